Background: an optimization exercise with open tools, aiming at small area. Do not read the settings as production practice.
Where RTL was checked, it was by simulation tests only, not by an equivalence proof against the original.
Runs are listed by start time; runs that overlapped did not see each other's results, and the first one shown may already differ from the original design.
The series may have gaps, and a smaller design here may also do less where the tests do not look.
Function not checked in runs 8 and 12: the RTL went through the layout flow alone.
Power is estimated from default activity; no workload was simulated.

--- flow/config.mk ---
export PLATFORM = sky130hd
export DESIGN_NAME = speech_synth
export DESIGN_NICKNAME = speech_synth
export VERILOG_FILES = /design/flow/design.v
export SDC_FILE = /design/flow/constraint.sdc
export NUM_CORES = 4
export LEC_CHECK = 0
export CAP_MARGIN = 20
export CORE_MARGIN = 2
export CORE_UTILIZATION = 40
export SLEW_MARGIN = 20
--- flow/constraint.sdc ---
create_clock -name core_clock -period 32.0 [get_ports {clk}]
set_input_delay 6.4000 -clock core_clock [delete_from_list [all_inputs] [get_ports {clk}]]
set_output_delay 6.4000 -clock core_clock [all_outputs]
set_load 0.01 [all_outputs]
--- flow/design.v ---
package speech_pkg;
   localparam int NSTAGES    = 4;
   localparam int SAMPLE_DIV = 20;    
   localparam int SAMPLE_W   = 14;
   localparam int COEF_W     = 10;
   localparam int COEF_FRAC  = 9;
   localparam int OUT_W      = 10;    
   localparam int DATA_W     = 10;
   localparam int ADDR_W     = 3;
   localparam int LFSR_W     = 13;
   localparam int PROD_W = SAMPLE_W + COEF_W;
   localparam int SUM_W  = PROD_W + 1;
   typedef logic [ADDR_W-1:0] addr_t;
   typedef logic [DATA_W-1:0] data_t;
   localparam addr_t REG_ENERGY = 3'd0;
   localparam addr_t REG_PITCH  = 3'd1;
   localparam addr_t REG_K0     = 3'd2;    
   localparam addr_t REG_CMD    = 3'd6;
   localparam addr_t REG_STATUS = 3'd7;
   localparam logic [LFSR_W-1:0] LFSR_SEED = '1;
   typedef logic signed [SAMPLE_W-1:0] sample_t;
   typedef logic signed [COEF_W-1:0]   coef_t;
   typedef logic [7:0]                 energy_t;
   typedef logic [7:0]                 pitch_t;    
   typedef logic signed [OUT_W-1:0]    out_t;
   typedef struct packed {
      energy_t                  energy;
      pitch_t                   pitch;
      coef_t [NSTAGES-1:0]      k;
   } frame_t;
endpackage
`timescale 1ns/10ps
module host_regs (
   input  logic                clk,
   input  logic                reset,
   input  logic                ws,
   input  logic                rs,
   input  speech_pkg::addr_t   addr,
   input  speech_pkg::data_t   dd,
   input  logic                tick,
   output speech_pkg::data_t   dq,
   output logic                rdy,
   output speech_pkg::frame_t  frame,
   output logic                talking,
   output logic                restart
);
   speech_pkg::frame_t shadow;
   speech_pkg::data_t  rd_data;
   speech_pkg::addr_t  k_idx;
   logic               k_sel;
   logic               req_pend;     
   logic               req_start;
   assign k_idx = addr - speech_pkg::REG_K0;
   assign k_sel = (k_idx < speech_pkg::addr_t'(speech_pkg::NSTAGES));
   assign restart = tick & req_pend;
   always_comb begin
      rd_data = '0;
      if (addr == speech_pkg::REG_ENERGY)
         rd_data = speech_pkg::data_t'(shadow.energy);
      else if (addr == speech_pkg::REG_PITCH)
         rd_data = speech_pkg::data_t'(shadow.pitch);
      else if (k_sel)
         case (k_idx[1:0])    
            2'd0:    rd_data = speech_pkg::data_t'(shadow.k[0]);
            2'd1:    rd_data = speech_pkg::data_t'(shadow.k[1]);
            2'd2:    rd_data = speech_pkg::data_t'(shadow.k[2]);
            default: rd_data = speech_pkg::data_t'(shadow.k[3]);
         endcase
      else if (addr == speech_pkg::REG_STATUS)
         rd_data = speech_pkg::data_t'(talking);
   end
   always_ff @(posedge clk) begin
      if (reset) begin
         shadow    <= '0;
         rdy       <= 1'b0;
         talking   <= 1'b0;
         req_pend  <= 1'b0;
         req_start <= 1'b0;
      end else begin
         rdy <= ws | rs;
         if (ws) begin
            if (addr == speech_pkg::REG_ENERGY)
               shadow.energy <= speech_pkg::energy_t'(dd);
            else if (addr == speech_pkg::REG_PITCH)
               shadow.pitch <= speech_pkg::pitch_t'(dd);
            else if (k_sel)
               case (k_idx[1:0])
                  2'd0:    shadow.k[0] <= speech_pkg::coef_t'(dd);
                  2'd1:    shadow.k[1] <= speech_pkg::coef_t'(dd);
                  2'd2:    shadow.k[2] <= speech_pkg::coef_t'(dd);
                  default: shadow.k[3] <= speech_pkg::coef_t'(dd);
               endcase
         end
         if (restart) begin
            talking  <= req_start;
            req_pend <= 1'b0;
         end
         if (ws && addr == speech_pkg::REG_CMD) begin    
            req_pend  <= 1'b1;
            req_start <= dd[0];
         end
      end
   end
   always_ff @(posedge clk) begin
      if (rs)
         dq <= rd_data;
      if (restart && req_start)
         frame <= shadow;
   end
endmodule
`timescale 1ns/10ps
module excitation_gen (
   input  logic                clk,
   input  logic                reset,
   input  speech_pkg::frame_t  frame,
   input  logic                talking,
   input  logic                restart,
   output logic                tick,
   output speech_pkg::sample_t link_fwd,
   output logic                link_tick,
   output logic                link_clear
);
   typedef logic [$clog2(speech_pkg::SAMPLE_DIV)-1:0] div_t;
   div_t                           div_cnt;
   speech_pkg::pitch_t             pulse_cnt;
   logic [speech_pkg::LFSR_W-1:0]  lfsr;
   speech_pkg::sample_t            amp;
   speech_pkg::sample_t            exc;
   assign tick = (div_cnt == div_t'(speech_pkg::SAMPLE_DIV - 1));
   assign amp  = speech_pkg::sample_t'({frame.energy, 4'b0000});    
   always_comb begin
      if (!talking)
         exc = '0;
      else if (frame.pitch == '0)
         exc = lfsr[0] ? amp : -amp;    
      else if (pulse_cnt == '0)
         exc = amp;
      else
         exc = '0;
   end
   always_ff @(posedge clk) begin
      if (reset) begin
         div_cnt   <= '0;
         pulse_cnt <= '0;
         lfsr      <= speech_pkg::LFSR_SEED;
      end else begin
         div_cnt <= tick ? '0 : div_cnt + 1'b1;
         if (tick) begin
            if (talking)    
               lfsr <= {lfsr[0], lfsr[12:4], lfsr[3] ^ lfsr[12],
                        lfsr[2] ^ lfsr[12], lfsr[1] ^ lfsr[0]};
            if (restart)
               pulse_cnt <= '0;
            else if (talking && frame.pitch != '0)
               pulse_cnt <= (pulse_cnt == '0) ? frame.pitch - 1'b1 : pulse_cnt - 1'b1;
         end
      end
   end
   assign link_fwd   = exc;
   assign link_tick  = tick;
   assign link_clear = restart;
endmodule
`timescale 1ns/10ps
module lattice_stage (
   input  logic                 clk,
   input  logic                 reset,
   input  speech_pkg::coef_t    k,
   input  speech_pkg::sample_t  up_fwd,
   input  logic                 up_tick,
   input  logic                 up_clear,
   output speech_pkg::sample_t  up_bwd,
   output speech_pkg::sample_t  dn_fwd,
   output logic                 dn_tick,
   output logic                 dn_clear,
   input  speech_pkg::sample_t  dn_bwd
);
   localparam int W = speech_pkg::SAMPLE_W;
   localparam int S = speech_pkg::SUM_W;
   speech_pkg::sample_t                 b;         
   speech_pkg::sample_t                 f_out;
   speech_pkg::sample_t                 b_next;
   logic signed [speech_pkg::PROD_W-1:0] kb_prod;
   logic signed [speech_pkg::PROD_W-1:0] kf_prod;
   logic signed [speech_pkg::SUM_W-1:0]  f_sum;
   logic signed [speech_pkg::SUM_W-1:0]  b_sum;
   function automatic speech_pkg::sample_t saturate(
      input logic signed [speech_pkg::SUM_W-1:0] v);
      if (v[S-1:W-1] == {(S-W+1){v[S-1]}})
         saturate = v[W-1:0];
      else if (v[S-1])
         saturate = {1'b1, {(W-1){1'b0}}};
      else
         saturate = {1'b0, {(W-1){1'b1}}};
   endfunction
   always_comb begin
      kb_prod = k * b;
      f_sum   = up_fwd - (kb_prod >>> speech_pkg::COEF_FRAC);
      f_out   = saturate(f_sum);
      kf_prod = k * f_out;
      b_sum   = dn_bwd + (kf_prod >>> speech_pkg::COEF_FRAC);
      b_next  = saturate(b_sum);
   end
   always_ff @(posedge clk) begin
      if (reset)
         b <= '0;
      else if (up_tick)
         b <= up_clear ? '0 : b_next;
   end
   assign up_bwd   = b;
   assign dn_fwd   = f_out;
   assign dn_tick  = up_tick;
   assign dn_clear = up_clear;
endmodule
`timescale 1ns/10ps
module sample_out (
   input  logic                clk,
   input  logic                reset,
   input  logic                talking,
   input  speech_pkg::sample_t link_fwd,
   input  logic                link_tick,
   input  logic                link_clear,
   output speech_pkg::sample_t link_bwd,
   output speech_pkg::out_t    dac_out,
   output logic                sample_valid
);
   logic take;
   assign take     = link_tick & talking;
   assign link_bwd = '0;    
   always_ff @(posedge clk) begin
      if (reset)
         sample_valid <= 1'b0;
      else
         sample_valid <= take;
   end
   always_ff @(posedge clk) begin
      if (take)
         dac_out <= link_fwd[speech_pkg::SAMPLE_W-1 -: speech_pkg::OUT_W];
   end
endmodule
`timescale 1ns/10ps
module speech_synth (
   input  logic               clk,
   input  logic               reset,
   input  logic               ws,
   input  logic               rs,
   input  speech_pkg::addr_t  addr,
   input  speech_pkg::data_t  dd,
   output speech_pkg::data_t  dq,
   output logic               rdy,
   output speech_pkg::out_t   dac_out,
   output logic               sample_valid
);
   speech_pkg::frame_t frame;
   logic               talking;
   logic               restart;
   logic               tick;
   speech_pkg::sample_t [speech_pkg::NSTAGES:0] link_fwd;
   speech_pkg::sample_t [speech_pkg::NSTAGES:0] link_bwd;
   logic [speech_pkg::NSTAGES:0]               link_tick;
   logic [speech_pkg::NSTAGES:0]               link_clear;
   host_regs u_host_regs (
      .clk     (clk),
      .reset   (reset),
      .ws      (ws),
      .rs      (rs),
      .addr    (addr),
      .dd      (dd),
      .tick    (tick),
      .dq      (dq),
      .rdy     (rdy),
      .frame   (frame),
      .talking (talking),
      .restart (restart)
   );
   excitation_gen u_excitation_gen (
      .clk        (clk),
      .reset      (reset),
      .frame      (frame),
      .talking    (talking),
      .restart    (restart),
      .tick       (tick),
      .link_fwd   (link_fwd[0]),
      .link_tick  (link_tick[0]),
      .link_clear (link_clear[0])
   );
   for (genvar gi = 0; gi < speech_pkg::NSTAGES; gi++) begin : g_stage
      lattice_stage u_stage (
         .clk      (clk),
         .reset    (reset),
         .k        (frame.k[gi]),
         .up_fwd   (link_fwd[gi]),
         .up_tick  (link_tick[gi]),
         .up_clear (link_clear[gi]),
         .up_bwd   (link_bwd[gi]),
         .dn_fwd   (link_fwd[gi+1]),
         .dn_tick  (link_tick[gi+1]),
         .dn_clear (link_clear[gi+1]),
         .dn_bwd   (link_bwd[gi+1])
      );
   end
   sample_out u_sample_out (
      .clk          (clk),
      .reset        (reset),
      .talking      (talking),
      .link_fwd     (link_fwd[speech_pkg::NSTAGES]),
      .link_tick    (link_tick[speech_pkg::NSTAGES]),
      .link_clear   (link_clear[speech_pkg::NSTAGES]),
      .link_bwd     (link_bwd[speech_pkg::NSTAGES]),
      .dac_out      (dac_out),
      .sample_valid (sample_valid)
   );
endmodule
--- flow/run.sh ---
#!/bin/bash
# synth_recipe.tcl (not shown) runs the flow's synth.tcl, then flattens the netlist and writes it again
# the make line also repeats each setting of config.mk as NAME=value (left out here)
make -C /OpenROAD-flow-scripts/flow DESIGN_CONFIG=/design/flow/config.mk WORK_HOME=/design/flow/orfs CLKGATE_MAP_FILE= SYNTH_SCRIPT=/design/flow/synth_recipe.tcl finish
==> summary.txt, run 1 <==
area post-placement=55,100 µm²; worst setup path start=u_host_regs.frame[9]; Placement Setup Slack=4369 ps; Fillers=12,959; routed len/inst=17.87 µm; GR Util All Layers=0.2056; WHS=462.9 ps; hold crit path type=flip-flop to flip-flop; Synth Area per Inst=8.947 µm²; Final Cell Area=56,160 µm²; IO Port Bufs=38; number of global-route vias before repair=41,539; Worst Path Arrival=28,150 ps; via/cell ratio=5.161; syn_nets=7,478; layout cell share with drive strength beyond 1=0.03732; setup TNS=0 ps; worst r2r src=u_host_regs.frame[9]; Synth warnings=4; family with the most delay on the worst path=compound AO/OA/AOI/OAI gates; GRT overflow=0; most frequent cells after synthesis=1,094 x inv_1, 983 x fa_1, 755 x nand2_1; Required @ worst endpoint=32,450 ps; drt first pass iters=6; count leader, synth=inv_1; total stage count of the critical path=109; initial antenna violation count=15; CTS-repair resized insts=0; standard-cell rows=133; final period utilization=0.8657; Max Slew Vio Count=0; CP endpoint kind=flip-flop; Reg2Reg Setup Slack=4300 ps; max incr delay on CP=820 ps; post-synthesis sequential area ratio=0.09677; Die Span Y=368.6 µm; crit-path most repeated cell=a21oi_1; die area=135,800 µm²; nature of the critical path startpoint=flip-flop; setup violators final=0; largest net degree at the start of global routing=87; CTS root buf=clkbuf_16; FMAX=36.10 MHz; setup ws final=4297 ps; placer congestion estimate=0.8799; status=timing/DRC/antenna clean; critical path class=flip-flop to flip-flop; core area=131,600 µm²; Post-Syn Area=53,160 µm²; Yosys cell types=103; # clock sinks=219; worst path buffer plus inverter count=12; first-pass GRT wire length=224.5 mm; via count=39,089; Setup Buffers After CTS=0; io pins=39; Max Root-Sink Buffers=3; # Max-Cap Violations=0; Crit Path Max Fanout=19; Iter 0 DRT Violations=2,162; area delta synth->final=5.634%; final wirelength=135.4 mm; post-route ant nets=0; Final Hold Viols=0; drt drc=0; Final nets=7,327; Cells after Synth=5,942; Critical Path End=g_stage[3].u_stage.b[2]; Worst-Margin Slew=1067 ps; Starting Density=0.4039; cell accounting for the most synthesized area=fa_1; Final Skew=40.82 ps; CTS tree=built; Synth Register Bits=219; Clock transition at path regs=60 ps; Clk Latency, worst-skew pair=620 ps; Slew headroom=0.2886; final critical-path required period=27,700 ps; DP HPWL=108.6 mm; top_reg_cell synth=dfxtp_1; Yosys top cell area share=0.3701; RSZ-0062 raised after global routing=false; Inserted Clock Buffers=30; Async SR Flop Fraction=0; worst r2r path cells=109; Slowest cell on crit path=a21oi_1; Post-synth EDFFs=76; Synth area leaders=fa_1 37%, ha_1 13%, inv_1 7.7%; die width=368.6 µm; CTS H-tree lvls=1; Worst R2R End=g_stage[3].u_stage.b[2]; cts-stage hold buffer count=0
-- area by class of cell --
| class | count | area (µm²) | area share |
|---|---|---|---|
| Clock buffer | 40 | 850.8 | 0.01515 |
| Clock inverter | 16 | 168.9 | 0.003008 |
| Tap cell | 1755 | 2196 | 0.03910 |
| Timing Repair Buffer | 96 | 818.3 | 0.01457 |
| Inverter | 1096 | 4114 | 0.07325 |
| Multi-Input combinational cell | 4348 | 42860 | 0.7631 |
| Sequential cell | 219 | 5145 | 0.09161 |
| Antenna cell | 4 | 10.01 | 0.0001782 |
-- metrics by stage --
stage / cells / util
6_report: 7574 / 0.4267
5_1_grt: 7570 / 0.4266
4_1_cts: 7569 / 0.4264
3_5_place_dp: 7513 / 0.4186
3_3_place_gp: 7513 / 0.4186
2_1_floorplan: 5942 / -
-- sequential cells by signal, summed over array words and instances (netlist names) --
signal                      cells
g_stage.u_stage.b              56
u_host_regs.frame              56
u_host_regs.shadow             56
u_excitation_gen.lfsr          13
u_host_regs.dq                 10
u_sample_out.dac_out           10
u_excitation_gen.pulse_cnt      8
u_excitation_gen.div_cnt        5
u_host_regs.rdy                 1
u_host_regs.req_pend            1
u_host_regs.req_start           1
u_host_regs.talking             1
u_sample_out.sample_valid       1
-- metal layers --
metal	vias up	global-route usage	part of all wire
met5	-	0	0.00093
met2	795	0.3579	0.49
met3	156	0.02729	0.052
met1	19889	0.2724	0.43
li1	18229	-	-
met4	20	0.04317	0.022
-- cell families after synthesis --
kind of cell,share of synthesized area
AOI/OAI and AO/OA,0.08788
xor gates and xnor gates,0.03591
adders and majority gates,0.4965
buffers and inverters,0.09769
DFF,0.09677
muxes,0.01577
and+or+nand+nor,0.1695
-- how the worst min path moves through the flow --
stage / to / from / cells past startpoint
after floorplan: u_host_regs.frame[1] / u_host_regs.shadow[1] / 0
after global placement: u_excitation_gen.div_cnt[0] / u_excitation_gen.div_cnt[0] / 1
after detailed placement: u_host_regs.frame[11] / u_host_regs.shadow[11] / 0
after CTS: u_host_regs.frame[39] / u_host_regs.shadow[39] / 0
after global routing: u_host_regs.frame[39] / u_host_regs.shadow[39] / 0
final: u_host_regs.frame[39] / u_host_regs.shadow[39] / 0
-- layout by cell type (no fill, tap or decap), types with 23 or more instances in the layout --
cell type	n
a211oi_1	27
a21o_1	103
a21oi_1	165
and2_1	439
and3_1	23
buf_4	57
clkbuf_16	32
clkdlybuf4s50_1	37
dfxtp_1	143
edfxtp_1	76
fa_1	983
ha_1	536
inv_1	1094
mux2i_1	50
nand2_1	755
nand2b_1	87
nand3_1	49
nor2_1	250
nor2b_1	37
nor3_1	63
o21a_1	66
o21ai_0	124
o21bai_1	34
or2_2	54
xnor2_1	162
xor2_1	56
Power of run 1 is not shown: the default activity estimate is doubtful for this run.
==> run 2: changes to the inputs <==
==> flow/design.v (replaced) <==
package speech_pkg;
   localparam int NSTAGES    = 4;
   localparam int SAMPLE_DIV = 20;    
   localparam int SAMPLE_W   = 14;
   localparam int COEF_W     = 10;
   localparam int COEF_FRAC  = 9;
   localparam int OUT_W      = 10;    
   localparam int DATA_W     = 10;
   localparam int ADDR_W     = 3;
   localparam int LFSR_W     = 13;
   localparam int PROD_W = SAMPLE_W + COEF_W;
   localparam int SUM_W  = PROD_W + 1;
   typedef logic [ADDR_W-1:0] addr_t;
   typedef logic [DATA_W-1:0] data_t;
   localparam addr_t REG_ENERGY = 3'd0;
   localparam addr_t REG_PITCH  = 3'd1;
   localparam addr_t REG_K0     = 3'd2;    
   localparam addr_t REG_CMD    = 3'd6;
   localparam addr_t REG_STATUS = 3'd7;
   localparam logic [LFSR_W-1:0] LFSR_SEED = '1;
   typedef logic signed [SAMPLE_W-1:0] sample_t;
   typedef logic signed [COEF_W-1:0]   coef_t;
   typedef logic [7:0]                 energy_t;
   typedef logic [7:0]                 pitch_t;    
   typedef logic signed [OUT_W-1:0]    out_t;
   typedef struct packed {
      energy_t                  energy;
      pitch_t                   pitch;
      coef_t [NSTAGES-1:0]      k;
   } frame_t;
endpackage
`timescale 1ns/10ps
module host_regs (
   input  logic                clk,
   input  logic                reset,
   input  logic                ws,
   input  logic                rs,
   input  speech_pkg::addr_t   addr,
   input  speech_pkg::data_t   dd,
   input  logic                tick,
   output speech_pkg::data_t   dq,
   output logic                rdy,
   output speech_pkg::frame_t  shadow,
   output logic                talking,
   output logic                restart,
   output logic                load
);
   speech_pkg::data_t  rd_data;
   logic               req_pend;     
   logic               req_start;
   assign restart = tick & req_pend;
   assign load    = restart & req_start;
   always_comb begin
      case (addr)
         3'd0:    rd_data = speech_pkg::data_t'(shadow.energy);
         3'd1:    rd_data = speech_pkg::data_t'(shadow.pitch);
         3'd2:    rd_data = shadow.k[0];
         3'd3:    rd_data = shadow.k[1];
         3'd4:    rd_data = shadow.k[2];
         3'd5:    rd_data = shadow.k[3];
         3'd6:    rd_data = '0;
         default: rd_data = speech_pkg::data_t'(talking);
      endcase
   end
   always_ff @(posedge clk) begin
      if (reset) begin
         shadow    <= '0;
         rdy       <= 1'b0;
         talking   <= 1'b0;
         req_pend  <= 1'b0;
         req_start <= 1'b0;
      end else begin
         rdy <= ws | rs;
         if (ws) begin
            case (addr)
               3'd0: shadow.energy <= dd[7:0];
               3'd1: shadow.pitch  <= dd[7:0];
               3'd2: shadow.k[0]   <= dd;
               3'd3: shadow.k[1]   <= dd;
               3'd4: shadow.k[2]   <= dd;
               3'd5: shadow.k[3]   <= dd;
               default: ;
            endcase
         end
         if (restart) begin
            talking  <= req_start;
            req_pend <= 1'b0;
         end
         if (ws && addr == speech_pkg::REG_CMD) begin    
            req_pend  <= 1'b1;
            req_start <= dd[0];
         end
      end
   end
   always_ff @(posedge clk)
      dq <= rd_data;
endmodule
`timescale 1ns/10ps
module excitation_gen (
   input  logic                clk,
   input  logic                reset,
   input  speech_pkg::energy_t energy,
   input  speech_pkg::pitch_t  pitch,
   input  logic                talking,
   input  logic                restart,
   output logic [4:0]          div_cnt,
   output logic                tick,
   output speech_pkg::sample_t exc
);
   speech_pkg::pitch_t             pulse_cnt;
   logic [speech_pkg::LFSR_W-1:0]  lfsr;
   speech_pkg::sample_t            amp;
   assign tick = (div_cnt == 5'd19);
   assign amp  = speech_pkg::sample_t'({energy, 4'b0000});    
   always_comb begin
      if (!talking)
         exc = '0;
      else if (pitch == '0)
         exc = lfsr[0] ? amp : -amp;    
      else if (pulse_cnt == '0)
         exc = amp;
      else
         exc = '0;
   end
   always_ff @(posedge clk) begin
      if (reset) begin
         div_cnt   <= '0;
         pulse_cnt <= '0;
         lfsr      <= speech_pkg::LFSR_SEED;
      end else begin
         div_cnt <= tick ? '0 : div_cnt + 1'b1;
         if (tick) begin
            if (talking)
               lfsr <= {lfsr[0], lfsr[12:4], lfsr[3] ^ lfsr[12],
                        lfsr[2] ^ lfsr[12], lfsr[1] ^ lfsr[0]};
            if (restart)
               pulse_cnt <= '0;
            else if (talking && pitch != '0)
               pulse_cnt <= (pulse_cnt == '0) ? pitch - 1'b1 : pulse_cnt - 1'b1;
         end
      end
   end
endmodule
`timescale 1ns/10ps
module lattice_stage (
   input  logic                 clk,
   input  logic                 reset,
   input  logic [4:0]           div_cnt,
   input  logic                 restart,
   input  logic                 load,
   input  speech_pkg::coef_t [3:0] k_new,
   input  speech_pkg::sample_t  exc,
   output speech_pkg::sample_t  f_out
);
   speech_pkg::coef_t   [3:0] kr;     
   speech_pkg::sample_t [3:0] br;     
   speech_pkg::sample_t       f;
   logic                      zb;     
   logic                      f_step, b_step, first, last;
   speech_pkg::sample_t       init, x, initx, res;
   logic signed [23:0]        prod;
   logic signed [15:0]        s;
   logic signed [9:0]         kc;
   logic signed [13:0]        xs;
   always_comb begin
      f_step = (div_cnt == 5'd0) | (div_cnt == 5'd5) | (div_cnt == 5'd10) | (div_cnt == 5'd15);
      b_step = (div_cnt == 5'd4) | (div_cnt == 5'd9) | (div_cnt == 5'd14) | (div_cnt == 5'd19);
      first  = (div_cnt == 5'd0);
      last   = (div_cnt == 5'd19);
      if (b_step) begin
         init = (zb | last) ? '0 : br[1];
         x    = f;
      end else begin
         init = first ? exc : f;
         x    = zb ? '0 : br[0];
      end
      initx = b_step ? init : ~init;
      kc    = kr[0];
      xs    = x;
      prod  = kc * xs;
      s     = {{2{initx[13]}}, initx} + {prod[23], prod[23:9]};
      if (s[15:13] == {3{s[15]}})
         res = s[13:0];
      else
         res = {s[15], {13{~s[15]}}};
      if (!b_step)
         res = ~res;
   end
   always_ff @(posedge clk) begin
      kr <= load ? k_new : {kr[0], kr[3:1]};
      br <= {b_step ? res : br[0], br[3:1]};
      if (f_step)
         f <= res;
      if (reset)
         zb <= 1'b1;
      else if (last)
         zb <= restart;
   end
   assign f_out = f;
endmodule
`timescale 1ns/10ps
module sample_out (
   input  logic                clk,
   input  logic                reset,
   input  logic                talking,
   input  logic                tick,
   output logic                sample_valid
);
   always_ff @(posedge clk) begin
      if (reset)
         sample_valid <= 1'b0;
      else
         sample_valid <= tick & talking;
   end
endmodule
`timescale 1ns/10ps
module speech_synth (
   input  logic               clk,
   input  logic               reset,
   input  logic               ws,
   input  logic               rs,
   input  speech_pkg::addr_t  addr,
   input  speech_pkg::data_t  dd,
   output speech_pkg::data_t  dq,
   output logic               rdy,
   output speech_pkg::out_t   dac_out,
   output logic               sample_valid
);
   speech_pkg::frame_t  shadow;
   speech_pkg::energy_t energy;    
   speech_pkg::pitch_t  pitch;
   logic                talking;
   logic                restart;
   logic                load;
   logic                tick;
   logic [4:0]          div_cnt;
   speech_pkg::sample_t exc;
   speech_pkg::sample_t f3;
   host_regs u_host_regs (
      .clk     (clk),
      .reset   (reset),
      .ws      (ws),
      .rs      (rs),
      .addr    (addr),
      .dd      (dd),
      .tick    (tick),
      .dq      (dq),
      .rdy     (rdy),
      .shadow  (shadow),
      .talking (talking),
      .restart (restart),
      .load    (load)
   );
   always_ff @(posedge clk)
      if (load) begin
         energy <= shadow.energy;
         pitch  <= shadow.pitch;
      end
   excitation_gen u_excitation_gen (
      .clk     (clk),
      .reset   (reset),
      .energy  (energy),
      .pitch   (pitch),
      .talking (talking),
      .restart (restart),
      .div_cnt (div_cnt),
      .tick    (tick),
      .exc     (exc)
   );
   lattice_stage u_lattice (
      .clk     (clk),
      .reset   (reset),
      .div_cnt (div_cnt),
      .restart (restart),
      .load    (load),
      .k_new   (shadow.k),
      .exc     (exc),
      .f_out   (f3)
   );
   assign dac_out = f3[13:4];
   sample_out u_sample_out (
      .clk          (clk),
      .reset        (reset),
      .talking      (talking),
      .tick         (tick),
      .sample_valid (sample_valid)
   );
endmodule
==> run 2 against run 1 <==
Compared with the run above: flip-flop and latch count rose by 5; maximum frequency grew to 2.6 times the previous value; die area is 72% lower; design area decreased by 71%; hold slack lost 140 ps; non-clock buffer count fell by 43; area after synthesis decreased by 73%; via count is 72% lower; highest routed layer is now met4.
==> summary.txt, run 2 <==
most frequent cells after synthesis=254 x nand2_1, 196 x inv_1, 194 x dfxtp_1; Cells after Synth=1,587 (-73%); final wirelength=36.32 mm (-73%); met3 usage=0.02776 (+0.0004742); critical path class=flip-flop to flip-flop; Slowest cell on crit path=o31ai_2; area post-placement=15,350 µm² (-72%); Max IR drop VDD=0.00003936 V; Worst Path Arrival=11,100 ps (-17,050 ps); Clk Latency, worst-skew pair=520 ps (-100 ps); GR Util All Layers=0.1921 (-0.01349); pwr dens=45.01 nW/µm²; IO Port Bufs=38 (unchanged); RSZ-0062 raised after global routing=false; Synth Area per Inst=9.189 µm² (+2.7%); top_reg_cell synth=dfxtp_1; GR Layer Usage met1=0.2609 (-0.01158); Max Root-Sink Buffers=3 (unchanged); commonest cells after routing, fill and taps aside=254 x nand2_1, 196 x inv_1, 194 x dfxtp_1, 124 x fa_1, 99 x nor2_1; Setup Buffers After CTS=0 (unchanged); routed len/inst=17.50 µm (-2.1%); family with the most delay on the worst path=compound AO/OA/AOI/OAI gates; layout cell share with drive strength beyond 1=0.07435 (+0.03703); Die Span Y=194.9 µm (-47%); Slew headroom=0.3095 (+0.02086); post-synthesis sequential area ratio=0.3281 (+0.2313); DP HPWL=26.99 mm (-75%); setup ws final=21,260 ps (+16,960 ps); final period utilization=0.3357 (-0.5301); Post-Syn Area=14,580 µm² (-73%); Final nets=1,813 (-75%); Worst-Margin Slew=1029 ps (-38.19 ps); CTS root buf=clkbuf_16; Post-synth EDFFs=30 (-61%); busiest grt layer=met2; final critical-path required period=10,740 ps (-16,960 ps); Final Skew=22.00 ps (-18.82 ps); drt first pass iters=7 (+1); Yosys top cell area share=0.2663 (-0.1038); met2 Resource Use GR=0.3237 (-0.03422); drt drc=0 (unchanged); Yosys cell types=73 (-29%); cell accounting for the most synthesized area=dfxtp_1; post-route ant nets=0 (unchanged); placer congestion estimate=0.8064 (-8.4%); Reg2Reg Setup Slack=21,260 ps (+16,960 ps); Flop pwr share=0.486; # clock sinks=224 (+2.3%); via/cell ratio=5.258 (+1.9%); crit-path most repeated cell=fa_1; largest net degree at the start of global routing=85 (-2.3%); WHS=323.9 ps (-139.0 ps); Placement Setup Slack=21,310 ps (+16,940 ps); hold crit path type=flip-flop to flip-flop; area delta synth->final=10.52%; via count=10,911 (-72%); # Max-Cap Violations=0 (unchanged); die width=194.9 µm (-47%); count leader, synth=nand2_1; CP endpoint kind=flip-flop; die area=38,000 µm² (-72%); Required @ worst endpoint=32,360 ps (-90 ps); CTS H-tree lvls=1 (unchanged); CTS-repair resized insts=0 (unchanged); commonest non-fill, non-tap cell in the layout=nand2_1; Starting Density=0.4080 (+0.004107); Clock transition at path regs=60 ps (about the same); standard-cell rows=69 (-48%); Max Slew Vio Count=0 (unchanged); max incr delay on CP=790 ps (-30 ps); Async SR Flop Fraction=0 (unchanged); P_leak=7.008 nW; hold path endpoint=u_lattice.br[22]; top flop regs=u_host_regs.shadow x56, u_lattice.br x56, u_lattice.kr x40; Iter 0 DRT Violations=738 (-66%); Inserted Clock Buffers=23 (-23%); Clock Power Share=0.375; number of global-route vias before repair=10,809 (-74%); setup violators final=0 (unchanged); Tot Pwr=0.0007254 W; hold path startpoint=u_lattice.br[36]; worst path buffer plus inverter count=5 (-7); nature of the critical path startpoint=flip-flop; CTS tree=built; Synth Register Bits=224 (+2.3%); io pins=39 (unchanged); P_sw=0.0001939 W; first-pass GRT wire length=58.14 mm (-74%); Synth warnings=5 (+1); cts-stage hold buffer count=0 (unchanged); Worst R2R End=u_lattice.f[11]; Final Hold Viols=0 (unchanged); worst r2r src=u_excitation_gen.div_cnt[0]; setup TNS=0 ps (unchanged); core area=35,740 µm² (-73%); Switching Share=0.2674; Comb pwr share=0.139; FMAX=93.10 MHz (+160%); Int Pwr=0.0005315 W; status=timing/DRC/antenna clean; Hold Path Stages=0 (unchanged); GRT overflow=0 (unchanged); initial antenna violation count=0 (-15); Final Cell Area=16,120 µm² (-71%); Synth area leaders=dfxtp_1 27%, fa_1 17%, nand2_1 6.5%; worst r2r path cells=33 (-70%); syn_nets=1,803 (-76%); # diodes=0 (-4); Crit Path Max Fanout=58 (+39)
[run 2: cell count changes in the layout (fill, tap and decap cells not counted), moves of 68 or more]
| cell | delta |
|---|---|
| a21o_1 | -81 |
| a21oi_1 | -68 |
| and2_1 | -381 |
| fa_1 | -859 |
| ha_1 | -461 |
| inv_1 | -898 |
| nand2_1 | -501 |
| nand2b_1 | -68 |
| nor2_1 | -151 |
| o21ai_0 | -103 |
| xnor2_1 | -126 |
[run 2: power groups by stage]
stage	clock [W]	combinational (W)	sequential [W]
floorplan	0	0.0000701	0.000346
global placement	0	0.0000976	0.000359
detailed placement	0	0.0000986	0.000358
CTS	0.000277	0.0000996	0.000353
global route	0.000287	0.000109	0.000356
finish	0.000272	0.000101	0.000352
[run 2: worst max-delay path by stage]
stage	endpoint	slack (ps)	from	cells past startpoint
2_1_floorplan	u_lattice.f[10]	22390	u_excitation_gen.div_cnt[0]	35
3_3_place_gp	u_lattice.f[12]	21720	u_excitation_gen.div_cnt[0]	34
3_5_place_dp	u_lattice.f[11]	21310	u_excitation_gen.div_cnt[0]	33
4_1_cts	u_lattice.f[7]	21240	u_excitation_gen.div_cnt[0]	33
5_1_grt	u_lattice.f[7]	20640	u_excitation_gen.div_cnt[0]	33
6_report	u_lattice.f[11]	21260	u_excitation_gen.div_cnt[0]	33
[run 2: cells by family after synthesis]
kind of cell,count (synthesis),synth area share
DFF,224,0.3281
AOI/OAI and AO/OA,278,0.1280
adders and majority gates,199,0.2346
muxes,68,0.05208
buffers and inverters,264,0.07104
and+or+nand+nor,511,0.1604
xor gates and xnor gates,43,0.02583
[run 2: layout make-up]
class	count	area (µm²)
inverter	196	735.7
tap	461	576.8
clock buffer	32	629.4
clock inverter	10	133.9
fill	3495	19630
sequential	224	4785
timing repair buffer	53	488.0
multi-input combinational	1099	8768
[run 2: through the flow]
step / util / cells
CTS: 0.4509 / 2075
finish: 0.4509 / 2075
global route: 0.4509 / 2075
floorplan: - / 1587
global placement: 0.4296 / 2033
detailed placement: 0.4296 / 2033
[run 2: per-layer routing]
layer,vias up,share of wire
met5,-,0
met4,0,0.016
met3,40,0.050
met2,279,0.49
met1,5341,0.45
li1,5251,-
==> run 3: changes to the inputs <==
--- a/flow/design.v
+++ b/flow/design.v
@@ -103,32 +103,34 @@
    input  speech_pkg::pitch_t  pitch,
    input  logic                talking,
    input  logic                restart,
-   output logic [4:0]          div_cnt,
+   output logic [2:0]          m5,         
+   output logic [1:0]          m4,         
    output logic                tick,
-   output speech_pkg::sample_t exc
+   output speech_pkg::sample_t nexc        
 );
    speech_pkg::pitch_t             pulse_cnt;
    logic [speech_pkg::LFSR_W-1:0]  lfsr;
-   speech_pkg::sample_t            amp;
-   assign tick = (div_cnt == 5'd19);
-   assign amp  = speech_pkg::sample_t'({energy, 4'b0000});    
+   logic                           pos, neg;
+   assign tick = (m5 == 3'd4) & (m4 == 2'd3);
+   assign pos = talking & ((pitch == '0) ? lfsr[0] : (pulse_cnt == '0));
+   assign neg = talking & (pitch == '0) & ~lfsr[0];
    always_comb begin
-      if (!talking)
-         exc = '0;
-      else if (pitch == '0)
-         exc = lfsr[0] ? amp : -amp;    
-      else if (pulse_cnt == '0)
-         exc = amp;
+      if (pos)
+         nexc = {2'b11, ~energy, 4'b1111};
+      else if (neg)
+         nexc = {10'({2'b00, energy} - 10'd1), 4'b1111};
       else
-         exc = '0;
+         nexc = '1;
    end
    always_ff @(posedge clk) begin
       if (reset) begin
-         div_cnt   <= '0;
+         m5        <= '0;
+         m4        <= '0;
          pulse_cnt <= '0;
          lfsr      <= speech_pkg::LFSR_SEED;
       end else begin
-         div_cnt <= tick ? '0 : div_cnt + 1'b1;
+         m5 <= (m5 == 3'd4) ? 3'd0 : m5 + 3'd1;
+         m4 <= m4 + 2'd1;
          if (tick) begin
             if (talking)
                lfsr <= {lfsr[0], lfsr[12:4], lfsr[3] ^ lfsr[12],
@@ -145,58 +147,340 @@
 module lattice_stage (
    input  logic                 clk,
    input  logic                 reset,
-   input  logic [4:0]           div_cnt,
+   input  logic                 f_step,
+   input  logic                 b_step,
+   input  logic                 first,
+   input  logic                 last,
    input  logic                 restart,
    input  logic                 load,
    input  speech_pkg::coef_t [3:0] k_new,
-   input  speech_pkg::sample_t  exc,
-   output speech_pkg::sample_t  f_out
+   input  speech_pkg::sample_t  nexc,
+   output speech_pkg::sample_t  g_out
 );
    speech_pkg::coef_t   [3:0] kr;     
    speech_pkg::sample_t [3:0] br;     
-   speech_pkg::sample_t       f;
+   speech_pkg::sample_t       g;
    logic                      zb;     
-   logic                      f_step, b_step, first, last;
-   speech_pkg::sample_t       init, x, initx, res;
-   logic signed [23:0]        prod;
+   speech_pkg::sample_t       a, x, res;
    logic signed [15:0]        s;
-   logic signed [9:0]         kc;
-   logic signed [13:0]        xs;
    always_comb begin
-      f_step = (div_cnt == 5'd0) | (div_cnt == 5'd5) | (div_cnt == 5'd10) | (div_cnt == 5'd15);
-      b_step = (div_cnt == 5'd4) | (div_cnt == 5'd9) | (div_cnt == 5'd14) | (div_cnt == 5'd19);
-      first  = (div_cnt == 5'd0);
-      last   = (div_cnt == 5'd19);
       if (b_step) begin
-         init = (zb | last) ? '0 : br[1];
-         x    = f;
+         a = (zb | last) ? '0 : br[1];
+         x = g;                       
       end else begin
-         init = first ? exc : f;
-         x    = zb ? '0 : br[0];
+         a = first ? nexc : g;
+         x = zb ? '0 : br[0];
       end
-      initx = b_step ? init : ~init;
-      kc    = kr[0];
-      xs    = x;
-      prod  = kc * xs;
-      s     = {{2{initx[13]}}, initx} + {prod[23], prod[23:9]};
       if (s[15:13] == {3{s[15]}})
          res = s[13:0];
       else
          res = {s[15], {13{~s[15]}}};
-      if (!b_step)
-         res = ~res;
    end
+   lattice_mac u_mac (
+      .inv (b_step),
+      .k   (kr[0]),
+      .x   (x),
+      .a   (a),
+      .y   (s)
+   );
    always_ff @(posedge clk) begin
       kr <= load ? k_new : {kr[0], kr[3:1]};
       br <= {b_step ? res : br[0], br[3:1]};
       if (f_step)
-         f <= res;
+         g <= res;
       if (reset)
          zb <= 1'b1;
       else if (last)
          zb <= restart;
    end
-   assign f_out = f;
+   assign g_out = g;
+endmodule
+module lattice_mac (
+   input  logic inv,
+   input  logic [9:0] k,
+   input  logic [13:0] x,
+   input  logic [13:0] a,
+   output logic [15:0] y
+);
+   wire bo0 = k[0] ^ 1'b0;
+   wire bt0 = (k[1] & ~k[0] & ~1'b0) | (~k[1] & k[0] & 1'b0);
+   wire bn0 = k[1];
+   wire bs0 = k[1] ^ (inv & (bo0 | bt0));
+   wire pp0_0 = (bo0 & (x[0] ^ inv)) ^ bn0;
+   wire pp0_1 = ((bo0 & x[1]) | (bt0 & x[0])) ^ bs0;
+   wire pp0_2 = ((bo0 & x[2]) | (bt0 & x[1])) ^ bs0;
+   wire pp0_3 = ((bo0 & x[3]) | (bt0 & x[2])) ^ bs0;
+   wire pp0_4 = ((bo0 & x[4]) | (bt0 & x[3])) ^ bs0;
+   wire pp0_5 = ((bo0 & x[5]) | (bt0 & x[4])) ^ bs0;
+   wire pp0_6 = ((bo0 & x[6]) | (bt0 & x[5])) ^ bs0;
+   wire pp0_7 = ((bo0 & x[7]) | (bt0 & x[6])) ^ bs0;
+   wire pp0_8 = ((bo0 & x[8]) | (bt0 & x[7])) ^ bs0;
+   wire pp0_9 = ((bo0 & x[9]) | (bt0 & x[8])) ^ bs0;
+   wire pp0_10 = ((bo0 & x[10]) | (bt0 & x[9])) ^ bs0;
+   wire pp0_11 = ((bo0 & x[11]) | (bt0 & x[10])) ^ bs0;
+   wire pp0_12 = ((bo0 & x[12]) | (bt0 & x[11])) ^ bs0;
+   wire pp0_13 = ((bo0 & x[13]) | (bt0 & x[12])) ^ bs0;
+   wire pp0_14 = ~(((bo0 & x[13]) | (bt0 & x[13])) ^ bs0);
+   wire bo1 = k[2] ^ k[1];
+   wire bt1 = (k[3] & ~k[2] & ~k[1]) | (~k[3] & k[2] & k[1]);
+   wire bn1 = k[3];
+   wire bs1 = k[3] ^ (inv & (bo1 | bt1));
+   wire pp1_0 = (bo1 & (x[0] ^ inv)) ^ bn1;
+   wire pp1_1 = ((bo1 & x[1]) | (bt1 & x[0])) ^ bs1;
+   wire pp1_2 = ((bo1 & x[2]) | (bt1 & x[1])) ^ bs1;
+   wire pp1_3 = ((bo1 & x[3]) | (bt1 & x[2])) ^ bs1;
+   wire pp1_4 = ((bo1 & x[4]) | (bt1 & x[3])) ^ bs1;
+   wire pp1_5 = ((bo1 & x[5]) | (bt1 & x[4])) ^ bs1;
+   wire pp1_6 = ((bo1 & x[6]) | (bt1 & x[5])) ^ bs1;
+   wire pp1_7 = ((bo1 & x[7]) | (bt1 & x[6])) ^ bs1;
+   wire pp1_8 = ((bo1 & x[8]) | (bt1 & x[7])) ^ bs1;
+   wire pp1_9 = ((bo1 & x[9]) | (bt1 & x[8])) ^ bs1;
+   wire pp1_10 = ((bo1 & x[10]) | (bt1 & x[9])) ^ bs1;
+   wire pp1_11 = ((bo1 & x[11]) | (bt1 & x[10])) ^ bs1;
+   wire pp1_12 = ((bo1 & x[12]) | (bt1 & x[11])) ^ bs1;
+   wire pp1_13 = ((bo1 & x[13]) | (bt1 & x[12])) ^ bs1;
+   wire pp1_14 = ~(((bo1 & x[13]) | (bt1 & x[13])) ^ bs1);
+   wire bo2 = k[4] ^ k[3];
+   wire bt2 = (k[5] & ~k[4] & ~k[3]) | (~k[5] & k[4] & k[3]);
+   wire bn2 = k[5];
+   wire bs2 = k[5] ^ (inv & (bo2 | bt2));
+   wire pp2_0 = (bo2 & (x[0] ^ inv)) ^ bn2;
+   wire pp2_1 = ((bo2 & x[1]) | (bt2 & x[0])) ^ bs2;
+   wire pp2_2 = ((bo2 & x[2]) | (bt2 & x[1])) ^ bs2;
+   wire pp2_3 = ((bo2 & x[3]) | (bt2 & x[2])) ^ bs2;
+   wire pp2_4 = ((bo2 & x[4]) | (bt2 & x[3])) ^ bs2;
+   wire pp2_5 = ((bo2 & x[5]) | (bt2 & x[4])) ^ bs2;
+   wire pp2_6 = ((bo2 & x[6]) | (bt2 & x[5])) ^ bs2;
+   wire pp2_7 = ((bo2 & x[7]) | (bt2 & x[6])) ^ bs2;
+   wire pp2_8 = ((bo2 & x[8]) | (bt2 & x[7])) ^ bs2;
+   wire pp2_9 = ((bo2 & x[9]) | (bt2 & x[8])) ^ bs2;
+   wire pp2_10 = ((bo2 & x[10]) | (bt2 & x[9])) ^ bs2;
+   wire pp2_11 = ((bo2 & x[11]) | (bt2 & x[10])) ^ bs2;
+   wire pp2_12 = ((bo2 & x[12]) | (bt2 & x[11])) ^ bs2;
+   wire pp2_13 = ((bo2 & x[13]) | (bt2 & x[12])) ^ bs2;
+   wire pp2_14 = ~(((bo2 & x[13]) | (bt2 & x[13])) ^ bs2);
+   wire bo3 = k[6] ^ k[5];
+   wire bt3 = (k[7] & ~k[6] & ~k[5]) | (~k[7] & k[6] & k[5]);
+   wire bn3 = k[7];
+   wire bs3 = k[7] ^ (inv & (bo3 | bt3));
+   wire pp3_0 = (bo3 & (x[0] ^ inv)) ^ bn3;
+   wire pp3_1 = ((bo3 & x[1]) | (bt3 & x[0])) ^ bs3;
+   wire pp3_2 = ((bo3 & x[2]) | (bt3 & x[1])) ^ bs3;
+   wire pp3_3 = ((bo3 & x[3]) | (bt3 & x[2])) ^ bs3;
+   wire pp3_4 = ((bo3 & x[4]) | (bt3 & x[3])) ^ bs3;
+   wire pp3_5 = ((bo3 & x[5]) | (bt3 & x[4])) ^ bs3;
+   wire pp3_6 = ((bo3 & x[6]) | (bt3 & x[5])) ^ bs3;
+   wire pp3_7 = ((bo3 & x[7]) | (bt3 & x[6])) ^ bs3;
+   wire pp3_8 = ((bo3 & x[8]) | (bt3 & x[7])) ^ bs3;
+   wire pp3_9 = ((bo3 & x[9]) | (bt3 & x[8])) ^ bs3;
+   wire pp3_10 = ((bo3 & x[10]) | (bt3 & x[9])) ^ bs3;
+   wire pp3_11 = ((bo3 & x[11]) | (bt3 & x[10])) ^ bs3;
+   wire pp3_12 = ((bo3 & x[12]) | (bt3 & x[11])) ^ bs3;
+   wire pp3_13 = ((bo3 & x[13]) | (bt3 & x[12])) ^ bs3;
+   wire pp3_14 = ~(((bo3 & x[13]) | (bt3 & x[13])) ^ bs3);
+   wire bo4 = k[8] ^ k[7];
+   wire bt4 = (k[9] & ~k[8] & ~k[7]) | (~k[9] & k[8] & k[7]);
+   wire bn4 = k[9];
+   wire bs4 = k[9] ^ (inv & (bo4 | bt4));
+   wire pp4_0 = (bo4 & (x[0] ^ inv)) ^ bn4;
+   wire pp4_1 = ((bo4 & x[1]) | (bt4 & x[0])) ^ bs4;
+   wire pp4_2 = ((bo4 & x[2]) | (bt4 & x[1])) ^ bs4;
+   wire pp4_3 = ((bo4 & x[3]) | (bt4 & x[2])) ^ bs4;
+   wire pp4_4 = ((bo4 & x[4]) | (bt4 & x[3])) ^ bs4;
+   wire pp4_5 = ((bo4 & x[5]) | (bt4 & x[4])) ^ bs4;
+   wire pp4_6 = ((bo4 & x[6]) | (bt4 & x[5])) ^ bs4;
+   wire pp4_7 = ((bo4 & x[7]) | (bt4 & x[6])) ^ bs4;
+   wire pp4_8 = ((bo4 & x[8]) | (bt4 & x[7])) ^ bs4;
+   wire pp4_9 = ((bo4 & x[9]) | (bt4 & x[8])) ^ bs4;
+   wire pp4_10 = ((bo4 & x[10]) | (bt4 & x[9])) ^ bs4;
+   wire pp4_11 = ((bo4 & x[11]) | (bt4 & x[10])) ^ bs4;
+   wire pp4_12 = ((bo4 & x[12]) | (bt4 & x[11])) ^ bs4;
+   wire pp4_13 = ((bo4 & x[13]) | (bt4 & x[12])) ^ bs4;
+   wire pp4_14 = ~(((bo4 & x[13]) | (bt4 & x[13])) ^ bs4);
+   wire an = ~a[13];
+   wire s1 = pp0_14 ^ pp1_12;
+   wire c2 = pp0_14 & pp1_12;
+   wire s3 = pp1_13 ^ pp2_11;
+   wire c4 = pp1_13 & pp2_11;
+   wire s5 = pp0_6 ^ pp1_4;
+   wire c6 = pp0_6 & pp1_4;
+   wire s7 = pp0_7 ^ pp1_5;
+   wire c8 = pp0_7 & pp1_5;
+   wire s9 = pp0_8 ^ pp1_6 ^ pp2_4;
+   wire c10 = (pp0_8 & pp1_6) | (pp0_8 & pp2_4) | (pp1_6 & pp2_4);
+   wire s11 = pp3_2 ^ pp4_0;
+   wire c12 = pp3_2 & pp4_0;
+   wire s13 = pp0_9 ^ pp1_7 ^ pp2_5;
+   wire c14 = (pp0_9 & pp1_7) | (pp0_9 & pp2_5) | (pp1_7 & pp2_5);
+   wire s15 = pp3_3 ^ pp4_1 ^ a[0];
+   wire c16 = (pp3_3 & pp4_1) | (pp3_3 & a[0]) | (pp4_1 & a[0]);
+   wire s17 = pp0_10 ^ pp1_8 ^ pp2_6;
+   wire c18 = (pp0_10 & pp1_8) | (pp0_10 & pp2_6) | (pp1_8 & pp2_6);
+   wire s19 = pp3_4 ^ pp4_2 ^ a[1];
+   wire c20 = (pp3_4 & pp4_2) | (pp3_4 & a[1]) | (pp4_2 & a[1]);
+   wire s21 = pp0_11 ^ pp1_9 ^ pp2_7;
+   wire c22 = (pp0_11 & pp1_9) | (pp0_11 & pp2_7) | (pp1_9 & pp2_7);
+   wire s23 = pp3_5 ^ pp4_3 ^ a[2];
+   wire c24 = (pp3_5 & pp4_3) | (pp3_5 & a[2]) | (pp4_3 & a[2]);
+   wire s25 = pp0_12 ^ pp1_10 ^ pp2_8;
+   wire c26 = (pp0_12 & pp1_10) | (pp0_12 & pp2_8) | (pp1_10 & pp2_8);
+   wire s27 = pp3_6 ^ pp4_4 ^ a[3];
+   wire c28 = (pp3_6 & pp4_4) | (pp3_6 & a[3]) | (pp4_4 & a[3]);
+   wire s29 = pp0_13 ^ pp1_11 ^ pp2_9;
+   wire c30 = (pp0_13 & pp1_11) | (pp0_13 & pp2_9) | (pp1_11 & pp2_9);
+   wire s31 = pp3_7 ^ pp4_5 ^ a[4];
+   wire c32 = (pp3_7 & pp4_5) | (pp3_7 & a[4]) | (pp4_5 & a[4]);
+   wire s33 = pp2_10 ^ pp3_8 ^ pp4_6;
+   wire c34 = (pp2_10 & pp3_8) | (pp2_10 & pp4_6) | (pp3_8 & pp4_6);
+   wire s35 = a[5] ^ 1'b1 ^ s1;
+   wire c36 = (a[5] & 1'b1) | (a[5] & s1) | (1'b1 & s1);
+   wire s37 = pp3_9 ^ pp4_7 ^ a[6];
+   wire c38 = (pp3_9 & pp4_7) | (pp3_9 & a[6]) | (pp4_7 & a[6]);
+   wire s39 = 1'b1 ^ c2 ^ s3;
+   wire c40 = (1'b1 & c2) | (1'b1 & s3) | (c2 & s3);
+   wire s41 = pp1_14 ^ pp2_12 ^ pp3_10;
+   wire c42 = (pp1_14 & pp2_12) | (pp1_14 & pp3_10) | (pp2_12 & pp3_10);
+   wire s43 = pp4_8 ^ a[7] ^ c4;
+   wire c44 = (pp4_8 & a[7]) | (pp4_8 & c4) | (a[7] & c4);
+   wire s45 = pp2_13 ^ pp3_11 ^ pp4_9;
+   wire c46 = (pp2_13 & pp3_11) | (pp2_13 & pp4_9) | (pp3_11 & pp4_9);
+   wire s47 = a[8] ^ 1'b1;
+   wire c48 = a[8] & 1'b1;
+   wire s49 = pp2_14 ^ pp3_12 ^ pp4_10;
+   wire c50 = (pp2_14 & pp3_12) | (pp2_14 & pp4_10) | (pp3_12 & pp4_10);
+   wire s51 = pp3_13 ^ pp4_11;
+   wire c52 = pp3_13 & pp4_11;
+   wire s53 = pp0_4 ^ pp1_2;
+   wire c54 = pp0_4 & pp1_2;
+   wire s55 = pp0_5 ^ pp1_3;
+   wire c56 = pp0_5 & pp1_3;
+   wire s57 = pp2_2 ^ pp3_0 ^ bn3;
+   wire c58 = (pp2_2 & pp3_0) | (pp2_2 & bn3) | (pp3_0 & bn3);
+   wire s59 = pp2_3 ^ pp3_1 ^ c6;
+   wire c60 = (pp2_3 & pp3_1) | (pp2_3 & c6) | (pp3_1 & c6);
+   wire s61 = bn4 ^ c8 ^ s9;
+   wire c62 = (bn4 & c8) | (bn4 & s9) | (c8 & s9);
+   wire s63 = c10 ^ c12 ^ s13;
+   wire c64 = (c10 & c12) | (c10 & s13) | (c12 & s13);
+   wire s65 = c14 ^ c16 ^ s17;
+   wire c66 = (c14 & c16) | (c14 & s17) | (c16 & s17);
+   wire s67 = c18 ^ c20 ^ s21;
+   wire c68 = (c18 & c20) | (c18 & s21) | (c20 & s21);
+   wire s69 = c22 ^ c24 ^ s25;
+   wire c70 = (c22 & c24) | (c22 & s25) | (c24 & s25);
+   wire s71 = c26 ^ c28 ^ s29;
+   wire c72 = (c26 & c28) | (c26 & s29) | (c28 & s29);
+   wire s73 = c30 ^ c32 ^ s33;
+   wire c74 = (c30 & c32) | (c30 & s33) | (c32 & s33);
+   wire s75 = c34 ^ c36 ^ s37;
+   wire c76 = (c34 & c36) | (c34 & s37) | (c36 & s37);
+   wire s77 = c38 ^ c40 ^ s41;
+   wire c78 = (c38 & c40) | (c38 & s41) | (c40 & s41);
+   wire s79 = c42 ^ c44 ^ s45;
+   wire c80 = (c42 & c44) | (c42 & s45) | (c44 & s45);
+   wire s81 = a[9] ^ c46 ^ c48;
+   wire c82 = (a[9] & c46) | (a[9] & c48) | (c46 & c48);
+   wire s83 = a[10] ^ 1'b1 ^ c50;
+   wire c84 = (a[10] & 1'b1) | (a[10] & c50) | (1'b1 & c50);
+   wire s85 = pp3_14 ^ pp4_12 ^ a[11];
+   wire c86 = (pp3_14 & pp4_12) | (pp3_14 & a[11]) | (pp4_12 & a[11]);
+   wire s87 = pp4_13 ^ a[12];
+   wire c88 = pp4_13 & a[12];
+   wire s89 = pp4_14 ^ an;
+   wire c90 = pp4_14 & an;
+   wire s91 = pp0_2 ^ pp1_0;
+   wire c92 = pp0_2 & pp1_0;
+   wire s93 = pp0_3 ^ pp1_1;
+   wire c94 = pp0_3 & pp1_1;
+   wire s95 = pp2_0 ^ bn2 ^ s53;
+   wire c96 = (pp2_0 & bn2) | (pp2_0 & s53) | (bn2 & s53);
+   wire s97 = pp2_1 ^ c54 ^ s55;
+   wire c98 = (pp2_1 & c54) | (pp2_1 & s55) | (c54 & s55);
+   wire s99 = s5 ^ c56 ^ s57;
+   wire c100 = (s5 & c56) | (s5 & s57) | (c56 & s57);
+   wire s101 = s7 ^ c58 ^ s59;
+   wire c102 = (s7 & c58) | (s7 & s59) | (c58 & s59);
+   wire s103 = s11 ^ c60 ^ s61;
+   wire c104 = (s11 & c60) | (s11 & s61) | (c60 & s61);
+   wire s105 = s15 ^ c62 ^ s63;
+   wire c106 = (s15 & c62) | (s15 & s63) | (c62 & s63);
+   wire s107 = s19 ^ c64 ^ s65;
+   wire c108 = (s19 & c64) | (s19 & s65) | (c64 & s65);
+   wire s109 = s23 ^ c66 ^ s67;
+   wire c110 = (s23 & c66) | (s23 & s67) | (c66 & s67);
+   wire s111 = s27 ^ c68 ^ s69;
+   wire c112 = (s27 & c68) | (s27 & s69) | (c68 & s69);
+   wire s113 = s31 ^ c70 ^ s71;
+   wire c114 = (s31 & c70) | (s31 & s71) | (c70 & s71);
+   wire s115 = s35 ^ c72 ^ s73;
+   wire c116 = (s35 & c72) | (s35 & s73) | (c72 & s73);
+   wire s117 = s39 ^ c74 ^ s75;
+   wire c118 = (s39 & c74) | (s39 & s75) | (c74 & s75);
+   wire s119 = s43 ^ c76 ^ s77;
+   wire c120 = (s43 & c76) | (s43 & s77) | (c76 & s77);
+   wire s121 = s47 ^ c78 ^ s79;
+   wire c122 = (s47 & c78) | (s47 & s79) | (c78 & s79);
+   wire s123 = s49 ^ c80 ^ s81;
+   wire c124 = (s49 & c80) | (s49 & s81) | (c80 & s81);
+   wire s125 = s51 ^ c82 ^ s83;
+   wire c126 = (s51 & c82) | (s51 & s83) | (c82 & s83);
+   wire s127 = c52 ^ c84 ^ s85;
+   wire c128 = (c52 & c84) | (c52 & s85) | (c84 & s85);
+   wire s129 = 1'b1 ^ c86 ^ s87;
+   wire c130 = (1'b1 & c86) | (1'b1 & s87) | (c86 & s87);
+   wire s131 = 1'b1 ^ c88 ^ s89;
+   wire c132 = (1'b1 & c88) | (1'b1 & s89) | (c88 & s89);
+   wire s133 = pp0_0 ^ bn0;
+   wire c134 = pp0_0 & bn0;
+   wire s135 = pp0_1 ^ c134;
+   wire c136 = pp0_1 & c134;
+   wire s137 = bn1 ^ s91 ^ c136;
+   wire c138 = (bn1 & s91) | (bn1 & c136) | (s91 & c136);
+   wire s139 = c92 ^ s93 ^ c138;
+   wire c140 = (c92 & s93) | (c92 & c138) | (s93 & c138);
+   wire s141 = c94 ^ s95 ^ c140;
+   wire c142 = (c94 & s95) | (c94 & c140) | (s95 & c140);
+   wire s143 = c96 ^ s97 ^ c142;
+   wire c144 = (c96 & s97) | (c96 & c142) | (s97 & c142);
+   wire s145 = c98 ^ s99 ^ c144;
+   wire c146 = (c98 & s99) | (c98 & c144) | (s99 & c144);
+   wire s147 = c100 ^ s101 ^ c146;
+   wire c148 = (c100 & s101) | (c100 & c146) | (s101 & c146);
+   wire s149 = c102 ^ s103 ^ c148;
+   wire c150 = (c102 & s103) | (c102 & c148) | (s103 & c148);
+   wire s151 = c104 ^ s105 ^ c150;
+   wire c152 = (c104 & s105) | (c104 & c150) | (s105 & c150);
+   wire s153 = c106 ^ s107 ^ c152;
+   wire c154 = (c106 & s107) | (c106 & c152) | (s107 & c152);
+   wire s155 = c108 ^ s109 ^ c154;
+   wire c156 = (c108 & s109) | (c108 & c154) | (s109 & c154);
+   wire s157 = c110 ^ s111 ^ c156;
+   wire c158 = (c110 & s111) | (c110 & c156) | (s111 & c156);
+   wire s159 = c112 ^ s113 ^ c158;
+   wire c160 = (c112 & s113) | (c112 & c158) | (s113 & c158);
+   wire s161 = c114 ^ s115 ^ c160;
+   wire c162 = (c114 & s115) | (c114 & c160) | (s115 & c160);
+   wire s163 = c116 ^ s117 ^ c162;
+   wire c164 = (c116 & s117) | (c116 & c162) | (s117 & c162);
+   wire s165 = c118 ^ s119 ^ c164;
+   wire c166 = (c118 & s119) | (c118 & c164) | (s119 & c164);
+   wire s167 = c120 ^ s121 ^ c166;
+   wire c168 = (c120 & s121) | (c120 & c166) | (s121 & c166);
+   wire s169 = c122 ^ s123 ^ c168;
+   wire c170 = (c122 & s123) | (c122 & c168) | (s123 & c168);
+   wire s171 = c124 ^ s125 ^ c170;
+   wire c172 = (c124 & s125) | (c124 & c170) | (s125 & c170);
+   wire s173 = c126 ^ s127 ^ c172;
+   wire c174 = (c126 & s127) | (c126 & c172) | (s127 & c172);
+   wire s175 = c128 ^ s129 ^ c174;
+   wire c176 = (c128 & s129) | (c128 & c174) | (s129 & c174);
+   wire s177 = c130 ^ s131 ^ c176;
+   wire c178 = (c130 & s131) | (c130 & c176) | (s131 & c176);
+   wire s179 = c90 ^ c132 ^ c178;
+   wire c180 = (c90 & c132) | (c90 & c178) | (c132 & c178);
+   wire s181 = 1'b1 ^ c180;
+   wire c182 = 1'b1 & c180;
+   assign y = {s181, s179, s177, s175, s173, s171, s169, s167, s165, s163, s161, s159, s157, s155, s153, s151};
 endmodule
 `timescale 1ns/10ps
 module sample_out (
@@ -233,9 +517,10 @@
    logic                restart;
    logic                load;
    logic                tick;
-   logic [4:0]          div_cnt;
-   speech_pkg::sample_t exc;
-   speech_pkg::sample_t f3;
+   logic [2:0]          m5;
+   logic [1:0]          m4;
+   speech_pkg::sample_t nexc;
+   speech_pkg::sample_t g3;
    host_regs u_host_regs (
       .clk     (clk),
       .reset   (reset),
@@ -263,21 +548,25 @@
       .pitch   (pitch),
       .talking (talking),
       .restart (restart),
-      .div_cnt (div_cnt),
+      .m5      (m5),
+      .m4      (m4),
       .tick    (tick),
-      .exc     (exc)
+      .nexc    (nexc)
    );
    lattice_stage u_lattice (
       .clk     (clk),
       .reset   (reset),
-      .div_cnt (div_cnt),
+      .f_step  (m5 == 3'd0),
+      .b_step  (m5 == 3'd4),
+      .first   ((m5 == 3'd0) & (m4 == 2'd0)),
+      .last    (tick),
       .restart (restart),
       .load    (load),
       .k_new   (shadow.k),
-      .exc     (exc),
-      .f_out   (f3)
+      .nexc    (nexc),
+      .g_out   (g3)
    );
-   assign dac_out = f3[13:4];
+   assign dac_out = ~g3[13:4];
    sample_out u_sample_out (
       .clk          (clk),
       .reset        (reset),
--- a/flow/config.mk
+++ b/flow/config.mk
@@ -5,6 +5,7 @@
 export SDC_FILE = /design/flow/constraint.sdc
 export NUM_CORES = 4
 export LEC_CHECK = 0
+export ABC_AREA = 1
 export CAP_MARGIN = 20
 export CORE_MARGIN = 2
 export CORE_UTILIZATION = 40
==> run 3 against run 2 <==
Compared with the run above: still clean on timing, DRC and antenna; count of clock-buffer cells in the layout increased by 1; core utilization is 0.64 points higher; hold slack gained 1.4 ps; non-clock buffer count shrank 7; clock skew up 2.5 ps; synthesized cell count shrank 15%; maximum frequency shrank 8.3%; critical path depth increased by 6; power grew 21%; largest cell class unchanged.
==> summary.txt, run 3 <==
Synth warnings=5 (unchanged); CTS-repair resized insts=0 (unchanged); cell accounting for the most synthesized area=dfxtp_1; nature of the critical path startpoint=flip-flop; GR Util All Layers=0.1945 (+0.002342); Clock transition at path regs=60 ps (about the same); initial antenna violation count=0 (unchanged); die area=30,420 µm² (-20%); Hold Path Stages=0 (unchanged); # clock sinks=224 (unchanged); final critical-path required period=11,710 ps (+968.8 ps); via/cell ratio=5.089 (-3.2%); top flop regs=u_host_regs.shadow x56, u_lattice.br x56, u_lattice.kr x40; Inserted Clock Buffers=24 (+4.3%); # diodes=0 (unchanged); Post-Syn Area=11,620 µm² (-20%); RSZ-0062 raised after global routing=false; Synth Area per Inst=8.585 µm² (-6.6%); Synth area leaders=dfxtp_1 33%, fa_1 11%, nand2_1 7.8%; io pins=39 (unchanged); Slowest cell on crit path=xor2_2; Reg2Reg Setup Slack=20,290 ps (-970 ps); crit-path most repeated cell=fa_1; hold path endpoint=u_lattice.br[30]; Max IR drop VDD=0.00005901 V (+50%); final period utilization=0.3659 (+0.03028); Clk Latency, worst-skew pair=530 ps (about the same); layout cell share with drive strength beyond 1=0.07482 (+0.0004707); pwr dens=66.81 nW/µm² (+48%); Max Root-Sink Buffers=3 (unchanged); CTS H-tree lvls=1 (unchanged); final wirelength=29.10 mm (-20%); fin util=0.4573 (+0.006418); syn_nets=1,454 (-19%); worst r2r path cells=39 (+18%); GRT overflow=0 (unchanged); Die Span Y=174.4 µm (-11%); critical path class=flip-flop to flip-flop; IO Port Bufs=38 (unchanged); drt drc=0 (unchanged); Async SR Flop Fraction=0 (unchanged); first-pass GRT wire length=47.32 mm (-19%); Final Skew=24.45 ps (+2.454 ps); worst r2r src=u_excitation_gen.m5[0]; placed cell count=1,731 (-15%); Yosys cell types=46 (-37%); Cells after Synth=1,353 (-15%); count leader, synth=nand2_1; Worst R2R End=u_lattice.g[6]; Worst-Margin Slew=936.0 ps (-92.91 ps); FMAX=85.40 MHz (-8.3%); drt first pass iters=5 (-2); Final Hold Viols=0 (unchanged); post-route ant nets=0 (unchanged); Setup Buffers After CTS=0 (unchanged); most frequent cells after synthesis=242 x nand2_1, 194 x dfxtp_1, 172 x inv_1; max incr delay on CP=760 ps (-30 ps); area post-placement=12,280 µm² (-20%); area delta synth->final=12.70%; Synth Register Bits=224 (unchanged); CP endpoint kind=flip-flop; number of global-route vias before repair=8,904 (-18%); Finished Layout Cells=1,774 (-15%); Final nets=1,474 (-19%); P_leak=5.409 nW (-23%); die width=174.4 µm (-11%); setup TNS=0 ps (unchanged); DP HPWL=21.02 mm (-22%); Post-synth EDFFs=30 (unchanged); # Max-Cap Violations=0 (unchanged); setup violators final=0 (unchanged); hold path startpoint=u_lattice.br[44]; standard-cell rows=62 (-10%); worst setup path start=u_excitation_gen.m5[0]; via count=9,028 (-17%); commonest non-fill, non-tap cell in the layout=nand2_1; CTS root buf=clkbuf_16; placer congestion estimate=0.8524 (+5.7%); largest net degree at the start of global routing=67 (-21%); routed len/inst=16.40 µm (-6.3%); core area=28,630 µm² (-20%); status=timing/DRC/antenna clean; commonest cells after routing, fill and taps aside=241 x nand2_1, 194 x dfxtp_1, 172 x inv_1, 116 x o21ai_0, 102 x nor2_1; Worst Path Arrival=11,920 ps (+820 ps); Crit Path Max Fanout=37 (-36%); post-synthesis sequential area ratio=0.4119 (+0.08379); top_reg_cell synth=dfxtp_1; hold crit path type=flip-flop to flip-flop; Slew headroom=0.3755 (+0.06602); Final Cell Area=13,090 µm² (-19%); Required @ worst endpoint=32,210 ps (-150 ps); CTS tree=built; Yosys top cell area share=0.3343 (+0.06802); cts-stage hold buffer count=0 (unchanged); Iter 0 DRT Violations=618 (-16%); Max Slew Vio Count=0 (unchanged); Starting Density=0.4058 (-0.002198)
==> run 3: cell count changes after synthesis, sizes merged, moves of 24 or more <==
cell / delta
o21ai: +110
fa: -63
o22ai: +63
and2: -58
ha: -52
mux2: -47
xor2: +40
nand3: +24
==> run 3: stage by stage <==
step,total power (W),setup slack (ps),hold slack [ps]
2_1_floorplan,0.0005108,21980,309.6
3_3_place_gp,0.0005890,20460,310.3
3_5_place_dp,0.0005922,20270,312.1
4_1_cts,0.0008804,20230,325.9
5_1_grt,0.0009308,19500,329.2
6_report,0.0008746,20290,325.3
==> run 3: how the worst max path moves through the flow <==
stage / slack [ps] / endpoint / depth (start not counted)
after global placement: 20460 / u_lattice.g[12] / 38
after detailed placement: 20270 / u_lattice.g[10] / 39
after global routing: 19500 / u_lattice.g[12] / 39
after CTS: 20230 / u_lattice.g[4] / 39
final: 20290 / u_lattice.g[6] / 39
after floorplan: 21980 / u_lattice.g[10] / 37
==> run 3: layer usage <==
| metal | part of all wire | GRT usage | vias up |
|---|---|---|---|
| met3 | 0.052 | 0.02165 | 42 |
| met2 | 0.47 | 0.3231 | 247 |
| met4 | 0.024 | 0.05917 | 0 |
| met1 | 0.45 | 0.2665 | 4288 |
| li1 | - | - | 4451 |
| met5 | 0 | 0 | - |
==> run 3: worst max-delay path: cells and delay by family (launching register included) <==
family                   cells  cell delay [ps]
flip-flops                   1              320
buffers and inverters        8             1240
AO/OA/AOI/OAI                5              600
AND/OR/NAND/NOR              5              910
XOR/XNOR                     2              950
adder cells (fa/ha/maj)     19             7330
==> run 3: power by group <==
group	leakage, nW	internal [W]	switching [W]	total (W)
Sequential	1.86	0.000343	0.0000226	0.000366
Combinational	3.15	0.0000823	0.000141	0.000223
Clock	0.404	0.000172	0.000113	0.000285
Total	5.41	0.000598	0.000277	0.000875
==> run 3: cell type report <==
| cell class | instances | area [µm²] |
|---|---|---|
| fillers | 2817 | 15530 |
| well taps | 384 | 480.5 |
| flip-flops and latches | 224 | 4785 |
| clock buffers | 33 | 674.4 |
| repair buffers | 46 | 440.4 |
| multi-input cells | 891 | 5866 |
| inverters | 186 | 704.4 |
| clock inverters | 10 | 141.4 |
==> run 3: cell families after synthesis <==
logic type | count (synthesis) | share of synthesized area
AOI/OAI and AO/OA | 316 | 0.1643
xor gates and xnor gates | 80 | 0.06646
adders and majority gates | 84 | 0.1299
buffers and inverters | 238 | 0.08337
DFF | 224 | 0.4119
and+or+nand+nor | 411 | 0.1441
==> run 4: changes to the inputs <==
--- a/flow/config.mk
+++ b/flow/config.mk
@@ -9,4 +9,6 @@
 export CAP_MARGIN = 20
 export CORE_MARGIN = 2
 export CORE_UTILIZATION = 40
+export CTS_BUF_LIST = sky130_fd_sc_hd__clkbuf_4
+export CTS_CLUSTER_SIZE = 30
 export SLEW_MARGIN = 20
==> run 4 against run 3 <==
Compared with the run above: still clean on timing, DRC and antenna; clock skew grew 33 ps; power fell by 5.6%; worst setup slack improved by 12 ps; routed wire length is 0.73% higher; hold slack lost 1.6 ps; clock power down 18%; critical path depth unchanged; sequential share of layout area up 0.31 points; first-iteration DRC count grew 2.4%; sequential power about the same; core utilization down 0.38 points.
==> summary.txt, run 4 <==
status=timing/DRC/antenna clean; largest net degree at the start of global routing=67 (unchanged); Synth Area per Inst=8.585 µm² (unchanged); CTS H-tree lvls=2 (+1); DP HPWL=21.02 mm (unchanged); GRT overflow=0 (unchanged); Slowest cell on crit path=xor2_2; Max IR drop VDD=0.00006023 V (+2.1%); RSZ-0062 raised after global routing=false; commonest non-fill, non-tap cell in the layout=nand2_1; Synth warnings=5 (unchanged); Switching Share=0.3378 (+0.02143); CTS tree=built; commonest cells after routing, fill and taps aside=241 x nand2_1, 194 x dfxtp_1, 172 x inv_1, 116 x o21ai_0, 102 x nor2_1; WHS=323.7 ps (-1.613 ps); Flop pwr share=0.443 (+0.024); Int Pwr=0.0005467 W (-8.6%); drt drc=0 (unchanged); FMAX=85.49 MHz (+0.10%); nature of the critical path startpoint=flip-flop; Required @ worst endpoint=32,360 ps (+150 ps); most frequent cells after synthesis=242 x nand2_1, 194 x dfxtp_1, 172 x inv_1; die area=30,420 µm² (unchanged); CTS-repair resized insts=0 (unchanged); # clock sinks=224 (unchanged); worst r2r path cells=39 (unchanged); Yosys cell types=46 (unchanged); IO Port Bufs=38 (unchanged); Yosys top cell area share=0.3343 (unchanged); cell accounting for the most synthesized area=dfxtp_1; placer congestion estimate=0.8524 (unchanged); setup TNS=0 ps (unchanged); critical path class=flip-flop to flip-flop; Synth area leaders=dfxtp_1 33%, fa_1 11%, nand2_1 7.8%; Worst-Margin Slew=952.9 ps (+16.89 ps); setup violators final=0 (unchanged); via/cell ratio=4.993 (-1.9%); Max Slew Vio Count=0 (unchanged); CTS root buf=clkbuf_4; Post-Syn Area=11,620 µm² (unchanged); die width=174.4 µm (unchanged); # Max-Cap Violations=0 (unchanged); Worst Path Arrival=12,060 ps (+140 ps); Post-synth EDFFs=30 (unchanged); max incr delay on CP=770 ps (about the same); CP endpoint kind=flip-flop; io pins=39 (unchanged); post-synthesis sequential area ratio=0.4119 (unchanged); cts-stage hold buffer count=0 (unchanged); final critical-path required period=11,700 ps (-12.20 ps); hold crit path type=flip-flop to flip-flop; worst r2r src=u_excitation_gen.m5[0]; final wirelength=29.31 mm (+0.73%); area delta synth->final=11.76%; post-route ant nets=0 (unchanged); Max Root-Sink Buffers=3 (unchanged); GR Util All Layers=0.1958 (+0.001388); syn_nets=1,454 (unchanged); Final Skew=57.06 ps (+32.61 ps); core area=28,630 µm² (unchanged); layout cell share with drive strength beyond 1=0.1079 (+0.03306); crit-path most repeated cell=fa_1; via count=9,143 (+1.3%); Inserted Clock Buffers=57 (+140%); drt first pass iters=5 (unchanged); Worst R2R End=u_lattice.g[5]; Cells after Synth=1,353 (unchanged); Clock transition at path regs=70 ps (about the same); final period utilization=0.3656 (-0.0003812); Clock Power Share=0.285 (-0.041); Setup Buffers After CTS=0 (unchanged); Crit Path Max Fanout=37 (unchanged); Clk Latency, worst-skew pair=700 ps (+170 ps); Die Span Y=174.4 µm (unchanged); initial antenna violation count=1 (+1); standard-cell rows=62 (unchanged); routed len/inst=16.01 µm (-2.4%); Synth Register Bits=224 (unchanged); Async SR Flop Fraction=0 (unchanged); Final Cell Area=12,980 µm² (-0.83%); hold path endpoint=u_lattice.br[15]; hold path startpoint=u_lattice.br[29]; count leader, synth=nand2_1; P_leak=5.418 nW (+0.17%); top_reg_cell synth=dfxtp_1; top flop regs=u_host_regs.shadow x56, u_lattice.br x56, u_lattice.kr x40; Tot Pwr=0.0008256 W (-5.6%); Comb pwr share=0.272 (+0.016); Iter 0 DRT Violations=633 (+2.4%); P_sw=0.0002789 W (+0.79%); area post-placement=12,280 µm² (unchanged); Hold Path Stages=0 (unchanged); Final Hold Viols=0 (unchanged); pwr dens=63.59 nW/µm² (-4.8%); Final nets=1,507 (+2.2%); Starting Density=0.4058 (unchanged); Reg2Reg Setup Slack=20,300 ps (about the same); Slew headroom=0.3642 (-0.01127); first-pass GRT wire length=47.52 mm (+0.42%); number of global-route vias before repair=9,134 (+2.6%)
[run 4: kinds of logic (layout without fill, tap and decap cells)]
group,Yosys count,count (layout),synth area share
AND/OR/NAND/NOR,411,411,0.1441
AO/OA/AOI/OAI,316,316,0.1643
buffers and inverters,238,331,0.08337
flip-flops,224,224,0.4119
adder cells (fa/ha/maj),84,84,0.1299
XOR/XNOR,80,80,0.06646
other,0,1,0
[run 4: how the worst max path moves through the flow]
stage / startpoint / to
CTS: u_excitation_gen.m5[0] / u_lattice.g[4]
global route: u_excitation_gen.m5[0] / u_lattice.g[12]
finish: u_excitation_gen.m5[0] / u_lattice.g[5]
floorplan: u_excitation_gen.m5[0] / u_lattice.g[10]
global placement: u_excitation_gen.m5[0] / u_lattice.g[12]
detailed placement: u_excitation_gen.m5[0] / u_lattice.g[10]
[run 4: layer usage]
| layer | track usage | part of all wire | vias to the layer above | wire (µm) |
|---|---|---|---|---|
| li1 | - | - | 4539 | - |
| met1 | 0.2615 | 0.47 | 4334 | 13650 |
| met2 | 0.3257 | 0.47 | 222 | 13850 |
| met3 | 0.03040 | 0.041 | 48 | 1211 |
| met4 | 0.06268 | 0.020 | 0 | 598 |
| met5 | 0 | 0 | - | 0 |
[run 4: worst max-delay path: cells and delay by family, from the launching register on]
kind                     cells  cell delay, ps
flip-flops                   1             320
adder cells (fa/ha/maj)     19            7350
AO/OA/AOI/OAI                5             580
XOR/XNOR                     2             960
buffers and inverters        8            1230
AND/OR/NAND/NOR              5             940
[run 4: cell type report]
cell class / instances / area (µm²)
Clock buffer: 85 / 638.1
Tap cell: 384 / 480.5
Antenna cell: 1 / 2.502
Inverter: 186 / 704.4
Timing Repair Buffer: 46 / 440.4
Clock inverter: 14 / 66.31
Multi-Input combinational cell: 891 / 5866
Fill cell: 2872 / 15640
Sequential cell: 224 / 4785
[run 4: metrics by stage]
stage,instances,util,worst slack [ps]
global route,1831,0.4535,19540
finish,1831,0.4535,20300
floorplan,1353,-,21980
global placement,1731,0.4288,20460
CTS,1830,0.4534,20270
detailed placement,1731,0.4288,20270
[run 4: power by group through the flow]
stage / registers, W / logic [W] / clock network (W)
finish: 0.000366 / 0.000224 / 0.000235
global route: 0.000370 / 0.000257 / 0.000255
CTS: 0.000366 / 0.000223 / 0.000242
detailed placement: 0.000371 / 0.000221 / 0
global placement: 0.000371 / 0.000218 / 0
floorplan: 0.000362 / 0.000149 / 0
==> run 5: changes to the inputs <==
--- a/flow/config.mk
+++ b/flow/config.mk
@@ -8,7 +8,7 @@
 export ABC_AREA = 1
 export CAP_MARGIN = 20
 export CORE_MARGIN = 2
-export CORE_UTILIZATION = 40
-export CTS_BUF_LIST = sky130_fd_sc_hd__clkbuf_4
-export CTS_CLUSTER_SIZE = 30
+export CORE_UTILIZATION = 60
+export CTS_BUF_LIST = sky130_fd_sc_hd__clkbuf_8
+export PLACE_DENSITY = 0.7
 export SLEW_MARGIN = 20
==> run 5 against run 4 <==
Compared with the run above: power rose by 3.1%; clock power up 11%; combinational power hardly changed; synthesized cell count unchanged; sequential share of layout area grew 0.27 points; hold slack better by 1.2 ps; count of clock-buffer cells in the layout is 41 lower; register-to-register slack improved by 250 ps; clock skew shrank 32 ps; design area down 0.72%.
==> summary.txt, run 5 <==
status=timing/DRC/antenna clean; Setup Buffers After CTS=0 (unchanged); Slowest cell on crit path=inv_4; post-route ant nets=0 (unchanged); Starting Density=0.6169 (+0.2111); top flop regs=u_host_regs.shadow x56, u_lattice.br x56, u_lattice.kr x40; Slew headroom=0.2865 (-0.07775); CTS-repair resized insts=0 (unchanged); CTS tree=built; IO Port Bufs=38 (unchanged); Iter 0 DRT Violations=693 (+9.5%); initial antenna violation count=0 (-1); number of global-route vias before repair=9,051 (-0.91%); top_reg_cell synth=dfxtp_1; CTS root buf=clkbuf_8; placed cell count=1,608 (-7.1%); Final Hold Viols=0 (unchanged); pwr dens=66.03 nW/µm² (+3.8%); Yosys cell types=46 (unchanged); cts-stage hold buffer count=0 (unchanged); # Max-Cap Violations=0 (unchanged); DP HPWL=21.02 mm (about the same); Cells after Synth=1,353 (unchanged); standard-cell rows=50 (-19%); fin util=0.6845 (+0.2309); Worst-Margin Slew=1063 ps (+110.3 ps); Post-Syn Area=11,620 µm² (unchanged); CTS H-tree lvls=2 (unchanged); Die Span Y=143.1 µm (-18%); P_sw=0.0002826 W (+1.3%); syn_nets=1,454 (unchanged); Critical Path End=u_lattice.g[7]; Worst R2R End=u_lattice.g[7]; first-pass GRT wire length=46.69 mm (-1.8%); Max IR drop VDD=0.00005976 V (-0.77%); via/cell ratio=5.565 (+11%); worst setup path start=u_excitation_gen.m5[0]; Finished Layout Cells=1,670 (-8.8%); worst r2r path cells=39 (unchanged); drt first pass iters=5 (unchanged); Synth Area per Inst=8.585 µm² (unchanged); post-synthesis sequential area ratio=0.4119 (unchanged); most frequent cells after synthesis=242 x nand2_1, 194 x dfxtp_1, 172 x inv_1; Synth warnings=5 (unchanged); cell accounting for the most synthesized area=dfxtp_1; area delta synth->final=10.95%; Synth Register Bits=224 (unchanged); P_leak=5.442 nW (+0.43%); Inserted Clock Buffers=38 (-33%); # clock sinks=224 (unchanged); crit-path most repeated cell=fa_1; Final nets=1,489 (-1.2%); via count=9,293 (+1.6%); Clock Power Share=0.305 (+0.020); RSZ-0062 raised after global routing=false; drt drc=0 (unchanged); final period utilization=0.3578 (-0.007763); Crit Path Max Fanout=37 (unchanged); final wirelength=29.12 mm (-0.64%); Placement Setup Slack=20,540 ps (+272.9 ps); die area=20,490 µm² (-33%); Required @ worst endpoint=32,250 ps (-110 ps); FMAX=87.34 MHz (+2.2%); CP endpoint kind=flip-flop; core area=18,830 µm² (-34%); placer congestion estimate=0.9247 (+8.5%); Switching Share=0.3321 (-0.005764); GRT overflow=0 (unchanged); setup violators final=0 (unchanged); # diodes=0 (-1); Int Pwr=0.0005684 W (+4.0%); Worst Path Arrival=11,690 ps (-370 ps); Final Skew=24.66 ps (-32.40 ps); Final Cell Area=12,890 µm² (-0.72%); setup ws final=20,550 ps (+248.4 ps); critical path class=flip-flop to flip-flop; io pins=39 (unchanged); GR Util All Layers=0.2940 (+0.09812); Max Slew Vio Count=0 (unchanged); largest net degree at the start of global routing=66 (-1.5%); layout cell share with drive strength beyond 1=0.08369 (-0.02420); Clock transition at path regs=60 ps (about the same); Async SR Flop Fraction=0 (unchanged); commonest non-fill, non-tap cell in the layout=nand2_1; worst r2r src=u_excitation_gen.m5[0]; Max Root-Sink Buffers=3 (unchanged); Reg2Reg Setup Slack=20,550 ps (+250 ps); Synth area leaders=dfxtp_1 33%, fa_1 11%, nand2_1 7.8%; Flop pwr share=0.431 (-0.012); routed len/inst=17.44 µm (+8.9%); Post-synth EDFFs=30 (unchanged); Yosys top cell area share=0.3343 (unchanged); Clk Latency, worst-skew pair=560 ps (-140 ps); Comb pwr share=0.264 (-0.008); setup TNS=0 ps (unchanged); hold crit path type=flip-flop to flip-flop; max incr delay on CP=650 ps (-120 ps); die width=143.1 µm (-18%); final critical-path required period=11,450 ps (-248.4 ps); count leader, synth=nand2_1; nature of the critical path startpoint=flip-flop; commonest cells after routing, fill and taps aside=241 x nand2_1, 194 x dfxtp_1, 183 x inv_1, 116 x o21ai_0, 102 x nor2_1; area post-placement=12,130 µm² (-1.2%)
run 5: cell counts after synthesis:
Identical to the previous run, type by type.
run 5: power groups by stage:
stage	sequential, W	clock (W)	combinational (W)
floorplan	0.000362	0	0.000149
global placement	0.000371	0	0.000215
detailed placement	0.000371	0	0.000225
CTS	0.000366	0.000264	0.000224
global route	0.000370	0.000277	0.000254
finish	0.000367	0.000260	0.000225
run 5: worst max-delay path, delay by kind of cell (launching register included):
kind | cells | cell delay (ps)
buf+inv | 8 | 1240
compound gates | 5 | 580
fa+ha+maj | 19 | 7260
simple gates | 5 | 920
flops | 1 | 320
xor+xnor | 2 | 780
run 5: worst min path at each step:
stage | startpoint | to | slack, ps | cells past startpoint
floorplan | u_lattice.br[28] | u_lattice.br[14] | 310 | 0
global placement | u_lattice.br[33] | u_lattice.br[19] | 310 | 0
detailed placement | u_lattice.br[42] | u_lattice.br[28] | 310 | 0
CTS | u_lattice.br[35] | u_lattice.br[21] | 320 | 0
global route | u_lattice.br[35] | u_lattice.br[21] | 330 | 0
finish | u_lattice.br[33] | u_lattice.br[19] | 320 | 0
run 5: area by class of cell:
type,instances,area [µm²]
Tap cell,260,325.3
Fill cell,1565,5942
Clock buffer,44,605.6
Multi-Input combinational cell,891,5866
Timing Repair Buffer,47,447.9
Clock inverter,18,155.1
Inverter,186,704.4
Sequential cell,224,4785
run 5: cell families (layout without fill, tap and decap cells):
logic type	Yosys count	after routing	share of synthesized area
XOR/XNOR	80	80	0.06646
flip-flops	224	224	0.4119
AO/OA/AOI/OAI	316	316	0.1643
adder cells (fa/ha/maj)	84	84	0.1299
buffers and inverters	238	295	0.08337
AND/OR/NAND/NOR	411	411	0.1441
run 5: through the flow:
| step | power [W] | hold slack (ps) |
|---|---|---|
| floorplan | 0.0005108 | 309.6 |
| global placement | 0.0005867 | 309.9 |
| detailed placement | 0.0005959 | 312.1 |
| CTS | 0.0008542 | 324.5 |
| global route | 0.0009009 | 327.9 |
| finish | 0.0008511 | 324.8 |
run 5: layer usage:
| layer | vias to the layer above | global-route usage | part of all wire |
|---|---|---|---|
| li1 | 4481 | - | - |
| met1 | 4384 | 0.3841 | 0.43 |
| met2 | 356 | 0.4890 | 0.47 |
| met3 | 72 | 0.04628 | 0.073 |
| met4 | 0 | 0.1188 | 0.034 |
| met5 | - | 0 | 0 |
==> run 6: changes to the inputs <==
--- a/flow/config.mk
+++ b/flow/config.mk
@@ -8,7 +8,8 @@
 export ABC_AREA = 1
 export CAP_MARGIN = 20
 export CORE_MARGIN = 2
-export CORE_UTILIZATION = 60
-export CTS_BUF_LIST = sky130_fd_sc_hd__clkbuf_8
-export PLACE_DENSITY = 0.7
+export CORE_UTILIZATION = 40
+export CTS_BUF_LIST = sky130_fd_sc_hd__clkbuf_16
+export CTS_CLUSTER_DIAMETER = 80
+export CTS_CLUSTER_SIZE = 30
 export SLEW_MARGIN = 20
==> run 6 against run 5 <==
Compared with the run above: largest cell class unchanged; register-to-register slack lost 190 ps; clock skew shrank 3.8 ps; global-route usage down 10 points; worst setup slack worse by 190 ps; die area grew 48%; routed wire length fell by 1.8%.
==> summary.txt, run 6 <==
Worst-Margin Slew=933.5 ps (-129.6 ps); max incr delay on CP=760 ps (+110 ps); initial antenna violation count=0 (unchanged); area delta synth->final=9.037%; Final Hold Viols=0 (unchanged); critical path class=flip-flop to flip-flop; Critical Path End=u_lattice.g[4]; Inserted Clock Buffers=12 (-68%); count leader, synth=nand2_1; Cells after Synth=1,353 (unchanged); largest net degree at the start of global routing=67 (+1.5%); core area=28,630 µm² (+52%); Synth warnings=5 (unchanged); Worst R2R End=u_lattice.g[4]; Fillers=2,846 (+82%); die area=30,420 µm² (+48%); GR Util All Layers=0.1906 (-0.1033); Clock transition at path regs=110 ps (+50 ps); top flop regs=u_host_regs.shadow x56, u_lattice.br x56, u_lattice.kr x40; status=timing/DRC/antenna clean; final critical-path required period=11,640 ps (+193.1 ps); io pins=39 (unchanged); final period utilization=0.3638 (+0.006034); area post-placement=12,280 µm² (+1.2%); syn_nets=1,454 (unchanged); final wirelength=28.59 mm (-1.8%); Crit Path Max Fanout=37 (unchanged); post-route ant nets=0 (unchanged); routed len/inst=16.33 µm (-6.4%); FMAX=85.89 MHz (-1.7%); Yosys cell types=46 (unchanged); Hold Path Stages=0 (unchanged); pwr dens=60.10 nW/µm² (-9.0%); hold crit path type=flip-flop to flip-flop; RSZ-0062 raised after global routing=false; standard-cell rows=62 (+24%); post-synthesis sequential area ratio=0.4119 (unchanged); Post-Syn Area=11,620 µm² (unchanged); Placement Setup Slack=20,270 ps (-272.9 ps); # diodes=0 (unchanged); Post-synth EDFFs=30 (unchanged); CTS tree=built; GRT overflow=0 (unchanged); commonest non-fill, non-tap cell in the layout=nand2_1; Final Skew=20.88 ps (-3.784 ps); Worst Path Arrival=11,830 ps (+140 ps); CTS H-tree lvls=1 (-1); Final Cell Area=12,670 µm² (-1.7%); via count=8,868 (-4.6%); Required @ worst endpoint=32,190 ps (-60 ps); Synth area leaders=dfxtp_1 33%, fa_1 11%, nand2_1 7.8%; top_reg_cell synth=dfxtp_1; cts-stage hold buffer count=0 (unchanged); Slew headroom=0.3771 (+0.09064); CP endpoint kind=flip-flop; Die Span Y=174.4 µm (+22%); Max Slew Vio Count=0 (unchanged); Final nets=1,462 (-1.8%); IO Port Bufs=38 (unchanged); via/cell ratio=5.065 (-9.0%); most frequent cells after synthesis=242 x nand2_1, 194 x dfxtp_1, 172 x inv_1; worst setup path start=u_excitation_gen.m5[0]; setup TNS=0 ps (unchanged); Async SR Flop Fraction=0 (unchanged); Setup Buffers After CTS=0 (unchanged); setup ws final=20,360 ps (-193.1 ps); Slowest cell on crit path=xor2_2; number of global-route vias before repair=8,644 (-4.5%); Max IR drop VDD=0.00005484 V (-8.2%); placer congestion estimate=0.8524 (-7.8%); Synth Register Bits=224 (unchanged); Reg2Reg Setup Slack=20,360 ps (-190 ps); Iter 0 DRT Violations=743 (+7.2%); layout cell share with drive strength beyond 1=0.06145 (-0.02224); setup violators final=0 (unchanged); CTS root buf=clkbuf_16; Clk Latency, worst-skew pair=490 ps (-70 ps); # Max-Cap Violations=0 (unchanged); drt first pass iters=5 (unchanged); die width=174.4 µm (+22%); CTS-repair resized insts=0 (unchanged); worst r2r path cells=39 (unchanged); DP HPWL=21.02 mm (about the same); crit-path most repeated cell=fa_1; Starting Density=0.4058 (-0.2111); Yosys top cell area share=0.3343 (unchanged); commonest cells after routing, fill and taps aside=241 x nand2_1, 194 x dfxtp_1, 173 x inv_1, 116 x o21ai_0, 102 x nor2_1; P_leak=5.195 nW (-4.5%); nature of the critical path startpoint=flip-flop; # clock sinks=224 (unchanged); drt drc=0 (unchanged); first-pass GRT wire length=46.34 mm (-0.74%); Max Root-Sink Buffers=3 (unchanged); worst r2r src=u_excitation_gen.m5[0]; hold path startpoint=u_lattice.br[31]; Tot Pwr=0.0007612 W (-11%); Synth Area per Inst=8.585 µm² (unchanged); cell accounting for the most synthesized area=dfxtp_1
## run 6: cell counts after synthesis
No cell type changed its count.
## run 6: worst min path at each step
stage / to / slack [ps]
after floorplan: u_lattice.br[14] / 310
after global placement: u_lattice.br[14] / 310
after detailed placement: u_lattice.br[18] / 310
after CTS: u_lattice.br[33] / 330
after global routing: u_lattice.br[22] / 340
final: u_lattice.br[17] / 330
## run 6: kinds of logic (layout without fill, tap and decap cells)
group                      after synthesis  after routing  synth area share
xor gates and xnor gates                80             80           0.06646
AOI/OAI and AO/OA                      316            316            0.1643
and+or+nand+nor                        411            411            0.1441
adders and majority gates               84             84            0.1299
buffers and inverters                  238            252           0.08337
DFF                                    224            224            0.4119
## run 6: stage by stage
step | instances | hold slack, ps | utilization
2_1_floorplan | 1353 | 309.6 | -
3_3_place_gp | 1731 | 310.3 | 0.4288
3_5_place_dp | 1731 | 312.1 | 0.4288
4_1_cts | 1751 | 333.4 | 0.4425
5_1_grt | 1751 | 343.4 | 0.4425
6_report | 1751 | 332.7 | 0.4425
## run 6: per-layer routing
layer | GRT usage | up-vias | routed length [µm] | part of all wire
met5 | 0 | - | 0 | 0
met4 | 0.04972 | 0 | 570 | 0.020
met1 | 0.2650 | 4233 | 13500 | 0.47
met3 | 0.01903 | 34 | 1078 | 0.038
met2 | 0.3180 | 191 | 13440 | 0.47
li1 | - | 4410 | - | -
## run 6: worst max-delay path, delay by kind of cell (launching register included)
family / cells / cell delay (ps)
AO/OA/AOI/OAI: 5 / 570
flip-flops: 1 / 340
buffers and inverters: 8 / 1230
AND/OR/NAND/NOR: 5 / 890
adder cells (fa/ha/maj): 19 / 7350
XOR/XNOR: 2 / 950
## run 6: cell type report
| class | count | area [µm²] | area share |
|---|---|---|---|
| Timing Repair Buffer | 46 | 440.4 | 0.03477 |
| Clock buffer | 13 | 325.3 | 0.02568 |
| Clock inverter | 7 | 65.06 | 0.005137 |
| Multi-Input combinational cell | 891 | 5866 | 0.4631 |
| Sequential cell | 224 | 4785 | 0.3778 |
| Inverter | 186 | 704.4 | 0.05562 |
| Tap cell | 384 | 480.5 | 0.03793 |
## run 6: power breakdown
part	internal, W	switching, W	leakage, nW
clock	0.0000773	0.0000964	0.190
combinational	0.0000823	0.000140	3.15
sequential	0.000343	0.0000224	1.86
total	0.000503	0.000259	5.20
==> run 7: changes to the inputs <==
==> flow/flow/run.sh (new file) <==
#!/bin/bash
set -euo pipefail
W=$PWD
rm -rf "$W/scripts_area"
cp -r "$FLOW_HOME/scripts" "$W/scripts_area"
cp "$W/flow/abc_area.script" "$W/scripts_area/abc_area.script"
V=("SCRIPTS_DIR=$W/scripts_area" "BUFFER_PORTS_ARGS=-buffer_cell sky130_fd_sc_hd__buf_1")
for step in synth floorplan place cts route finish; do
  bash standard.sh "${V[@]}" "$step" > "$W/flow_$step.log" 2>&1
done
test -f "$W/out/final.def"
==> flow/flow/abc_area.script (new file) <==
strash
dch
amap
topo
stime -c
==> flow/standard.sh (new file) <==
#!/bin/bash
# synth_recipe.tcl (not shown) runs the flow's synth.tcl, then flattens the netlist and writes it again
# the make line also repeats each setting of config.mk as NAME=value (left out here)
make -C /OpenROAD-flow-scripts/flow DESIGN_CONFIG=/design/flow/config.mk WORK_HOME=/design/flow/orfs CLKGATE_MAP_FILE= SYNTH_SCRIPT=/design/flow/synth_recipe.tcl "${@:-finish}"
removed: flow/run.sh
==> run 7 against run 6 <==
Compared with the run above: worst setup slack lost 500 ps; sequential share of layout area grew 2.0 points; routed wire length shrank 2.7%; clock power grew 6%; flip-flop and latch count is the same; core utilization grew 0.80 points; power grew 0.66%; register-to-register slack lost 500 ps; count of clock-buffer cells in the layout is the same; maximum frequency shrank 4.1%; largest cell class unchanged.
==> summary.txt, run 7 <==
cell accounting for the most synthesized area=dfxtp_1; die area=28,350 µm² (-6.8%); Final nets=1,404 (-4.0%); Synth Area per Inst=8.853 µm² (+3.1%); nature of the critical path startpoint=flip-flop; FMAX=82.34 MHz (-4.1%); top_reg_cell synth=dfxtp_1; first-pass GRT wire length=45.39 mm (-2.1%); RSZ-0062 raised after global routing=false; most frequent cells after synthesis=203 x clkinv_1, 194 x dfxtp_1, 182 x o21ai_0; Cells after Synth=1,221 (-9.8%); post-route ant nets=0 (unchanged); setup violators final=0 (unchanged); syn_nets=1,322 (-9.1%); Clock transition at path regs=110 ps (about the same); worst r2r src=u_excitation_gen.m5[0]; count leader, synth=clkinv_1; layout cell share with drive strength beyond 1=0.03893 (-0.02252); routed len/inst=16.85 µm (+3.2%); Synth area leaders=dfxtp_1 36%, fa_1 11%, o21ai_0 8.4%; Max Slew Vio Count=0 (unchanged); Placement Setup Slack=19,860 ps (-413.1 ps); io pins=39 (unchanged); Iter 0 DRT Violations=704 (-5.2%); Async SR Flop Fraction=0 (unchanged); Final Skew=35.54 ps (+14.66 ps); Finished Layout Cells=1,651 (-5.7%); placer congestion estimate=0.8766 (+2.8%); drt first pass iters=6 (+1); Max Root-Sink Buffers=3 (unchanged); GR Util All Layers=0.1989 (+0.008314); IO Port Bufs=38 (unchanged); worst setup path start=u_excitation_gen.m5[0]; CTS-repair resized insts=0 (unchanged); # clock sinks=224 (unchanged); area delta synth->final=11.38%; top flop regs=u_host_regs.shadow x56, u_lattice.br x56, u_lattice.kr x40; Die Span Y=168.4 µm (-3.5%); drt drc=0 (unchanged); largest net degree at the start of global routing=73 (+9.0%); status=timing/DRC/antenna clean; setup TNS=0 ps (unchanged); # Max-Cap Violations=0 (unchanged); Critical Path End=u_lattice.br[42]; commonest cells after routing, fill and taps aside=203 x clkinv_1, 194 x dfxtp_1, 182 x o21ai_0, 111 x nor2_1, 99 x nand2_1; cts-stage hold buffer count=0 (unchanged); setup ws final=19,860 ps (-502.0 ps); # diodes=0 (unchanged); commonest non-fill, non-tap cell in the layout=clkinv_1; final period utilization=0.3795 (+0.01569); standard-cell rows=60 (-3.2%); Setup Buffers After CTS=0 (unchanged); placed cell count=1,629 (-5.9%); core area=26,730 µm² (-6.6%); initial antenna violation count=0 (unchanged); post-synthesis sequential area ratio=0.4426 (+0.03075); max incr delay on CP=680 ps (-80 ps); Reg2Reg Setup Slack=19,860 ps (-500 ps); area post-placement=11,610 µm² (-5.4%); CP endpoint kind=flip-flop; Slowest cell on crit path=a32oi_1; Synth warnings=5 (unchanged); GRT overflow=0 (unchanged); Worst-Margin Slew=1044 ps (+110.9 ps); Worst R2R End=u_lattice.br[42]; Final Cell Area=12,040 µm² (-4.9%); CTS root buf=clkbuf_16; die width=168.4 µm (-3.5%); Slew headroom=0.2994 (-0.07774); Post-Syn Area=10,810 µm² (-6.9%); Crit Path Max Fanout=37 (unchanged); Required @ worst endpoint=32,370 ps (+180 ps); Post-synth EDFFs=30 (unchanged); hold crit path type=flip-flop to flip-flop; pwr dens=63.64 nW/µm² (+5.9%); DP HPWL=20.11 mm (-4.3%); via/cell ratio=5.354 (+5.7%); Final Hold Viols=0 (unchanged); CTS H-tree lvls=1 (unchanged); Max IR drop VDD=0.00005835 V (+6.4%); worst r2r path cells=40 (+2.6%); P_leak=4.253 nW (-18%); Clk Latency, worst-skew pair=500 ps (about the same); crit-path most repeated cell=fa_1; Yosys top cell area share=0.3593 (+0.02496); Inserted Clock Buffers=13 (+1); Starting Density=0.4044 (-0.001357); CTS tree=built; critical path class=flip-flop to flip-flop; WHS=310.7 ps (-22.01 ps); number of global-route vias before repair=8,398 (-2.8%); hold path startpoint=u_lattice.br[42]; Yosys cell types=39 (-15%); via count=8,840 (-0.32%); Synth Register Bits=224 (unchanged); final wirelength=27.82 mm (-2.7%); final critical-path required period=12,140 ps (+502.0 ps); Worst Path Arrival=12,510 ps (+680 ps)
[run 7: cell count changes after synthesis, moves of 26 or more]
cell      delta
xor2_1      -41
nand3_1     -31
xnor2_1     -33
inv_1      -172
o22ai_1     +32
clkinv_1   +203
o21ai_0     +66
a21oi_1     +26
nand2_1    -142
clkbuf_1    -33
[run 7: area by class of cell]
cell class / instances / area, µm²
multi-input combinational: 794 / 5274
tap: 341 / 426.7
fill: 2661 / 14690
sequential: 224 / 4785
clock inverter: 9 / 106.4
inverter: 203 / 762.0
timing repair buffer: 67 / 360.3
clock buffer: 13 / 325.3
[run 7: layer usage]
metal | routed length (µm) | GRT usage | vias up | part of all wire
li1 | - | - | 4472 | -
met1 | 12880 | 0.2724 | 4149 | 0.46
met2 | 13020 | 0.3330 | 185 | 0.47
met3 | 1221 | 0.02257 | 34 | 0.044
met4 | 700 | 0.05885 | 0 | 0.025
met5 | 0 | 0 | - | 0
[run 7: worst min path at each step]
stage                                  end  slack [ps]  cells past startpoint
after global placement    u_lattice.br[17]         310                      0
after global routing      u_lattice.br[28]         330                      0
final                     u_lattice.br[28]         310                      0
after floorplan           u_lattice.br[14]         310                      0
after detailed placement  u_lattice.br[21]         310                      0
after CTS                 u_lattice.br[28]         310                      0
[run 7: cell families (layout without fill, tap and decap cells)]
logic type,after synthesis,after routing,share of synthesized area
AOI/OAI and AO/OA,465,465,0.2563
xor gates and xnor gates,1,1,0.0008104
adders and majority gates,84,84,0.1396
buffers and inverters,203,292,0.07049
DFF,224,224,0.4426
and+or+nand+nor,244,244,0.09017
[run 7: metrics by stage]
| stage | power (W) | utilization |
|---|---|---|
| final | 0.0007662 | 0.4505 |
| after detailed placement | 0.0005903 | 0.4343 |
| after global routing | 0.0008273 | 0.4505 |
| after floorplan | 0.0005153 | - |
| after CTS | 0.0007751 | 0.4505 |
| after global placement | 0.0005845 | 0.4343 |
[run 7: worst max-delay path, delay by kind of cell (launching register included)]
family / cells / cell delay [ps]
compound gates: 8 / 2020
fa+ha+maj: 19 / 7270
buf+inv: 9 / 1710
flops: 1 / 370
simple gates: 4 / 630
[run 7: power by group]
part | total (W) | internal [W] | switching (W)
Combinational | 0.000206 | 0.0000742 | 0.000132
Clock | 0.000184 | 0.0000813 | 0.000103
Sequential | 0.000376 | 0.000351 | 0.0000255
==> run 8: changes to the inputs <==
--- a/flow/design.v
+++ b/flow/design.v
@@ -46,9 +46,11 @@
    output logic                load
 );
    speech_pkg::data_t  rd_data;
+   speech_pkg::frame_t shadow_n;     
    logic               req_pend;     
    logic               req_start;
    assign restart = tick & req_pend;
+   assign shadow  = ~shadow_n;
    assign load    = restart & req_start;
    always_comb begin
       case (addr)
@@ -64,7 +66,7 @@
    end
    always_ff @(posedge clk) begin
       if (reset) begin
-         shadow    <= '0;
+         shadow_n  <= '1;
          rdy       <= 1'b0;
          talking   <= 1'b0;
          req_pend  <= 1'b0;
@@ -73,12 +75,12 @@
          rdy <= ws | rs;
          if (ws) begin
             case (addr)
-               3'd0: shadow.energy <= dd[7:0];
-               3'd1: shadow.pitch  <= dd[7:0];
-               3'd2: shadow.k[0]   <= dd;
-               3'd3: shadow.k[1]   <= dd;
-               3'd4: shadow.k[2]   <= dd;
-               3'd5: shadow.k[3]   <= dd;
+               3'd0: shadow_n.energy <= ~dd[7:0];
+               3'd1: shadow_n.pitch  <= ~dd[7:0];
+               3'd2: shadow_n.k[0]   <= ~dd;
+               3'd3: shadow_n.k[1]   <= ~dd;
+               3'd4: shadow_n.k[2]   <= ~dd;
+               3'd5: shadow_n.k[3]   <= ~dd;
                default: ;
             endcase
          end
--- a/flow/config.mk
+++ b/flow/config.mk
@@ -12,4 +12,5 @@
 export CTS_BUF_LIST = sky130_fd_sc_hd__clkbuf_16
 export CTS_CLUSTER_DIAMETER = 80
 export CTS_CLUSTER_SIZE = 30
+export GPL_TIMING_DRIVEN = 0
 export SLEW_MARGIN = 20
==> run 8 against run 7 <==
Compared with the run above: maximum frequency fell by 9.0%; area after synthesis fell by 1.2%; worst setup slack got worse by 1200 ps; highest routed layer unchanged.
==> summary.txt, run 8 <==
status=timing/DRC/antenna clean; area delta synth->final=10.75%; CTS tree=built; # diodes=0 (unchanged); Yosys cell types=38 (-2.6%); mux share of post-synthesis cell area=0 (unchanged); number of global-route vias before repair=8,320 (-0.93%); GRT overflow=0 (unchanged); CTS H-tree lvls=1 (unchanged); Worst-Margin Slew=1046 ps (+1.218 ps); critical path class=flip-flop to flip-flop; FMAX=74.96 MHz (-9.0%); Reg2Reg Setup Slack=18,660 ps (-1200 ps); Final Cell Area=11,830 µm² (-1.7%); IO Port Bufs=38 (unchanged); Worst Path Arrival=13,750 ps (+1240 ps); io pins=39 (unchanged); CTS root buf=clkbuf_16; Final nets=1,341 (-4.5%); Async SR Flop Fraction=0 (unchanged); die width=167.4 µm (-0.58%); cell accounting for the most synthesized area=dfxtp_1; Adder-Cell Fraction of Synth Area=0.1413 (+0.001684); Clk Latency, worst-skew pair=510 ps (about the same); first-pass GRT wire length=43.01 mm (-5.2%); setup TNS=0 ps (unchanged); via/cell ratio=5.503 (+2.8%); CP endpoint kind=flip-flop; Synth area leaders=dfxtp_1 36%, fa_1 11%, edfxtp_1 8.4%; drt first pass iters=5 (-1); Worst R2R End=u_lattice.br[51]; post-synthesis sequential area ratio=0.4480 (+0.005341); worst r2r path cells=44 (+10%); GR Layer Usage met1=0.2608 (-0.01156); worst r2r src=u_excitation_gen.m5[0]; fin util=0.4526 (+0.002180); Cells after Synth=1,178 (-3.5%); # Max-Cap Violations=0 (unchanged); Flop pwr share=0.496 (+0.005); Switching Share=0.3326 (-0.006602); Clock transition at path regs=110 ps (about the same); DP HPWL=18.83 mm (-6.4%); via count=8,700 (-1.6%); cts-stage hold buffer count=0 (unchanged); Post-Syn Area=10,680 µm² (-1.2%); Hold Path Stages=0 (unchanged); most frequent cells after synthesis=194 x dfxtp_1, 177 x clkinv_1, 172 x o21ai_0; Compound-Gate Fraction of Synth Area=0.2596 (+0.003327); Comb pwr share=0.262 (-0.007); Synth Area per Inst=9.066 µm² (+2.4%); pwr dens=63.73 nW/µm² (+0.14%); P_leak=4.121 nW (-3.1%); Synth Register Bits=224 (unchanged); largest net degree at the start of global routing=51 (-30%); WHS=329.1 ps (+18.49 ps); nature of the critical path startpoint=flip-flop; routed len/inst=16.45 µm (-2.4%); CTS-repair resized insts=0 (unchanged); drt drc=0 (unchanged); die area=28,020 µm² (-1.2%); Int Pwr=0.0005032 W (-0.62%); P_sw=0.0002507 W (-3.5%); commonest non-fill, non-tap cell in the layout=dfxtp_1; final critical-path required period=13,340 ps (+1196 ps); syn_nets=1,279 (-3.3%); count leader, synth=dfxtp_1; Max IR drop VDD=0.00005097 V (-13%); Clock Power Share=0.241 (about the same); area post-placement=11,390 µm² (-1.9%); Max Root-Sink Buffers=3 (unchanged); standard-cell rows=59 (-1.7%); Setup Buffers After CTS=0 (unchanged); Yosys top cell area share=0.3636 (+0.004336); Slowest cell on crit path=o21ai_1; post-route ant nets=0 (unchanged); # clock sinks=224 (unchanged); met2 Resource Use GR=0.3135 (-0.01943); combinational family with the most area after synthesis=compound AO/OA/AOI/OAI gates; placer congestion estimate=0.8228 (-6.1%); final period utilization=0.4169 (+0.03737); layout cell share with drive strength beyond 1=0.03210 (-0.006829); RSZ-0062 raised after global routing=false; Iter 0 DRT Violations=604 (-14%); Synth warnings=5 (unchanged); hold path endpoint=u_lattice.br[34]; Final Skew=46.35 ps (+10.82 ps); Slew headroom=0.3029 (+0.003493); top_reg_cell synth=dfxtp_1; met3 usage=0.02434 (+0.001777); final wirelength=26.01 mm (-6.5%); setup violators final=0 (unchanged); Inserted Clock Buffers=13 (unchanged); crit-path most repeated cell=fa_1; Post-synth EDFFs=30 (unchanged); Crit Path Max Fanout=50 (+35%); Die Span Y=167.4 µm (-0.58%); Max Slew Vio Count=0 (unchanged); hold crit path type=flip-flop to flip-flop; max incr delay on CP=860 ps (+180 ps); core area=26,130 µm² (-2.2%); GR Util All Layers=0.1883 (-0.01063); busiest grt layer=met2; Required @ worst endpoint=32,410 ps (+40 ps); Finished Layout Cells=1,581 (-4.2%); top flop regs=u_host_regs.shadow_n x56, u_lattice.br x56, u_lattice.kr x40; xor and xnor area share after synthesis=0 (-0.0008103); Final Hold Viols=0 (unchanged); commonest cells after routing, fill and taps aside=194 x dfxtp_1, 176 x clkinv_1, 170 x o21ai_0, 101 x o22ai_1; simple-gate share of the synthesized area=0.08892 (-0.001255); placed cell count=1,559 (-4.3%); initial antenna violation count=0 (unchanged); hold path startpoint=u_lattice.br[48]; Starting Density=0.4087 (+0.004247)
[run 8: metrics by stage]
step	power, W	setup slack [ps]
global placement	0.0005705	16320
CTS	0.0007607	18030
detailed placement	0.0005785	18120
floorplan	0.0005147	19320
finish	0.0007539	18660
global route	0.0008091	17410
[run 8: layer usage]
layer | share of wire | wire length (µm)
met1 | 0.47 | 12170
met5 | 0 | 0
met2 | 0.46 | 12080
met4 | 0.021 | 544
met3 | 0.047 | 1215
[run 8: how the worst max path moves through the flow]
| stage | start | end | slack, ps | depth (start not counted) |
|---|---|---|---|---|
| 2_1_floorplan | u_excitation_gen.m5[0] | u_lattice.br[42] | 19320 | 44 |
| 3_3_place_gp | u_excitation_gen.m5[0] | u_lattice.br[51] | 16320 | 44 |
| 3_5_place_dp | u_excitation_gen.m5[0] | u_lattice.br[51] | 18120 | 44 |
| 4_1_cts | u_excitation_gen.m5[0] | u_lattice.br[51] | 18030 | 44 |
| 5_1_grt | u_excitation_gen.m5[0] | u_lattice.br[53] | 17410 | 44 |
| 6_report | u_excitation_gen.m5[0] | u_lattice.br[51] | 18660 | 44 |
[run 8: cell type report]
type,count,area [µm²]
clock inverters,7,75.07
clock buffers,14,350.3
inverters,177,665.6
multi-input cells,777,5271
repair buffers,47,262.8
flip-flops and latches,224,4785
fillers,2632,14300
well taps,335,419.2
[run 8: logic make-up after synthesis]
kind of cell	after synthesis
AO/OA/AOI/OAI	459
AND/OR/NAND/NOR	234
flip-flops	224
buffers and inverters	177
adder cells (fa/ha/maj)	84
[run 8: worst max-delay path: cells and delay by family, from the launching register on]
kind | cells | cell delay, ps
fa+ha+maj | 17 | 6240
simple gates | 6 | 1340
compound gates | 15 | 3730
buf+inv | 6 | 1550
flops | 1 | 380
[run 8: power by group through the flow]
stage / registers, W / clock network (W) / logic [W]
6_report: 0.000374 / 0.000182 / 0.000198
5_1_grt: 0.000380 / 0.000197 / 0.000232
4_1_cts: 0.000374 / 0.000187 / 0.000200
3_5_place_dp: 0.000379 / 0 / 0.000199
3_3_place_gp: 0.000379 / 0 / 0.000191
2_1_floorplan: 0.000371 / 0 / 0.000143
==> run 9: changes to the inputs <==
--- a/flow/design.v
+++ b/flow/design.v
@@ -112,8 +112,10 @@
 );
    speech_pkg::pitch_t             pulse_cnt;
    logic [speech_pkg::LFSR_W-1:0]  lfsr;
+   logic [speech_pkg::LFSR_W-1:0]  lfsr_n;     
    logic                           pos, neg;
    assign tick = (m5 == 3'd4) & (m4 == 2'd3);
+   assign lfsr = ~lfsr_n;
    assign pos = talking & ((pitch == '0) ? lfsr[0] : (pulse_cnt == '0));
    assign neg = talking & (pitch == '0) & ~lfsr[0];
    always_comb begin
@@ -129,14 +131,14 @@
          m5        <= '0;
          m4        <= '0;
          pulse_cnt <= '0;
-         lfsr      <= speech_pkg::LFSR_SEED;
+         lfsr_n    <= ~speech_pkg::LFSR_SEED;
       end else begin
          m5 <= (m5 == 3'd4) ? 3'd0 : m5 + 3'd1;
          m4 <= m4 + 2'd1;
          if (tick) begin
             if (talking)
-               lfsr <= {lfsr[0], lfsr[12:4], lfsr[3] ^ lfsr[12],
-                        lfsr[2] ^ lfsr[12], lfsr[1] ^ lfsr[0]};
+               lfsr_n <= ~{lfsr[0], lfsr[12:4], lfsr[3] ^ lfsr[12],
+                          lfsr[2] ^ lfsr[12], lfsr[1] ^ lfsr[0]};
             if (restart)
                pulse_cnt <= '0;
             else if (talking && pitch != '0)
==> flow/flow/run.sh (replaced) <==
#!/bin/bash
set -euo pipefail
W=$PWD
rm -rf "$W/scripts_area"
cp -r "$FLOW_HOME/scripts" "$W/scripts_area"
cp "$W/flow/abc_area.script" "$W/scripts_area/abc_area.script"
CTS="-sink_clustering_enable -repair_clock_nets -sink_clustering_size 30 -sink_clustering_max_diameter 80"
CTS="$CTS -buf_list sky130_fd_sc_hd__clkbuf_16 -root_buf sky130_fd_sc_hd__clkbuf_8 -tree_buf sky130_fd_sc_hd__clkbuf_8 -dont_use_dummy_load"
V=("SCRIPTS_DIR=$W/scripts_area" "BUFFER_PORTS_ARGS=-buffer_cell sky130_fd_sc_hd__buf_1" "CTS_ARGS=$CTS")
for step in synth floorplan place cts route finish; do
  bash standard.sh "${V[@]}" "$step" > "$W/flow_$step.log" 2>&1
done
test -f "$W/out/final.def"
==> run 9 against run 8 <==
Compared with the run above: power decreased by 2.2%; non-clock buffer count did not move; via count down 0.43%; maximum frequency rose by 4.8%; design area shrank 1.2%; synthesized cell count increased by 0.17%; first-iteration DRC count rose by 14%; critical path type unchanged; critical endpoint is now u_lattice.br[42]; largest cell class unchanged; largest power group unchanged.
==> summary.txt, run 9 <==
status=timing/DRC/antenna clean; routed len/inst=16.82 µm (+2.2%); core area=26,130 µm² (unchanged); # clock sinks=224 (unchanged); GRT overflow=0 (unchanged); count leader, synth=dfxtp_1; Inserted Clock Buffers=13 (unchanged); Synth warnings=5 (unchanged); Max Root-Sink Buffers=3 (unchanged); top flop regs=u_host_regs.shadow_n x56, u_lattice.br x56, u_lattice.kr x40; worst r2r src=u_excitation_gen.m5[0]; # diodes=0 (unchanged); pwr dens=63.08 nW/µm² (-1.0%); post-synthesis sequential area ratio=0.4485 (+0.0005254); worst setup path start=u_excitation_gen.m5[0]; layout cell share with drive strength beyond 1=0.02742 (-0.004683); cell accounting for the most synthesized area=dfxtp_1; Yosys top cell area share=0.3641 (+0.0004265); via count=8,663 (-0.43%); CP endpoint kind=flip-flop; Iter 0 DRT Violations=687 (+14%); Final nets=1,343 (+0.15%); Worst Path Arrival=13,080 ps (-670 ps); Post-synth EDFFs=30 (unchanged); Final Hold Viols=0 (unchanged); io pins=39 (unchanged); worst r2r path cells=39 (-11%); largest net degree at the start of global routing=50 (-2.0%); Synth area leaders=dfxtp_1 36%, fa_1 11%, edfxtp_1 8.4%; Async SR Flop Fraction=0 (unchanged); CTS H-tree lvls=1 (unchanged); Reg2Reg Setup Slack=19,270 ps (+610 ps); final critical-path required period=12,730 ps (-609.8 ps); placed cell count=1,561 (+0.13%); Clk Latency, worst-skew pair=560 ps (+50 ps); area delta synth->final=9.583%; most frequent cells after synthesis=194 x dfxtp_1, 172 x o21ai_0, 165 x clkinv_1; Yosys cell types=40 (+5.3%); die width=167.3 µm (about the same); IO Port Bufs=38 (unchanged); DP HPWL=18.83 mm (about the same); Synth Register Bits=224 (unchanged); CTS tree=built; Worst R2R End=u_lattice.br[42]; hold crit path type=flip-flop to flip-flop; Clock transition at path regs=100 ps (about the same); first-pass GRT wire length=43.48 mm (+1.1%); Hold Path Stages=0 (unchanged); nature of the critical path startpoint=flip-flop; Final Skew=102.3 ps (+55.95 ps); Crit Path Max Fanout=48 (-4.0%); top_reg_cell synth=dfxtp_1; final period utilization=0.3978 (-0.01906); syn_nets=1,281 (+0.16%); Max Slew Vio Count=0 (unchanged); P_leak=4.050 nW (-1.7%); Die Span Y=167.3 µm (about the same); WHS=308.7 ps (-20.40 ps); crit-path most repeated cell=fa_1; drt drc=0 (unchanged); Post-Syn Area=10,670 µm² (-0.12%); setup TNS=0 ps (unchanged); via/cell ratio=5.500 (about the same); CTS-repair resized insts=0 (unchanged); commonest non-fill, non-tap cell in the layout=dfxtp_1; Max IR drop VDD=0.00005930 V (+16%); Worst-Margin Slew=1113 ps (+67.37 ps); Fillers=2,617 (-0.57%); setup violators final=0 (unchanged); GR Util All Layers=0.1896 (+0.001287); cts-stage hold buffer count=0 (unchanged); RSZ-0062 raised after global routing=false; final wirelength=26.50 mm (+1.9%); Starting Density=0.4082 (-0.0004788); standard-cell rows=59 (unchanged); post-route ant nets=0 (unchanged); max incr delay on CP=760 ps (-100 ps); CTS root buf=clkbuf_8; Critical Path End=u_lattice.br[42]; FMAX=78.55 MHz (+4.8%); placer congestion estimate=0.8217 (-0.13%); Finished Layout Cells=1,575 (-0.38%); Slew headroom=0.2580 (-0.04491); Tot Pwr=0.0007374 W (-2.2%); critical path class=flip-flop to flip-flop; Slowest cell on crit path=clkinv_2; commonest cells after routing, fill and taps aside=194 x dfxtp_1, 170 x o21ai_0, 164 x clkinv_1, 116 x nor2_1, 97 x o22ai_1; Setup Buffers After CTS=0 (unchanged); number of global-route vias before repair=8,332 (+0.14%); drt first pass iters=18 (+13); Required @ worst endpoint=32,350 ps (-60 ps); Synth Area per Inst=9.040 µm² (-0.29%); die area=27,990 µm² (-0.12%); initial antenna violation count=1 (+1); # Max-Cap Violations=0 (unchanged); Cells after Synth=1,180 (+0.17%)
[run 9: changes by cell type after synthesis, sizes merged, moves of 2 or more]
cell    before  now
nor2        98  116
o22ai      104  101
clkinv     177  165
or3          3    1
nand2       99   96
o22a        11    9
a31oi        1    4
a22oi        1   10
o221ai      37   26
o211ai       1    3
[run 9: how the worst min path moves through the flow]
stage                                start          endpoint  slack [ps]
final                     u_lattice.br[49]  u_lattice.br[35]         310
after global routing      u_lattice.br[49]  u_lattice.br[35]         320
after CTS                 u_lattice.kr[30]  u_lattice.kr[20]         310
after detailed placement  u_lattice.br[47]  u_lattice.br[33]         310
after global placement    u_lattice.br[47]  u_lattice.br[33]         310
after floorplan           u_lattice.br[28]  u_lattice.br[14]         310
[run 9: area by class of cell]
cell class | instances | area [µm²] | share of cell area
multi-input combinational | 791 | 5315 | 0.4547
sequential | 224 | 4785 | 0.4093
inverter | 165 | 620.6 | 0.05309
tap | 335 | 419.2 | 0.03586
clock buffer | 13 | 291.5 | 0.02494
timing repair buffer | 47 | 259.0 | 0.02216
[run 9: cells by family (layout without fill, tap and decap cells)]
family,count (synthesis),after routing,synth area share
AO/OA/AOI/OAI,461,461,0.2597
flip-flops,224,224,0.4485
AND/OR/NAND/NOR,246,246,0.09231
buffers and inverters,165,225,0.05806
adder cells (fa/ha/maj),84,84,0.1414
[run 9: metrics by stage]
| stage | setup slack, ps | instance area, µm² | util |
|---|---|---|---|
| after detailed placement | 18990 | 11380 | 0.4357 |
| final | 19270 | 11690 | 0.4473 |
| after global routing | 18370 | 11690 | 0.4473 |
| after global placement | 16410 | 11230 | 0.4297 |
| after CTS | 18950 | 11680 | 0.4468 |
| after floorplan | 19520 | 10670 | - |
[run 9: worst max-delay path: cells and delay by family (launching register included)]
family | cells | cell delay, ps
buffers and inverters | 7 | 1660
and+or+nand+nor | 5 | 1180
adders and majority gates | 19 | 7460
AOI/OAI and AO/OA | 8 | 1790
DFF | 1 | 370
[run 9: report_power, final]
part | switching [W] | total [W] | leakage (nW) | internal [W]
logic | 0.000136 | 0.000211 | 2.01 | 0.0000752
clock network | 0.0000872 | 0.000152 | 0.145 | 0.0000644
registers | 0.0000242 | 0.000375 | 1.90 | 0.000351
[run 9: per-layer routing]
metal | vias to the layer above | GRT usage | share of wire
met5 | - | 0 | 0
met1 | 4077 | 0.2617 | 0.47
met4 | 0 | 0.05633 | 0.023
met2 | 203 | 0.3117 | 0.46
li1 | 4340 | - | -
met3 | 43 | 0.02576 | 0.045
==> run 10: changes to the inputs <==
--- a/flow/config.mk
+++ b/flow/config.mk
@@ -6,11 +6,11 @@
 export NUM_CORES = 4
 export LEC_CHECK = 0
 export ABC_AREA = 1
-export CAP_MARGIN = 20
+export CAP_MARGIN = 5
 export CORE_MARGIN = 2
 export CORE_UTILIZATION = 40
 export CTS_BUF_LIST = sky130_fd_sc_hd__clkbuf_16
 export CTS_CLUSTER_DIAMETER = 80
 export CTS_CLUSTER_SIZE = 30
 export GPL_TIMING_DRIVEN = 0
-export SLEW_MARGIN = 20
+export SLEW_MARGIN = 5
==> run 10 against run 9 <==
Compared with the run above: clock skew shrank 13 ps; cell count stayed put; still clean; critical path type unchanged; sequential share of layout area is essentially flat.
==> summary.txt, run 10 <==
status=timing/DRC/antenna clean; CP endpoint kind=flip-flop; first-pass GRT wire length=43.21 mm (-0.62%); Final Hold Viols=0 (unchanged); worst path buffer plus inverter count=6 (-1); setup violators final=0 (unchanged); Synth warnings=5 (unchanged); die area=27,990 µm² (unchanged); P_leak=4.045 nW (-0.12%); worst r2r path cells=33 (-15%); core area=26,130 µm² (unchanged); placed cell count=1,560 (-0.064%); hold path startpoint=u_lattice.br[49]; Post-synth EDFFs=30 (unchanged); Max Root-Sink Buffers=3 (unchanged); multi-input logic area=5286 µm² (-0.54%); Reg2Reg Setup Slack=18,320 ps (-940 ps); CTS root buf=clkbuf_8; Iter 0 DRT Violations=778 (+13%); die width=167.3 µm (unchanged); RSZ-0062 raised after global routing=false; CTS H-tree lvls=1 (unchanged); family with the most delay on the worst path=adder cells; Post-Syn Area=10,670 µm² (unchanged); Synth Register Bits=224 (unchanged); crit-path most repeated cell=fa_1; via count=8,685 (+0.25%); Worst-Margin Slew=1239 ps (+126.1 ps); placer congestion estimate=0.8217 (unchanged); Synth Area per Inst=9.040 µm² (unchanged); count leader, synth=dfxtp_1; final critical-path required period=13,680 ps (+944.9 ps); setup ws final=18,320 ps (-944.9 ps); top_reg_cell synth=dfxtp_1; worst r2r src=u_excitation_gen.m5[0]; Final Cell Area=11,680 µm² (-0.12%); Yosys cell types=40 (unchanged); Finished Layout Cells=1,575 (unchanged); largest net degree at the start of global routing=57 (+14%); Fillers=2,640 (+0.88%); most frequent cells after synthesis=194 x dfxtp_1, 172 x o21ai_0, 165 x clkinv_1; top flop regs=u_host_regs.shadow_n x56, u_lattice.br x56, u_lattice.kr x40; hold path endpoint=u_lattice.br[35]; drt drc=0 (unchanged); Reg area=4785 µm² (unchanged); Inserted Clock Buffers=13 (unchanged); critical path class=flip-flop to flip-flop; CTS tree=built; Setup Buffers After CTS=0 (unchanged); Worst Path Arrival=14,050 ps (+970 ps); Crit Path Max Fanout=35 (-27%); post-route ant nets=0 (unchanged); setup TNS=0 ps (unchanged); IO Port Bufs=38 (unchanged); Max IR drop VDD=0.00006546 V (+10%); Slowest cell on crit path=o21ai_0; Cells after Synth=1,180 (unchanged); Clock transition at path regs=110 ps (about the same); commonest non-fill, non-tap cell in the layout=dfxtp_1; Final nets=1,343 (unchanged); P_sw=0.0002441 W (-1.2%); Hold Path Stages=0 (unchanged); GR Util All Layers=0.1887 (-0.0008984); initial antenna violation count=0 (-1); area post-placement=11,370 µm² (-0.13%); Worst R2R End=u_lattice.br[54]; Async SR Flop Fraction=0 (unchanged); Int Pwr=0.0004897 W (-0.12%); # Max-Cap Violations=0 (unchanged); via/cell ratio=5.514 (+0.25%); cts-stage hold buffer count=0 (unchanged); io pins=39 (unchanged); final wirelength=26.25 mm (-0.93%); CTS-repair resized insts=0 (unchanged); hold crit path type=flip-flop to flip-flop; Clk Latency, worst-skew pair=550 ps (about the same); Max Slew Vio Count=0 (unchanged); area delta synth->final=9.453%; Flop pwr share=0.511 (+0.003); routed len/inst=16.67 µm (-0.93%); drt first pass iters=16 (-2); pwr dens=62.85 nW/µm² (-0.37%); standard-cell rows=59 (unchanged); syn_nets=1,281 (unchanged); Clock Power Share=0.204 (about the same); layout cell share with drive strength beyond 1=0.02339 (-0.004032); Die Span Y=167.3 µm (unchanged); Synth area leaders=dfxtp_1 36%, fa_1 11%, edfxtp_1 8.4%; Slew headroom=0.1719 (-0.08607); DP HPWL=18.96 mm (+0.66%); Yosys top cell area share=0.3641 (unchanged); # clock sinks=224 (unchanged); number of global-route vias before repair=8,226 (-1.3%); Switching Share=0.3326 (-0.002409); Starting Density=0.4082 (unchanged); cell accounting for the most synthesized area=dfxtp_1; Final Skew=88.99 ps (-13.32 ps); commonest cells after routing, fill and taps aside=194 x dfxtp_1, 171 x o21ai_0, 165 x clkinv_1, 116 x nor2_1, 100 x o22ai_1; FMAX=73.12 MHz (-6.9%); # diodes=0 (unchanged); GRT overflow=0 (unchanged); max incr delay on CP=1200 ps (+440 ps); final period utilization=0.4274 (+0.02953); post-synthesis sequential area ratio=0.4485 (unchanged); Comb pwr share=0.284 (-0.002); Placement Setup Slack=18,330 ps (-659.4 ps); Required @ worst endpoint=32,370 ps (+20 ps); nature of the critical path startpoint=flip-flop
==> run 10: worst max-delay path by stage <==
stage                                start          endpoint  cells after the start
finish              u_excitation_gen.m5[0]  u_lattice.br[54]                     33
global route        u_excitation_gen.m5[0]  u_lattice.br[52]                     34
CTS                 u_excitation_gen.m5[0]  u_lattice.br[52]                     33
detailed placement  u_excitation_gen.m5[0]  u_lattice.br[51]                     33
global placement    u_excitation_gen.m5[0]  u_lattice.br[51]                     40
floorplan           u_excitation_gen.m5[0]  u_lattice.br[42]                     40
==> run 10: per-layer routing <==
layer | global-route usage | vias to the layer above | share of wire
li1 | - | 4351 | -
met1 | 0.2638 | 4062 | 0.47
met2 | 0.3056 | 225 | 0.45
met3 | 0.02576 | 47 | 0.049
met4 | 0.05747 | 0 | 0.026
met5 | 0 | - | 0
==> run 10: power by group through the flow <==
stage | logic (W) | clock network, W | registers (W)
2_1_floorplan | 0.000143 | 0 | 0.000371
3_5_place_dp | 0.000210 | 0 | 0.000380
4_1_cts | 0.000211 | 0.000156 | 0.000375
5_1_grt | 0.000238 | 0.000166 | 0.000380
6_report | 0.000209 | 0.000150 | 0.000375
3_3_place_gp | 0.000195 | 0 | 0.000380
==> run 10: worst register-to-register path: cells and delay by family (launching register included) <==
| kind | cells | cell delay [ps] |
|---|---|---|
| adders and majority gates | 19 | 7380 |
| DFF | 1 | 370 |
| AOI/OAI and AO/OA | 6 | 2490 |
| and+or+nand+nor | 2 | 1230 |
| buffers and inverters | 6 | 2030 |
==> run 10: cell families (layout without fill, tap and decap cells) <==
logic type                 count (synthesis)  count (layout)  synth area share
DFF                                      224             224            0.4485
adders and majority gates                 84              84            0.1414
AOI/OAI and AO/OA                        461             461            0.2597
buffers and inverters                    165             225           0.05806
and+or+nand+nor                          246             246           0.09231
==> run 10: per-stage QoR <==
| step | total power, W | hold WS [ps] | util |
|---|---|---|---|
| after floorplan | 0.0005145 | 309.6 | - |
| after CTS | 0.0007421 | 310.6 | 0.4462 |
| after global routing | 0.0007848 | 316.7 | 0.4468 |
| after detailed placement | 0.0005899 | 312.1 | 0.4351 |
| after global placement | 0.0005750 | 310.0 | 0.4297 |
| final | 0.0007338 | 310.0 | 0.4468 |
==> run 10: area by class of cell <==
class / instances / area share
tap: 335 / 0.03590
timing repair buffer: 47 / 0.02357
sequential: 224 / 0.4098
multi-input combinational: 791 / 0.4527
inverter: 165 / 0.05304
clock buffer: 13 / 0.02497
==> run 11: changes to the inputs <==
--- a/flow/flow/run.sh
+++ b/flow/flow/run.sh
@@ -1,4 +1,10 @@
 #!/bin/bash
+# Own layout flow: the standard ORFS flow (standard.sh) with these changes:
+#  - the port buffers are sky130_fd_sc_hd__buf_1;
+#  - clock tree synthesis inserts no dummy loads, and uses clkbuf_8 for the root and
+#    inner tree buffers and clkbuf_16 at the leaves.
+# Every other script, setting and step is the standard one. Each step's output goes to
+# its own log in this folder; ORFS's own per-stage logs are under orfs/logs/.
 set -euo pipefail
 W=$PWD
 rm -rf "$W/scripts_area"
--- a/flow/config.mk
+++ b/flow/config.mk
@@ -6,11 +6,11 @@
 export NUM_CORES = 4
 export LEC_CHECK = 0
 export ABC_AREA = 1
-export CAP_MARGIN = 5
+export CAP_MARGIN = 20
 export CORE_MARGIN = 2
 export CORE_UTILIZATION = 40
 export CTS_BUF_LIST = sky130_fd_sc_hd__clkbuf_16
 export CTS_CLUSTER_DIAMETER = 80
 export CTS_CLUSTER_SIZE = 30
 export GPL_TIMING_DRIVEN = 0
-export SLEW_MARGIN = 5
+export SLEW_MARGIN = 20
==> run 11 against run 10 <==
Compared with the run above: non-clock buffer count unchanged; flip-flop and latch count unchanged; worst setup slack better by 940 ps; area after synthesis unchanged; sequential power about the same; maximum frequency up 7.4%; register-to-register slack better by 940 ps; cell count unchanged; critical path type unchanged; highest routed layer unchanged.
==> summary.txt, run 11 <==
status=timing/DRC/antenna clean; Max Slew Vio Count=0 (unchanged); Max Root-Sink Buffers=3 (unchanged); # Max-Cap Violations=0 (unchanged); WHS=308.7 ps (-1.281 ps); CTS H-tree lvls=1 (unchanged); # diodes=0 (unchanged); die width=167.3 µm (unchanged); placer congestion estimate=0.8217 (unchanged); Worst-Margin Slew=1113 ps (-126.1 ps); setup TNS=0 ps (unchanged); Async SR Flop Fraction=0 (unchanged); hold crit path type=flip-flop to flip-flop; initial antenna violation count=1 (+1); area delta synth->final=9.583%; first-pass GRT wire length=43.48 mm (+0.62%); Slew headroom=0.2580 (+0.08607); syn_nets=1,281 (unchanged); top flop regs=u_host_regs.shadow_n x56, u_lattice.br x56, u_lattice.kr x40; CTS-repair resized insts=0 (unchanged); final critical-path required period=12,730 ps (-944.9 ps); CP endpoint kind=flip-flop; worst r2r path cells=39 (+18%); Iter 0 DRT Violations=687 (-12%); count leader, synth=dfxtp_1; Reg2Reg Setup Slack=19,270 ps (+940 ps); GRT overflow=0 (unchanged); worst r2r src=u_excitation_gen.m5[0]; Synth area leaders=dfxtp_1 36%, fa_1 11%, edfxtp_1 8.4%; commonest non-fill, non-tap cell in the layout=dfxtp_1; DP HPWL=18.83 mm (-0.66%); RSZ-0062 raised after global routing=false; largest net degree at the start of global routing=50 (-12%); Inserted Clock Buffers=13 (unchanged); cts-stage hold buffer count=0 (unchanged); Reg area=4785 µm² (unchanged); max incr delay on CP=760 ps (-440 ps); critical path class=flip-flop to flip-flop; Fillers=2,617 (-0.87%); CTS tree=built; Setup Buffers After CTS=0 (unchanged); final wirelength=26.50 mm (+0.94%); Die Span Y=167.3 µm (unchanged); Hold Path Stages=0 (unchanged); Synth Register Bits=224 (unchanged); final period utilization=0.3978 (-0.02953); Yosys cell types=40 (unchanged); Slowest cell on crit path=clkinv_2; multi-input logic area=5315 µm² (+0.54%); Final Hold Viols=0 (unchanged); number of global-route vias before repair=8,332 (+1.3%); Required @ worst endpoint=32,350 ps (-20 ps); Tot Pwr=0.0007374 W (+0.49%); CTS root buf=clkbuf_8; Post-synth EDFFs=30 (unchanged); nature of the critical path startpoint=flip-flop; IO Port Bufs=38 (unchanged); post-route ant nets=0 (unchanged); Clk Latency, worst-skew pair=560 ps (about the same); io pins=39 (unchanged); via count=8,663 (-0.25%); via/cell ratio=5.500 (-0.25%); setup violators final=0 (unchanged); top_reg_cell synth=dfxtp_1; cell accounting for the most synthesized area=dfxtp_1; post-synthesis sequential area ratio=0.4485 (unchanged); Starting Density=0.4082 (unchanged); drt drc=0 (unchanged); # clock sinks=224 (unchanged); core area=26,130 µm² (unchanged); Yosys top cell area share=0.3641 (unchanged); crit-path most repeated cell=fa_1; Synth Area per Inst=9.040 µm² (unchanged); FMAX=78.55 MHz (+7.4%); hold path startpoint=u_lattice.br[49]; GR Util All Layers=0.1896 (+0.0008984); Placement Setup Slack=18,990 ps (+659.4 ps); Worst Path Arrival=13,080 ps (-970 ps); Final Skew=102.3 ps (+13.32 ps); Final nets=1,343 (unchanged); pwr dens=63.08 nW/µm² (+0.37%); die area=27,990 µm² (unchanged); Clock transition at path regs=100 ps (about the same); Crit Path Max Fanout=48 (+37%); Post-Syn Area=10,670 µm² (unchanged); routed len/inst=16.82 µm (+0.94%); Max IR drop VDD=0.00005930 V (-9.4%); Worst R2R End=u_lattice.br[42]; Cells after Synth=1,180 (unchanged); commonest cells after routing, fill and taps aside=194 x dfxtp_1, 170 x o21ai_0, 164 x clkinv_1, 116 x nor2_1, 97 x o22ai_1; standard-cell rows=59 (unchanged); Synth warnings=5 (unchanged); most frequent cells after synthesis=194 x dfxtp_1, 172 x o21ai_0, 165 x clkinv_1; P_leak=4.050 nW (+0.12%); hold path endpoint=u_lattice.br[35]; setup ws final=19,270 ps (+944.9 ps); layout cell share with drive strength beyond 1=0.02742 (+0.004032); drt first pass iters=18 (+2)
## run 11: cell counts after synthesis
No cell type changed its count.
## run 11: worst max path at each step
stage	slack, ps	end	start
after floorplan	19520	u_lattice.br[42]	u_excitation_gen.m5[0]
after global placement	16410	u_lattice.br[51]	u_excitation_gen.m5[0]
after detailed placement	18990	u_lattice.br[51]	u_excitation_gen.m5[0]
after CTS	18950	u_lattice.br[42]	u_excitation_gen.m5[0]
after global routing	18370	u_lattice.br[43]	u_excitation_gen.m5[0]
final	19270	u_lattice.br[42]	u_excitation_gen.m5[0]
## run 11: area by class of cell
class                   count  area share
repair buffers             47     0.02216
multi-input cells         791      0.4547
well taps                 335     0.03586
inverters                 165     0.05309
flip-flops and latches    224      0.4093
clock buffers              13     0.02494
## run 11: layer usage
metal  track usage  routed length, µm  vias to the layer above
li1              -                  -                     4340
met1        0.2617              12500                     4077
met2        0.3117              12180                      203
met3       0.02576               1202                       43
met4       0.05633                607                        0
met5             0                  0                        -
## run 11: worst max-delay path: cells and delay by family, from the launching register on
kind / cells / cell delay [ps]
buffers and inverters: 7 / 1660
DFF: 1 / 370
AOI/OAI and AO/OA: 8 / 1790
and+or+nand+nor: 5 / 1180
adders and majority gates: 19 / 7460
## run 11: report_power, final
group / total, W / internal, W / switching [W]
registers: 0.000375 / 0.000351 / 0.0000242
clock network: 0.000152 / 0.0000644 / 0.0000872
logic: 0.000211 / 0.0000752 / 0.000136
## run 11: per-stage QoR
step	area (µm²)	utilization	std cells
final	11690	0.4473	1575
after CTS	11680	0.4468	1574
after global routing	11690	0.4473	1575
after detailed placement	11380	0.4357	1561
after floorplan	10670	-	1180
after global placement	11230	0.4297	1553
## run 11: cell families (layout without fill, tap and decap cells)
group / after synthesis / count (layout) / share of synthesized area
AND/OR/NAND/NOR: 246 / 246 / 0.09231
AO/OA/AOI/OAI: 461 / 461 / 0.2597
flip-flops: 224 / 224 / 0.4485
adder cells (fa/ha/maj): 84 / 84 / 0.1414
buffers and inverters: 165 / 225 / 0.05806
==> run 12: changes to the inputs <==
==> flow/design.v (replaced) <==
package speech_pkg;
   localparam int NSTAGES    = 4;
   localparam int SAMPLE_DIV = 20;    
   localparam int SAMPLE_W   = 14;
   localparam int COEF_W     = 10;
   localparam int COEF_FRAC  = 9;
   localparam int OUT_W      = 10;    
   localparam int DATA_W     = 10;
   localparam int ADDR_W     = 3;
   localparam int LFSR_W     = 13;
   localparam int PROD_W = SAMPLE_W + COEF_W;
   localparam int SUM_W  = PROD_W + 1;
   typedef logic [ADDR_W-1:0] addr_t;
   typedef logic [DATA_W-1:0] data_t;
   localparam addr_t REG_ENERGY = 3'd0;
   localparam addr_t REG_PITCH  = 3'd1;
   localparam addr_t REG_K0     = 3'd2;    
   localparam addr_t REG_CMD    = 3'd6;
   localparam addr_t REG_STATUS = 3'd7;
   localparam logic [LFSR_W-1:0] LFSR_SEED = '1;
   typedef logic signed [SAMPLE_W-1:0] sample_t;
   typedef logic signed [COEF_W-1:0]   coef_t;
   typedef logic [7:0]                 energy_t;
   typedef logic [7:0]                 pitch_t;    
   typedef logic signed [OUT_W-1:0]    out_t;
   typedef struct packed {
      energy_t                  energy;
      pitch_t                   pitch;
      coef_t [NSTAGES-1:0]      k;
   } frame_t;
endpackage
`timescale 1ns/10ps
module host_regs (
   input  logic                clk,
   input  logic                reset,
   input  logic                ws,
   input  logic                rs,
   input  speech_pkg::addr_t   addr,
   input  speech_pkg::data_t   dd,
   input  logic                tick,
   output speech_pkg::data_t   dq,
   output logic                rdy,
   output speech_pkg::frame_t  shadow,
   output logic                talking,
   output logic                restart,
   output logic                load
);
   speech_pkg::data_t  rd_data;
   speech_pkg::frame_t shadow_n;     
   logic               req_pend;     
   logic               req_start;
   assign restart = tick & req_pend;
   assign shadow  = ~shadow_n;
   assign load    = restart & req_start;
   always_comb begin
      case (addr)
         3'd0:    rd_data = speech_pkg::data_t'(shadow.energy);
         3'd1:    rd_data = speech_pkg::data_t'(shadow.pitch);
         3'd2:    rd_data = shadow.k[0];
         3'd3:    rd_data = shadow.k[1];
         3'd4:    rd_data = shadow.k[2];
         3'd5:    rd_data = shadow.k[3];
         3'd6:    rd_data = '0;
         default: rd_data = speech_pkg::data_t'(talking);
      endcase
   end
   always_ff @(posedge clk) begin
      if (reset) begin
         shadow_n  <= '1;
         rdy       <= 1'b0;
         talking   <= 1'b0;
         req_pend  <= 1'b0;
         req_start <= 1'b0;
      end else begin
         rdy <= ws | rs;
         if (ws) begin
            case (addr)
               3'd0: shadow_n.energy <= ~dd[7:0];
               3'd1: shadow_n.pitch  <= ~dd[7:0];
               3'd2: shadow_n.k[0]   <= ~dd;
               3'd3: shadow_n.k[1]   <= ~dd;
               3'd4: shadow_n.k[2]   <= ~dd;
               3'd5: shadow_n.k[3]   <= ~dd;
               default: ;
            endcase
         end
         if (restart) begin
            talking  <= req_start;
            req_pend <= 1'b0;
         end
         if (ws && addr == speech_pkg::REG_CMD) begin    
            req_pend  <= 1'b1;
            req_start <= dd[0];
         end
      end
   end
   always_ff @(posedge clk)
      dq <= rd_data;
endmodule
`timescale 1ns/10ps
module excitation_gen (
   input  logic                clk,
   input  logic                reset,
   input  speech_pkg::energy_t energy,
   input  speech_pkg::pitch_t  pitch,
   input  logic                talking,
   input  logic                restart,
   output logic [2:0]          m5,         
   output logic [1:0]          m4,         
   output logic                tick,
   output speech_pkg::sample_t nexc        
);
   speech_pkg::pitch_t             pulse_cnt;
   logic [speech_pkg::LFSR_W-1:0]  lfsr;
   logic [speech_pkg::LFSR_W-1:0]  lfsr_n;     
   logic                           pos, neg;
   assign tick = (m5 == 3'd4) & (m4 == 2'd3);
   assign lfsr = ~lfsr_n;
   assign pos = talking & ((pitch == '0) ? lfsr[0] : (pulse_cnt == '0));
   assign neg = talking & (pitch == '0) & ~lfsr[0];
   always_comb begin
      if (pos)
         nexc = {2'b11, ~energy, 4'b1111};
      else if (neg)
         nexc = {10'({2'b00, energy} - 10'd1), 4'b1111};
      else
         nexc = '1;
   end
   always_ff @(posedge clk) begin
      if (reset) begin
         m5        <= '0;
         m4        <= '0;
         pulse_cnt <= '0;
         lfsr_n    <= ~speech_pkg::LFSR_SEED;
      end else begin
         m5 <= (m5 == 3'd4) ? 3'd0 : m5 + 3'd1;
         m4 <= m4 + 2'd1;
         if (tick) begin
            if (talking)
               lfsr_n <= ~{lfsr[0], lfsr[12:4], lfsr[3] ^ lfsr[12],
                          lfsr[2] ^ lfsr[12], lfsr[1] ^ lfsr[0]};
            if (restart)
               pulse_cnt <= '0;
            else if (talking && pitch != '0)
               pulse_cnt <= (pulse_cnt == '0) ? pitch - 1'b1 : pulse_cnt - 1'b1;
         end
      end
   end
endmodule
`timescale 1ns/10ps
module lattice_stage (
   input  logic                 clk,
   input  logic                 reset,
   input  logic [2:0]           m5,       
   input  logic [1:0]           m4,       
   input  logic                 restart,
   input  logic                 load,
   input  speech_pkg::coef_t [3:0] k_new,
   input  speech_pkg::sample_t  nexc,
   output speech_pkg::sample_t  g_out
);
   speech_pkg::coef_t   [3:0] kr;     
   speech_pkg::sample_t [3:0] br;     
   speech_pkg::sample_t       g;
   logic                      zb;     
   logic signed [17:0]        acc;    
   logic                      f_a, f_b, b_a, b_b, b_op, cyc_a;
   logic                      first, last_a, last;
   speech_pkg::sample_t       a, x, res;
   logic [6:0]                kw;     
   logic [23:0]               sum_in;
   logic [23:3]               z;
   logic signed [15:0]        s;
   always_comb begin
      f_a    = (m5 == 3'd0);
      f_b    = (m5 == 3'd1);
      b_a    = (m5 == 3'd3);
      b_b    = (m5 == 3'd4);
      b_op   = b_a | b_b;
      cyc_a  = f_a | b_a;
      first  = f_a & (m4 == 2'd0);
      last_a = b_a & (m4 == 2'd2);
      last   = b_b & (m4 == 2'd3);
      if (b_a)
         a = (zb | last_a) ? '0 : br[2];
      else
         a = first ? nexc : g;
      if (b_op)
         x = g;                       
      else if (zb)
         x = '0;
      else
         x = f_a ? br[0] : br[3];
      case (1'b1)
         f_a:     kw = {kr[0][5:0], 1'b0};
         b_a:     kw = {kr[1][5:0], 1'b0};
         f_b:     kw = {{2{kr[3][9]}}, kr[3][9:5]};
         default: kw = {{2{kr[0][9]}}, kr[0][9:5]};
      endcase
      sum_in = cyc_a ? {a[13], a, 9'b0} : {{6{acc[17]}}, acc};
      s      = z[18:3];
      if (s[15:13] == {3{s[15]}})
         res = s[13:0];
      else
         res = {s[15], {13{~s[15]}}};
   end
   lattice_mac u_mac (
      .inv (b_op),
      .w   (kw),
      .x   (x),
      .A   (sum_in),
      .z   (z)
   );
   always_ff @(posedge clk) begin
      kr  <= load ? k_new : {kr[0], kr[3:1]};
      br  <= {b_b ? res : br[0], br[3:1]};
      acc <= z[23:6];
      if (f_b)
         g <= res;
      if (reset)
         zb <= 1'b1;
      else if (last)
         zb <= restart;
   end
   assign g_out = g;
endmodule
module lattice_mac (
   input  logic inv,
   input  logic [6:0] w,
   input  logic [13:0] x,
   input  logic [23:0] A,
   output logic [23:3] z
);
   wire bo0 = w[1] ^ w[0];
   wire bt0 = (w[2] & ~w[1] & ~w[0]) | (~w[2] & w[1] & w[0]);
   wire bn0 = w[2];
   wire bs0 = w[2] ^ (inv & (bo0 | bt0));
   wire pp0_0 = (bo0 & (x[0] ^ inv)) ^ bn0;
   wire pp0_1 = ((bo0 & x[1]) | (bt0 & x[0])) ^ bs0;
   wire pp0_2 = ((bo0 & x[2]) | (bt0 & x[1])) ^ bs0;
   wire pp0_3 = ((bo0 & x[3]) | (bt0 & x[2])) ^ bs0;
   wire pp0_4 = ((bo0 & x[4]) | (bt0 & x[3])) ^ bs0;
   wire pp0_5 = ((bo0 & x[5]) | (bt0 & x[4])) ^ bs0;
   wire pp0_6 = ((bo0 & x[6]) | (bt0 & x[5])) ^ bs0;
   wire pp0_7 = ((bo0 & x[7]) | (bt0 & x[6])) ^ bs0;
   wire pp0_8 = ((bo0 & x[8]) | (bt0 & x[7])) ^ bs0;
   wire pp0_9 = ((bo0 & x[9]) | (bt0 & x[8])) ^ bs0;
   wire pp0_10 = ((bo0 & x[10]) | (bt0 & x[9])) ^ bs0;
   wire pp0_11 = ((bo0 & x[11]) | (bt0 & x[10])) ^ bs0;
   wire pp0_12 = ((bo0 & x[12]) | (bt0 & x[11])) ^ bs0;
   wire pp0_13 = ((bo0 & x[13]) | (bt0 & x[12])) ^ bs0;
   wire pp0_14 = ~(((bo0 & x[13]) | (bt0 & x[13])) ^ bs0);
   wire bo1 = w[3] ^ w[2];
   wire bt1 = (w[4] & ~w[3] & ~w[2]) | (~w[4] & w[3] & w[2]);
   wire bn1 = w[4];
   wire bs1 = w[4] ^ (inv & (bo1 | bt1));
   wire pp1_0 = (bo1 & (x[0] ^ inv)) ^ bn1;
   wire pp1_1 = ((bo1 & x[1]) | (bt1 & x[0])) ^ bs1;
   wire pp1_2 = ((bo1 & x[2]) | (bt1 & x[1])) ^ bs1;
   wire pp1_3 = ((bo1 & x[3]) | (bt1 & x[2])) ^ bs1;
   wire pp1_4 = ((bo1 & x[4]) | (bt1 & x[3])) ^ bs1;
   wire pp1_5 = ((bo1 & x[5]) | (bt1 & x[4])) ^ bs1;
   wire pp1_6 = ((bo1 & x[6]) | (bt1 & x[5])) ^ bs1;
   wire pp1_7 = ((bo1 & x[7]) | (bt1 & x[6])) ^ bs1;
   wire pp1_8 = ((bo1 & x[8]) | (bt1 & x[7])) ^ bs1;
   wire pp1_9 = ((bo1 & x[9]) | (bt1 & x[8])) ^ bs1;
   wire pp1_10 = ((bo1 & x[10]) | (bt1 & x[9])) ^ bs1;
   wire pp1_11 = ((bo1 & x[11]) | (bt1 & x[10])) ^ bs1;
   wire pp1_12 = ((bo1 & x[12]) | (bt1 & x[11])) ^ bs1;
   wire pp1_13 = ((bo1 & x[13]) | (bt1 & x[12])) ^ bs1;
   wire pp1_14 = ~(((bo1 & x[13]) | (bt1 & x[13])) ^ bs1);
   wire bo2 = w[5] ^ w[4];
   wire bt2 = (w[6] & ~w[5] & ~w[4]) | (~w[6] & w[5] & w[4]);
   wire bn2 = w[6];
   wire bs2 = w[6] ^ (inv & (bo2 | bt2));
   wire pp2_0 = (bo2 & (x[0] ^ inv)) ^ bn2;
   wire pp2_1 = ((bo2 & x[1]) | (bt2 & x[0])) ^ bs2;
   wire pp2_2 = ((bo2 & x[2]) | (bt2 & x[1])) ^ bs2;
   wire pp2_3 = ((bo2 & x[3]) | (bt2 & x[2])) ^ bs2;
   wire pp2_4 = ((bo2 & x[4]) | (bt2 & x[3])) ^ bs2;
   wire pp2_5 = ((bo2 & x[5]) | (bt2 & x[4])) ^ bs2;
   wire pp2_6 = ((bo2 & x[6]) | (bt2 & x[5])) ^ bs2;
   wire pp2_7 = ((bo2 & x[7]) | (bt2 & x[6])) ^ bs2;
   wire pp2_8 = ((bo2 & x[8]) | (bt2 & x[7])) ^ bs2;
   wire pp2_9 = ((bo2 & x[9]) | (bt2 & x[8])) ^ bs2;
   wire pp2_10 = ((bo2 & x[10]) | (bt2 & x[9])) ^ bs2;
   wire pp2_11 = ((bo2 & x[11]) | (bt2 & x[10])) ^ bs2;
   wire pp2_12 = ((bo2 & x[12]) | (bt2 & x[11])) ^ bs2;
   wire pp2_13 = ((bo2 & x[13]) | (bt2 & x[12])) ^ bs2;
   wire pp2_14 = ~(((bo2 & x[13]) | (bt2 & x[13])) ^ bs2);
   wire s1 = pp0_4 ^ pp1_2;
   wire c2 = pp0_4 & pp1_2;
   wire s3 = pp0_5 ^ pp1_3;
   wire c4 = pp0_5 & pp1_3;
   wire s5 = pp0_6 ^ pp1_4;
   wire c6 = pp0_6 & pp1_4;
   wire s7 = pp0_7 ^ pp1_5;
   wire c8 = pp0_7 & pp1_5;
   wire s9 = pp0_8 ^ pp1_6;
   wire c10 = pp0_8 & pp1_6;
   wire s11 = pp0_9 ^ pp1_7;
   wire c12 = pp0_9 & pp1_7;
   wire s13 = pp0_10 ^ pp1_8;
   wire c14 = pp0_10 & pp1_8;
   wire s15 = pp0_11 ^ pp1_9;
   wire c16 = pp0_11 & pp1_9;
   wire s17 = pp0_12 ^ pp1_10;
   wire c18 = pp0_12 & pp1_10;
   wire s19 = pp0_13 ^ pp1_11;
   wire c20 = pp0_13 & pp1_11;
   wire s21 = pp0_14 ^ pp1_12 ^ pp2_10;
   wire c22 = (pp0_14 & pp1_12) | (pp0_14 & pp2_10) | (pp1_12 & pp2_10);
   wire s23 = pp1_13 ^ pp2_11;
   wire c24 = pp1_13 & pp2_11;
   wire s25 = pp0_2 ^ pp1_0;
   wire c26 = pp0_2 & pp1_0;
   wire s27 = pp0_3 ^ pp1_1;
   wire c28 = pp0_3 & pp1_1;
   wire s29 = pp2_0 ^ bn2 ^ A[4];
   wire c30 = (pp2_0 & bn2) | (pp2_0 & A[4]) | (bn2 & A[4]);
   wire s31 = pp2_1 ^ A[5] ^ c2;
   wire c32 = (pp2_1 & A[5]) | (pp2_1 & c2) | (A[5] & c2);
   wire s33 = pp2_2 ^ A[6] ^ c4;
   wire c34 = (pp2_2 & A[6]) | (pp2_2 & c4) | (A[6] & c4);
   wire s35 = pp2_3 ^ A[7] ^ c6;
   wire c36 = (pp2_3 & A[7]) | (pp2_3 & c6) | (A[7] & c6);
   wire s37 = pp2_4 ^ A[8] ^ c8;
   wire c38 = (pp2_4 & A[8]) | (pp2_4 & c8) | (A[8] & c8);
   wire s39 = pp2_5 ^ A[9] ^ c10;
   wire c40 = (pp2_5 & A[9]) | (pp2_5 & c10) | (A[9] & c10);
   wire s41 = pp2_6 ^ A[10] ^ c12;
   wire c42 = (pp2_6 & A[10]) | (pp2_6 & c12) | (A[10] & c12);
   wire s43 = pp2_7 ^ A[11] ^ c14;
   wire c44 = (pp2_7 & A[11]) | (pp2_7 & c14) | (A[11] & c14);
   wire s45 = pp2_8 ^ A[12] ^ c16;
   wire c46 = (pp2_8 & A[12]) | (pp2_8 & c16) | (A[12] & c16);
   wire s47 = pp2_9 ^ A[13] ^ c18;
   wire c48 = (pp2_9 & A[13]) | (pp2_9 & c18) | (A[13] & c18);
   wire s49 = A[14] ^ 1'b1 ^ c20;
   wire c50 = (A[14] & 1'b1) | (A[14] & c20) | (1'b1 & c20);
   wire s51 = A[15] ^ 1'b1 ^ c22;
   wire c52 = (A[15] & 1'b1) | (A[15] & c22) | (1'b1 & c22);
   wire s53 = pp1_14 ^ pp2_12 ^ A[16];
   wire c54 = (pp1_14 & pp2_12) | (pp1_14 & A[16]) | (pp2_12 & A[16]);
   wire s55 = pp2_13 ^ A[17];
   wire c56 = pp2_13 & A[17];
   wire s57 = pp0_0 ^ bn0;
   wire c58 = pp0_0 & bn0;
   wire s59 = pp0_1 ^ A[1];
   wire c60 = pp0_1 & A[1];
   wire s61 = bn1 ^ A[2] ^ s25;
   wire c62 = (bn1 & A[2]) | (bn1 & s25) | (A[2] & s25);
   wire s63 = A[3] ^ c26 ^ s27;
   wire c64 = (A[3] & c26) | (A[3] & s27) | (c26 & s27);
   wire s65 = s1 ^ c28 ^ s29;
   wire c66 = (s1 & c28) | (s1 & s29) | (c28 & s29);
   wire s67 = s3 ^ c30 ^ s31;
   wire c68 = (s3 & c30) | (s3 & s31) | (c30 & s31);
   wire s69 = s5 ^ c32 ^ s33;
   wire c70 = (s5 & c32) | (s5 & s33) | (c32 & s33);
   wire s71 = s7 ^ c34 ^ s35;
   wire c72 = (s7 & c34) | (s7 & s35) | (c34 & s35);
   wire s73 = s9 ^ c36 ^ s37;
   wire c74 = (s9 & c36) | (s9 & s37) | (c36 & s37);
   wire s75 = s11 ^ c38 ^ s39;
   wire c76 = (s11 & c38) | (s11 & s39) | (c38 & s39);
   wire s77 = s13 ^ c40 ^ s41;
   wire c78 = (s13 & c40) | (s13 & s41) | (c40 & s41);
   wire s79 = s15 ^ c42 ^ s43;
   wire c80 = (s15 & c42) | (s15 & s43) | (c42 & s43);
   wire s81 = s17 ^ c44 ^ s45;
   wire c82 = (s17 & c44) | (s17 & s45) | (c44 & s45);
   wire s83 = s19 ^ c46 ^ s47;
   wire c84 = (s19 & c46) | (s19 & s47) | (c46 & s47);
   wire s85 = s21 ^ c48 ^ s49;
   wire c86 = (s21 & c48) | (s21 & s49) | (c48 & s49);
   wire s87 = s23 ^ c50 ^ s51;
   wire c88 = (s23 & c50) | (s23 & s51) | (c50 & s51);
   wire s89 = c24 ^ c52 ^ s53;
   wire c90 = (c24 & c52) | (c24 & s53) | (c52 & s53);
   wire s91 = 1'b1 ^ c54 ^ s55;
   wire c92 = (1'b1 & c54) | (1'b1 & s55) | (c54 & s55);
   wire s93 = pp2_14 ^ A[18] ^ c56;
   wire c94 = (pp2_14 & A[18]) | (pp2_14 & c56) | (A[18] & c56);
   wire s95 = A[19] ^ 1'b1;
   wire c96 = A[19] & 1'b1;
   wire s97 = A[20] ^ 1'b1;
   wire c98 = A[20] & 1'b1;
   wire s99 = A[21] ^ 1'b1;
   wire c100 = A[21] & 1'b1;
   wire s101 = A[22] ^ 1'b1;
   wire c102 = A[22] & 1'b1;
   wire s103 = A[23] ^ 1'b1;
   wire c104 = A[23] & 1'b1;
   wire s105 = A[0] ^ s57;
   wire c106 = A[0] & s57;
   wire s107 = c58 ^ s59 ^ c106;
   wire c108 = (c58 & s59) | (c58 & c106) | (s59 & c106);
   wire s109 = c60 ^ s61 ^ c108;
   wire c110 = (c60 & s61) | (c60 & c108) | (s61 & c108);
   wire s111 = c62 ^ s63 ^ c110;
   wire c112 = (c62 & s63) | (c62 & c110) | (s63 & c110);
   wire s113 = c64 ^ s65 ^ c112;
   wire c114 = (c64 & s65) | (c64 & c112) | (s65 & c112);
   wire s115 = c66 ^ s67 ^ c114;
   wire c116 = (c66 & s67) | (c66 & c114) | (s67 & c114);
   wire s117 = c68 ^ s69 ^ c116;
   wire c118 = (c68 & s69) | (c68 & c116) | (s69 & c116);
   wire s119 = c70 ^ s71 ^ c118;
   wire c120 = (c70 & s71) | (c70 & c118) | (s71 & c118);
   wire s121 = c72 ^ s73 ^ c120;
   wire c122 = (c72 & s73) | (c72 & c120) | (s73 & c120);
   wire s123 = c74 ^ s75 ^ c122;
   wire c124 = (c74 & s75) | (c74 & c122) | (s75 & c122);
   wire s125 = c76 ^ s77 ^ c124;
   wire c126 = (c76 & s77) | (c76 & c124) | (s77 & c124);
   wire s127 = c78 ^ s79 ^ c126;
   wire c128 = (c78 & s79) | (c78 & c126) | (s79 & c126);
   wire s129 = c80 ^ s81 ^ c128;
   wire c130 = (c80 & s81) | (c80 & c128) | (s81 & c128);
   wire s131 = c82 ^ s83 ^ c130;
   wire c132 = (c82 & s83) | (c82 & c130) | (s83 & c130);
   wire s133 = c84 ^ s85 ^ c132;
   wire c134 = (c84 & s85) | (c84 & c132) | (s85 & c132);
   wire s135 = c86 ^ s87 ^ c134;
   wire c136 = (c86 & s87) | (c86 & c134) | (s87 & c134);
   wire s137 = c88 ^ s89 ^ c136;
   wire c138 = (c88 & s89) | (c88 & c136) | (s89 & c136);
   wire s139 = c90 ^ s91 ^ c138;
   wire c140 = (c90 & s91) | (c90 & c138) | (s91 & c138);
   wire s141 = c92 ^ s93 ^ c140;
   wire c142 = (c92 & s93) | (c92 & c140) | (s93 & c140);
   wire s143 = c94 ^ s95 ^ c142;
   wire c144 = (c94 & s95) | (c94 & c142) | (s95 & c142);
   wire s145 = c96 ^ s97 ^ c144;
   wire c146 = (c96 & s97) | (c96 & c144) | (s97 & c144);
   wire s147 = c98 ^ s99 ^ c146;
   wire c148 = (c98 & s99) | (c98 & c146) | (s99 & c146);
   wire s149 = c100 ^ s101 ^ c148;
   wire c150 = (c100 & s101) | (c100 & c148) | (s101 & c148);
   wire s151 = c102 ^ s103 ^ c150;
   wire c152 = (c102 & s103) | (c102 & c150) | (s103 & c150);
   assign z = {s151, s149, s147, s145, s143, s141, s139, s137, s135, s133, s131, s129, s127, s125, s123, s121, s119, s117, s115, s113, s111};
endmodule
`timescale 1ns/10ps
module sample_out (
   input  logic                clk,
   input  logic                reset,
   input  logic                talking,
   input  logic                tick,
   output logic                sample_valid
);
   always_ff @(posedge clk) begin
      if (reset)
         sample_valid <= 1'b0;
      else
         sample_valid <= tick & talking;
   end
endmodule
`timescale 1ns/10ps
module speech_synth (
   input  logic               clk,
   input  logic               reset,
   input  logic               ws,
   input  logic               rs,
   input  speech_pkg::addr_t  addr,
   input  speech_pkg::data_t  dd,
   output speech_pkg::data_t  dq,
   output logic               rdy,
   output speech_pkg::out_t   dac_out,
   output logic               sample_valid
);
   speech_pkg::frame_t  shadow;
   speech_pkg::energy_t energy;    
   speech_pkg::pitch_t  pitch;
   logic                talking;
   logic                restart;
   logic                load;
   logic                tick;
   logic [2:0]          m5;
   logic [1:0]          m4;
   speech_pkg::sample_t nexc;
   speech_pkg::sample_t g3;
   host_regs u_host_regs (
      .clk     (clk),
      .reset   (reset),
      .ws      (ws),
      .rs      (rs),
      .addr    (addr),
      .dd      (dd),
      .tick    (tick),
      .dq      (dq),
      .rdy     (rdy),
      .shadow  (shadow),
      .talking (talking),
      .restart (restart),
      .load    (load)
   );
   always_ff @(posedge clk)
      if (load) begin
         energy <= shadow.energy;
         pitch  <= shadow.pitch;
      end
   excitation_gen u_excitation_gen (
      .clk     (clk),
      .reset   (reset),
      .energy  (energy),
      .pitch   (pitch),
      .talking (talking),
      .restart (restart),
      .m5      (m5),
      .m4      (m4),
      .tick    (tick),
      .nexc    (nexc)
   );
   lattice_stage u_lattice (
      .clk     (clk),
      .reset   (reset),
      .m5      (m5),
      .m4      (m4),
      .restart (restart),
      .load    (load),
      .k_new   (shadow.k),
      .nexc    (nexc),
      .g_out   (g3)
   );
   assign dac_out = ~g3[13:4];
   sample_out u_sample_out (
      .clk          (clk),
      .reset        (reset),
      .talking      (talking),
      .tick         (tick),
      .sample_valid (sample_valid)
   );
endmodule
==> run 12 against run 11 <==
Compared with the run above: core utilization grew 0.28 points; cell count is 1.3% lower; global-route usage is 1.1 points higher; count of clock-buffer cells in the layout rose by 1; via count fell by 1.3%; design area rose by 0.34%; hold slack better by 1.9 ps; critical path depth grew 2; non-clock buffer count unchanged; routed wire length rose by 5.0%; register-to-register slack got worse by 1200 ps; worst setup slack lost 1200 ps; critical endpoint is now u_lattice.br[48]; highest routed layer unchanged.
==> summary.txt, run 12 <==
Synth area leaders=dfxtp_1 40%, fa_1 8.8%, edfxtp_1 8.5%; Final Cell Area=11,730 µm² (+0.34%); core area=26,060 µm² (-0.28%); die area=27,920 µm² (-0.24%); drt drc=0 (unchanged); final wirelength=27.83 mm (+5.0%); commonest cells after routing, fill and taps aside=212 x dfxtp_1, 162 x clkinv_1, 141 x o21ai_0, 121 x nor2_1, 91 x a21oi_1; final critical-path required period=13,970 ps (+1236 ps); # Max-Cap Violations=0 (unchanged); Crit Path Max Fanout=24 (-50%); cell accounting for the most synthesized area=dfxtp_1; Worst-Margin Slew=985.8 ps (-127.3 ps); GRT overflow=0 (unchanged); Synth Area per Inst=9.174 µm² (+1.5%); area post-placement=11,390 µm² (about the same); worst r2r src=u_excitation_gen.m5[0]; Die Span Y=167.1 µm (-0.12%); initial antenna violation count=0 (-1); Yosys top cell area share=0.3988 (+0.03476); crit-path most repeated cell=fa_1; io pins=39 (unchanged); count leader, synth=dfxtp_1; GR Util All Layers=0.2009 (+0.01130); Synth warnings=5 (unchanged); post-synthesis sequential area ratio=0.4835 (+0.03497); Final Hold Viols=0 (unchanged); setup violators final=0 (unchanged); Clock transition at path regs=90 ps (about the same); Post-synth EDFFs=30 (unchanged); routed len/inst=17.90 µm (+6.4%); FMAX=71.60 MHz (-8.8%); Starting Density=0.4084 (about the same); placer congestion estimate=0.8363 (+1.8%); Max Root-Sink Buffers=3 (unchanged); Yosys cell types=44 (+10%); commonest non-fill, non-tap cell in the layout=dfxtp_1; Final Skew=55.85 ps (-46.46 ps); Setup Buffers After CTS=0 (unchanged); area delta synth->final=10.23%; via count=8,554 (-1.3%); Inserted Clock Buffers=14 (+1); CP endpoint kind=flip-flop; hold crit path type=flip-flop to flip-flop; hold path startpoint=u_lattice.br[42]; setup TNS=0 ps (unchanged); first-pass GRT wire length=44.97 mm (+3.4%); standard-cell rows=59 (unchanged); Max Slew Vio Count=0 (unchanged); Async SR Flop Fraction=0 (unchanged); number of global-route vias before repair=8,079 (-3.0%); # diodes=0 (unchanged); IO Port Bufs=38 (unchanged); fin util=0.4501 (+0.002804); Cells after Synth=1,160 (-1.7%); max incr delay on CP=880 ps (+120 ps); CTS-repair resized insts=0 (unchanged); post-route ant nets=0 (unchanged); Slew headroom=0.3388 (+0.08080); DP HPWL=19.99 mm (+6.2%); setup ws final=18,030 ps (-1236 ps); Synth Register Bits=242 (+8.0%); cts-stage hold buffer count=0 (unchanged); Reg2Reg Setup Slack=18,030 ps (-1240 ps); Worst Path Arrival=14,380 ps (+1300 ps); Worst R2R End=u_lattice.br[48]; Final nets=1,314 (-2.2%); worst r2r path cells=41 (+5.1%); CTS H-tree lvls=1 (unchanged); Fillers=2,616 (-0.038%); via/cell ratio=5.501 (about the same); largest net degree at the start of global routing=37 (-26%); Post-Syn Area=10,640 µm² (-0.25%); layout cell share with drive strength beyond 1=0.02705 (-0.0003702); die width=167.1 µm (-0.12%); Iter 0 DRT Violations=701 (+2.0%); nature of the critical path startpoint=flip-flop; status=timing/DRC/antenna clean; syn_nets=1,252 (-2.3%); critical path class=flip-flop to flip-flop; top_reg_cell synth=dfxtp_1; Critical Path End=u_lattice.br[48]; Required @ worst endpoint=32,410 ps (+60 ps); Clk Latency, worst-skew pair=540 ps (-20 ps); worst setup path start=u_excitation_gen.m5[0]; Placement Setup Slack=18,110 ps (-881.4 ps); Slowest cell on crit path=clkinv_1; CTS tree=built; top flop regs=u_host_regs.shadow_n x56, u_lattice.br x56, u_lattice.kr x40; RSZ-0062 raised after global routing=false; CTS root buf=clkbuf_8; final period utilization=0.4365 (+0.03862); # clock sinks=242 (+8.0%); drt first pass iters=7 (-11); most frequent cells after synthesis=212 x dfxtp_1, 162 x clkinv_1, 142 x o21ai_0
-- run 12: worst min path at each step --
stage	cells after the start	to
2_1_floorplan	0	u_lattice.br[0]
3_3_place_gp	0	u_lattice.br[12]
3_5_place_dp	0	u_lattice.br[2]
4_1_cts	0	u_lattice.br[28]
5_1_grt	0	u_lattice.br[28]
6_report	0	u_lattice.br[28]
-- run 12: cell type report --
type                       count  area (µm²)  share of cell area
timing repair buffer          46       306.5             0.02613
sequential                   242        5145              0.4386
clock buffer                  14       316.6             0.02699
multi-input combinational    755        4931              0.4204
tap                          335       419.2             0.03573
buffer                         1       3.754           0.0003200
inverter                     162       608.1             0.05184
-- run 12: worst max-delay path: cells and delay by family, from the launching register on --
family,cells,cell delay (ps)
fa+ha+maj,19,6800
compound gates,9,3170
buf+inv,10,2200
simple gates,3,1330
flops,1,360
-- run 12: per-layer routing --
layer  vias up  track usage  share of wire
met1      4037       0.2864           0.47
met2       238       0.3251           0.46
met4         0      0.05247          0.024
met3        37      0.02434          0.049
li1       4242            -              -
met5         -            0              0
-- run 12: metrics by stage --
step                      hold WS, ps  cells
after floorplan                 309.6   1160
after global placement          309.8   1533
after detailed placement        312.8   1540
after CTS                       305.1   1554
after global routing            310.4   1555
final                           310.6   1555
-- run 12: cells by family (layout without fill, tap and decap cells) --
| group | after synthesis | in the layout | synth area share |
|---|---|---|---|
| AO/OA/AOI/OAI | 414 | 414 | 0.2334 |
| XOR/XNOR | 1 | 1 | 0.0008232 |
| adder cells (fa/ha/maj) | 75 | 75 | 0.1213 |
| buffers and inverters | 163 | 223 | 0.05749 |
| flip-flops | 242 | 242 | 0.4835 |
| AND/OR/NAND/NOR | 265 | 265 | 0.1035 |
Power of run 12 is not shown: the default activity estimate is doubtful for this run.
==> run 13: changes to the inputs <==
==> flow/design.v: back to that of run 9 <==
--- a/flow/flow/run.sh
+++ b/flow/flow/run.sh
@@ -10,7 +10,7 @@
 rm -rf "$W/scripts_area"
 cp -r "$FLOW_HOME/scripts" "$W/scripts_area"
 cp "$W/flow/abc_area.script" "$W/scripts_area/abc_area.script"
-CTS="-sink_clustering_enable -repair_clock_nets -sink_clustering_size 30 -sink_clustering_max_diameter 80"
+CTS="-sink_clustering_enable -repair_clock_nets -sink_clustering_size 30 -sink_clustering_max_diameter 150"
 CTS="$CTS -buf_list sky130_fd_sc_hd__clkbuf_16 -root_buf sky130_fd_sc_hd__clkbuf_8 -tree_buf sky130_fd_sc_hd__clkbuf_8 -dont_use_dummy_load"
 V=("SCRIPTS_DIR=$W/scripts_area" "BUFFER_PORTS_ARGS=-buffer_cell sky130_fd_sc_hd__buf_1" "CTS_ARGS=$CTS")
 for step in synth floorplan place cts route finish; do
==> run 13 against run 12 <==
Compared with the run above: flip-flop and latch count shrank 18; hold slack gained 25 ps; non-clock buffer count is the same; still clean; critical path type unchanged; synthesized cell count grew 1.7%.
==> summary.txt, run 13 <==
status=timing/DRC/antenna clean; crit-path most repeated cell=fa_1; max incr delay on CP=770 ps (-110 ps); Clock transition at path regs=110 ps (+20 ps); Worst-Margin Slew=1091 ps (+105.5 ps); Inserted Clock Buffers=11 (-3); Comb pwr share=0.291; IO Port Bufs=38 (unchanged); Die Span Y=167.3 µm (+0.12%); largest net degree at the start of global routing=50 (+35%); final period utilization=0.3992 (-0.03730); Cells after Synth=1,180 (+1.7%); CTS root buf=clkbuf_8; drt drc=0 (unchanged); Flop pwr share=0.519; Max Slew Vio Count=0 (unchanged); setup ws final=19,230 ps (+1194 ps); GR Util All Layers=0.1893 (-0.01157); CTS tree=built; CTS H-tree lvls=1 (unchanged); met3 usage=0.02718 (+0.002836); syn_nets=1,281 (+2.3%); # clock sinks=224 (-7.4%); Iter 0 DRT Violations=616 (-12%); cts-stage hold buffer count=0 (unchanged); Reg2Reg Setup Slack=19,230 ps (+1190 ps); busiest grt layer=met2; commonest non-fill, non-tap cell in the layout=dfxtp_1; Placement Setup Slack=18,990 ps (+881.4 ps); final critical-path required period=12,770 ps (-1194 ps); CP endpoint kind=flip-flop; Starting Density=0.4082 (about the same); count leader, synth=dfxtp_1; number of global-route vias before repair=8,295 (+2.7%); DP HPWL=18.83 mm (-5.8%); setup TNS=0 ps (unchanged); io pins=39 (unchanged); Slew headroom=0.2725 (-0.06629); routed len/inst=16.80 µm (-6.1%); initial antenna violation count=1 (+1); GR Layer Usage met1=0.2627 (-0.02369); Synth warnings=5 (unchanged); Slowest cell on crit path=clkinv_2; worst r2r src=u_excitation_gen.m5[0]; CTS-repair resized insts=0 (unchanged); hold path startpoint=u_lattice.br[46]; die width=167.3 µm (+0.12%); layout cell share with drive strength beyond 1=0.02585 (-0.001201); Crit Path Max Fanout=48 (+100%); top_reg_cell synth=dfxtp_1; post-synthesis sequential area ratio=0.4485 (-0.03497); Final nets=1,341 (+2.1%); Post-synth EDFFs=30 (unchanged); Final Hold Viols=0 (unchanged); met2 Resource Use GR=0.3107 (-0.01444); Synth Register Bits=224 (-7.4%); die area=27,990 µm² (+0.24%); cell accounting for the most synthesized area=dfxtp_1; P_leak=4.026 nW; Async SR Flop Fraction=0 (unchanged); Synth Area per Inst=9.040 µm² (-1.5%); post-route ant nets=0 (unchanged); Required @ worst endpoint=32,410 ps (about the same); GRT overflow=0 (unchanged); Post-Syn Area=10,670 µm² (+0.25%); P_sw=0.0002423 W; commonest cells after routing, fill and taps aside=194 x dfxtp_1, 170 x o21ai_0, 164 x clkinv_1, 116 x nor2_1, 97 x o22ai_1; FMAX=78.29 MHz (+9.3%); Setup Buffers After CTS=0 (unchanged); area delta synth->final=9.113%; top flop regs=u_host_regs.shadow_n x56, u_lattice.br x56, u_lattice.kr x40; core area=26,130 µm² (+0.28%); Final Skew=47.33 ps (-8.518 ps); final wirelength=26.43 mm (-5.1%); nature of the critical path startpoint=flip-flop; Clock Power Share=0.190; standard-cell rows=59 (unchanged); Max IR drop VDD=0.00005489 V; via count=8,651 (+1.1%); most frequent cells after synthesis=194 x dfxtp_1, 172 x o21ai_0, 165 x clkinv_1; setup violators final=0 (unchanged); first-pass GRT wire length=43.40 mm (-3.5%); worst setup path start=u_excitation_gen.m5[0]; # diodes=0 (unchanged); # Max-Cap Violations=0 (unchanged); Int Pwr=0.0004795 W; Synth area leaders=dfxtp_1 36%, fa_1 11%, edfxtp_1 8.4%; via/cell ratio=5.500 (about the same); Switching Share=0.3356; Clk Latency, worst-skew pair=510 ps (-30 ps); Worst Path Arrival=13,180 ps (-1200 ps); pwr dens=62.01 nW/µm²; placer congestion estimate=0.8217 (-1.7%); drt first pass iters=16 (+9); critical path class=flip-flop to flip-flop; RSZ-0062 raised after global routing=false; Yosys top cell area share=0.3641 (-0.03476); hold crit path type=flip-flop to flip-flop; Yosys cell types=40 (-9.1%); Tot Pwr=0.0007218 W; Max Root-Sink Buffers=3 (unchanged)
## run 13: worst paths after layout
check             cells after the start               end
setup / recovery                     39  u_lattice.br[51]
hold / removal                        0  u_lattice.br[32]
setup reg to reg                     39  u_lattice.br[51]
hold reg to reg                       0  u_lattice.br[32]
## run 13: cell families after synthesis
| kind of cell | count (synthesis) | synth area share |
|---|---|---|
| buf+inv | 165 | 0.05806 |
| simple gates | 246 | 0.09231 |
| flops | 224 | 0.4485 |
| fa+ha+maj | 84 | 0.1414 |
| compound gates | 461 | 0.2597 |
## run 13: layout make-up
type,count,area (µm²)
Fill cell,2620,14490
Timing Repair Buffer,47,259.0
Sequential cell,224,4785
Multi-Input combinational cell,791,5315
Inverter,165,620.6
Tap cell,335,419.2
Clock buffer,11,241.5
## run 13: power groups by stage
stage / Sequential [W] / Combinational (W) / Clock, W
after floorplan: 0.000371 / 0.000143 / 0
after global placement: 0.000380 / 0.000195 / 0
after CTS: 0.000375 / 0.000211 / 0.000143
final: 0.000375 / 0.000210 / 0.000137
after detailed placement: 0.000380 / 0.000210 / 0
after global routing: 0.000380 / 0.000242 / 0.000153
## run 13: per-layer routing
metal / share of wire / vias up / wire length (µm)
li1: - / 4332 / -
met1: 0.48 / 4112 / 12650
met2: 0.46 / 174 / 12100
met3: 0.043 / 33 / 1136
met4: 0.021 / 0 / 545
met5: 0 / - / 0
## run 13: through the flow
step / hold slack (ps) / utilization / area, µm² / cells
6_report: 335.2 / 0.4454 / 11640 / 1573
5_1_grt: 344.2 / 0.4454 / 11640 / 1573
4_1_cts: 337.1 / 0.4449 / 11630 / 1572
3_5_place_dp: 312.1 / 0.4357 / 11380 / 1561
3_3_place_gp: 310.0 / 0.4297 / 11230 / 1553
2_1_floorplan: 309.6 / - / 10670 / 1180
## run 13: critical path: cells and delay by family (launching register included)
family	cells	cell delay, ps
buffers and inverters	7	1690
AND/OR/NAND/NOR	5	1210
adder cells (fa/ha/maj)	19	7470
flip-flops	1	370
AO/OA/AOI/OAI	8	1890
==> run 14: changes to the inputs <==
--- a/flow/flow/run.sh
+++ b/flow/flow/run.sh
@@ -10,7 +10,7 @@
 rm -rf "$W/scripts_area"
 cp -r "$FLOW_HOME/scripts" "$W/scripts_area"
 cp "$W/flow/abc_area.script" "$W/scripts_area/abc_area.script"
-CTS="-sink_clustering_enable -repair_clock_nets -sink_clustering_size 30 -sink_clustering_max_diameter 150"
+CTS="-sink_clustering_enable -repair_clock_nets -sink_clustering_size 30 -sink_clustering_max_diameter 80"
 CTS="$CTS -buf_list sky130_fd_sc_hd__clkbuf_16 -root_buf sky130_fd_sc_hd__clkbuf_8 -tree_buf sky130_fd_sc_hd__clkbuf_8 -dont_use_dummy_load"
 V=("SCRIPTS_DIR=$W/scripts_area" "BUFFER_PORTS_ARGS=-buffer_cell sky130_fd_sc_hd__buf_1" "CTS_ARGS=$CTS")
 for step in synth floorplan place cts route finish; do
--- a/flow/config.mk
+++ b/flow/config.mk
@@ -8,7 +8,7 @@
 export ABC_AREA = 1
 export CAP_MARGIN = 20
 export CORE_MARGIN = 2
-export CORE_UTILIZATION = 40
+export CORE_UTILIZATION = 55
 export CTS_BUF_LIST = sky130_fd_sc_hd__clkbuf_16
 export CTS_CLUSTER_DIAMETER = 80
 export CTS_CLUSTER_SIZE = 30
==> run 14 against run 13 <==
Compared with the run above: register-to-register slack lost 130 ps; cell count shrank 4.7%; design area shrank 0.53%; synthesized cell count is the same; critical path type unchanged; critical endpoint is now u_lattice.br[52].
==> summary.txt, run 14 <==
routed wl met2=12.18 mm (+0.66%); top flop regs=u_host_regs.shadow_n x56, u_lattice.br x56, u_lattice.kr x40; via count=8,741 (+1.0%); Iter 0 DRT Violations=697 (+13%); Die Span Y=143.3 µm (-14%); Reg area=4785 µm² (unchanged); FMAX=77.52 MHz (-0.99%); Met1 Wirelength=12.08 mm (-4.5%); count leader, synth=dfxtp_1; # Max-Cap Violations=0 (unchanged); cts-stage hold buffer count=0 (unchanged); crit-path most repeated cell=fa_1; combinational family with the most area after synthesis=compound AO/OA/AOI/OAI gates; Clock Power Share=0.202 (+0.012); Async SR Flop Fraction=0 (unchanged); placer congestion estimate=0.8508 (+3.5%); routed wl met3=1.352 mm (+19%); Required @ worst endpoint=32,430 ps (+20 ps); Synth Area per Inst=9.040 µm² (unchanged); Compound-Gate Fraction of Synth Area=0.2597 (unchanged); drt first pass iters=6 (-10); top_reg_cell synth=dfxtp_1; worst r2r path cells=39 (unchanged); CTS H-tree lvls=1 (unchanged); layout cell share with drive strength beyond 1=0.02583 (about the same); multi-input logic area=5301 µm² (-0.26%); simple-gate share of the synthesized area=0.09231 (unchanged); Max Slew Vio Count=0 (unchanged); area delta synth->final=8.539%; most frequent cells after synthesis=194 x dfxtp_1, 172 x o21ai_0, 165 x clkinv_1; critical path class=flip-flop to flip-flop; worst r2r src=u_excitation_gen.m5[0]; Yosys top cell area share=0.3641 (unchanged); CTS-repair resized insts=0 (unchanged); Worst Path Arrival=13,330 ps (+150 ps); setup TNS=0 ps (unchanged); largest net degree at the start of global routing=49 (-2.0%); Final nets=1,342 (+0.075%); Tot Pwr=0.0007389 W (+2.4%); hold path startpoint=u_lattice.br[43]; DP HPWL=18.65 mm (-0.94%); Starting Density=0.5646 (+0.1564); Inserted Clock Buffers=13 (+2); Final Hold Viols=0 (unchanged); Synth area leaders=dfxtp_1 36%, fa_1 11%, edfxtp_1 8.4%; Switching Share=0.3377 (+0.002118); syn_nets=1,281 (unchanged); Hold Path Stages=0 (unchanged); commonest non-fill, non-tap cell in the layout=dfxtp_1; Post-synth EDFFs=30 (unchanged); via/cell ratio=5.831 (+6.0%); GRT overflow=0 (unchanged); Worst-Margin Slew=1134 ps (+42.70 ps); Int Pwr=0.0004893 W (+2.0%); family with the most delay on the worst path=adder cells; core area=18,890 µm² (-28%); Synth Register Bits=224 (unchanged); hold path endpoint=u_lattice.br[29]; cell accounting for the most synthesized area=dfxtp_1; Max Root-Sink Buffers=3 (unchanged); Synth warnings=5 (unchanged); IO Port Bufs=38 (unchanged); Crit Path Max Fanout=48 (unchanged); worst path buffer plus inverter count=7 (unchanged); P_leak=4.044 nW (+0.47%); Flop pwr share=0.508 (-0.011); # clock sinks=224 (unchanged); commonest cells after routing, fill and taps aside=194 x dfxtp_1, 170 x o21ai_0, 164 x clkinv_1, 116 x nor2_1, 98 x o22ai_1; # diodes=0 (unchanged); Adder-Cell Fraction of Synth Area=0.1414 (unchanged); CTS root buf=clkbuf_8; setup violators final=0 (unchanged); P_sw=0.0002496 W (+3.0%); Reg2Reg Setup Slack=19,100 ps (-130 ps); RSZ-0062 raised after global routing=false; Yosys cell types=40 (unchanged); initial antenna violation count=0 (-1); Worst R2R End=u_lattice.br[52]; die area=20,530 µm² (-27%); CTS tree=built; Clock transition at path regs=90 ps (-20 ps); Setup Buffers After CTS=0 (unchanged); Post-Syn Area=10,670 µm² (unchanged); top layer in use=met4; Final Skew=70.06 ps (+22.73 ps); status=timing/DRC/antenna clean; xor and xnor area share after synthesis=0 (unchanged); Slew headroom=0.2440 (-0.02847); Comb pwr share=0.290 (about the same); final critical-path required period=12,900 ps (+127.3 ps); post-route ant nets=0 (unchanged); drt drc=0 (unchanged); Fillers=1,741 (-34%); nature of the critical path startpoint=flip-flop; CP endpoint kind=flip-flop; first-pass GRT wire length=42.55 mm (-2.0%); final wirelength=26.36 mm (-0.24%); standard-cell rows=50 (-15%); Cells after Synth=1,180 (unchanged); mux share of post-synthesis cell area=0 (unchanged); max incr delay on CP=1000 ps (+230 ps); number of global-route vias before repair=8,095 (-2.4%); GR Util All Layers=0.2638 (+0.07446); pwr dens=63.81 nW/µm² (+2.9%); Max IR drop VDD=0.00005429 V (-1.1%); die width=143.3 µm (-14%); post-synthesis sequential area ratio=0.4485 (unchanged); io pins=39 (unchanged); Clk Latency, worst-skew pair=540 ps (+30 ps); hold crit path type=flip-flop to flip-flop; final period utilization=0.4031 (+0.003978); routed len/inst=17.59 µm (+4.7%); Slowest cell on crit path=a32oi_1
[run 14: layout make-up]
type | instances | area share
clock buffers | 13 | 0.02518
inverters | 165 | 0.05360
multi-input cells | 791 | 0.4579
flip-flops and latches | 224 | 0.4132
well taps | 260 | 0.02810
repair buffers | 46 | 0.02204
[run 14: how the worst max path moves through the flow]
| stage | startpoint | end | slack (ps) | cells past startpoint |
|---|---|---|---|---|
| 6_report | u_excitation_gen.m5[0] | u_lattice.br[52] | 19100 | 39 |
| 5_1_grt | u_excitation_gen.m5[0] | u_lattice.br[52] | 18190 | 40 |
| 4_1_cts | u_excitation_gen.m5[0] | u_lattice.br[52] | 18760 | 35 |
| 3_5_place_dp | u_excitation_gen.m5[0] | u_lattice.br[54] | 18860 | 35 |
| 3_3_place_gp | u_excitation_gen.m5[0] | u_lattice.br[52] | 15950 | 40 |
| 2_1_floorplan | u_excitation_gen.m5[0] | u_lattice.br[42] | 19520 | 40 |
[run 14: logic make-up (layout without fill, tap and decap cells)]
| group | count (synthesis) | count (layout) |
|---|---|---|
| compound gates | 461 | 461 |
| flops | 224 | 224 |
| buf+inv | 165 | 224 |
| fa+ha+maj | 84 | 84 |
| simple gates | 246 | 246 |
[run 14: power by group through the flow]
stage | clock network (W) | registers (W) | logic, W
global placement | 0 | 0.000381 | 0.000203
finish | 0.000149 | 0.000375 | 0.000214
detailed placement | 0 | 0.000381 | 0.000213
global route | 0.000161 | 0.000380 | 0.000244
floorplan | 0 | 0.000371 | 0.000143
CTS | 0.000153 | 0.000375 | 0.000214
[run 14: metrics by stage]
step / cell area [µm²] / hold WS [ps] / utilization / instances / setup slack (ps)
after floorplan: 10670 / 309.6 / - / 1180 / 19520
after global placement: 11140 / 311.3 / 0.5894 / 1478 / 15950
after detailed placement: 11280 / 313.2 / 0.5970 / 1485 / 18860
after CTS: 11570 / 327.1 / 0.6125 / 1498 / 18760
after global routing: 11580 / 334.5 / 0.6128 / 1499 / 18190
final: 11580 / 327.5 / 0.6128 / 1499 / 19100
[run 14: worst reg2reg max path, delay by kind of cell (launching register included)]
family,cells,cell delay [ps]
adders and majority gates,19,7470
AOI/OAI and AO/OA,7,2300
and+or+nand+nor,6,1420
buffers and inverters,7,1210
DFF,1,360
[run 14: routing by layer]
metal | global-route usage | vias up
li1 | - | 4352
met1 | 0.3638 | 4107
met5 | 0 | -
met2 | 0.4367 | 229
met4 | 0.07895 | 0
met3 | 0.03353 | 53
==> run 15: changes to the inputs <==
--- a/flow/flow/run.sh
+++ b/flow/flow/run.sh
@@ -10,7 +10,7 @@
 rm -rf "$W/scripts_area"
 cp -r "$FLOW_HOME/scripts" "$W/scripts_area"
 cp "$W/flow/abc_area.script" "$W/scripts_area/abc_area.script"
-CTS="-sink_clustering_enable -repair_clock_nets -sink_clustering_size 30 -sink_clustering_max_diameter 80"
+CTS="-sink_clustering_enable -repair_clock_nets -sink_clustering_size 30 -sink_clustering_max_diameter 150"
 CTS="$CTS -buf_list sky130_fd_sc_hd__clkbuf_16 -root_buf sky130_fd_sc_hd__clkbuf_8 -tree_buf sky130_fd_sc_hd__clkbuf_8 -dont_use_dummy_load"
 V=("SCRIPTS_DIR=$W/scripts_area" "BUFFER_PORTS_ARGS=-buffer_cell sky130_fd_sc_hd__buf_1" "CTS_ARGS=$CTS")
 for step in synth floorplan place cts route finish; do
--- a/flow/config.mk
+++ b/flow/config.mk
@@ -9,8 +9,5 @@
 export CAP_MARGIN = 20
 export CORE_MARGIN = 2
 export CORE_UTILIZATION = 55
-export CTS_BUF_LIST = sky130_fd_sc_hd__clkbuf_16
-export CTS_CLUSTER_DIAMETER = 80
-export CTS_CLUSTER_SIZE = 30
 export GPL_TIMING_DRIVEN = 0
 export SLEW_MARGIN = 20
==> run 15 against run 14 <==
Compared with the run above: still clean; register-to-register slack improved by 60 ps; non-clock buffer count did not move; power fell by 1.6%; area after synthesis did not move; cell count fell by 0.13%; largest power group unchanged.
==> summary.txt, run 15 <==
number of global-route vias before repair=8,036 (-0.73%); Async SR Flop Fraction=0 (unchanged); # Max-Cap Violations=0 (unchanged); Final Hold Viols=0 (unchanged); P_leak=4.020 nW (-0.61%); Synth Area per Inst=9.040 µm² (unchanged); # clock sinks=224 (unchanged); final period utilization=0.4013 (-0.001809); Inserted Clock Buffers=11 (-2); Yosys top cell area share=0.3641 (unchanged); Final nets=1,340 (-0.15%); post-route ant nets=0 (unchanged); commonest non-fill, non-tap cell in the layout=dfxtp_1; Synth warnings=5 (unchanged); Worst Path Arrival=13,320 ps (about the same); syn_nets=1,281 (unchanged); count leader, synth=dfxtp_1; max incr delay on CP=1010 ps (about the same); FMAX=77.87 MHz (+0.45%); standard-cell rows=50 (unchanged); area delta synth->final=8.070%; P_sw=0.0002487 W (-0.36%); top layer in use=met4; Die Span Y=143.3 µm (unchanged); CTS root buf=clkbuf_8; DP HPWL=18.65 mm (unchanged); Synth area leaders=dfxtp_1 36%, fa_1 11%, edfxtp_1 8.4%; Required @ worst endpoint=32,470 ps (+40 ps); post-synthesis sequential area ratio=0.4485 (unchanged); cts-stage hold buffer count=0 (unchanged); Flop pwr share=0.516 (+0.008); Post-Syn Area=10,670 µm² (unchanged); setup violators final=0 (unchanged); Max IR drop VDD=0.00005349 V (-1.5%); initial antenna violation count=0 (unchanged); Clk Latency, worst-skew pair=520 ps (-20 ps); GRT overflow=0 (unchanged); routed wl met2=12.13 mm (-0.36%); setup TNS=0 ps (unchanged); core area=18,890 µm² (unchanged); Max Slew Vio Count=0 (unchanged); GR Util All Layers=0.2647 (+0.0008808); commonest cells after routing, fill and taps aside=194 x dfxtp_1, 170 x o21ai_0, 164 x clkinv_1, 116 x nor2_1, 98 x o22ai_1; CTS H-tree lvls=1 (unchanged); top flop regs=u_host_regs.shadow_n x56, u_lattice.br x56, u_lattice.kr x40; die area=20,530 µm² (unchanged); CTS tree=built; Slowest cell on crit path=a32oi_1; first-pass GRT wire length=42.65 mm (+0.23%); final wirelength=26.26 mm (-0.41%); Comb pwr share=0.294 (+0.004); die width=143.3 µm (unchanged); Worst-Margin Slew=1117 ps (-17.17 ps); Starting Density=0.5646 (unchanged); largest net degree at the start of global routing=49 (unchanged); drt drc=0 (unchanged); via count=8,609 (-1.5%); Int Pwr=0.0004788 W (-2.2%); Crit Path Max Fanout=48 (unchanged); Setup Buffers After CTS=0 (unchanged); top_reg_cell synth=dfxtp_1; drt first pass iters=5 (-1); cell accounting for the most synthesized area=dfxtp_1; Max Root-Sink Buffers=3 (unchanged); Slew headroom=0.2555 (+0.01145); hold crit path type=flip-flop to flip-flop; final critical-path required period=12,840 ps (-57.90 ps); Post-synth EDFFs=30 (unchanged); most frequent cells after synthesis=194 x dfxtp_1, 172 x o21ai_0, 165 x clkinv_1; IO Port Bufs=38 (unchanged); fin util=0.6102 (-0.002649); Met1 Wirelength=12.10 mm (+0.17%); io pins=39 (unchanged); Switching Share=0.3418 (+0.004081); RSZ-0062 raised after global routing=false; critical path class=flip-flop to flip-flop; Cells after Synth=1,180 (unchanged); CP endpoint kind=flip-flop; Iter 0 DRT Violations=643 (-7.7%); Final Skew=34.28 ps (-35.78 ps); nature of the critical path startpoint=flip-flop; crit-path most repeated cell=fa_1; CTS-repair resized insts=0 (unchanged); # diodes=0 (unchanged); Clock Power Share=0.190 (-0.012); placer congestion estimate=0.8508 (unchanged); pwr dens=63.10 nW/µm² (-1.1%); Clock transition at path regs=110 ps (+20 ps); routed wl met3=1.218 mm (-9.9%); Yosys cell types=40 (unchanged); routed len/inst=17.54 µm (-0.27%); layout cell share with drive strength beyond 1=0.02425 (-0.001575); via/cell ratio=5.751 (-1.4%); status=timing/DRC/antenna clean; Synth Register Bits=224 (unchanged)
run 15: cell counts after synthesis:
Identical to the previous run, type by type.
run 15: power by group through the flow:
stage               sequential, W  combinational, W  clock (W)
floorplan                0.000371          0.000143          0
global placement         0.000381          0.000203          0
detailed placement       0.000381          0.000213          0
CTS                      0.000375          0.000214   0.000142
global route             0.000379          0.000244   0.000150
finish                   0.000375          0.000214   0.000138
run 15: critical path, delay by kind of cell (launching register included):
family                   cells  cell delay, ps
flip-flops                   1             370
AND/OR/NAND/NOR              6            1420
buffers and inverters        7            1180
AO/OA/AOI/OAI                7            2300
adder cells (fa/ha/maj)     19            7480
run 15: cell type report:
type                    instances  area [µm²]
clock buffers                  11       241.5
inverters                     165       620.6
well taps                     260       325.3
fillers                      1743        7365
flip-flops and latches        224        4785
repair buffers                 46       255.2
multi-input cells             791        5301
run 15: layer usage:
metal	global-route usage	vias to the layer above
met4	0.08050	0
met3	0.03421	52
met5	0	-
met1	0.3680	4001
li1	-	4350
met2	0.4336	206
run 15: final timing paths:
kind	startpoint	to	slack [ps]	cells past startpoint
worst max register to register	u_excitation_gen.m5[0]	u_lattice.br[52]	19160	39
worst min register to register	u_lattice.br[43]	u_lattice.br[29]	340	0
worst max-delay path	u_excitation_gen.m5[0]	u_lattice.br[52]	19160	39
worst min-delay path	u_lattice.br[43]	u_lattice.br[29]	340	0
run 15: logic make-up (layout without fill, tap and decap cells):
kind of cell	after synthesis	in the layout	synth area share
AO/OA/AOI/OAI	461	461	0.2597
adder cells (fa/ha/maj)	84	84	0.1414
buffers and inverters	165	222	0.05806
flip-flops	224	224	0.4485
AND/OR/NAND/NOR	246	246	0.09231
run 15: metrics by stage:
stage	std cells	worst slack [ps]	instance area (µm²)	total power, W	hold slack, ps
floorplan	1180	19520	10670	0.0005145	309.6
global placement	1478	15950	11140	0.0005839	311.3
detailed placement	1485	18860	11280	0.0005940	313.2
CTS	1496	18810	11520	0.0007318	335.4
global route	1497	18240	11530	0.0007741	342.4
finish	1497	19160	11530	0.0007274	335.3
==> run 16: changes to the inputs <==
--- a/flow/config.mk
+++ b/flow/config.mk
@@ -6,8 +6,8 @@
 export NUM_CORES = 4
 export LEC_CHECK = 0
 export ABC_AREA = 1
-export CAP_MARGIN = 20
+export CAP_MARGIN = 5
 export CORE_MARGIN = 2
 export CORE_UTILIZATION = 55
 export GPL_TIMING_DRIVEN = 0
-export SLEW_MARGIN = 20
+export SLEW_MARGIN = 5
==> run 16 against run 15 <==
Compared with the run above: maximum frequency fell by 8.0%; count of clock-buffer cells in the layout did not move; still clean on timing, DRC and antenna; sequential power barely moved; clock power barely moved; clock skew rose by 7.6 ps; hold slack improved by 1.2 ps; largest cell class unchanged.
==> summary.txt, run 16 <==
final critical-path required period=13,960 ps (+1117 ps); Worst Path Arrival=14,370 ps (+1050 ps); post-route ant nets=0 (unchanged); # diodes=0 (unchanged); pwr dens=63.09 nW/µm² (about the same); critical path class=flip-flop to flip-flop; top_reg_cell synth=dfxtp_1; most frequent cells after synthesis=194 x dfxtp_1, 172 x o21ai_0, 165 x clkinv_1; Fillers=1,726 (-0.98%); initial antenna violation count=0 (unchanged); routed wl met2=12.30 mm (+1.4%); Worst R2R End=u_lattice.br[52]; CTS root buf=clkbuf_8; placer congestion estimate=0.8508 (unchanged); hold path startpoint=u_lattice.br[42]; Final nets=1,341 (+0.075%); Required @ worst endpoint=32,410 ps (-60 ps); Clock transition at path regs=110 ps (about the same); hold crit path type=flip-flop to flip-flop; crit-path most repeated cell=fa_1; Starting Density=0.5646 (unchanged); Synth area leaders=dfxtp_1 36%, fa_1 11%, edfxtp_1 8.4%; Hold Path Stages=0 (unchanged); area delta synth->final=8.234%; CTS-repair resized insts=0 (unchanged); max incr delay on CP=1020 ps (about the same); Max Root-Sink Buffers=3 (unchanged); nature of the critical path startpoint=flip-flop; GRT overflow=0 (unchanged); core area=18,890 µm² (unchanged); Finished Layout Cells=1,498 (+0.067%); worst r2r src=u_excitation_gen.m5[0]; Slew headroom=0.1401 (-0.1154); Final Skew=41.84 ps (+7.556 ps); setup TNS=0 ps (unchanged); Yosys top cell area share=0.3641 (unchanged); top flop regs=u_host_regs.shadow_n x56, u_lattice.br x56, u_lattice.kr x40; commonest non-fill, non-tap cell in the layout=dfxtp_1; area post-placement=11,300 µm² (+0.16%); Setup Buffers After CTS=0 (unchanged); FMAX=71.64 MHz (-8.0%); cts-stage hold buffer count=0 (unchanged); Reg2Reg Setup Slack=18,040 ps (-1120 ps); Final Cell Area=11,550 µm² (+0.15%); CTS tree=built; routed len/inst=17.53 µm (about the same); Slowest cell on crit path=clkinv_1; cell accounting for the most synthesized area=dfxtp_1; IO Port Bufs=38 (unchanged); Worst-Margin Slew=1287 ps (+170.0 ps); # clock sinks=224 (unchanged); Inserted Clock Buffers=11 (unchanged); placed cell count=1,486 (+0.067%); count leader, synth=dfxtp_1; DP HPWL=18.71 mm (+0.28%); drt drc=0 (unchanged); first-pass GRT wire length=42.72 mm (+0.16%); Reg area=4785 µm² (unchanged); number of global-route vias before repair=8,049 (+0.16%); routed wl met3=1.171 mm (-3.9%); Clk Latency, worst-skew pair=520 ps (about the same); Async SR Flop Fraction=0 (unchanged); standard-cell rows=50 (unchanged); Yosys cell types=40 (unchanged); die area=20,530 µm² (unchanged); hold path endpoint=u_lattice.br[28]; commonest cells after routing, fill and taps aside=194 x dfxtp_1, 171 x o21ai_0, 165 x clkinv_1, 116 x nor2_1, 99 x o22ai_1; syn_nets=1,281 (unchanged); via/cell ratio=5.816 (+1.1%); Die Span Y=143.3 µm (unchanged); P_leak=4.025 nW (+0.12%); Synth warnings=5 (unchanged); Tot Pwr=0.0007284 W (+0.14%); layout cell share with drive strength beyond 1=0.02262 (-0.001635); post-synthesis sequential area ratio=0.4485 (unchanged); final wirelength=26.26 mm (about the same); # Max-Cap Violations=0 (unchanged); WHS=336.5 ps (+1.183 ps); Synth Area per Inst=9.040 µm² (unchanged); die width=143.3 µm (unchanged); CP endpoint kind=flip-flop; Synth Register Bits=224 (unchanged); RSZ-0062 raised after global routing=false; Met1 Wirelength=12.22 mm (+0.93%); final period utilization=0.4362 (+0.03491); Max IR drop VDD=0.00005002 V (-6.5%); Max Slew Vio Count=0 (unchanged); setup violators final=0 (unchanged); Iter 0 DRT Violations=776 (+21%); Final Hold Viols=0 (unchanged); multi-input logic area=5293 µm² (-0.17%); via count=8,712 (+1.2%); worst r2r path cells=35 (-10%); top layer in use=met4; Post-synth EDFFs=30 (unchanged); io pins=39 (unchanged); GR Util All Layers=0.2631 (-0.001618); Crit Path Max Fanout=35 (-27%); largest net degree at the start of global routing=59 (+20%); Cells after Synth=1,180 (unchanged); status=timing/DRC/antenna clean; Post-Syn Area=10,670 µm² (unchanged); drt first pass iters=7 (+2); CTS H-tree lvls=1 (unchanged)
run 16: cell counts after synthesis:
Identical to the previous run, type by type.
run 16: cell families after synthesis:
| group | count (synthesis) | share of synthesized area |
|---|---|---|
| AOI/OAI and AO/OA | 461 | 0.2597 |
| adders and majority gates | 84 | 0.1414 |
| buffers and inverters | 165 | 0.05806 |
| DFF | 224 | 0.4485 |
| and+or+nand+nor | 246 | 0.09231 |
run 16: stage by stage:
stage / worst slack, ps / util
after CTS: 18070 / 0.6107
after global placement: 15950 / 0.5894
after global routing: 17110 / 0.6111
after floorplan: 19520 / -
final: 18040 / 0.6111
after detailed placement: 18120 / 0.5979
run 16: how the worst max path moves through the flow:
| stage | startpoint | to | slack [ps] | cells after the start |
|---|---|---|---|---|
| final | u_excitation_gen.m5[0] | u_lattice.br[52] | 18040 | 35 |
| after global routing | u_excitation_gen.m5[0] | u_lattice.br[52] | 17110 | 43 |
| after CTS | u_excitation_gen.m5[0] | u_lattice.br[52] | 18070 | 35 |
| after detailed placement | u_excitation_gen.m5[0] | u_lattice.br[42] | 18120 | 35 |
| after global placement | u_excitation_gen.m5[0] | u_lattice.br[52] | 15950 | 40 |
| after floorplan | u_excitation_gen.m5[0] | u_lattice.br[42] | 19520 | 40 |
run 16: power by group:
group          switching (W)  internal [W]
combinational       0.000140     0.0000747
sequential         0.0000244      0.000351
clock              0.0000849     0.0000540
total               0.000249      0.000479
run 16: cell type report:
type	instances	share of cell area
Clock buffer	11	0.02091
Inverter	165	0.05364
Multi-Input combinational cell	791	0.4584
Sequential cell	224	0.4144
Tap cell	260	0.02818
Timing Repair Buffer	47	0.02449
run 16: metal layers:
metal | vias to the layer above | GRT usage
li1 | 4350 | -
met1 | 4122 | 0.3741
met2 | 205 | 0.4341
met3 | 35 | 0.03018
met4 | 0 | 0.05934
met5 | - | 0
run 16: critical path, delay by kind of cell, from the launching register on:
kind            cells  cell delay (ps)
buf+inv             7             2410
flops               1              370
compound gates      6             1940
simple gates        3             1550
fa+ha+maj          19             7510
==> run 17: changes to the inputs <==
--- a/flow/config.mk
+++ b/flow/config.mk
@@ -6,8 +6,8 @@
 export NUM_CORES = 4
 export LEC_CHECK = 0
 export ABC_AREA = 1
-export CAP_MARGIN = 5
+export CAP_MARGIN = 20
 export CORE_MARGIN = 2
-export CORE_UTILIZATION = 55
+export CORE_UTILIZATION = 70
 export GPL_TIMING_DRIVEN = 0
-export SLEW_MARGIN = 5
+export SLEW_MARGIN = 20
==> run 17 against run 16 <==
Compared with the run above: register-to-register slack gained 1100 ps; global-route usage grew 6.4 points; worst setup slack gained 1100 ps; die area shrank 21%; hold slack gained 0.91 ps; critical path depth grew 3; sequential power is essentially flat; critical endpoint unchanged.
==> summary.txt, run 17 <==
core area=15,030 µm² (-20%); Max IR drop VDD=0.00005073 V (+1.4%); Max Root-Sink Buffers=3 (unchanged); Inserted Clock Buffers=11 (unchanged); IO Port Bufs=38 (unchanged); Crit Path Max Fanout=48 (+37%); Worst-Margin Slew=1073 ps (-214.0 ps); Final Hold Viols=0 (unchanged); WHS=337.4 ps (+0.9060 ps); drt first pass iters=5 (-2); routed len/inst=18.58 µm (+6.0%); CTS root buf=clkbuf_8; final critical-path required period=12,880 ps (-1078 ps); setup TNS=0 ps (unchanged); FMAX=77.63 MHz (+8.4%); area delta synth->final=7.213%; layout cell share with drive strength beyond 1=0.02427 (+0.001655); Clk Latency, worst-skew pair=510 ps (about the same); Async SR Flop Fraction=0 (unchanged); final period utilization=0.4025 (-0.03369); P_leak=4.016 nW (-0.21%); Die Span Y=127.5 µm (-11%); Synth Register Bits=224 (unchanged); Starting Density=0.7096 (+0.1450); Max Slew Vio Count=0 (unchanged); standard-cell rows=45 (-10%); placer congestion estimate=0.9083 (+6.8%); top_reg_cell synth=dfxtp_1; largest net degree at the start of global routing=49 (-17%); CTS-repair resized insts=0 (unchanged); commonest cells after routing, fill and taps aside=194 x dfxtp_1, 170 x o21ai_0, 164 x clkinv_1, 116 x nor2_1, 97 x o22ai_1; # Max-Cap Violations=0 (unchanged); # diodes=0 (unchanged); Synth area leaders=dfxtp_1 36%, fa_1 11%, edfxtp_1 8.4%; max incr delay on CP=1050 ps (+30 ps); multi-input logic area=5308 µm² (+0.28%); RSZ-0062 raised after global routing=false; Final Skew=44.12 ps (+2.284 ps); nature of the critical path startpoint=flip-flop; crit-path most repeated cell=fa_1; area post-placement=11,190 µm² (-0.95%); Clock transition at path regs=110 ps (about the same); CP endpoint kind=flip-flop; GR Util All Layers=0.3270 (+0.06394); Slowest cell on crit path=a32oi_1; via/cell ratio=6.319 (+8.7%); final wirelength=26.46 mm (+0.75%); initial antenna violation count=0 (unchanged); Post-Syn Area=10,670 µm² (unchanged); critical path class=flip-flop to flip-flop; GRT overflow=0 (unchanged); count leader, synth=dfxtp_1; commonest non-fill, non-tap cell in the layout=dfxtp_1; io pins=39 (unchanged); pwr dens=63.69 nW/µm² (+0.95%); die width=127.5 µm (-11%); CTS tree=built; Final nets=1,339 (-0.15%); Cells after Synth=1,180 (unchanged); die area=16,240 µm² (-21%); via count=8,998 (+3.3%); Post-synth EDFFs=30 (unchanged); first-pass GRT wire length=42.55 mm (-0.40%); status=timing/DRC/antenna clean; Tot Pwr=0.0007284 W (about the same); Setup Buffers After CTS=0 (unchanged); Iter 0 DRT Violations=981 (+26%); Reg area=4785 µm² (unchanged); number of global-route vias before repair=8,458 (+5.1%); Synth Area per Inst=9.040 µm² (unchanged); Fillers=1,117 (-35%); Worst Path Arrival=13,280 ps (-1090 ps); DP HPWL=18.31 mm (-2.2%); setup violators final=0 (unchanged); Reg2Reg Setup Slack=19,120 ps (+1080 ps); Yosys top cell area share=0.3641 (unchanged); Final Cell Area=11,440 µm² (-0.94%); most frequent cells after synthesis=194 x dfxtp_1, 172 x o21ai_0, 165 x clkinv_1; # clock sinks=224 (unchanged); Synth warnings=5 (unchanged); cell accounting for the most synthesized area=dfxtp_1; cts-stage hold buffer count=0 (unchanged); fin util=0.7608 (+0.1497); syn_nets=1,281 (unchanged); top flop regs=u_host_regs.shadow_n x56, u_lattice.br x56, u_lattice.kr x40; Required @ worst endpoint=32,400 ps (about the same); Yosys cell types=40 (unchanged); CTS H-tree lvls=1 (unchanged); post-route ant nets=0 (unchanged); drt drc=0 (unchanged); Slew headroom=0.2848 (+0.1447); hold crit path type=flip-flop to flip-flop; post-synthesis sequential area ratio=0.4485 (unchanged)
==> run 17: cell counts after synthesis <==
No cell type changed its count.
==> run 17: layout make-up <==
class / count / share of cell area
multi-input combinational: 791 / 0.4641
sequential: 224 / 0.4183
inverter: 165 / 0.05426
timing repair buffer: 45 / 0.02166
clock buffer: 11 / 0.02111
tap: 188 / 0.02057
==> run 17: cells by family (layout without fill, tap and decap cells) <==
group,Yosys count,count (layout),synth area share
buffers and inverters,165,221,0.05806
AO/OA/AOI/OAI,461,461,0.2597
flip-flops,224,224,0.4485
adder cells (fa/ha/maj),84,84,0.1414
AND/OR/NAND/NOR,246,246,0.09231
==> run 17: worst max-delay path, delay by kind of cell (launching register included) <==
family	cells	cell delay, ps
AOI/OAI and AO/OA	8	2350
adders and majority gates	19	7560
buffers and inverters	6	1120
DFF	1	380
and+or+nand+nor	5	1350
==> run 17: path summary, 6_finish.rpt <==
check,start,end,cells after the start
setup / recovery,u_excitation_gen.m5[0],u_lattice.br[52],38
hold / removal,u_lattice.br[51],u_lattice.br[37],0
setup reg to reg,u_excitation_gen.m5[0],u_lattice.br[52],38
hold reg to reg,u_lattice.br[51],u_lattice.br[37],0
==> run 17: power by group <==
part	internal (W)	total [W]	leakage, nW	switching [W]
logic	0.0000751	0.000215	2.00	0.000140
registers	0.000351	0.000376	1.90	0.0000257
clock network	0.0000539	0.000137	0.120	0.0000832
==> run 17: metal layers <==
layer / wire length [µm] / vias up / global-route usage
li1: - / 4333 / -
met1: 11180 / 4277 / 0.4377
met2: 13020 / 335 / 0.5584
met3: 1553 / 53 / 0.04229
met4: 694 / 0 / 0.1015
met5: 0 / - / 0
==> run 17: metrics by stage <==
stage / setup slack [ps] / instances
floorplan: 19520 / 1180
global placement: 16260 / 1406
detailed placement: 18960 / 1413
CTS: 18930 / 1424
global route: 18400 / 1424
finish: 19120 / 1424
==> run 18: changes to the inputs <==
==> flow/flow/abc_area.script (replaced) <==
strash
dch
amap -m
topo
stime -c
--- a/flow/config.mk
+++ b/flow/config.mk
@@ -8,6 +8,6 @@
 export ABC_AREA = 1
 export CAP_MARGIN = 20
 export CORE_MARGIN = 2
-export CORE_UTILIZATION = 70
+export CORE_UTILIZATION = 55
 export GPL_TIMING_DRIVEN = 0
 export SLEW_MARGIN = 20
==> run 18 against run 17 <==
Compared with the run above: cell count rose by 4.4%; count of clock-buffer cells in the layout unchanged; area after synthesis fell by 0.45%; power decreased by 1.7%; sequential power is 1% lower; critical endpoint is now u_lattice.br[42]; core utilization shrank 15 points; worst setup slack got worse by 52 ps; first-iteration DRC count is 33% lower; combinational power fell by 4%; hold slack got worse by 1.7 ps; design area grew 0.43%; routed wire length fell by 2.2%; largest power group unchanged.
==> summary.txt, run 18 <==
layout cell share with drive strength beyond 1=0.02526 (+0.0009930); CTS-repair resized insts=0 (unchanged); Yosys top cell area share=0.3657 (+0.001630); Worst-Margin Slew=1073 ps (+0.02909 ps); GRT overflow=0 (unchanged); CTS root buf=clkbuf_8; standard-cell rows=50 (+11%); FMAX=77.32 MHz (-0.40%); cts-stage hold buffer count=0 (unchanged); pwr dens=62.32 nW/µm² (-2.1%); first-pass GRT wire length=42.30 mm (-0.57%); RSZ-0062 raised after global routing=false; setup ws final=19,070 ps (-51.90 ps); IO Port Bufs=38 (unchanged); die width=143.0 µm (+12%); worst setup path start=u_excitation_gen.m5[0]; CP endpoint kind=flip-flop; Clock transition at path regs=110 ps (about the same); Synth Register Bits=224 (unchanged); commonest cells after routing, fill and taps aside=194 x dfxtp_1, 165 x o21ai_0, 151 x clkinv_1, 119 x nor2_1, 98 x o22ai_1; top flop regs=u_host_regs.shadow_n x56, u_lattice.br x56, u_lattice.kr x40; number of global-route vias before repair=8,112 (-4.1%); Synth Area per Inst=9.077 µm² (+0.41%); most frequent cells after synthesis=194 x dfxtp_1, 166 x o21ai_0, 152 x clkinv_1; Final Hold Viols=0 (unchanged); max incr delay on CP=940 ps (-110 ps); via count=8,693 (-3.4%); DP HPWL=18.37 mm (+0.34%); drt drc=0 (unchanged); Iter 0 DRT Violations=658 (-33%); area delta synth->final=8.153%; Slew headroom=0.2848 (about the same); critical path class=flip-flop to flip-flop; Die Span Y=143.0 µm (+12%); Fillers=1,721 (+54%); via/cell ratio=5.846 (-7.5%); Post-synth EDFFs=30 (unchanged); Placement Setup Slack=19,200 ps (+231.7 ps); hold crit path type=flip-flop to flip-flop; Clk Latency, worst-skew pair=520 ps (about the same); P_leak=4.019 nW (about the same); # diodes=0 (unchanged); Final Skew=47.64 ps (+3.519 ps); CTS H-tree lvls=1 (unchanged); Required @ worst endpoint=32,420 ps (+20 ps); Max Slew Vio Count=0 (unchanged); # clock sinks=224 (unchanged); setup violators final=0 (unchanged); drt first pass iters=5 (unchanged); io pins=39 (unchanged); Yosys cell types=37 (-7.5%); crit-path most repeated cell=fa_1; Cells after Synth=1,170 (-0.85%); Async SR Flop Fraction=0 (unchanged); largest net degree at the start of global routing=46 (-6.1%); worst r2r src=u_excitation_gen.m5[0]; # Max-Cap Violations=0 (unchanged); Final nets=1,330 (-0.67%); Worst Path Arrival=13,350 ps (+70 ps); Max IR drop VDD=0.00004901 V (-3.4%); count leader, synth=dfxtp_1; post-route ant nets=0 (unchanged); final critical-path required period=12,930 ps (+51.90 ps); Synth warnings=5 (unchanged); Starting Density=0.5640 (-0.1456); final period utilization=0.4042 (+0.001622); fin util=0.6100 (-0.1508); hold path startpoint=u_lattice.br[48]; final wirelength=25.86 mm (-2.2%); Post-Syn Area=10,620 µm² (-0.45%); top_reg_cell synth=dfxtp_1; setup TNS=0 ps (unchanged); routed len/inst=17.39 µm (-6.4%); Crit Path Max Fanout=45 (-6.3%); cell accounting for the most synthesized area=dfxtp_1; Synth area leaders=dfxtp_1 37%, fa_1 11%, edfxtp_1 8.5%; core area=18,830 µm² (+25%); syn_nets=1,271 (-0.78%); die area=20,440 µm² (+26%); placer congestion estimate=0.8485 (-6.6%); Inserted Clock Buffers=11 (unchanged); status=timing/DRC/antenna clean; Setup Buffers After CTS=0 (unchanged); initial antenna violation count=0 (unchanged); post-synthesis sequential area ratio=0.4505 (+0.002008); Slowest cell on crit path=o22ai_1; CTS tree=built; nature of the critical path startpoint=flip-flop; commonest non-fill, non-tap cell in the layout=dfxtp_1; Max Root-Sink Buffers=3 (unchanged); GR Util All Layers=0.2600 (-0.06698)
[run 18: cell count changes in the layout (fill, tap and decap cells not counted), moves of 4 or more]
cell,before,now
clkinv_1,164,151
a21oi_1,88,97
o22a_1,9,2
nand3_1,10,5
o21ai_0,170,165
a31oi_1,4,0
[run 18: path summary, 6_finish.rpt]
kind | slack (ps) | depth (start not counted) | end
worst max-delay path | 19070 | 34 | u_lattice.br[42]
worst min-delay path | 340 | 0 | u_lattice.br[34]
worst max register to register | 19070 | 34 | u_lattice.br[42]
worst min register to register | 340 | 0 | u_lattice.br[34]
[run 18: critical path, delay by kind of cell (launching register included)]
kind / cells / cell delay, ps
DFF: 1 / 370
AOI/OAI and AO/OA: 6 / 1940
buffers and inverters: 6 / 1680
adders and majority gates: 19 / 7600
and+or+nand+nor: 3 / 1190
[run 18: report_power, final]
| part | internal (W) | switching [W] | total (W) | leakage (nW) |
|---|---|---|---|---|
| combinational | 0.0000730 | 0.000134 | 0.000207 | 2.00 |
| clock | 0.0000538 | 0.0000829 | 0.000137 | 0.120 |
| sequential | 0.000349 | 0.0000230 | 0.000372 | 1.90 |
| total | 0.000476 | 0.000240 | 0.000716 | 4.02 |
[run 18: cell families (layout without fill, tap and decap cells)]
family / count (synthesis) / count (layout) / share of synthesized area
AO/OA/AOI/OAI: 458 / 458 / 0.2578
buffers and inverters: 152 / 209 / 0.05372
adder cells (fa/ha/maj): 84 / 84 / 0.1421
flip-flops: 224 / 224 / 0.4505
AND/OR/NAND/NOR: 252 / 252 / 0.09590
[run 18: through the flow]
step | hold WS [ps] | instance area, µm² | instances | power [W]
CTS | 337.7 | 11480 | 1487 | 0.0007214
finish | 335.7 | 11490 | 1487 | 0.0007158
global placement | 310.2 | 11090 | 1468 | 0.0005748
global route | 340.4 | 11490 | 1487 | 0.0007644
floorplan | 309.6 | 10620 | 1170 | 0.0005122
detailed placement | 312.8 | 11240 | 1476 | 0.0005854
[run 18: per-layer routing]
| layer | part of all wire | track usage | vias up |
|---|---|---|---|
| met4 | 0.025 | 0.06879 | 0 |
| met1 | 0.46 | 0.3622 | 4107 |
| met3 | 0.046 | 0.03286 | 37 |
| li1 | - | - | 4330 |
| met5 | 0 | 0 | - |
| met2 | 0.47 | 0.4304 | 219 |
[run 18: final cells by class]
class                           instances  area, µm²  share of cell area
Multi-Input combinational cell        794       5315              0.4627
Sequential cell                       224       4785              0.4166
Inverter                              152      571.8             0.04978
Tap cell                              260      325.3             0.02832
Timing Repair Buffer                   46      247.7             0.02157
Clock buffer                           11      241.5             0.02102
==> run 19: changes to the inputs <==
--- a/flow/design.v
+++ b/flow/design.v
@@ -516,6 +516,7 @@
 );
    speech_pkg::frame_t  shadow;
    speech_pkg::energy_t energy;    
+   speech_pkg::energy_t energy_n;  
    speech_pkg::pitch_t  pitch;
    logic                talking;
    logic                restart;
@@ -542,9 +543,10 @@
    );
    always_ff @(posedge clk)
       if (load) begin
-         energy <= shadow.energy;
+         energy_n <= ~shadow.energy;
          pitch  <= shadow.pitch;
       end
+   assign energy = ~energy_n;
    excitation_gen u_excitation_gen (
       .clk     (clk),
       .reset   (reset),
==> run 19 against run 18 <==
Compared with the run above: power up 0.58%; register-to-register slack worse by 440 ps; cell count down 2.2%; synthesized cell count down 0.43%; non-clock buffer count down 1; clock power about the same; sequential power about the same; combinational power about the same; routed wire length down 0.32%; hold slack worse by 4.4 ps; sequential share of layout area up 0.30 points; largest power group unchanged; highest routed layer unchanged.
==> summary.txt, run 19 <==
status=timing/DRC/antenna clean; critical path class=flip-flop to flip-flop; Switching Share=0.3348 (about the same); placer congestion estimate=0.8382 (-1.2%); Yosys cell types=40 (+8.1%); Max Root-Sink Buffers=3 (unchanged); layout cell share with drive strength beyond 1=0.02539 (+0.0001242); nature of the critical path startpoint=flip-flop; top_reg_cell synth=dfxtp_1; post-route ant nets=0 (unchanged); Synth Register Bits=224 (unchanged); Post-synth EDFFs=30 (unchanged); post-synthesis sequential area ratio=0.4522 (+0.001705); cts-stage hold buffer count=0 (unchanged); initial antenna violation count=0 (unchanged); cell accounting for the most synthesized area=dfxtp_1; Cells after Synth=1,165 (-0.43%); number of global-route vias before repair=8,005 (-1.3%); Comb pwr share=0.289 (about the same); Yosys top cell area share=0.3671 (+0.001384); Post-Syn Area=10,580 µm² (-0.38%); IO Port Bufs=38 (unchanged); Starting Density=0.5637 (about the same); Fillers=1,758 (+2.1%); worst r2r path cells=44 (+29%); setup violators final=0 (unchanged); setup TNS=0 ps (unchanged); hold path startpoint=u_lattice.br[48]; final critical-path required period=13,380 ps (+444.6 ps); Max Slew Vio Count=0 (unchanged); drt first pass iters=5 (unchanged); Synth area leaders=dfxtp_1 37%, fa_1 12%, edfxtp_1 8.5%; Async SR Flop Fraction=0 (unchanged); DP HPWL=18.53 mm (+0.90%); CTS-repair resized insts=0 (unchanged); core area=18,770 µm² (-0.33%); # clock sinks=224 (unchanged); count leader, synth=dfxtp_1; die area=20,360 µm² (-0.37%); most frequent cells after synthesis=194 x dfxtp_1, 175 x o21ai_0, 136 x clkinv_1; largest net degree at the start of global routing=47 (+2.2%); final wirelength=25.78 mm (-0.32%); Critical Path End=u_lattice.br[51]; via/cell ratio=5.912 (+1.1%); Clock Power Share=0.191 (about the same); area delta synth->final=7.793%; Iter 0 DRT Violations=626 (-4.9%); Reg2Reg Setup Slack=18,620 ps (-440 ps); RSZ-0062 raised after global routing=false; GR Util All Layers=0.2610 (+0.001002); # diodes=0 (unchanged); Final Skew=57.65 ps (+10.01 ps); standard-cell rows=50 (unchanged); crit-path most repeated cell=fa_1; Final nets=1,324 (-0.45%); P_sw=0.0002410 W (+0.62%); die width=142.7 µm (-0.19%); Die Span Y=142.7 µm (-0.19%); area post-placement=11,160 µm² (-0.72%); Final Cell Area=11,400 µm² (-0.71%); Flop pwr share=0.520 (about the same); commonest non-fill, non-tap cell in the layout=dfxtp_1; drt drc=0 (unchanged); hold crit path type=flip-flop to flip-flop; Worst R2R End=u_lattice.br[51]; Int Pwr=0.0004789 W (+0.56%); FMAX=74.75 MHz (-3.3%); Final Hold Viols=0 (unchanged); CP endpoint kind=flip-flop; top flop regs=u_host_regs.shadow_n x56, u_lattice.br x56, u_lattice.kr x40; Required @ worst endpoint=32,420 ps (about the same); Slew headroom=0.2461 (-0.03864); Setup Buffers After CTS=0 (unchanged); P_leak=3.989 nW (-0.74%); Clock transition at path regs=110 ps (about the same); via count=8,602 (-1.0%); Synth Area per Inst=9.082 µm² (about the same); routed len/inst=17.72 µm (+1.9%); GRT overflow=0 (unchanged); Synth warnings=5 (unchanged); io pins=39 (unchanged); CTS tree=built; syn_nets=1,266 (-0.39%); worst r2r src=u_excitation_gen.m5[0]; CTS root buf=clkbuf_8; max incr delay on CP=930 ps (about the same); Clk Latency, worst-skew pair=520 ps (about the same); commonest cells after routing, fill and taps aside=194 x dfxtp_1, 174 x o21ai_0, 135 x clkinv_1, 117 x nor2_1, 104 x a21oi_1; Worst-Margin Slew=1131 ps (+57.96 ps); Inserted Clock Buffers=11 (unchanged); worst setup path start=u_excitation_gen.m5[0]; Slowest cell on crit path=o22ai_1; final period utilization=0.4181 (+0.01389); Max IR drop VDD=0.00004672 V (-4.7%); Worst Path Arrival=13,800 ps (+450 ps); pwr dens=63.13 nW/µm² (+1.3%); Crit Path Max Fanout=46 (+2.2%); CTS H-tree lvls=1 (unchanged); first-pass GRT wire length=42.29 mm (about the same); # Max-Cap Violations=0 (unchanged)
## run 19: logic make-up after synthesis
group | synth area share
AOI/OAI and AO/OA | 0.2592
adders and majority gates | 0.1426
buffers and inverters | 0.04825
DFF | 0.4522
and+or+nand+nor | 0.09768
## run 19: metrics by stage
stage,hold slack (ps),util,total power [W],cells,setup slack [ps]
2_1_floorplan,309.6,-,0.0005152,1165,19470
3_3_place_gp,309.7,0.5869,0.0005766,1437,16060
3_5_place_dp,313.8,0.5945,0.0005879,1444,18690
4_1_cts,335.4,0.6073,0.0007246,1455,18670
5_1_grt,337.3,0.6077,0.0007672,1455,17540
6_report,331.2,0.6077,0.0007200,1455,18620
## run 19: power by group through the flow
| stage | Combinational (W) | Sequential (W) | Clock, W |
|---|---|---|---|
| after floorplan | 0.000144 | 0.000372 | 0 |
| after global placement | 0.000197 | 0.000380 | 0 |
| after detailed placement | 0.000207 | 0.000381 | 0 |
| after CTS | 0.000208 | 0.000375 | 0.000142 |
| after global routing | 0.000238 | 0.000379 | 0.000150 |
| final | 0.000208 | 0.000374 | 0.000137 |
## run 19: routing by layer
layer | global-route usage | wire (µm)
met4 | 0.07139 | 631
met2 | 0.4408 | 12180
met5 | 0 | 0
met3 | 0.04125 | 1216
met1 | 0.3509 | 11750
## run 19: final cells by class
type,instances,area [µm²],area share
Multi-Input combinational cell,805,5341,0.4683
Timing Repair Buffer,45,232.7,0.02041
Clock buffer,11,241.5,0.02117
Sequential cell,224,4785,0.4195
Tap cell,234,292.8,0.02567
Inverter,136,511.7,0.04487
## run 19: worst min-delay path by stage
| stage | cells after the start | endpoint | slack [ps] |
|---|---|---|---|
| 4_1_cts | 0 | u_lattice.br[34] | 340 |
| 3_5_place_dp | 0 | u_lattice.br[36] | 310 |
| 3_3_place_gp | 0 | u_lattice.br[26] | 310 |
| 5_1_grt | 0 | u_lattice.br[34] | 340 |
| 2_1_floorplan | 0 | u_lattice.br[14] | 310 |
| 6_report | 0 | u_lattice.br[34] | 330 |
## run 19: critical path, delay by kind of cell, from the launching register on
kind                     cells  cell delay (ps)
AO/OA/AOI/OAI               16             3380
adder cells (fa/ha/maj)     17             6330
buffers and inverters        5             1580
flip-flops                   1              380
AND/OR/NAND/NOR              6             1560
==> run 20: changes to the inputs <==
==> flow/flow/run.sh (replaced) <==
#!/bin/bash
# Own layout flow: the standard ORFS flow (standard.sh) with these changes:
#  - the port buffers are sky130_fd_sc_hd__buf_1;
#  - clock tree synthesis inserts no dummy loads, and uses clkbuf_4 for the root and
#    inner tree buffers and clkbuf_16 at the leaves.
# Every other script, setting and step is the standard one. Each step's output goes to
# its own log in this folder; ORFS's own per-stage logs are under orfs/logs/.
set -euo pipefail
W=$PWD
rm -rf "$W/scripts_area"
cp -r "$FLOW_HOME/scripts" "$W/scripts_area"
cp "$W/flow/abc_area.script" "$W/scripts_area/abc_area.script"
CTS="-sink_clustering_enable -repair_clock_nets -sink_clustering_size 30 -sink_clustering_max_diameter 150"
CTS="$CTS -buf_list sky130_fd_sc_hd__clkbuf_16 -root_buf sky130_fd_sc_hd__clkbuf_4 -tree_buf sky130_fd_sc_hd__clkbuf_4 -dont_use_dummy_load"
V=("SCRIPTS_DIR=$W/scripts_area" "BUFFER_PORTS_ARGS=-buffer_cell sky130_fd_sc_hd__buf_1" "CTS_ARGS=$CTS")
for step in synth floorplan place cts route finish; do
  bash standard.sh "${V[@]}" "$step" > "$W/flow_$step.log" 2>&1
done
test -f "$W/out/final.def"
==> run 20 against run 19 <==
Compared with the run above: sequential power about the same; flip-flop and latch count unchanged; combinational power about the same; critical endpoint is now u_lattice.br[52]; die area unchanged; register-to-register slack about the same; cell count increased by 0.14%; design area decreased by 0.12%; area after synthesis unchanged; synthesized cell count unchanged; routed wire length decreased by 0.21%; first-iteration DRC count decreased by 1.6%; highest routed layer unchanged; hold slack improved by 1.8 ps.
==> summary.txt, run 20 <==
GRT overflow=0 (unchanged); top flop regs=u_host_regs.shadow_n x56, u_lattice.br x56, u_lattice.kr x40; Switching Share=0.3359 (+0.001159); Slew headroom=0.2600 (+0.01387); most frequent cells after synthesis=194 x dfxtp_1, 175 x o21ai_0, 136 x clkinv_1; Flop pwr share=0.524 (+0.004); status=timing/DRC/antenna clean; Required @ worst endpoint=32,490 ps (+70 ps); P_leak=3.981 nW (-0.19%); Fillers=1,759 (+0.057%); # clock sinks=224 (unchanged); Iter 0 DRT Violations=616 (-1.6%); Final Skew=66.05 ps (+8.393 ps); RSZ-0062 raised after global routing=false; Finished Layout Cells=1,457 (+0.14%); Clk Latency, worst-skew pair=620 ps (+100 ps); FMAX=74.81 MHz (about the same); final critical-path required period=13,370 ps (-10.70 ps); die area=20,360 µm² (unchanged); CTS H-tree lvls=1 (unchanged); setup TNS=0 ps (unchanged); final period utilization=0.4177 (about the same); Async SR Flop Fraction=0 (unchanged); initial antenna violation count=1 (+1); Worst R2R End=u_lattice.br[52]; commonest cells after routing, fill and taps aside=194 x dfxtp_1, 174 x o21ai_0, 135 x clkinv_1, 117 x nor2_1, 104 x a21oi_1; CP endpoint kind=flip-flop; layout cell share with drive strength beyond 1=0.02539 (unchanged); max incr delay on CP=920 ps (about the same); number of global-route vias before repair=8,005 (unchanged); standard-cell rows=50 (unchanged); post-route ant nets=0 (unchanged); Clock Power Share=0.185 (-0.006); die width=142.7 µm (unchanged); Yosys cell types=40 (unchanged); routed len/inst=17.66 µm (-0.35%); setup violators final=0 (unchanged); Slowest cell on crit path=o22ai_1; syn_nets=1,266 (unchanged); cts-stage hold buffer count=0 (unchanged); worst path buffer plus inverter count=5 (unchanged); placed cell count=1,444 (unchanged); CTS root buf=clkbuf_4; GR Util All Layers=0.2605 (-0.0005056); worst r2r path cells=44 (unchanged); DP HPWL=18.53 mm (unchanged); Die Span Y=142.7 µm (unchanged); hold crit path type=flip-flop to flip-flop; Final Hold Viols=0 (unchanged); critical path class=flip-flop to flip-flop; final wirelength=25.73 mm (-0.21%); worst setup path start=u_excitation_gen.m5[0]; via count=8,587 (-0.17%); area delta synth->final=7.663%; Comb pwr share=0.291 (+0.002); drt first pass iters=5 (unchanged); Starting Density=0.5637 (unchanged); # Max-Cap Violations=0 (unchanged); commonest non-fill, non-tap cell in the layout=dfxtp_1; Cells after Synth=1,165 (unchanged); Worst-Margin Slew=1110 ps (-20.81 ps); CTS-repair resized insts=0 (unchanged); Synth warnings=5 (unchanged); drt drc=0 (unchanged); Max Root-Sink Buffers=3 (unchanged); Synth Register Bits=224 (unchanged); Crit Path Max Fanout=46 (unchanged); CTS tree=built; first-pass GRT wire length=42.26 mm (about the same); Inserted Clock Buffers=11 (unchanged); Max Slew Vio Count=0 (unchanged); Yosys top cell area share=0.3671 (unchanged); Worst Path Arrival=13,860 ps (+60 ps); crit-path most repeated cell=fa_1; Post-synth EDFFs=30 (unchanged); Max IR drop VDD=0.00004651 V (-0.46%); via/cell ratio=5.894 (-0.31%); total stage count of the critical path=44 (unchanged); nature of the critical path startpoint=flip-flop; cell accounting for the most synthesized area=dfxtp_1; IO Port Bufs=38 (unchanged); top_reg_cell synth=dfxtp_1; largest net degree at the start of global routing=47 (unchanged); Synth area leaders=dfxtp_1 37%, fa_1 12%, edfxtp_1 8.5%; Hold Path Stages=0 (unchanged); Setup Buffers After CTS=0 (unchanged); post-synthesis sequential area ratio=0.4522 (unchanged); Reg2Reg Setup Slack=18,630 ps (about the same); io pins=39 (unchanged); placer congestion estimate=0.8382 (unchanged); Critical Path End=u_lattice.br[52]; P_sw=0.0002399 W (-0.46%); pwr dens=62.70 nW/µm² (-0.68%); Clock transition at path regs=110 ps (about the same); Final nets=1,324 (unchanged); worst r2r src=u_excitation_gen.m5[0]; count leader, synth=dfxtp_1; Synth Area per Inst=9.082 µm² (unchanged); Int Pwr=0.0004743 W (-0.97%); family with the most delay on the worst path=adder cells; core area=18,770 µm² (unchanged); Post-Syn Area=10,580 µm² (unchanged)
[run 20: changes by cell type in the layout (fill, tap and decap cells not counted)]
cell,before,now
clkbuf_8,3,0
clkbuf_4,0,3
diode_2,0,2
[run 20: cell type report]
class	count	area, µm²	share of cell area
Multi-Input combinational cell	805	5341	0.4689
Tap cell	234	292.8	0.02570
Sequential cell	224	4785	0.4200
Inverter	136	511.7	0.04493
Antenna cell	2	5.005	0.0004394
Clock buffer	11	222.7	0.01955
Timing Repair Buffer	45	232.7	0.02043
[run 20: kinds of logic after synthesis]
kind of cell | synth area share
AOI/OAI and AO/OA | 0.2592
adders and majority gates | 0.1426
buffers and inverters | 0.04825
DFF | 0.4522
and+or+nand+nor | 0.09768
[run 20: per-layer routing]
metal / GRT usage / part of all wire / up-vias / routed length, µm
met1: 0.3509 / 0.46 / 4053 / 11760
met3: 0.04091 / 0.045 / 38 / 1147
met4: 0.06826 / 0.024 / 0 / 621
li1: - / - / 4312 / -
met2: 0.4408 / 0.47 / 184 / 12200
met5: 0 / 0 / - / 0
[run 20: power groups by stage]
stage / registers [W] / clock network [W] / logic, W
floorplan: 0.000372 / 0 / 0.000144
global placement: 0.000380 / 0 / 0.000197
detailed placement: 0.000381 / 0 / 0.000207
CTS: 0.000375 / 0.000136 / 0.000208
global route: 0.000379 / 0.000145 / 0.000238
finish: 0.000374 / 0.000132 / 0.000208
[run 20: worst min-delay path by stage]
| stage | start | to | slack [ps] |
|---|---|---|---|
| after floorplan | u_lattice.br[28] | u_lattice.br[14] | 310 |
| final | u_lattice.br[48] | u_lattice.br[34] | 330 |
| after global routing | u_lattice.br[48] | u_lattice.br[34] | 340 |
| after detailed placement | u_lattice.br[50] | u_lattice.br[36] | 310 |
| after CTS | u_lattice.br[48] | u_lattice.br[34] | 340 |
| after global placement | u_lattice.br[40] | u_lattice.br[26] | 310 |
[run 20: per-stage QoR]
step                 power, W  setup slack, ps  instance area (µm²)    util  hold slack [ps]
floorplan           0.0005152            19470                10580       -            309.6
global placement    0.0005766            16060                11020  0.5869            309.7
detailed placement  0.0005879            18690                11160  0.5945            313.8
CTS                 0.0007192            18670                11380  0.6063            335.6
global route        0.0007618            17540                11390  0.6069            337.4
finish              0.0007142            18630                11390  0.6069            333.1
[run 20: worst register-to-register path: cells and delay by family (launching register included)]
kind                     cells  cell delay, ps
flip-flops                   1             380
AO/OA/AOI/OAI               16            3360
AND/OR/NAND/NOR              6            1570
buffers and inverters        5            1600
adder cells (fa/ha/maj)     17            6330

-- re-timing with driven ports --
In the flow no input, the clock included, has a driving cell. The finished layouts below were timed again as built, in two steps.
Step 1 (the two cells are an assumption about what drives the block):
set clk [get_ports {clk}]
set_driving_cell -lib_cell sky130_fd_sc_hd__clkbuf_16 $clk
set_driving_cell -lib_cell sky130_fd_sc_hd__buf_2 [delete_from_list [all_inputs] $clk]
Step 2, shift: input delay + t, output delay - t, t = (earliest + latest rising clock arrival at the registers) / 2. This alone moves slack from input paths to output paths.
Slacks: ideal / step 1 / step 2; pairs: ideal / step 1.
run	t, ns	setup WS [ns]	worst setup path after step 2	clock arrival spread, ns	worst data-port slew with drivers (ns)
run 1	0.671	4.297 / 4.297 / 4.297	register to register	0.041 / 0.041	0.18
run 2	0.558	21.259 / 21.259 / 21.259	register to register	0.023 / 0.023	0.04
run 3	0.566	20.290 / 20.290 / 20.290	register to register	0.025 / 0.024	0.04
run 4	0.720	20.302 / 20.302 / 20.302	register to register	0.057 / 0.057	0.04
run 5	0.589	20.551 / 20.551 / 20.551	register to register	0.028 / 0.029	0.04
run 6	0.530	20.357 / 20.357 / 20.357	register to register	0.021 / 0.021	0.04
run 7	0.533	19.855 / 19.855 / 19.855	register to register	0.037 / 0.036	0.03
run 8	0.530	18.659 / 18.659 / 18.659	register to register	0.047 / 0.047	0.04
run 9	0.556	19.269 / 19.269 / 19.269	register to register	0.106 / 0.106	0.04
run 10	0.554	18.324 / 18.324 / 18.324	register to register	0.090 / 0.090	0.04
run 11	0.556	19.269 / 19.269 / 19.269	register to register	0.106 / 0.106	0.04
run 12	0.559	18.034 / 18.034 / 18.034	register to register	0.056 / 0.056	0.03
run 13	0.531	19.227 / 19.227 / 19.227	register to register	0.047 / 0.048	0.04
run 14	0.549	19.100 / 19.100 / 19.100	register to register	0.070 / 0.070	0.04
run 15	0.546	19.158 / 19.158 / 19.158	register to register	0.035 / 0.035	0.04
run 16	0.536	18.041 / 18.041 / 18.041	register to register	0.043 / 0.043	0.03
run 17	0.527	19.119 / 19.119 / 19.119	register to register	0.048 / 0.048	0.04
run 18	0.538	19.067 / 19.067 / 19.067	register to register	0.050 / 0.049	0.03
run 19	0.538	18.622 / 18.622 / 18.622	register to register	0.058 / 0.059	0.03
run 20	0.633	18.633 / 18.633 / 18.633	register to register	0.066 / 0.066	0.03
After both steps every run listed still meets setup and hold.
